What follows belongs to an exercise in optimizing a design on an open flow for small area, a short achievable clock period and few clock cycles; a production flow would make more cautious choices.
In this exercise RTL edits were held to simulation tests only and were not proved equivalent to the original.
The runs stand in the order in which they began. Some may have run side by side, so a run need not build on the results above it, and the first need not be the original design.
Some runs may be left out. An edit can pass the tests and still lose a function that they never use.
No activity file was given, so power comes from the tool's default toggle rates.

File: run.sh
#!/bin/bash
# synth_recipe.tcl (not shown) runs the flow's synth.tcl, then flattens the netlist and writes it again
# the make line also repeats each setting of config.mk as NAME=value (left out here)
make -C /OpenROAD-flow-scripts/flow DESIGN_CONFIG=/design/flow/config.mk WORK_HOME=/design/flow/orfs CLKGATE_MAP_FILE= SYNTH_SCRIPT=/design/flow/synth_recipe.tcl finish
File: constraint.sdc
create_clock -name core_clock -period 12.0 [get_ports {i_clk}]
set_input_delay 2.4000 -clock core_clock [delete_from_list [all_inputs] [get_ports {i_clk}]]
set_output_delay 2.4000 -clock core_clock [all_outputs]
set_load 0.01 [all_outputs]
File: config.mk
export PLATFORM = sky130hd
export DESIGN_NAME = adc_divider_voltage_averager_core
export DESIGN_NICKNAME = adc_divider_voltage_averager_core
export VERILOG_FILES = /design/flow/design.v
export SDC_FILE = /design/flow/constraint.sdc
export NUM_CORES = 4
export LEC_CHECK = 0
export CAP_MARGIN = 20
export CORE_MARGIN = 2
export CORE_UTILIZATION = 40
export SLEW_MARGIN = 20
File: design.v
`timescale 1ns / 1ps
package adv_pkg;
    localparam int unsigned ADV_SAMPLES = 16;
    localparam int SAMPLE_W   = 12;
    localparam int CHAN_W     = 4;
    localparam int VOLT_W     = 20;
    localparam int REF_W      = 13;
    localparam int CORR_W     = 12;
    localparam int THR_W      = 10;
    localparam int CFG_IDX_W  = 2;
    localparam int CFG_DATA_W = 13;
    localparam logic [CFG_IDX_W-1:0] CFG_FILTER = 2'd0;
    localparam logic [CFG_IDX_W-1:0] CFG_REF    = 2'd1;
    localparam logic [CFG_IDX_W-1:0] CFG_CORR   = 2'd2;
    localparam logic [CFG_IDX_W-1:0] CFG_THR    = 2'd3;
    localparam logic [REF_W-1:0] REF_RESET = 13'd3300;
    localparam logic [THR_W-1:0] THR_RESET = 10'd100;
    localparam logic [VOLT_W-1:0] VOLT_MAX = 20'hFFFFF;
    localparam int VAL_W   = 20;     
    localparam int SUM_W   = 29;     
    localparam int POLY_W  = 52;     
    localparam int MUL_A_W = 41;
    localparam int MUL_B_W = 18;
    localparam int MUL_P_W = MUL_A_W + MUL_B_W;
    localparam int K_W     = 17;     
    localparam int NUM_W   = 38;     
    localparam int QUOT_W  = NUM_W + 1;
    localparam int DEN_W   = 13;
    localparam int MEAN_MAG_W = 29;  
    localparam int RECIP_W    = 30;  
    localparam int FOLD_W     = 12;  
    localparam logic [DEN_W-1:0] ADC_FULL_SCALE = 13'd4095;
    localparam logic signed [POLY_W-1:0] COEF_C3  = -52'sd17045;
    localparam logic signed [POLY_W-1:0] COEF_C2  = 52'sd2317324;
    localparam logic signed [POLY_W-1:0] COEF_C1  = 52'sd1694190585;
    localparam logic signed [POLY_W-1:0] COEF_C0R = 52'sd930411199086;
    localparam logic [1:0] COEF_SEL_C2 = 2'd0;
    localparam logic [1:0] COEF_SEL_C1 = 2'd1;
    localparam logic [1:0] COEF_SEL_C0 = 2'd2;
    localparam logic DIV_SEL_MEAN = 1'b0;
    localparam logic DIV_SEL_VOLT = 1'b1;
    typedef struct packed {
        logic [SAMPLE_W-1:0] adc_sample;
        logic [CHAN_W-1:0]   channel;
    } t_in;
    typedef struct packed {
        logic [VOLT_W-1:0] voltage_mv;
        logic [CHAN_W-1:0] result_channel;
    } t_out;
    typedef struct packed {
        logic       load_in;
        logic       chan_lat;
        logic       poly_step;
        logic [1:0] coef_sel;
        logic       acc_add;
        logic       sum_clr;
        logic       div_start;
        logic       div_sel;
        logic       mean_ld;
        logic       prod_ld;
        logic       out_ld;
    } t_cmd;
    typedef struct packed {
        logic filter_en;
        logic div_busy;
    } t_sts;
endpackage
`timescale 1ns / 1ps
import adv_pkg::*;
module adv_div
#(
    parameter int unsigned SAMPLES = ADV_SAMPLES
) (
    input  logic                     i_clk,
    input  logic                     i_rst_n,
    input  logic                     i_start,
    input  logic                     i_sel,
    input  logic signed [NUM_W-1:0]  i_num,
    output logic                     o_busy,
    output logic signed [QUOT_W-1:0] o_quot
);
    localparam int MEAN_SHIFT = MEAN_MAG_W + $clog2(SAMPLES);
    localparam logic [RECIP_W-1:0] MEAN_RECIP =
        RECIP_W'(((64'd1 << MEAN_SHIFT) + 64'(SAMPLES) - 64'd1) / 64'(SAMPLES));
    localparam int PROD_W = MEAN_MAG_W + RECIP_W;
    logic             r_busy, n_busy;
    logic             r_sel, n_sel;
    logic             r_neg, n_neg;
    logic [NUM_W-1:0] r_rem, n_rem;
    logic [NUM_W-1:0] r_q, n_q;
    logic [NUM_W-1:0]  w_den;
    logic [NUM_W-1:0]  w_mag;
    logic [PROD_W-1:0] w_mean_prod;
    logic [NUM_W-1:0]  w_fold_hi;
    assign w_den = (i_sel == DIV_SEL_MEAN) ? NUM_W'(SAMPLES) : NUM_W'(ADC_FULL_SCALE);
    assign w_mag = i_num[NUM_W-1]
                 ? NUM_W'(-i_num) + w_den - NUM_W'(1)
                 : NUM_W'(i_num);
    assign w_mean_prod = PROD_W'(r_rem[MEAN_MAG_W-1:0]) * PROD_W'(MEAN_RECIP);
    assign w_fold_hi = r_rem >> FOLD_W;
    always_comb begin
        n_busy = r_busy;
        n_sel  = r_sel;
        n_neg  = r_neg;
        n_rem  = r_rem;
        n_q    = r_q;
        if (i_start) begin
            n_busy = 1'b1;
            n_sel  = i_sel;
            n_neg  = i_num[NUM_W-1];
            n_rem  = w_mag;
            n_q    = '0;
        end else if (r_busy) begin
            if (r_sel == DIV_SEL_MEAN) begin
                n_q    = NUM_W'(w_mean_prod >> MEAN_SHIFT);
                n_busy = 1'b0;
            end else if (w_fold_hi != '0) begin
                n_q   = r_q + w_fold_hi;
                n_rem = NUM_W'(r_rem[FOLD_W-1:0]) + w_fold_hi;
            end else begin
                if (r_rem[FOLD_W-1:0] == FOLD_W'(ADC_FULL_SCALE)) begin
                    n_q = r_q + NUM_W'(1);
                end
                n_busy = 1'b0;
            end
        end
    end
    always_ff @(posedge i_clk) begin
        if (!i_rst_n) begin
            r_busy <= 1'b0;
        end else begin
            r_busy <= n_busy;
        end
        r_sel <= n_sel;
        r_neg <= n_neg;
        r_rem <= n_rem;
        r_q   <= n_q;
    end
    assign o_busy = r_busy;
    assign o_quot = r_neg ? -$signed({1'b0, r_q}) : $signed({1'b0, r_q});
endmodule
`timescale 1ns / 1ps
import adv_pkg::*;
module adv_dp
#(
    parameter int unsigned SAMPLES = ADV_SAMPLES
) (
    input  logic                  i_clk,
    input  logic                  i_rst_n,
    input  logic                  i_cfg_we,
    input  logic [CFG_IDX_W-1:0]  i_cfg_idx,
    input  logic [CFG_DATA_W-1:0] i_cfg_data,
    input  adv_pkg::t_in                   i_in,
    input  adv_pkg::t_cmd                  i_cmd,
    output adv_pkg::t_sts                  o_sts,
    output adv_pkg::t_out                  o_out
);
    logic                     r_filter;
    logic [REF_W-1:0]         r_ref;
    logic signed [CORR_W-1:0] r_corr;
    logic [THR_W-1:0]         r_thr;
    logic [SAMPLE_W-1:0]      r_x;
    logic                     r_filt;
    logic signed [POLY_W-1:0] r_poly;
    logic signed [SUM_W-1:0]  r_sum;
    logic [CHAN_W-1:0]        r_wchan;
    logic signed [VAL_W-1:0]  r_mean;
    logic signed [NUM_W-1:0]  r_prod;
    adv_pkg::t_out                     r_out;
    logic [K_W-1:0]              w_k;
    logic signed [MUL_A_W-1:0]   w_mul_a;
    logic signed [MUL_B_W-1:0]   w_mul_b;
    logic signed [MUL_P_W-1:0]   w_prod;
    logic signed [VAL_W-1:0]     w_val;
    logic signed [NUM_W-1:0]     w_num;
    logic                        w_busy;
    logic signed [QUOT_W-1:0]    w_quot;
    logic signed [QUOT_W:0]      w_trim;
    logic [VOLT_W-1:0]           w_volt;
    logic signed [POLY_W-1:0]    w_coef;
    assign w_k = (K_W'(r_ref) << 3) + (K_W'(r_ref) << 1) + K_W'(r_ref);
    assign w_mul_a = i_cmd.poly_step ? r_poly[MUL_A_W-1:0] : MUL_A_W'(r_mean);
    assign w_mul_b = i_cmd.poly_step ? $signed(MUL_B_W'(r_x)) : $signed(MUL_B_W'(w_k));
    assign w_prod  = MUL_P_W'(w_mul_a) * MUL_P_W'(w_mul_b);
    always_comb begin
        case (i_cmd.coef_sel)
            COEF_SEL_C2: w_coef = COEF_C2;
            COEF_SEL_C1: w_coef = COEF_C1;
            default:     w_coef = COEF_C0R;
        endcase
    end
    assign w_val = r_filt ? r_poly[POLY_W-1:32] : $signed(VAL_W'(r_x));
    assign w_num = (i_cmd.div_sel == DIV_SEL_MEAN) ? NUM_W'(r_sum) : r_prod;
    adv_div #(
        .SAMPLES (SAMPLES)
    ) u_div (
        .i_clk   (i_clk),
        .i_rst_n (i_rst_n),
        .i_start (i_cmd.div_start),
        .i_sel   (i_cmd.div_sel),
        .i_num   (w_num),
        .o_busy  (w_busy),
        .o_quot  (w_quot)
    );
    assign w_trim = (QUOT_W + 1)'(w_quot) + (QUOT_W + 1)'(r_corr);
    always_comb begin
        if (w_quot < $signed({1'b0, r_thr})) begin
            w_volt = '0;
        end else if (w_trim < 0) begin
            w_volt = '0;
        end else if (w_trim > $signed({1'b0, VOLT_MAX})) begin
            w_volt = VOLT_MAX;
        end else begin
            w_volt = w_trim[VOLT_W-1:0];
        end
    end
    always_ff @(posedge i_clk) begin
        if (!i_rst_n) begin
            r_filter <= 1'b0;
            r_ref    <= REF_RESET;
            r_corr   <= '0;
            r_thr    <= THR_RESET;
            r_sum    <= '0;
            r_wchan  <= '0;
        end else begin
            if (i_cfg_we) begin
                unique case (i_cfg_idx)
                    CFG_FILTER: r_filter <= i_cfg_data[0];
                    CFG_REF:    r_ref    <= i_cfg_data[REF_W-1:0];
                    CFG_CORR:   r_corr   <= $signed(i_cfg_data[CORR_W-1:0]);
                    CFG_THR:    r_thr    <= i_cfg_data[THR_W-1:0];
                    default:    ;
                endcase
            end
            if (i_cmd.sum_clr) begin
                r_sum <= '0;
            end else if (i_cmd.acc_add) begin
                r_sum <= r_sum + SUM_W'(w_val);
            end
            if (i_cmd.load_in && i_cmd.chan_lat) begin
                r_wchan <= i_in.channel;
            end
        end
    end
    always_ff @(posedge i_clk) begin
        if (i_cmd.load_in) begin
            r_x    <= i_in.adc_sample;
            r_filt <= r_filter;
            r_poly <= COEF_C3;
        end else if (i_cmd.poly_step) begin
            r_poly <= w_prod[POLY_W-1:0] + w_coef;
        end
        if (i_cmd.mean_ld) begin
            r_mean <= w_quot[VAL_W-1:0];
        end
        if (i_cmd.prod_ld) begin
            r_prod <= w_prod[NUM_W-1:0];
        end
        if (i_cmd.out_ld) begin
            r_out.voltage_mv     <= w_volt;
            r_out.result_channel <= r_wchan;
        end
    end
    assign o_sts.filter_en = r_filter;
    assign o_sts.div_busy  = w_busy;
    assign o_out           = r_out;
endmodule
`timescale 1ns / 1ps
import adv_pkg::*;
module adv_ctrl
#(
    parameter int unsigned SAMPLES = ADV_SAMPLES
) (
    input  logic i_clk,
    input  logic i_rst_n,
    input  logic i_in_valid,
    output logic o_in_ready,
    output logic o_out_valid,
    input  logic i_out_ready,
    input  adv_pkg::t_sts i_sts,
    output adv_pkg::t_cmd o_cmd
);
    localparam int CNT_W = (SAMPLES > 1) ? $clog2(SAMPLES) : 1;
    localparam logic [3:0] S_IDLE  = 4'd0;
    localparam logic [3:0] S_MAC   = 4'd1;
    localparam logic [3:0] S_ACC   = 4'd2;
    localparam logic [3:0] S_DIV1  = 4'd3;
    localparam logic [3:0] S_WAIT1 = 4'd4;
    localparam logic [3:0] S_MUL   = 4'd5;
    localparam logic [3:0] S_DIV2  = 4'd6;
    localparam logic [3:0] S_WAIT2 = 4'd7;
    localparam logic [3:0] S_OUT   = 4'd8;
    logic [3:0]       r_state, n_state;
    logic [1:0]       r_step, n_step;
    logic [CNT_W-1:0] r_cnt, n_cnt;
    logic             r_ovalid, n_ovalid;
    logic             w_last;
    assign w_last = (r_cnt == CNT_W'(SAMPLES - 1));
    always_comb begin
        n_state  = r_state;
        n_step   = r_step;
        n_cnt    = r_cnt;
        n_ovalid = (r_ovalid && !i_out_ready);
        o_cmd    = '0;
        unique case (r_state)
            S_IDLE: begin
                if (i_in_valid) begin
                    o_cmd.load_in  = 1'b1;
                    o_cmd.chan_lat = (r_cnt == '0);
                    n_step         = COEF_SEL_C2;
                    n_state        = i_sts.filter_en ? S_MAC : S_ACC;
                end
            end
            S_MAC: begin
                o_cmd.poly_step = 1'b1;
                o_cmd.coef_sel  = r_step;
                if (r_step == COEF_SEL_C0) begin
                    n_state = S_ACC;
                end else begin
                    n_step = r_step + 2'd1;
                end
            end
            S_ACC: begin
                o_cmd.acc_add = 1'b1;
                if (w_last) begin
                    n_cnt   = '0;
                    n_state = S_DIV1;
                end else begin
                    n_cnt   = r_cnt + CNT_W'(1);
                    n_state = S_IDLE;
                end
            end
            S_DIV1: begin
                o_cmd.div_start = 1'b1;
                o_cmd.div_sel   = DIV_SEL_MEAN;
                o_cmd.sum_clr   = 1'b1;
                n_state         = S_WAIT1;
            end
            S_WAIT1: begin
                if (!i_sts.div_busy) begin
                    o_cmd.mean_ld = 1'b1;
                    n_state       = S_MUL;
                end
            end
            S_MUL: begin
                o_cmd.prod_ld = 1'b1;
                n_state       = S_DIV2;
            end
            S_DIV2: begin
                o_cmd.div_start = 1'b1;
                o_cmd.div_sel   = DIV_SEL_VOLT;
                n_state         = S_WAIT2;
            end
            S_WAIT2: begin
                if (!i_sts.div_busy) begin
                    n_state = S_OUT;
                end
            end
            S_OUT: begin
                if (!r_ovalid || i_out_ready) begin
                    o_cmd.out_ld = 1'b1;
                    n_ovalid     = 1'b1;
                    n_state      = S_IDLE;
                end
            end
            default: begin
                n_state = S_IDLE;
            end
        endcase
    end
    always_ff @(posedge i_clk) begin
        if (!i_rst_n) begin
            r_state  <= S_IDLE;
            r_step   <= '0;
            r_cnt    <= '0;
            r_ovalid <= 1'b0;
        end else begin
            r_state  <= n_state;
            r_step   <= n_step;
            r_cnt    <= n_cnt;
            r_ovalid <= n_ovalid;
        end
    end
    assign o_in_ready  = (r_state == S_IDLE);
    assign o_out_valid = r_ovalid;
endmodule
`timescale 1ns / 1ps
import adv_pkg::*;
module adc_divider_voltage_averager_core
#(
    parameter int unsigned SAMPLES = ADV_SAMPLES
) (
    input  logic                  i_clk,
    input  logic                  i_rst_n,
    input  logic                  i_in_valid,
    output logic                  o_in_ready,
    input  logic [15:0]           i_in_data,    
    output logic                  o_out_valid,
    input  logic                  i_out_ready,
    output logic [23:0]           o_out_data,   
    input  logic                  i_cfg_we,
    input  logic [CFG_IDX_W-1:0]  i_cfg_idx,
    input  logic [CFG_DATA_W-1:0] i_cfg_data
);
    adv_pkg::t_cmd w_cmd;    
    adv_pkg::t_sts w_sts;    
    adv_pkg::t_in  w_in;     
    adv_pkg::t_out w_out;    
    assign w_in       = i_in_data;
    assign o_out_data = w_out;
    adv_ctrl #(
        .SAMPLES (SAMPLES)
    ) u_ctrl (
        .i_clk       (i_clk),
        .i_rst_n     (i_rst_n),
        .i_in_valid  (i_in_valid),
        .o_in_ready  (o_in_ready),
        .o_out_valid (o_out_valid),
        .i_out_ready (i_out_ready),
        .i_sts       (w_sts),
        .o_cmd       (w_cmd)
    );
    adv_dp #(
        .SAMPLES (SAMPLES)
    ) u_dp (
        .i_clk      (i_clk),
        .i_rst_n    (i_rst_n),
        .i_cfg_we   (i_cfg_we),
        .i_cfg_idx  (i_cfg_idx),
        .i_cfg_data (i_cfg_data),
        .i_in       (w_in),
        .i_cmd      (w_cmd),
        .o_sts      (w_sts),
        .o_out      (w_out)
    );
endmodule
==> results of run 1 <==
[registers in the layout (all words and copies together) (netlist names), 2 cells and up]
| register | count |
|---|---|
| u_ctrl.r_cnt | 4 |
| u_ctrl.r_state | 4 |
| u_ctrl.r_step | 2 |
| u_dp.r_corr | 12 |
| u_dp.r_mean | 20 |
| u_dp.r_out | 24 |
| u_dp.r_poly | 52 |
| u_dp.r_prod | 38 |
| u_dp.r_ref | 13 |
| u_dp.r_sum | 29 |
| u_dp.r_thr | 10 |
| u_dp.r_wchan | 4 |
| u_dp.r_x | 12 |
| u_dp.u_div.r_q | 38 |
| u_dp.u_div.r_rem | 38 |
[metal layers]
| metal | vias up | GRT usage |
|---|---|---|
| met5 | - | 0 |
| met4 | 6 | 0.07694 |
| met3 | 244 | 0.03350 |
| met2 | 1135 | 0.4057 |
| met1 | 18200 | 0.3317 |
| li1 | 16990 | - |
[area by class of cell]
cell class / instances / area, sq um / share of cell area
multi-input cells: 3871 / 32810 / 0.6835
flip-flops and latches: 306 / 7477 / 0.1558
inverters: 854 / 3206 / 0.06677
well taps: 1488 / 1862 / 0.03878
repair buffers: 149 / 1279 / 0.02664
clock buffers: 59 / 1176 / 0.02450
clock inverters: 17 / 193.9 / 0.004040
[synthesized netlist by cell type (all sizes together), types with 89 or more instances]
master and number:
nand2 881, edfxtp 135, nor2 334, ha 285, a21o 89, fa 615, xnor2 189, xor2 91
clkbuf 230, dfxtp 171, a21oi 264, o21ai 152, inv 853
[worst max path at each step]
stage | end | slack, ns | depth (start not counted)
after floorplan | u_dp.r_poly[48]$_SDFFE_PP1P_ | 2.07 | 39
after global placement | u_dp.r_poly[46]$_SDFFE_PP1P_ | 1.00 | 39
after detailed placement | u_dp.r_poly[48]$_SDFFE_PP1P_ | 0.88 | 39
after CTS | u_dp.r_poly[46]$_SDFFE_PP1P_ | 0.82 | 39
after global routing | u_dp.r_poly[48]$_SDFFE_PP1P_ | 0.18 | 39
final | u_dp.r_poly[48]$_SDFFE_PP1P_ | 0.97 | 39
[logic make-up after synthesis]
| family | Yosys count | share of synthesized area |
|---|---|---|
| adders and majority gates | 900 | 0.3575 |
| DFF | 306 | 0.1684 |
| AOI/OAI and AO/OA | 915 | 0.1361 |
| and+or+nand+nor | 1709 | 0.1713 |
| buffers and inverters | 1121 | 0.09571 |
| muxes | 66 | 0.01530 |
| xor gates and xnor gates | 281 | 0.05573 |
[cell usage in the layout, fill, tap and decap left out, types with 48 or more instances in the layout]
cell type,count
and2_1,66
nor3_1,82
o21ai_0,141
a31oi_1,54
nor2_1,330
buf_4,87
clkdlybuf4s50_1,60
o211ai_1,58
a21o_1,89
xor2_1,91
nand2_1,880
inv_1,852
mux2i_1,50
ha_1,285
fa_1,615
nand3_1,73
a21oi_1,262
edfxtp_1,135
dfxtp_1,171
xnor2_1,188
and3_1,48
[stage by stage]
stage                     instances  cell area (sq um)  hold slack (ns)  setup WS [ns]
after floorplan                5298              44410           0.4080          2.071
after global placement         6668              46630           0.4144          1.002
after global routing           6744              48010           0.4426         0.1756
after CTS                      6744              48000           0.4352         0.8223
final                          6744              48010           0.4321         0.9660
after detailed placement       6668              46630           0.4223         0.8819
==> out/qor.csv, run 1 <==
metric;value;unit
ys_ff_latch;306;
synth_area_leader_cell;fa_1;
num-nets-final;6159;
fin_util;0.4350;
synthFlopType;dfxtp_1;
hp-class;reg -> reg;
antenna_found_initial;8;
setup_tns;0;ns
wl;137.0;mm
rows;122;
slew_violations;0;
cp.arrival;11.47;ns
cts_resized;0;
first_global_vias;36660;
cp_slowest_cell;fa_1;
finalHoldViolCount;0;
relSlewSlack;0.3094;
hold_end;u_dp.r_out[3]$_DFFE_PP_;
crit_top_cell;fa_1;
n_fill_cell;11020;
place_hpwl;110.3;mm
rr_endpoint;u_dp.r_poly[48]$_SDFFE_PP1P_;
wire_per_inst;20.32;um
cts_tree;built;
postRouteAntennaNets;0;
period_share;0.9195;
die-height;337.2;um
core-area;0.1104;sq mm
synth_edf_count;135;
grt_pass1_wl;216.3;mm
die-area;0.1137;sq mm
ys_warn_count;3;
crit_buf_inv;6;
synth_area_leaders;fa_1 28%, edfxtp_1 9.1%, ha_1 8.0%, dfxtp_1 7.7%, nand2_1 7.4%;
worstHoldStart;u_dp.r_wchan[3]$_SDFFE_PN0P_;
finalSetupViolCount;0;
drtIter0Drc;2810;
place.gp.congestion;0.9397;
top_layer;met5;
routed-wl-met2;64.45;mm
cts_buffers;41;
r2r_slack;0.97;ns
cp_slowest_stage_delay;0.60;ns
start_util;0.4024;
async_flop_share;0;
syn-instance-count;5298;
clock_path_buffers;3;
grt_max_degree;65;
fmax;90.63;MHz
first_pass_iters;7;
dr_wl_met3;8.846;mm
cp-end-kind;register;
cp-startpoint;u_dp.r_ref[0]$_SDFFE_PN0P_;
rsz0062_at_grt;no;
skew;0.02772;ns
max_cap_violations;0;
num_antenna_cells;0;
io_buffers;61;
vias;36580;
fin_crit;11.03;ns
critPathLaunchType;register;
worstHoldPathCells;0;
pin_count;62;
worst_pin_slew;1.036;ns
drc;0;
cts_root_buffer;clkbuf_16;
gr-usage-all-layers;0.2451;
status;no timing/DRC/antenna violations;
rr_worst_depth;39;
path_max_fanout;16;
crit_family;adder cells;
path_clk_slew;0.06;ns
ys_seq_area_frac;0.1684;
drive_gt1_frac;0.04300;
required;12.43;ns
area_growth;8.103;%
die_w;337.2;um
htreeDepth;2;
wl_met1;59.03;mm
viasPerCell;5.423;
grt.overflow.total;0;
cts_hold_buf;0;
avgSynthCellArea;8.382;sq um
cts_sinks;306;
synth.distinct_cells;99;
crit-reg2reg-launch;u_dp.r_ref[0]$_SDFFE_PN0P_;
syn-cell-area;0.04441;sq mm
synth_top_area_share;0.2772;
cts_setup_buffers;0;
worstSkewPairLatency;0.58;ns
path_class;reg -> reg;
Testbench counts, summed over its fixed seeds: cycles 8,576.
Power of run 1 is left out: the tool's default activity adds up to more than one toggle a clock period on the data nets, which glitch-free logic cannot reach.
==> inputs of run 2 (changes only) <==
==> design.v (replaced) <==
`timescale 1ns / 1ps
package adv_pkg;
    localparam logic [12:0] REF_RESET = 13'd3300;
    localparam logic [9:0]  THR_RESET = 10'd100;
    localparam logic signed [28:0] S3_K = 29'sd67498996;
    localparam logic signed [41:0] D1   = -42'sd203289785351;
    localparam logic signed [41:0] D0S  = -42'sd129195078400;
endpackage
`timescale 1ns / 1ps
module adv_read (
    input  logic [28:0] i_n,
    input  logic        i_zero,    
    input  logic [9:0]  i_thr,
    input  logic [11:0] i_off,
    output logic [16:0] o_mv
);
    logic [4:0]  w_a;
    logic [11:0] w_b, w_c;
    logic [13:0] w_s;
    logic [1:0]  w_corr;
    logic [16:0] w_q;
    logic signed [17:0] w_r;
    assign w_a    = i_n[28:24];
    assign w_b    = i_n[23:12];
    assign w_c    = i_n[11:0];
    assign w_s    = 14'(w_a) + 14'(w_b) + 14'(w_c);
    assign w_corr = 2'(w_s >= 14'd4095) + 2'(w_s >= 14'd8190);
    assign w_q    = {w_a, 12'd0} + 17'(w_a) + 17'(w_b) + 17'(w_corr);
    assign w_r    = $signed({1'b0, w_q}) + 18'($signed(i_off));
    always_comb begin
        if (i_zero || (w_q < 17'(i_thr)) || w_r[17]) begin
            o_mv = '0;
        end else begin
            o_mv = w_r[16:0];
        end
    end
endmodule
`timescale 1ns / 1ps
module adv_mul (
    input  logic signed [29:0] i_a,
    input  logic signed [11:0] i_u,
    input  logic signed [41:0] i_c,
    output logic signed [41:0] o_p
);
    logic [12:0] w_b;
    logic [41:0] w_pp [6];
    logic [5:0]  w_ng;
    assign w_b = {i_u, 1'b0};
    for (genvar i = 0; i < 6; i++) begin : g_row
        logic        b0, b1, b2, one, two;
        logic [30:0] m, mx;
        assign b0  = w_b[2*i];
        assign b1  = w_b[2*i+1];
        assign b2  = w_b[2*i+2];
        assign one = b0 ^ b1;
        assign two = (b2 & ~b1 & ~b0) | (~b2 & b1 & b0);
        assign m   = ({31{one}} & {i_a[29], i_a}) | ({31{two}} & {i_a, 1'b0});
        assign mx  = m ^ {31{b2}};
        assign w_ng[i] = b2;
        assign w_pp[i] = 42'({{11{mx[30]}}, mx}) << (2 * i);
    end
    assign o_p = w_pp[0] + w_pp[1] + w_pp[2] + w_pp[3] + w_pp[4] + w_pp[5]
               + 42'(w_ng[0]) + 42'({w_ng[1], 2'b0}) + 42'({w_ng[2], 4'b0})
               + 42'({w_ng[3], 6'b0}) + 42'({w_ng[4], 8'b0}) + 42'({w_ng[5], 10'b0})
               + i_c;
endmodule
`timescale 1ns / 1ps
`timescale 1ns / 1ps
module adc_divider_voltage_averager_core (
    input  logic        i_clk,
    input  logic        i_rst_n,
    input  logic        i_in_valid,
    output logic        o_in_ready,
    input  logic [15:0] i_in_data,    
    output logic        o_out_valid,
    input  logic        i_out_ready,
    output logic [23:0] o_out_data,   
    input  logic        i_cfg_we,
    input  logic [1:0]  i_cfg_idx,
    input  logic [12:0] i_cfg_data
);
    localparam logic [1:0] PH_IDLE = 2'd0;
    localparam logic [1:0] PH_A    = 2'd1;    
    localparam logic [1:0] PH_B    = 2'd2;    
    localparam logic [1:0] PH_J    = 2'd3;    
    localparam logic [1:0] JS_IDLE = 2'd0;
    localparam logic [1:0] JS_PEND = 2'd1;    
    localparam logic [1:0] JS_RUN  = 2'd2;
    localparam logic [1:0] JS_DONE = 2'd3;    
    logic        r_filter;
    logic [12:0] r_ref;
    logic [11:0] r_off;
    logic [9:0]  r_thr;
    always_ff @(posedge i_clk) begin
        if (!i_rst_n) begin
            r_filter <= 1'b0;
            r_ref    <= adv_pkg::REF_RESET;
            r_off    <= '0;
            r_thr    <= adv_pkg::THR_RESET;
        end else if (i_cfg_we) begin
            case (i_cfg_idx)
                2'd0:    r_filter <= i_cfg_data[0];
                2'd1:    r_ref    <= i_cfg_data;
                2'd2:    r_off    <= i_cfg_data[11:0];
                default: r_thr    <= i_cfg_data[9:0];
            endcase
        end
    end
    logic [16:0] w_k;
    assign w_k = (17'(r_ref) << 3) + (17'(r_ref) << 1) + 17'(r_ref);
    logic        r_ready;
    logic        w_take;
    logic [3:0]  r_cnt;
    logic [11:0] r_xx;
    logic [3:0]  r_xc;
    logic        r_xv, r_xf, r_xfirst, r_xlast;
    logic        w_xon;
    logic [3:0]  r_wch, r_wch2;
    assign w_take = i_in_valid & r_ready;
    assign w_xon  = r_xv & r_xf;
    always_ff @(posedge i_clk) begin
        r_xx     <= i_in_data[15:4];
        r_xc     <= i_in_data[3:0];
        r_xf     <= r_filter;
        r_xfirst <= (r_cnt == 4'd0);
        r_xlast  <= (r_cnt == 4'd15);
        if (!i_rst_n) begin
            r_xv  <= 1'b0;
            r_cnt <= '0;
        end else begin
            r_xv <= w_take;
            if (w_take) r_cnt <= r_cnt + 4'd1;
        end
        if (r_xv && r_xfirst) r_wch  <= r_xc;
        if (r_xv && r_xlast)  r_wch2 <= r_wch;
    end
    logic [1:0]         r_ph;
    logic signed [29:0] r_a;
    logic signed [11:0] r_u;
    logic               r_rfirst, r_rlast;
    logic [1:0]         r_js;
    logic [28:0]        r_jp;
    logic               r_jzf;
    logic [3:0]         r_jch;
    logic               w_job_go;
    logic signed [28:0] w_s3;
    logic signed [41:0] w_c, w_p;
    assign w_job_go = (r_js == JS_PEND) && !w_xon && (r_ph != PH_A);
    assign w_s3     = -adv_pkg::S3_K - 29'(r_xx) * 29'sd17045;
    always_comb begin
        case (r_ph)
            PH_A:    w_c = adv_pkg::D1;
            PH_B:    w_c = adv_pkg::D0S;
            default: w_c = 42'({w_k, 11'd0});
        endcase
    end
    adv_mul u_mul (
        .i_a (r_a),
        .i_u (r_u),
        .i_c (w_c),
        .o_p (w_p)
    );
    always_ff @(posedge i_clk) begin
        if (!i_rst_n) begin
            r_ph <= PH_IDLE;
        end else if (w_xon) begin
            r_ph <= PH_A;
        end else if (r_ph == PH_A) begin
            r_ph <= PH_B;
        end else if (w_job_go) begin
            r_ph <= PH_J;
        end else begin
            r_ph <= PH_IDLE;
        end
        if (w_xon) begin
            r_a      <= 30'(w_s3);
            r_u      <= {~r_xx[11], r_xx[10:0]};
            r_rfirst <= r_xfirst;
            r_rlast  <= r_xlast;
        end else if (r_ph == PH_A) begin
            r_a <= w_p[39:10];
        end else if (w_job_go) begin
            r_a <= 30'(w_k);
            r_u <= r_jp[11:0];
        end
    end
    logic               r_vv, r_vfirst, r_vlast;
    logic signed [19:0] r_vval;
    logic signed [22:0] r_acc;
    logic               r_accfull;
    always_ff @(posedge i_clk) begin
        if (!i_rst_n) begin
            r_vv      <= 1'b0;
            r_accfull <= 1'b0;
        end else begin
            r_vv      <= (r_ph == PH_B) || (r_xv && !r_xf);
            r_accfull <= r_vv && r_vlast;
        end
        if (r_ph == PH_B) begin
            r_vval   <= w_p[41:22];
            r_vfirst <= r_rfirst;
            r_vlast  <= r_rlast;
        end else begin
            r_vval   <= 20'(r_xx);
            r_vfirst <= r_xfirst;
            r_vlast  <= r_xlast;
        end
        if (r_vv) begin
            r_acc <= (r_vfirst ? 23'sd0 : r_acc) + 23'(r_vval);
        end
    end
    logic        r_ov;
    logic [16:0] r_omv;
    logic [3:0]  r_och;
    logic [16:0] w_mv;
    logic        w_oload;
    logic [11:0] w_mu;
    assign w_mu    = r_acc[22] ? 12'h800 : {~r_acc[15], r_acc[14:4]};
    assign w_oload = (r_js == JS_DONE) && !r_ov;
    always_ff @(posedge i_clk) begin
        if (!i_rst_n) begin
            r_js <= JS_IDLE;
        end else if (r_accfull) begin
            r_js <= JS_PEND;
        end else if (w_job_go) begin
            r_js <= JS_RUN;
        end else if (r_js == JS_RUN) begin
            r_js <= JS_DONE;
        end else if (w_oload) begin
            r_js <= JS_IDLE;
        end
        if (r_accfull) begin
            r_jp  <= 29'(w_mu);
            r_jzf <= r_acc[22] && (r_ref != '0);
            r_jch <= r_wch2;
        end else if (r_js == JS_RUN) begin
            r_jp <= w_p[28:0];
        end
    end
    adv_read u_read (
        .i_n    (r_jp),
        .i_zero (r_jzf),
        .i_thr  (r_thr),
        .i_off  (r_off),
        .o_mv   (w_mv)
    );
    always_ff @(posedge i_clk) begin
        if (!i_rst_n) begin
            r_ov <= 1'b0;
        end else if (w_oload) begin
            r_ov <= 1'b1;
        end else if (i_out_ready) begin
            r_ov <= 1'b0;
        end
        if (w_oload) begin
            r_omv <= w_mv;
            r_och <= r_jch;
        end
    end
    assign o_out_valid = r_ov;
    assign o_out_data  = {3'b000, r_omv, r_och};
    logic [1:0] r_pend;
    logic [1:0] w_pend_n;
    logic [3:0] w_cnt_n;
    logic [1:0] w_js_n;
    logic       w_took_on, w_job_next, w_block;
    assign w_took_on = w_take & r_filter;
    assign w_cnt_n   = w_take ? r_cnt + 4'd1 : r_cnt;
    assign w_pend_n  = r_pend + 2'(w_take && (r_cnt == 4'd15)) - 2'(r_ov && i_out_ready);
    assign w_js_n    = r_accfull ? JS_PEND
                     : w_job_go ? JS_RUN
                     : (r_js == JS_RUN) ? JS_DONE
                     : w_oload ? JS_IDLE : r_js;
    assign w_job_next = (w_js_n == JS_PEND) && !w_took_on && !w_xon;
    assign w_block = w_took_on                                         
                   || (!r_filter && w_xon)                             
                   || (r_filter && (w_js_n == JS_PEND) && !w_job_next)  
                   || ((w_cnt_n == 4'd15) && (w_pend_n == 2'd2));      
    always_ff @(posedge i_clk) begin
        if (!i_rst_n) begin
            r_pend  <= '0;
            r_ready <= 1'b0;
        end else begin
            r_pend  <= w_pend_n;
            r_ready <= !w_block;
        end
    end
    assign o_in_ready = r_ready;
endmodule
==> out/qor.csv, run 2 <==
metric;value;unit;change
status;no timing/DRC/antenna violations;;
finalSetupViolCount;0;;unchanged
critPathLaunchType;register;;
cts_resized;0;;unchanged
async_flop_share;0;;unchanged
worst_pin_slew;1.098;ns;+0.06164 ns
cp_slowest_stage_delay;0.75;ns;+0.15 ns
die-area;0.06993;sq mm;-38%
relSlewSlack;0.2682;;-0.04119
largest-register;r_a;;
worstSkewPairLatency;0.57;ns;about the same
io_buffers;58;;-4.9%
power;0.005181;W;
fin_crit;9.189;ns;-1.845 ns
hold_end;r_wch[1]$_DFFE_PP_;;
skew;0.03478;ns;+0.007056 ns
dpl.cell_count;4025;;-40%
slew_violations;0;;unchanged
finalHoldViolCount;0;;unchanged
required;12.30;ns;-0.13 ns
fmax;108.8;MHz;+20%
rows;95;;-22%
drive_gt1_frac;0.05436;;+0.01136
avgSynthCellArea;8.245;sq um;-1.6%
path_clk_slew;0.09;ns;+0.03 ns
die-height;264.5;um;-22%
cp.arrival;9.48;ns;-1.99 ns
largest_reg_flops;30;;-42%
ys_warn_count;4;;+1
synth_area_leaders;ha_1 13%, fa_1 13%, edfxtp_1 13%, dfxtp_1 8.0%, a21oi_1 5.9%;;
grt_max_degree;87;;+34%
synthFlopType;edfxtp_1;;
synth_top_area_share;0.1328;;-0.1444
cts_tree;built;;
cts_buffers;27;;-34%
cts_sinks;222;;-27%
start_util;0.4040;;+0.001637
syn-instance-count;3291;;-38%
rsz0062_at_grt;no;;
drc;0;;unchanged
wire_per_inst;20.35;um;+0.16%
top_regs;r_a x30, r_jp x29, r_acc x23;;
grt_pass1_wl;130.4;mm;-40%
hp-class;reg -> reg;;
cts_setup_buffers;0;;unchanged
crit-reg2reg-launch;r_u[2]$_DFFE_PP_;;
path_class;reg -> reg;;
cp-end-kind;register;;
period_share;0.7657;;-0.1538
num_antenna_cells;0;;unchanged
worstHoldStart;r_xc[1]$_DFF_P_;;
viasPerCell;5.840;;+7.7%
synthTopCellsByCount;375 x nor2_1, 321 x a21oi_1, 288 x ha_1, 264 x nand2_1, 201 x clkbuf_1;;
area_growth;7.627;%;
ys_seq_area_frac;0.2055;;+0.03711
die_w;264.5;um;-22%
synth.distinct_cells;85;;-14%
r2r_slack;2.81;ns;+1.85 ns
synth_edf_count;113;;-16%
fin_util;0.4348;;about the same
num-nets-final;3682;;-40%
cp_slowest_cell;nand2_1;;
place.gp.congestion;0.9145;;-2.7%
final_common_cell;nor2_1;;
dp_slack;2.935;ns;+2.053 ns
worst_slack;2.811;ns;+1.845 ns
finalNonFillerCells;4074;;-40%
cp-startpoint;r_u[2]$_DFFE_PP_;;
yosysMostFrequentCell;nor2_1;;
antenna_found_initial;0;;-8
path_max_fanout;42;;+26
cts_root_buffer;clkbuf_16;;
n_fill_cell;6629;;-40%
final_cell_mix;369 x nor2_1, 321 x a21oi_1, 287 x ha_1;;
synth_area_leader_cell;ha_1;;
rr_endpoint;r_a[29]$_SDFFCE_PP1P_;;
first_global_vias;22080;;-40%
power.leakage;12.26;nW;
syn-cell-area;0.02713;sq mm;-39%
drtIter0Drc;2199;;-22%
first_pass_iters;5;;-2
ys_ff_latch;222;;-27%
max_cap_violations;0;;unchanged
core-area;0.06716;sq mm;-39%
power_density;177.4;mW/mm^2;
cts_hold_buf;0;;unchanged
gr-usage-all-layers;0.2342;;-0.01092
postRouteAntennaNets;0;;unchanged
vias;23790;;-35%
wl;82.91;mm;-39%
place_hpwl;61.97;mm;-44%
clock_path_buffers;3;;unchanged
pin_count;62;;unchanged
htreeDepth;1;;-1
setup_tns;0;ns;unchanged
max-vdd-ir-drop;250.4;uV;
grt.overflow.total;0;;unchanged
rr_worst_depth;31;;-21%
worstHoldPathCells;0;;unchanged
[run 2: cell types whose count changed in the layout (fill, tap and decap cells not counted), moves of 51 or more]
cell,before,now
a21oi_1,262,321
a221oi_1,6,138
dfxtp_1,171,108
fa_1,615,177
inv_1,852,185
nand2_1,880,264
nor3_1,82,31
o211ai_1,58,7
o22ai_1,4,130
xnor2_1,188,124
[run 2: layout make-up]
cell class / count / area (sq um) / share of cell area
clock inverters: 12 / 88.84 / 0.003042
flip-flops and latches: 222 / 5577 / 0.1910
repair buffers: 124 / 1076 / 0.03685
well taps: 873 / 1092 / 0.03740
inverters: 185 / 694.4 / 0.02378
multi-input cells: 2621 / 19870 / 0.6804
clock buffers: 37 / 805.8 / 0.02759
[run 2: cells by family after synthesis]
kind of cell    count (synthesis)  synth area share
buf+inv                       450           0.06331
flops                         222            0.2055
fa+ha+maj                     465            0.2634
other cells                     1         0.0001382
xor+xnor                      195           0.06322
mux                            38           0.01485
compound gates                995            0.2379
simple gates                  925            0.1517
[run 2: report_power, final]
group          leakage, nW  switching [W]  internal, W
registers             1.92      0.0000853     0.000860
clock network        0.449       0.000358     0.000475
logic                 9.89        0.00210      0.00131
[run 2: how the worst max path moves through the flow]
stage | cells after the start | to | slack, ns
after CTS | 31 | r_a[29]$_SDFFCE_PP1P_ | 2.87
after global routing | 31 | r_a[29]$_SDFFCE_PP1P_ | 2.16
after floorplan | 34 | r_a[29]$_SDFFCE_PP1P_ | 4.23
after global placement | 31 | r_a[29]$_SDFFCE_PP1P_ | 2.94
after detailed placement | 31 | r_a[29]$_SDFFCE_PP1P_ | 2.94
final | 31 | r_a[29]$_SDFFCE_PP1P_ | 2.81
[run 2: stage by stage]
step / hold slack, ns / instance area [sq um]
2_1_floorplan: 0.3611 / 27140
3_3_place_gp: 0.3899 / 28310
3_5_place_dp: 0.3887 / 28310
4_1_cts: 0.4036 / 29200
5_1_grt: 0.4094 / 29200
6_report: 0.4023 / 29200
[run 2: per-layer routing]
| metal | wire [um] | global-route usage | vias up |
|---|---|---|---|
| met3 | 5988 | 0.03010 | 93 |
| li1 | - | - | 11520 |
| met1 | 37840 | 0.3340 | 11290 |
| met5 | 0 | 0 | - |
| met2 | 36560 | 0.3692 | 888 |
| met4 | 2521 | 0.07049 | 0 |
[run 2: critical path, delay by kind of cell (launching register included)]
kind,cells,cell delay [ns]
AOI/OAI and AO/OA,16,3.68
and+or+nand+nor,6,1.72
buffers and inverters,1,0.26
DFF,1,0.36
adders and majority gates,6,2.45
xor gates and xnor gates,2,0.43
Testbench counts for the RTL of run 2, summed over its fixed seeds: cycles 3,496.
==> inputs of run 3 (changes only) <==
==> design.v (replaced) <==
`timescale 1ns / 1ps
package adv_pkg;
    localparam logic [12:0] REF_RESET = 13'd3300;
    localparam logic [9:0]  THR_RESET = 10'd100;
    localparam logic signed [41:0] D1   = -42'sd203289785351;
    localparam logic signed [41:0] D0S  = -42'sd129195078400;
endpackage
`timescale 1ns / 1ps
module adv_kr (
    input  logic        i_clk,
    input  logic [12:0] i_ref,
    output logic [28:0] o_kr
);
    logic [16:0] r_k;
    logic [4:0]  w_hi;
    logic        w_wrap;
    assign w_hi   = r_k[16:12];
    assign w_wrap = (&r_k[11:5]) && ((6'(r_k[4:0]) + 6'(w_hi)) >= 6'd32);
    always_ff @(posedge i_clk) begin
        r_k  <= (17'(i_ref) << 3) + (17'(i_ref) << 1) + 17'(i_ref);
        o_kr <= (29'(r_k) << 12) + 29'(r_k) + 29'(w_hi) + 29'(w_wrap) + 29'd1;
    end
endmodule
module adv_read (
    input  logic [16:0] i_mv,
    input  logic        i_zero,    
    input  logic [9:0]  i_thr,
    input  logic [11:0] i_off,
    output logic [16:0] o_mv
);
    logic signed [17:0] w_r;
    assign w_r = $signed({1'b0, i_mv}) + 18'($signed(i_off));
    always_comb begin
        if (i_zero || (i_mv < 17'(i_thr)) || w_r[17]) begin
            o_mv = '0;
        end else begin
            o_mv = w_r[16:0];
        end
    end
endmodule
`timescale 1ns / 1ps
module adv_mul (
    input  logic signed [29:0] i_a,
    input  logic signed [11:0] i_u,
    input  logic               i_pa,
    input  logic               i_pb,
    input  logic [28:0]        i_k,
    output logic [41:0]        o_sa,
    output logic [41:0]        o_sb
);
    logic [12:0] w_b;
    logic [5:0]  w_ng;
    logic [41:0] w_c;
    assign w_c[1] = 1'b0;
    assign w_c[2] = 1'b0;
    logic [30:0] w_pp0;
    logic [30:0] w_pp1;
    logic [30:0] w_pp2;
    logic [30:0] w_pp3;
    logic [30:0] w_pp4;
    logic [30:0] w_pp5;
    logic t1, t2, t3, t4, t5, t6, t7, t8, t9, t10, t11, t12, t13, t14, t15, t16, t17, t18, t19, t20, t21, t22, t23, t24, t25, t26, t27, t28, t29, t30, t31, t32, t33, t34, t35, t36, t37, t38, t39, t40, t41, t42, t43, t44, t45, t46, t47, t48, t49, t50, t51, t52, t53, t54, t55, t56, t57, t58, t59, t60, t61, t62, t63, t64, t65, t66, t67, t68, t69, t70, t71, t72, t73, t74, t75, t76, t77, t78, t79, t80, t81, t82, t83, t84, t85, t86, t87, t88, t89, t90, t91, t92, t93, t94, t95, t96, t97, t98, t99, t100, t101, t102, t103, t104, t105, t106, t107, t108, t109, t110, t111, t112, t113, t114, t115, t116, t117, t118, t119, t120, t121, t122, t123, t124, t125, t126, t127, t128, t129, t130, t131, t132, t133, t134, t135, t136, t137, t138, t139, t140, t141, t142, t143, t144, t145, t146, t147, t148, t149, t150, t151, t152, t153, t154, t155, t156, t157, t158, t159, t160, t161, t162, t163, t164, t165, t166, t167, t168, t169, t170, t171, t172, t173, t174, t175, t176, t177, t178, t179, t180, t181, t182, t183, t184, t185, t186, t187, t188, t189, t190, t191, t192, t193, t194, t195, t196, t197, t198, t199, t200, t201, t202, t203, t204, t205, t206, t207, t208, t209, t210, t211, t212, t213, t214, t215, t216, t217, t218, t219, t220, t221, t222, t223, t224, t225, t226, t227, t228, t229, t230, t231, t232, t233, t234, t235, t236, t237, t238, t239, t240, t241, t242, t243, t244, t245, t246, t247, t248, t249, t250, t251, t252, t253, t254, t255, t256, t257, t258, t259, t260, t261, t262, t263, t264, t265, t266, t267, t268, t269, t270, t271, t272, t273, t274, t275, t276, t277, t278, t279, t280, t281, t282, t283, t284, t285, t286, t287, t288, t289, t290, t291, t292, t293, t294, t295, t296, t297, t298, t299, t300, t301, t302, t303, t304, t305, t306, t307, t308, t309, t310, t311, t312, t313, t314, t315, t316, t317, t318, t319, t320, t321, t322, t323, t324, t325, t326, t327, t328, t329, t330, t331, t332, t333, t334, t335, t336, t337, t338, t339, t340, t341, t342, t343, t344, t345, t346, t347, t348, t349, t350, t351, t352, t353, t354, t355, t356, t357, t358, t359, t360, t361, t362, t363, t364, t365, t366, t367, t368, t369, t370, t371, t372, t373, t374, t375, t376, t377, t378;
    assign w_b = {i_u, 1'b0};
    adv_booth u_b0 (.i_a(i_a), .i_b(w_b[2:0]), .i_inv(i_pa), .o_pp(w_pp0), .o_neg(w_ng[0]));
    adv_booth u_b1 (.i_a(i_a), .i_b(w_b[4:2]), .i_inv(i_pa), .o_pp(w_pp1), .o_neg(w_ng[1]));
    adv_booth u_b2 (.i_a(i_a), .i_b(w_b[6:4]), .i_inv(i_pa), .o_pp(w_pp2), .o_neg(w_ng[2]));
    adv_booth u_b3 (.i_a(i_a), .i_b(w_b[8:6]), .i_inv(i_pa), .o_pp(w_pp3), .o_neg(w_ng[3]));
    adv_booth u_b4 (.i_a(i_a), .i_b(w_b[10:8]), .i_inv(i_pa), .o_pp(w_pp4), .o_neg(w_ng[4]));
    adv_booth u_b5 (.i_a(i_a), .i_b(w_b[12:10]), .i_inv(i_pa), .o_pp(w_pp5), .o_neg(w_ng[5]));
    assign w_c[0] = i_pa ? 1'b1 : (i_pb ? 1'b0 : 1'b0);
    assign w_c[3] = i_pa ? 1'b1 : (i_pb ? 1'b0 : 1'b0);
    assign w_c[4] = i_pa ? 1'b1 : (i_pb ? 1'b0 : 1'b0);
    assign w_c[5] = i_pa ? 1'b1 : (i_pb ? 1'b0 : 1'b0);
    assign w_c[6] = i_pa ? 1'b1 : (i_pb ? 1'b0 : 1'b0);
    assign w_c[7] = i_pa ? 1'b1 : (i_pb ? 1'b0 : 1'b0);
    assign w_c[8] = i_pa ? 1'b1 : (i_pb ? 1'b1 : 1'b0);
    assign w_c[9] = i_pa ? 1'b1 : (i_pb ? 1'b0 : 1'b0);
    assign w_c[10] = i_pa ? 1'b0 : (i_pb ? 1'b1 : 1'b0);
    assign w_c[11] = i_pa ? 1'b1 : (i_pb ? 1'b1 : i_k[0]);
    assign w_c[12] = i_pa ? 1'b0 : (i_pb ? 1'b0 : i_k[1]);
    assign w_c[13] = i_pa ? 1'b0 : (i_pb ? 1'b0 : i_k[2]);
    assign w_c[14] = i_pa ? 1'b0 : (i_pb ? 1'b0 : i_k[3]);
    assign w_c[15] = i_pa ? 1'b0 : (i_pb ? 1'b1 : i_k[4]);
    assign w_c[16] = i_pa ? 1'b0 : (i_pb ? 1'b1 : i_k[5]);
    assign w_c[17] = i_pa ? 1'b0 : (i_pb ? 1'b1 : i_k[6]);
    assign w_c[18] = i_pa ? 1'b1 : (i_pb ? 1'b1 : i_k[7]);
    assign w_c[19] = i_pa ? 1'b1 : (i_pb ? 1'b1 : i_k[8]);
    assign w_c[20] = i_pa ? 1'b1 : (i_pb ? 1'b1 : i_k[9]);
    assign w_c[21] = i_pa ? 1'b1 : (i_pb ? 1'b0 : i_k[10]);
    assign w_c[22] = i_pa ? 1'b1 : (i_pb ? 1'b1 : i_k[11]);
    assign w_c[23] = i_pa ? 1'b1 : (i_pb ? 1'b0 : i_k[12]);
    assign w_c[24] = i_pa ? 1'b0 : (i_pb ? 1'b1 : i_k[13]);
    assign w_c[25] = i_pa ? 1'b1 : (i_pb ? 1'b1 : i_k[14]);
    assign w_c[26] = i_pa ? 1'b0 : (i_pb ? 1'b0 : i_k[15]);
    assign w_c[27] = i_pa ? 1'b1 : (i_pb ? 1'b1 : i_k[16]);
    assign w_c[28] = i_pa ? 1'b0 : (i_pb ? 1'b0 : i_k[17]);
    assign w_c[29] = i_pa ? 1'b1 : (i_pb ? 1'b1 : i_k[18]);
    assign w_c[30] = i_pa ? 1'b0 : (i_pb ? 1'b1 : i_k[19]);
    assign w_c[31] = i_pa ? 1'b1 : (i_pb ? 1'b1 : i_k[20]);
    assign w_c[32] = i_pa ? 1'b0 : (i_pb ? 1'b1 : i_k[21]);
    assign w_c[33] = i_pa ? 1'b0 : (i_pb ? 1'b0 : i_k[22]);
    assign w_c[34] = i_pa ? 1'b0 : (i_pb ? 1'b0 : i_k[23]);
    assign w_c[35] = i_pa ? 1'b0 : (i_pb ? 1'b0 : i_k[24]);
    assign w_c[36] = i_pa ? 1'b1 : (i_pb ? 1'b0 : i_k[25]);
    assign w_c[37] = i_pa ? 1'b0 : (i_pb ? 1'b1 : i_k[26]);
    assign w_c[38] = i_pa ? 1'b1 : (i_pb ? 1'b1 : i_k[27]);
    assign w_c[39] = i_pa ? 1'b1 : (i_pb ? 1'b1 : i_k[28]);
    assign w_c[40] = i_pa ? 1'b1 : (i_pb ? 1'b1 : 1'b0);
    assign w_c[41] = i_pa ? 1'b1 : (i_pb ? 1'b1 : 1'b0);
    assign t1 = w_pp0[8] ^ w_pp1[6];
    assign t2 = w_pp0[8] & w_pp1[6];
    assign t3 = w_pp0[9] ^ w_pp1[7];
    assign t4 = w_pp0[9] & w_pp1[7];
    assign t5 = w_pp0[10] ^ w_pp1[8] ^ w_pp2[6];
    assign t6 = (w_pp0[10] & w_pp1[8]) | (w_pp2[6] & (w_pp0[10] ^ w_pp1[8]));
    assign t7 = w_pp3[4] ^ w_pp4[2];
    assign t8 = w_pp3[4] & w_pp4[2];
    assign t9 = w_pp0[11] ^ w_pp1[9] ^ w_pp2[7];
    assign t10 = (w_pp0[11] & w_pp1[9]) | (w_pp2[7] & (w_pp0[11] ^ w_pp1[9]));
    assign t11 = w_pp3[5] ^ w_pp4[3];
    assign t12 = w_pp3[5] & w_pp4[3];
    assign t13 = w_pp0[12] ^ w_pp1[10] ^ w_pp2[8];
    assign t14 = (w_pp0[12] & w_pp1[10]) | (w_pp2[8] & (w_pp0[12] ^ w_pp1[10]));
    assign t15 = w_pp3[6] ^ w_pp4[4];
    assign t16 = w_pp3[6] & w_pp4[4];
    assign t17 = w_pp0[13] ^ w_pp1[11] ^ w_pp2[9];
    assign t18 = (w_pp0[13] & w_pp1[11]) | (w_pp2[9] & (w_pp0[13] ^ w_pp1[11]));
    assign t19 = w_pp3[7] ^ w_pp4[5];
    assign t20 = w_pp3[7] & w_pp4[5];
    assign t21 = w_pp0[14] ^ w_pp1[12] ^ w_pp2[10];
    assign t22 = (w_pp0[14] & w_pp1[12]) | (w_pp2[10] & (w_pp0[14] ^ w_pp1[12]));
    assign t23 = w_pp3[8] ^ w_pp4[6];
    assign t24 = w_pp3[8] & w_pp4[6];
    assign t25 = w_pp0[15] ^ w_pp1[13] ^ w_pp2[11];
    assign t26 = (w_pp0[15] & w_pp1[13]) | (w_pp2[11] & (w_pp0[15] ^ w_pp1[13]));
    assign t27 = w_pp3[9] ^ w_pp4[7];
    assign t28 = w_pp3[9] & w_pp4[7];
    assign t29 = w_pp0[16] ^ w_pp1[14] ^ w_pp2[12];
    assign t30 = (w_pp0[16] & w_pp1[14]) | (w_pp2[12] & (w_pp0[16] ^ w_pp1[14]));
    assign t31 = w_pp3[10] ^ w_pp4[8];
    assign t32 = w_pp3[10] & w_pp4[8];
    assign t33 = w_pp0[17] ^ w_pp1[15] ^ w_pp2[13];
    assign t34 = (w_pp0[17] & w_pp1[15]) | (w_pp2[13] & (w_pp0[17] ^ w_pp1[15]));
    assign t35 = w_pp3[11] ^ w_pp4[9];
    assign t36 = w_pp3[11] & w_pp4[9];
    assign t37 = w_pp0[18] ^ w_pp1[16] ^ w_pp2[14];
    assign t38 = (w_pp0[18] & w_pp1[16]) | (w_pp2[14] & (w_pp0[18] ^ w_pp1[16]));
    assign t39 = w_pp3[12] ^ w_pp4[10];
    assign t40 = w_pp3[12] & w_pp4[10];
    assign t41 = w_pp0[19] ^ w_pp1[17] ^ w_pp2[15];
    assign t42 = (w_pp0[19] & w_pp1[17]) | (w_pp2[15] & (w_pp0[19] ^ w_pp1[17]));
    assign t43 = w_pp3[13] ^ w_pp4[11];
    assign t44 = w_pp3[13] & w_pp4[11];
    assign t45 = w_pp0[20] ^ w_pp1[18] ^ w_pp2[16];
    assign t46 = (w_pp0[20] & w_pp1[18]) | (w_pp2[16] & (w_pp0[20] ^ w_pp1[18]));
    assign t47 = w_pp3[14] ^ w_pp4[12];
    assign t48 = w_pp3[14] & w_pp4[12];
    assign t49 = w_pp0[21] ^ w_pp1[19] ^ w_pp2[17];
    assign t50 = (w_pp0[21] & w_pp1[19]) | (w_pp2[17] & (w_pp0[21] ^ w_pp1[19]));
    assign t51 = w_pp3[15] ^ w_pp4[13];
    assign t52 = w_pp3[15] & w_pp4[13];
    assign t53 = w_pp0[22] ^ w_pp1[20] ^ w_pp2[18];
    assign t54 = (w_pp0[22] & w_pp1[20]) | (w_pp2[18] & (w_pp0[22] ^ w_pp1[20]));
    assign t55 = w_pp3[16] ^ w_pp4[14];
    assign t56 = w_pp3[16] & w_pp4[14];
    assign t57 = w_pp0[23] ^ w_pp1[21] ^ w_pp2[19];
    assign t58 = (w_pp0[23] & w_pp1[21]) | (w_pp2[19] & (w_pp0[23] ^ w_pp1[21]));
    assign t59 = w_pp3[17] ^ w_pp4[15];
    assign t60 = w_pp3[17] & w_pp4[15];
    assign t61 = w_pp0[24] ^ w_pp1[22] ^ w_pp2[20];
    assign t62 = (w_pp0[24] & w_pp1[22]) | (w_pp2[20] & (w_pp0[24] ^ w_pp1[22]));
    assign t63 = w_pp3[18] ^ w_pp4[16];
    assign t64 = w_pp3[18] & w_pp4[16];
    assign t65 = w_pp0[25] ^ w_pp1[23] ^ w_pp2[21];
    assign t66 = (w_pp0[25] & w_pp1[23]) | (w_pp2[21] & (w_pp0[25] ^ w_pp1[23]));
    assign t67 = w_pp3[19] ^ w_pp4[17];
    assign t68 = w_pp3[19] & w_pp4[17];
    assign t69 = w_pp0[26] ^ w_pp1[24] ^ w_pp2[22];
    assign t70 = (w_pp0[26] & w_pp1[24]) | (w_pp2[22] & (w_pp0[26] ^ w_pp1[24]));
    assign t71 = w_pp3[20] ^ w_pp4[18];
    assign t72 = w_pp3[20] & w_pp4[18];
    assign t73 = w_pp0[27] ^ w_pp1[25] ^ w_pp2[23];
    assign t74 = (w_pp0[27] & w_pp1[25]) | (w_pp2[23] & (w_pp0[27] ^ w_pp1[25]));
    assign t75 = w_pp3[21] ^ w_pp4[19];
    assign t76 = w_pp3[21] & w_pp4[19];
    assign t77 = w_pp0[28] ^ w_pp1[26] ^ w_pp2[24];
    assign t78 = (w_pp0[28] & w_pp1[26]) | (w_pp2[24] & (w_pp0[28] ^ w_pp1[26]));
    assign t79 = w_pp3[22] ^ w_pp4[20];
    assign t80 = w_pp3[22] & w_pp4[20];
    assign t81 = w_pp0[29] ^ w_pp1[27] ^ w_pp2[25];
    assign t82 = (w_pp0[29] & w_pp1[27]) | (w_pp2[25] & (w_pp0[29] ^ w_pp1[27]));
    assign t83 = w_pp3[23] ^ w_pp4[21];
    assign t84 = w_pp3[23] & w_pp4[21];
    assign t85 = ~w_pp0[30] ^ w_pp1[28] ^ w_pp2[26];
    assign t86 = (~w_pp0[30] & w_pp1[28]) | (w_pp2[26] & (~w_pp0[30] ^ w_pp1[28]));
    assign t87 = w_pp3[24] ^ w_pp4[22] ^ w_pp5[20];
    assign t88 = (w_pp3[24] & w_pp4[22]) | (w_pp5[20] & (w_pp3[24] ^ w_pp4[22]));
    assign t89 = w_pp1[29] ^ w_pp2[27] ^ w_pp3[25];
    assign t90 = (w_pp1[29] & w_pp2[27]) | (w_pp3[25] & (w_pp1[29] ^ w_pp2[27]));
    assign t91 = w_pp4[23] ^ w_pp5[21];
    assign t92 = w_pp4[23] & w_pp5[21];
    assign t93 = ~w_pp1[30] ^ w_pp2[28] ^ w_pp3[26];
    assign t94 = (~w_pp1[30] & w_pp2[28]) | (w_pp3[26] & (~w_pp1[30] ^ w_pp2[28]));
    assign t95 = w_pp2[29] ^ w_pp3[27];
    assign t96 = w_pp2[29] & w_pp3[27];
    assign t97 = w_pp0[4] ^ w_pp1[2];
    assign t98 = w_pp0[4] & w_pp1[2];
    assign t99 = w_pp0[5] ^ w_pp1[3];
    assign t100 = w_pp0[5] & w_pp1[3];
    assign t101 = w_pp0[6] ^ w_pp1[4] ^ w_pp2[2];
    assign t102 = (w_pp0[6] & w_pp1[4]) | (w_pp2[2] & (w_pp0[6] ^ w_pp1[4]));
    assign t103 = w_pp3[0] ^ w_ng[3];
    assign t104 = w_pp3[0] & w_ng[3];
    assign t105 = w_pp0[7] ^ w_pp1[5] ^ w_pp2[3];
    assign t106 = (w_pp0[7] & w_pp1[5]) | (w_pp2[3] & (w_pp0[7] ^ w_pp1[5]));
    assign t107 = w_pp3[1] ^ w_c[7];
    assign t108 = w_pp3[1] & w_c[7];
    assign t109 = t1 ^ w_pp2[4] ^ w_pp3[2];
    assign t110 = (t1 & w_pp2[4]) | (w_pp3[2] & (t1 ^ w_pp2[4]));
    assign t111 = w_pp4[0] ^ w_ng[4] ^ w_c[8];
    assign t112 = (w_pp4[0] & w_ng[4]) | (w_c[8] & (w_pp4[0] ^ w_ng[4]));
    assign t113 = t2 ^ t3 ^ w_pp2[5];
    assign t114 = (t2 & t3) | (w_pp2[5] & (t2 ^ t3));
    assign t115 = w_pp3[3] ^ w_pp4[1] ^ w_c[9];
    assign t116 = (w_pp3[3] & w_pp4[1]) | (w_c[9] & (w_pp3[3] ^ w_pp4[1]));
    assign t117 = t4 ^ t5 ^ t7;
    assign t118 = (t4 & t5) | (t7 & (t4 ^ t5));
    assign t119 = w_pp5[0] ^ w_ng[5] ^ w_c[10];
    assign t120 = (w_pp5[0] & w_ng[5]) | (w_c[10] & (w_pp5[0] ^ w_ng[5]));
    assign t121 = t6 ^ t8 ^ t9;
    assign t122 = (t6 & t8) | (t9 & (t6 ^ t8));
    assign t123 = t11 ^ w_pp5[1] ^ w_c[11];
    assign t124 = (t11 & w_pp5[1]) | (w_c[11] & (t11 ^ w_pp5[1]));
    assign t125 = t10 ^ t12 ^ t13;
    assign t126 = (t10 & t12) | (t13 & (t10 ^ t12));
    assign t127 = t15 ^ w_pp5[2] ^ w_c[12];
    assign t128 = (t15 & w_pp5[2]) | (w_c[12] & (t15 ^ w_pp5[2]));
    assign t129 = t14 ^ t16 ^ t17;
    assign t130 = (t14 & t16) | (t17 & (t14 ^ t16));
    assign t131 = t19 ^ w_pp5[3] ^ w_c[13];
    assign t132 = (t19 & w_pp5[3]) | (w_c[13] & (t19 ^ w_pp5[3]));
    assign t133 = t18 ^ t20 ^ t21;
    assign t134 = (t18 & t20) | (t21 & (t18 ^ t20));
    assign t135 = t23 ^ w_pp5[4] ^ w_c[14];
    assign t136 = (t23 & w_pp5[4]) | (w_c[14] & (t23 ^ w_pp5[4]));
    assign t137 = t22 ^ t24 ^ t25;
    assign t138 = (t22 & t24) | (t25 & (t22 ^ t24));
    assign t139 = t27 ^ w_pp5[5] ^ w_c[15];
    assign t140 = (t27 & w_pp5[5]) | (w_c[15] & (t27 ^ w_pp5[5]));
    assign t141 = t26 ^ t28 ^ t29;
    assign t142 = (t26 & t28) | (t29 & (t26 ^ t28));
    assign t143 = t31 ^ w_pp5[6] ^ w_c[16];
    assign t144 = (t31 & w_pp5[6]) | (w_c[16] & (t31 ^ w_pp5[6]));
    assign t145 = t30 ^ t32 ^ t33;
    assign t146 = (t30 & t32) | (t33 & (t30 ^ t32));
    assign t147 = t35 ^ w_pp5[7] ^ w_c[17];
    assign t148 = (t35 & w_pp5[7]) | (w_c[17] & (t35 ^ w_pp5[7]));
    assign t149 = t34 ^ t36 ^ t37;
    assign t150 = (t34 & t36) | (t37 & (t34 ^ t36));
    assign t151 = t39 ^ w_pp5[8] ^ w_c[18];
    assign t152 = (t39 & w_pp5[8]) | (w_c[18] & (t39 ^ w_pp5[8]));
    assign t153 = t38 ^ t40 ^ t41;
    assign t154 = (t38 & t40) | (t41 & (t38 ^ t40));
    assign t155 = t43 ^ w_pp5[9] ^ w_c[19];
    assign t156 = (t43 & w_pp5[9]) | (w_c[19] & (t43 ^ w_pp5[9]));
    assign t157 = t42 ^ t44 ^ t45;
    assign t158 = (t42 & t44) | (t45 & (t42 ^ t44));
    assign t159 = t47 ^ w_pp5[10] ^ w_c[20];
    assign t160 = (t47 & w_pp5[10]) | (w_c[20] & (t47 ^ w_pp5[10]));
    assign t161 = t46 ^ t48 ^ t49;
    assign t162 = (t46 & t48) | (t49 & (t46 ^ t48));
    assign t163 = t51 ^ w_pp5[11] ^ w_c[21];
    assign t164 = (t51 & w_pp5[11]) | (w_c[21] & (t51 ^ w_pp5[11]));
    assign t165 = t50 ^ t52 ^ t53;
    assign t166 = (t50 & t52) | (t53 & (t50 ^ t52));
    assign t167 = t55 ^ w_pp5[12] ^ w_c[22];
    assign t168 = (t55 & w_pp5[12]) | (w_c[22] & (t55 ^ w_pp5[12]));
    assign t169 = t54 ^ t56 ^ t57;
    assign t170 = (t54 & t56) | (t57 & (t54 ^ t56));
    assign t171 = t59 ^ w_pp5[13] ^ w_c[23];
    assign t172 = (t59 & w_pp5[13]) | (w_c[23] & (t59 ^ w_pp5[13]));
    assign t173 = t58 ^ t60 ^ t61;
    assign t174 = (t58 & t60) | (t61 & (t58 ^ t60));
    assign t175 = t63 ^ w_pp5[14] ^ w_c[24];
    assign t176 = (t63 & w_pp5[14]) | (w_c[24] & (t63 ^ w_pp5[14]));
    assign t177 = t62 ^ t64 ^ t65;
    assign t178 = (t62 & t64) | (t65 & (t62 ^ t64));
    assign t179 = t67 ^ w_pp5[15] ^ w_c[25];
    assign t180 = (t67 & w_pp5[15]) | (w_c[25] & (t67 ^ w_pp5[15]));
    assign t181 = t66 ^ t68 ^ t69;
    assign t182 = (t66 & t68) | (t69 & (t66 ^ t68));
    assign t183 = t71 ^ w_pp5[16] ^ w_c[26];
    assign t184 = (t71 & w_pp5[16]) | (w_c[26] & (t71 ^ w_pp5[16]));
    assign t185 = t70 ^ t72 ^ t73;
    assign t186 = (t70 & t72) | (t73 & (t70 ^ t72));
    assign t187 = t75 ^ w_pp5[17] ^ w_c[27];
    assign t188 = (t75 & w_pp5[17]) | (w_c[27] & (t75 ^ w_pp5[17]));
    assign t189 = t74 ^ t76 ^ t77;
    assign t190 = (t74 & t76) | (t77 & (t74 ^ t76));
    assign t191 = t79 ^ w_pp5[18] ^ w_c[28];
    assign t192 = (t79 & w_pp5[18]) | (w_c[28] & (t79 ^ w_pp5[18]));
    assign t193 = t78 ^ t80 ^ t81;
    assign t194 = (t78 & t80) | (t81 & (t78 ^ t80));
    assign t195 = t83 ^ w_pp5[19] ^ w_c[29];
    assign t196 = (t83 & w_pp5[19]) | (w_c[29] & (t83 ^ w_pp5[19]));
    assign t197 = t82 ^ t84 ^ t85;
    assign t198 = (t82 & t84) | (t85 & (t82 ^ t84));
    assign t199 = t87 ^ w_c[30] ^ 1'b1;
    assign t200 = (t87 & w_c[30]) | (1'b1 & (t87 ^ w_c[30]));
    assign t201 = t86 ^ t88 ^ t89;
    assign t202 = (t86 & t88) | (t89 & (t86 ^ t88));
    assign t203 = t91 ^ w_c[31] ^ 1'b1;
    assign t204 = (t91 & w_c[31]) | (1'b1 & (t91 ^ w_c[31]));
    assign t205 = t90 ^ t92 ^ t93;
    assign t206 = (t90 & t92) | (t93 & (t90 ^ t92));
    assign t207 = w_pp4[24] ^ w_pp5[22] ^ w_c[32];
    assign t208 = (w_pp4[24] & w_pp5[22]) | (w_c[32] & (w_pp4[24] ^ w_pp5[22]));
    assign t209 = t94 ^ t95 ^ w_pp4[25];
    assign t210 = (t94 & t95) | (w_pp4[25] & (t94 ^ t95));
    assign t211 = w_pp5[23] ^ w_c[33] ^ 1'b1;
    assign t212 = (w_pp5[23] & w_c[33]) | (1'b1 & (w_pp5[23] ^ w_c[33]));
    assign t213 = t96 ^ ~w_pp2[30] ^ w_pp3[28];
    assign t214 = (t96 & ~w_pp2[30]) | (w_pp3[28] & (t96 ^ ~w_pp2[30]));
    assign t215 = w_pp4[26] ^ w_pp5[24] ^ w_c[34];
    assign t216 = (w_pp4[26] & w_pp5[24]) | (w_c[34] & (w_pp4[26] ^ w_pp5[24]));
    assign t217 = w_pp3[29] ^ w_pp4[27] ^ w_pp5[25];
    assign t218 = (w_pp3[29] & w_pp4[27]) | (w_pp5[25] & (w_pp3[29] ^ w_pp4[27]));
    assign t219 = w_c[35] ^ 1'b1;
    assign t220 = w_c[35] & 1'b1;
    assign t221 = ~w_pp3[30] ^ w_pp4[28] ^ w_pp5[26];
    assign t222 = (~w_pp3[30] & w_pp4[28]) | (w_pp5[26] & (~w_pp3[30] ^ w_pp4[28]));
    assign t223 = w_pp4[29] ^ w_pp5[27];
    assign t224 = w_pp4[29] & w_pp5[27];
    assign t225 = t97 ^ w_pp2[0];
    assign t226 = t97 & w_pp2[0];
    assign t227 = t98 ^ t99 ^ w_pp2[1];
    assign t228 = (t98 & t99) | (w_pp2[1] & (t98 ^ t99));
    assign t229 = t100 ^ t101 ^ t103;
    assign t230 = (t100 & t101) | (t103 & (t100 ^ t101));
    assign t231 = t102 ^ t104 ^ t105;
    assign t232 = (t102 & t104) | (t105 & (t102 ^ t104));
    assign t233 = t106 ^ t108 ^ t109;
    assign t234 = (t106 & t108) | (t109 & (t106 ^ t108));
    assign t235 = t110 ^ t112 ^ t113;
    assign t236 = (t110 & t112) | (t113 & (t110 ^ t112));
    assign t237 = t114 ^ t116 ^ t117;
    assign t238 = (t114 & t116) | (t117 & (t114 ^ t116));
    assign t239 = t118 ^ t120 ^ t121;
    assign t240 = (t118 & t120) | (t121 & (t118 ^ t120));
    assign t241 = t122 ^ t124 ^ t125;
    assign t242 = (t122 & t124) | (t125 & (t122 ^ t124));
    assign t243 = t126 ^ t128 ^ t129;
    assign t244 = (t126 & t128) | (t129 & (t126 ^ t128));
    assign t245 = t130 ^ t132 ^ t133;
    assign t246 = (t130 & t132) | (t133 & (t130 ^ t132));
    assign t247 = t134 ^ t136 ^ t137;
    assign t248 = (t134 & t136) | (t137 & (t134 ^ t136));
    assign t249 = t138 ^ t140 ^ t141;
    assign t250 = (t138 & t140) | (t141 & (t138 ^ t140));
    assign t251 = t142 ^ t144 ^ t145;
    assign t252 = (t142 & t144) | (t145 & (t142 ^ t144));
    assign t253 = t146 ^ t148 ^ t149;
    assign t254 = (t146 & t148) | (t149 & (t146 ^ t148));
    assign t255 = t150 ^ t152 ^ t153;
    assign t256 = (t150 & t152) | (t153 & (t150 ^ t152));
    assign t257 = t154 ^ t156 ^ t157;
    assign t258 = (t154 & t156) | (t157 & (t154 ^ t156));
    assign t259 = t158 ^ t160 ^ t161;
    assign t260 = (t158 & t160) | (t161 & (t158 ^ t160));
    assign t261 = t162 ^ t164 ^ t165;
    assign t262 = (t162 & t164) | (t165 & (t162 ^ t164));
    assign t263 = t166 ^ t168 ^ t169;
    assign t264 = (t166 & t168) | (t169 & (t166 ^ t168));
    assign t265 = t170 ^ t172 ^ t173;
    assign t266 = (t170 & t172) | (t173 & (t170 ^ t172));
    assign t267 = t174 ^ t176 ^ t177;
    assign t268 = (t174 & t176) | (t177 & (t174 ^ t176));
    assign t269 = t178 ^ t180 ^ t181;
    assign t270 = (t178 & t180) | (t181 & (t178 ^ t180));
    assign t271 = t182 ^ t184 ^ t185;
    assign t272 = (t182 & t184) | (t185 & (t182 ^ t184));
    assign t273 = t186 ^ t188 ^ t189;
    assign t274 = (t186 & t188) | (t189 & (t186 ^ t188));
    assign t275 = t190 ^ t192 ^ t193;
    assign t276 = (t190 & t192) | (t193 & (t190 ^ t192));
    assign t277 = t194 ^ t196 ^ t197;
    assign t278 = (t194 & t196) | (t197 & (t194 ^ t196));
    assign t279 = t198 ^ t200 ^ t201;
    assign t280 = (t198 & t200) | (t201 & (t198 ^ t200));
    assign t281 = t202 ^ t204 ^ t205;
    assign t282 = (t202 & t204) | (t205 & (t202 ^ t204));
    assign t283 = t206 ^ t208 ^ t209;
    assign t284 = (t206 & t208) | (t209 & (t206 ^ t208));
    assign t285 = t210 ^ t212 ^ t213;
    assign t286 = (t210 & t212) | (t213 & (t210 ^ t212));
    assign t287 = t214 ^ t216 ^ t217;
    assign t288 = (t214 & t216) | (t217 & (t214 ^ t216));
    assign t289 = t218 ^ t220 ^ t221;
    assign t290 = (t218 & t220) | (t221 & (t218 ^ t220));
    assign t291 = t222 ^ t223 ^ w_c[37];
    assign t292 = (t222 & t223) | (w_c[37] & (t222 ^ t223));
    assign t293 = t224 ^ ~w_pp4[30] ^ w_pp5[28];
    assign t294 = (t224 & ~w_pp4[30]) | (w_pp5[28] & (t224 ^ ~w_pp4[30]));
    assign t295 = w_pp5[29] ^ w_c[39];
    assign t296 = w_pp5[29] & w_c[39];
    assign t297 = w_pp0[0] ^ w_ng[0];
    assign t298 = w_pp0[0] & w_ng[0];
    assign t299 = w_pp0[2] ^ w_pp1[0];
    assign t300 = w_pp0[2] & w_pp1[0];
    assign t301 = w_pp0[3] ^ w_pp1[1] ^ w_c[3];
    assign t302 = (w_pp0[3] & w_pp1[1]) | (w_c[3] & (w_pp0[3] ^ w_pp1[1]));
    assign t303 = t225 ^ w_ng[2] ^ w_c[4];
    assign t304 = (t225 & w_ng[2]) | (w_c[4] & (t225 ^ w_ng[2]));
    assign t305 = t226 ^ t227 ^ w_c[5];
    assign t306 = (t226 & t227) | (w_c[5] & (t226 ^ t227));
    assign t307 = t228 ^ t229 ^ w_c[6];
    assign t308 = (t228 & t229) | (w_c[6] & (t228 ^ t229));
    assign t309 = t230 ^ t231 ^ t107;
    assign t310 = (t230 & t231) | (t107 & (t230 ^ t231));
    assign t311 = t232 ^ t233 ^ t111;
    assign t312 = (t232 & t233) | (t111 & (t232 ^ t233));
    assign t313 = t234 ^ t235 ^ t115;
    assign t314 = (t234 & t235) | (t115 & (t234 ^ t235));
    assign t315 = t236 ^ t237 ^ t119;
    assign t316 = (t236 & t237) | (t119 & (t236 ^ t237));
    assign t317 = t238 ^ t239 ^ t123;
    assign t318 = (t238 & t239) | (t123 & (t238 ^ t239));
    assign t319 = t240 ^ t241 ^ t127;
    assign t320 = (t240 & t241) | (t127 & (t240 ^ t241));
    assign t321 = t242 ^ t243 ^ t131;
    assign t322 = (t242 & t243) | (t131 & (t242 ^ t243));
    assign t323 = t244 ^ t245 ^ t135;
    assign t324 = (t244 & t245) | (t135 & (t244 ^ t245));
    assign t325 = t246 ^ t247 ^ t139;
    assign t326 = (t246 & t247) | (t139 & (t246 ^ t247));
    assign t327 = t248 ^ t249 ^ t143;
    assign t328 = (t248 & t249) | (t143 & (t248 ^ t249));
    assign t329 = t250 ^ t251 ^ t147;
    assign t330 = (t250 & t251) | (t147 & (t250 ^ t251));
    assign t331 = t252 ^ t253 ^ t151;
    assign t332 = (t252 & t253) | (t151 & (t252 ^ t253));
    assign t333 = t254 ^ t255 ^ t155;
    assign t334 = (t254 & t255) | (t155 & (t254 ^ t255));
    assign t335 = t256 ^ t257 ^ t159;
    assign t336 = (t256 & t257) | (t159 & (t256 ^ t257));
    assign t337 = t258 ^ t259 ^ t163;
    assign t338 = (t258 & t259) | (t163 & (t258 ^ t259));
    assign t339 = t260 ^ t261 ^ t167;
    assign t340 = (t260 & t261) | (t167 & (t260 ^ t261));
    assign t341 = t262 ^ t263 ^ t171;
    assign t342 = (t262 & t263) | (t171 & (t262 ^ t263));
    assign t343 = t264 ^ t265 ^ t175;
    assign t344 = (t264 & t265) | (t175 & (t264 ^ t265));
    assign t345 = t266 ^ t267 ^ t179;
    assign t346 = (t266 & t267) | (t179 & (t266 ^ t267));
    assign t347 = t268 ^ t269 ^ t183;
    assign t348 = (t268 & t269) | (t183 & (t268 ^ t269));
    assign t349 = t270 ^ t271 ^ t187;
    assign t350 = (t270 & t271) | (t187 & (t270 ^ t271));
    assign t351 = t272 ^ t273 ^ t191;
    assign t352 = (t272 & t273) | (t191 & (t272 ^ t273));
    assign t353 = t274 ^ t275 ^ t195;
    assign t354 = (t274 & t275) | (t195 & (t274 ^ t275));
    assign t355 = t276 ^ t277 ^ t199;
    assign t356 = (t276 & t277) | (t199 & (t276 ^ t277));
    assign t357 = t278 ^ t279 ^ t203;
    assign t358 = (t278 & t279) | (t203 & (t278 ^ t279));
    assign t359 = t280 ^ t281 ^ t207;
    assign t360 = (t280 & t281) | (t207 & (t280 ^ t281));
    assign t361 = t282 ^ t283 ^ t211;
    assign t362 = (t282 & t283) | (t211 & (t282 ^ t283));
    assign t363 = t284 ^ t285 ^ t215;
    assign t364 = (t284 & t285) | (t215 & (t284 ^ t285));
    assign t365 = t286 ^ t287 ^ t219;
    assign t366 = (t286 & t287) | (t219 & (t286 ^ t287));
    assign t367 = t288 ^ t289 ^ w_c[36];
    assign t368 = (t288 & t289) | (w_c[36] & (t288 ^ t289));
    assign t369 = t290 ^ t291 ^ 1'b1;
    assign t370 = (t290 & t291) | (1'b1 & (t290 ^ t291));
    assign t371 = t292 ^ t293 ^ w_c[38];
    assign t372 = (t292 & t293) | (w_c[38] & (t292 ^ t293));
    assign t373 = t294 ^ t295 ^ 1'b1;
    assign t374 = (t294 & t295) | (1'b1 & (t294 ^ t295));
    assign t375 = t296 ^ ~w_pp5[30] ^ w_c[40];
    assign t376 = (t296 & ~w_pp5[30]) | (w_c[40] & (t296 ^ ~w_pp5[30]));
    assign t377 = w_c[41] ^ 1'b1;
    assign t378 = w_c[41] & 1'b1;
    assign o_sa = {t376, t374, t372, t370, t368, t366, t364, t362, t360, t358, t356, t354, t352, t350, t348, t346, t344, t342, t340, t338, t336, t334, t332, t330, t328, t326, t324, t322, t320, t318, t316, t314, t312, t310, t308, t306, t304, t302, t300, t299, t298, t297};
    assign o_sb = {t377, t375, t373, t371, t369, t367, t365, t363, t361, t359, t357, t355, t353, t351, t349, t347, t345, t343, t341, t339, t337, t335, t333, t331, t329, t327, t325, t323, t321, t319, t317, t315, t313, t311, t309, t307, t305, t303, t301, w_ng[1], w_pp0[1], w_c[0]};
endmodule
module adv_booth (
    input  logic [29:0] i_a,
    input  logic [2:0]  i_b,
    input  logic        i_inv,
    output logic [30:0] o_pp,
    output logic        o_neg
);
    logic one, two;
    assign one   = i_b[0] ^ i_b[1];
    assign two   = (i_b[2] & ~i_b[1] & ~i_b[0]) | (~i_b[2] & i_b[1] & i_b[0]);
    assign o_neg = i_b[2] ^ i_inv;
    assign o_pp  = (({31{one}} & {i_a[29], i_a}) | ({31{two}} & {i_a, 1'b0})) ^ {31{o_neg}};
endmodule
module adv_s3t (
    input  logic [11:0] i_x,
    output logic [27:0] o_t
);
    logic [27:0] w_ta, w_tb;
    logic t379, t380, t381, t382, t383, t384, t385, t386, t387, t388, t389, t390, t391, t392, t393, t394, t395, t396, t397, t398, t399, t400, t401, t402, t403, t404, t405, t406, t407, t408, t409, t410, t411, t412, t413, t414, t415, t416, t417, t418, t419, t420, t421, t422, t423, t424, t425, t426, t427, t428, t429, t430, t431, t432, t433, t434, t435, t436, t437, t438, t439, t440, t441, t442, t443, t444, t445, t446, t447, t448, t449, t450, t451, t452, t453, t454, t455, t456, t457, t458, t459, t460, t461, t462, t463, t464, t465, t466, t467, t468, t469, t470, t471, t472, t473, t474, t475, t476, t477, t478, t479, t480;
    assign t379 = i_x[7] ^ i_x[5];
    assign t380 = i_x[7] & i_x[5];
    assign t381 = i_x[8] ^ i_x[6] ^ i_x[4];
    assign t382 = (i_x[8] & i_x[6]) | (i_x[4] & (i_x[8] ^ i_x[6]));
    assign t383 = i_x[9] ^ i_x[7] ^ i_x[5];
    assign t384 = (i_x[9] & i_x[7]) | (i_x[5] & (i_x[9] ^ i_x[7]));
    assign t385 = i_x[2] ^ i_x[0];
    assign t386 = i_x[2] & i_x[0];
    assign t387 = i_x[10] ^ i_x[8] ^ i_x[6];
    assign t388 = (i_x[10] & i_x[8]) | (i_x[6] & (i_x[10] ^ i_x[8]));
    assign t389 = i_x[3] ^ i_x[1];
    assign t390 = i_x[3] & i_x[1];
    assign t391 = i_x[11] ^ i_x[9] ^ i_x[7];
    assign t392 = (i_x[11] & i_x[9]) | (i_x[7] & (i_x[11] ^ i_x[9]));
    assign t393 = i_x[4] ^ i_x[2];
    assign t394 = i_x[4] & i_x[2];
    assign t395 = i_x[10] ^ i_x[8] ^ i_x[5];
    assign t396 = (i_x[10] & i_x[8]) | (i_x[5] & (i_x[10] ^ i_x[8]));
    assign t397 = i_x[3] ^ 1'b1;
    assign t398 = i_x[3] & 1'b1;
    assign t399 = i_x[11] ^ i_x[9] ^ i_x[6];
    assign t400 = (i_x[11] & i_x[9]) | (i_x[6] & (i_x[11] ^ i_x[9]));
    assign t401 = i_x[4] ^ 1'b1;
    assign t402 = i_x[4] & 1'b1;
    assign t403 = i_x[10] ^ i_x[7] ^ i_x[5];
    assign t404 = (i_x[10] & i_x[7]) | (i_x[5] & (i_x[10] ^ i_x[7]));
    assign t405 = i_x[0] ^ 1'b1;
    assign t406 = i_x[0] & 1'b1;
    assign t407 = i_x[11] ^ i_x[8] ^ i_x[6];
    assign t408 = (i_x[11] & i_x[8]) | (i_x[6] & (i_x[11] ^ i_x[8]));
    assign t409 = i_x[1] ^ 1'b1;
    assign t410 = i_x[1] & 1'b1;
    assign t411 = i_x[9] ^ i_x[7] ^ i_x[2];
    assign t412 = (i_x[9] & i_x[7]) | (i_x[2] & (i_x[9] ^ i_x[7]));
    assign t413 = i_x[4] ^ i_x[2];
    assign t414 = i_x[4] & i_x[2];
    assign t415 = i_x[5] ^ i_x[3] ^ i_x[1];
    assign t416 = (i_x[5] & i_x[3]) | (i_x[1] & (i_x[5] ^ i_x[3]));
    assign t417 = i_x[6] ^ i_x[4] ^ i_x[2];
    assign t418 = (i_x[6] & i_x[4]) | (i_x[2] & (i_x[6] ^ i_x[4]));
    assign t419 = t379 ^ i_x[3] ^ i_x[0];
    assign t420 = (t379 & i_x[3]) | (i_x[0] & (t379 ^ i_x[3]));
    assign t421 = t380 ^ t381 ^ i_x[1];
    assign t422 = (t380 & t381) | (i_x[1] & (t380 ^ t381));
    assign t423 = t382 ^ t383 ^ t385;
    assign t424 = (t382 & t383) | (t385 & (t382 ^ t383));
    assign t425 = t384 ^ t386 ^ t387;
    assign t426 = (t384 & t386) | (t387 & (t384 ^ t386));
    assign t427 = t388 ^ t390 ^ t391;
    assign t428 = (t388 & t390) | (t391 & (t388 ^ t390));
    assign t429 = t392 ^ t394 ^ t395;
    assign t430 = (t392 & t394) | (t395 & (t392 ^ t394));
    assign t431 = t396 ^ t398 ^ t399;
    assign t432 = (t396 & t398) | (t399 & (t396 ^ t398));
    assign t433 = t400 ^ t402 ^ t403;
    assign t434 = (t400 & t402) | (t403 & (t400 ^ t402));
    assign t435 = t404 ^ t406 ^ t407;
    assign t436 = (t404 & t406) | (t407 & (t404 ^ t406));
    assign t437 = t408 ^ t410 ^ t411;
    assign t438 = (t408 & t410) | (t411 & (t408 ^ t410));
    assign t439 = t412 ^ i_x[10] ^ i_x[8];
    assign t440 = (t412 & i_x[10]) | (i_x[8] & (t412 ^ i_x[10]));
    assign t441 = i_x[11] ^ i_x[9] ^ i_x[4];
    assign t442 = (i_x[11] & i_x[9]) | (i_x[4] & (i_x[11] ^ i_x[9]));
    assign t443 = i_x[2] ^ i_x[0];
    assign t444 = i_x[2] & i_x[0];
    assign t445 = i_x[3] ^ i_x[1];
    assign t446 = i_x[3] & i_x[1];
    assign t447 = t413 ^ i_x[0] ^ 1'b1;
    assign t448 = (t413 & i_x[0]) | (1'b1 & (t413 ^ i_x[0]));
    assign t449 = t414 ^ t415 ^ 1'b1;
    assign t450 = (t414 & t415) | (1'b1 & (t414 ^ t415));
    assign t451 = t416 ^ t417 ^ 1'b1;
    assign t452 = (t416 & t417) | (1'b1 & (t416 ^ t417));
    assign t453 = t418 ^ t419 ^ 1'b1;
    assign t454 = (t418 & t419) | (1'b1 & (t418 ^ t419));
    assign t455 = t420 ^ t421 ^ 1'b1;
    assign t456 = (t420 & t421) | (1'b1 & (t420 ^ t421));
    assign t457 = t422 ^ t423 ^ 1'b1;
    assign t458 = (t422 & t423) | (1'b1 & (t422 ^ t423));
    assign t459 = t424 ^ t425 ^ t389;
    assign t460 = (t424 & t425) | (t389 & (t424 ^ t425));
    assign t461 = t426 ^ t427 ^ t393;
    assign t462 = (t426 & t427) | (t393 & (t426 ^ t427));
    assign t463 = t428 ^ t429 ^ t397;
    assign t464 = (t428 & t429) | (t397 & (t428 ^ t429));
    assign t465 = t430 ^ t431 ^ t401;
    assign t466 = (t430 & t431) | (t401 & (t430 ^ t431));
    assign t467 = t432 ^ t433 ^ t405;
    assign t468 = (t432 & t433) | (t405 & (t432 ^ t433));
    assign t469 = t434 ^ t435 ^ t409;
    assign t470 = (t434 & t435) | (t409 & (t434 ^ t435));
    assign t471 = t436 ^ t437 ^ 1'b1;
    assign t472 = (t436 & t437) | (1'b1 & (t436 ^ t437));
    assign t473 = t438 ^ t439 ^ i_x[3];
    assign t474 = (t438 & t439) | (i_x[3] & (t438 ^ t439));
    assign t475 = t440 ^ t441 ^ 1'b1;
    assign t476 = (t440 & t441) | (1'b1 & (t440 ^ t441));
    assign t477 = t442 ^ i_x[10] ^ i_x[5];
    assign t478 = (t442 & i_x[10]) | (i_x[5] & (t442 ^ i_x[10]));
    assign t479 = i_x[11] ^ i_x[6];
    assign t480 = i_x[11] & i_x[6];
    assign w_ta = {1'b0, 1'b1, i_x[11], i_x[10], i_x[9], i_x[8], t480, t478, t476, t474, t472, t470, t468, t466, t464, t462, t460, t458, t456, t454, t452, t450, t448, t446, t444, t443, i_x[1], i_x[0]};
    assign w_tb = {1'b0, 1'b0, 1'b0, 1'b0, 1'b0, 1'b0, i_x[7], t479, t477, t475, t473, t471, t469, t467, t465, t463, t461, t459, t457, t455, t453, t451, t449, t447, t445, 1'b1, 1'b0, 1'b0};
    assign o_t  = w_ta + w_tb;
endmodule
`timescale 1ns / 1ps
`timescale 1ns / 1ps
module adc_divider_voltage_averager_core (
    input  logic        i_clk,
    input  logic        i_rst_n,
    input  logic        i_in_valid,
    output logic        o_in_ready,
    input  logic [15:0] i_in_data,    
    output logic        o_out_valid,
    input  logic        i_out_ready,
    output logic [23:0] o_out_data,   
    input  logic        i_cfg_we,
    input  logic [1:0]  i_cfg_idx,
    input  logic [12:0] i_cfg_data
);
    localparam logic [1:0] OP_NONE = 2'd0;
    localparam logic [1:0] OP_A    = 2'd1;    
    localparam logic [1:0] OP_B    = 2'd2;    
    localparam logic [1:0] OP_J    = 2'd3;    
    localparam logic [1:0] JS_IDLE = 2'd0;
    localparam logic [1:0] JS_PEND = 2'd1;    
    localparam logic [1:0] JS_RUN  = 2'd2;
    localparam logic [1:0] JS_DONE = 2'd3;    
    logic        r_filter;
    logic [12:0] r_ref;
    logic [11:0] r_off;
    logic [9:0]  r_thr;
    always_ff @(posedge i_clk) begin
        if (!i_rst_n) begin
            r_filter <= 1'b0;
            r_ref    <= adv_pkg::REF_RESET;
            r_off    <= '0;
            r_thr    <= adv_pkg::THR_RESET;
        end else if (i_cfg_we) begin
            case (i_cfg_idx)
                2'd0:    r_filter <= i_cfg_data[0];
                2'd1:    r_ref    <= i_cfg_data;
                2'd2:    r_off    <= i_cfg_data[11:0];
                default: r_thr    <= i_cfg_data[9:0];
            endcase
        end
    end
    logic [28:0] r_kr;
    adv_kr u_kr (
        .i_clk (i_clk),
        .i_ref (r_ref),
        .o_kr  (r_kr)
    );
    logic        r_ready;
    logic        w_take;
    logic [3:0]  r_cnt;
    logic [11:0] r_xx;
    logic [3:0]  r_xc;
    logic        r_xv, r_xf, r_xfirst, r_xlast;
    logic        w_xon;
    logic [3:0]  r_wch, r_wch2;
    assign w_take = i_in_valid & r_ready;
    assign w_xon  = r_xv & r_xf;
    always_ff @(posedge i_clk) begin
        r_xx     <= i_in_data[15:4];
        r_xc     <= i_in_data[3:0];
        r_xf     <= r_filter;
        r_xfirst <= (r_cnt == 4'd0);
        r_xlast  <= (r_cnt == 4'd15);
        if (!i_rst_n) begin
            r_xv  <= 1'b0;
            r_cnt <= '0;
        end else begin
            r_xv <= w_take;
            if (w_take) r_cnt <= r_cnt + 4'd1;
        end
        if (r_xv && r_xfirst) r_wch  <= r_xc;
        if (r_xv && r_xlast)  r_wch2 <= r_wch;
    end
    logic [1:0]         r_m1op, r_csop;
    logic signed [29:0] r_a;
    logic signed [11:0] r_u, r_u2;
    logic               r_m1first, r_m1last, r_csfirst, r_cslast;
    logic [41:0]        w_sa, w_sb, r_csa, r_csb, w_p;
    logic [1:0]         r_js;
    logic [16:0]        r_jp;
    logic               w_csa_op, w_job_go;
    logic [27:0]        w_t;
    assign w_csa_op = (r_csop == OP_A);
    assign w_job_go = (r_js == JS_PEND) && !w_csa_op && !w_xon;
    adv_s3t u_s3t (
        .i_x (r_xx),
        .o_t (w_t)
    );
    adv_mul u_mul (
        .i_a  (r_a),
        .i_u  (r_u),
        .i_pa (r_m1op == OP_A),
        .i_pb (r_m1op == OP_B),
        .i_k  (r_kr),
        .o_sa (w_sa),
        .o_sb (w_sb)
    );
    assign w_p = r_csa + r_csb;
    always_ff @(posedge i_clk) begin
        if (!i_rst_n) begin
            r_m1op <= OP_NONE;
            r_csop <= OP_NONE;
        end else begin
            if (w_csa_op) begin
                r_m1op <= OP_B;
            end else if (w_xon) begin
                r_m1op <= OP_A;
            end else if (w_job_go) begin
                r_m1op <= OP_J;
            end else begin
                r_m1op <= OP_NONE;
            end
            r_csop <= r_m1op;
        end
        r_u2 <= r_u;
        if (w_csa_op) begin
            r_a       <= w_p[39:10];
            r_u       <= r_u2;
            r_m1first <= r_csfirst;
            r_m1last  <= r_cslast;
        end else if (w_xon) begin
            r_a       <= 30'(w_t);
            r_u       <= {~r_xx[11], r_xx[10:0]};
            r_m1first <= r_xfirst;
            r_m1last  <= r_xlast;
        end else if (w_job_go) begin
            r_a <= 30'(r_kr);
            r_u <= r_jp[11:0];
        end
        r_csa     <= w_sa;
        r_csb     <= w_sb;
        r_csfirst <= r_m1first;
        r_cslast  <= r_m1last;
    end
    logic               r_vv, r_vfirst, r_vlast;
    logic signed [19:0] r_vval;
    logic signed [22:0] r_acc;
    logic               r_accfull;
    always_ff @(posedge i_clk) begin
        if (!i_rst_n) begin
            r_vv      <= 1'b0;
            r_accfull <= 1'b0;
        end else begin
            r_vv      <= (r_csop == OP_B) || (r_xv && !r_xf);
            r_accfull <= r_vv && r_vlast;
        end
        if (r_csop == OP_B) begin
            r_vval   <= w_p[41:22];
            r_vfirst <= r_csfirst;
            r_vlast  <= r_cslast;
        end else begin
            r_vval   <= 20'(r_xx);
            r_vfirst <= r_xfirst;
            r_vlast  <= r_xlast;
        end
        if (r_vv) begin
            r_acc <= (r_vfirst ? 23'sd0 : r_acc) + 23'(r_vval);
        end
    end
    logic        r_ov;
    logic [16:0] r_omv;
    logic [3:0]  r_och;
    logic        r_jzf;
    logic [3:0]  r_jch;
    logic [16:0] w_mv;
    logic        w_oload;
    logic [11:0] w_mu;
    assign w_mu    = r_acc[22] ? 12'h800 : {~r_acc[15], r_acc[14:4]};
    assign w_oload = (r_js == JS_DONE) && !r_ov;
    always_ff @(posedge i_clk) begin
        if (!i_rst_n) begin
            r_js <= JS_IDLE;
        end else if (r_accfull) begin
            r_js <= JS_PEND;
        end else if (w_job_go) begin
            r_js <= JS_RUN;
        end else if (r_csop == OP_J) begin
            r_js <= JS_DONE;
        end else if (w_oload) begin
            r_js <= JS_IDLE;
        end
        if (r_accfull) begin
            r_jp  <= 17'(w_mu);
            r_jzf <= r_acc[22] && (r_ref != '0);
            r_jch <= r_wch2;
        end else if (r_csop == OP_J) begin
            r_jp <= w_p[40:24];
        end
    end
    adv_read u_read (
        .i_mv   (r_jp),
        .i_zero (r_jzf),
        .i_thr  (r_thr),
        .i_off  (r_off),
        .o_mv   (w_mv)
    );
    always_ff @(posedge i_clk) begin
        if (!i_rst_n) begin
            r_ov <= 1'b0;
        end else if (w_oload) begin
            r_ov <= 1'b1;
        end else if (i_out_ready) begin
            r_ov <= 1'b0;
        end
        if (w_oload) begin
            r_omv <= w_mv;
            r_och <= r_jch;
        end
    end
    assign o_out_valid = r_ov;
    assign o_out_data  = {3'b000, r_omv, r_och};
    logic [1:0] r_pend;
    logic [1:0] w_pend_n;
    logic [3:0] w_cnt_n;
    logic [1:0] w_js_n;
    logic       w_ton, r_ton1, r_ton2, r_ton3;
    logic       w_job_next, w_block;
    assign w_ton    = w_take & r_filter;
    assign w_cnt_n  = w_take ? r_cnt + 4'd1 : r_cnt;
    assign w_pend_n = r_pend + 2'(w_take && (r_cnt == 4'd15)) - 2'(r_ov && i_out_ready);
    assign w_js_n   = r_accfull ? JS_PEND
                    : w_job_go ? JS_RUN
                    : (r_csop == OP_J) ? JS_DONE
                    : w_oload ? JS_IDLE : r_js;
    assign w_job_next = (w_js_n == JS_PEND) && !w_ton && !r_ton2;
    assign w_block = (r_filter && r_ton1)                             
                   || (!r_filter && (w_ton || r_ton1 || r_ton2 || r_ton3))  
                   || (r_filter && (w_js_n == JS_PEND) && !w_job_next)  
                   || ((w_cnt_n == 4'd15) && (w_pend_n == 2'd2));      
    always_ff @(posedge i_clk) begin
        if (!i_rst_n) begin
            r_pend  <= '0;
            r_ready <= 1'b0;
            r_ton1  <= 1'b0;
            r_ton2  <= 1'b0;
            r_ton3  <= 1'b0;
        end else begin
            r_pend  <= w_pend_n;
            r_ready <= !w_block;
            r_ton1  <= w_ton;
            r_ton2  <= r_ton1;
            r_ton3  <= r_ton2;
        end
    end
    assign o_in_ready = r_ready;
endmodule
==> out/qor.csv, run 3 <==
metric;value;unit;change
fin_crit;4.945;ns;-4.243 ns
skew;0.03367;ns;-0.001107 ns
yosys.area_share.simple;0.1106;;-0.04106
pin_count;62;;unchanged
drc;0;;unchanged
cp_slowest_cell;fa_1;;
num-nets-final;3178;;-14%
async_flop_share;0;;unchanged
relSlewSlack;0.3442;;+0.07596
multiInputGateArea;0.01659;sq mm;-16%
syn-instance-count;2776;;-16%
ys_ff_latch;359;;+62%
p_sw_frac;0.4120;;-0.07809
synth_area_leaders;dfxtp_1 19%, fa_1 15%, edfxtp_1 13%, ha_1 9.1%, xor2_1 6.6%;;
fmax;202.2;MHz;+86%
grt.overflow.total;0;;unchanged
syn-cell-area;0.02638;sq mm;-2.8%
die-area;0.06802;sq mm;-2.7%
rr_worst_depth;17;;-45%
cts_sinks;359;;+62%
die_w;260.8;um;-1.4%
antenna_found_initial;1;;+1
path_max_fanout;7;;-83%
worst_pin_slew;0.9826;ns;-0.1149 ns
r2r_slack;7.05;ns;+4.24 ns
synthTopCellsByCount;274 x inv_1, 246 x dfxtp_1, 202 x nand2_1, 199 x xor2_1, 194 x fa_1;;
synth_edf_count;113;;unchanged
status;no timing/DRC/antenna violations;;
synth_area_leader_cell;dfxtp_1;;
place_area;0.02782;sq mm;-1.7%
num_antenna_cells;0;;unchanged
muxShareOfSynthArea;0.003937;;-0.01091
rr_endpoint;r_a[25]$_DFFE_PP_;;
top_regs;r_csa x42, r_csb x42, r_a x30;;
area.sequential;0.008319;sq mm;+49%
synth_compound_area_frac;0.1553;;-0.08261
postRouteAntennaNets;0;;unchanged
place.gp.congestion;0.9445;;+3.3%
yosysMostFrequentCell;inv_1;;
power.leakage;12.36;nW;+0.81%
n_fill_cell;6185;;-6.7%
synth.distinct_cells;79;;-7.1%
clock_path_buffers;3;;unchanged
avgSynthCellArea;9.503;sq um;+15%
path_clk_slew;0.06;ns;-0.03 ns
cts_root_buffer;clkbuf_16;;
required;12.28;ns;-0.02 ns
intPower;0.003194;W;+21%
cts_buffers;43;;+59%
rows;94;;-1.1%
setup_tns;0;ns;unchanged
synth_comb_area_leader;adder cells;;
pwr-share-clk;0.251;;+0.090
cts_hold_buf;0;;unchanged
grt_pass1_wl;117.5;mm;-9.9%
crit_path_cell_trace;inv_1 > fa_1 > inv_1 > fa_1 > inv_1 > fa_1 > inv_1 > ha_1 > a21oi_1 > nor2b_1 > o21ai_0 > nand4bb_1 > o31a_1 > a221oi_1 > nor3_1 > mux2i_1 > o22ai_1;;
first_global_vias;20440;;-7.4%
synth_xor_xnor_area_share;0.1154;;+0.05222
drtIter0Drc;1495;;-32%
crit_family;adder cells;;
cp-end-kind;register;;
vias;19880;;-16%
worstHoldStart;r_m1last$_DFFE_PP_;;
rsz0062_at_grt;no;;
hold_end;r_cslast$_DFF_P_;;
critPathLaunchType;register;;
netSwitchingPower;0.002238;W;-12%
cp.arrival;5.23;ns;-4.25 ns
cts_setup_buffers;0;;unchanged
hp-class;reg -> reg;;
combPwrFrac;0.448;;-0.209
slew_violations;0;;unchanged
start_util;0.4027;;-0.001335
die-height;260.8;um;-1.4%
ys_warn_count;3;;-1
core-area;0.06551;sq mm;-2.5%
place_hpwl;56.26;mm;-9.2%
finalSetupViolCount;0;;unchanged
cts_tree;built;;
synth-adder-area-share;0.2378;;-0.02559
area_growth;11.24;%;
viasPerCell;5.438;;-6.9%
ys_seq_area_frac;0.3153;;+0.1098
crit_top_cell;inv_1;;
max_cap_violations;0;;unchanged
max-vdd-ir-drop;155.4;uV;-38%
synthFlopType;dfxtp_1;;
grt_max_degree;61;;-30%
final_common_cell;inv_1;;
pwr-share-seq;0.301;;+0.119
period_share;0.4121;;-0.3536
gr-usage-all-layers;0.2208;;-0.01344
io_buffers;58;;unchanged
worstHoldPathCells;0;;unchanged
path_class;reg -> reg;;
drive_gt1_frac;0.05337;;-0.0009913
cp_slowest_stage_delay;0.56;ns;-0.19 ns
power_density;185.1;mW/mm^2;+4.3%
fin_area;0.02934;sq mm;+0.48%
first_pass_iters;5;;unchanged
cts_resized;0;;unchanged
worstSkewPairLatency;0.60;ns;+0.03 ns
synth_top_area_share;0.1867;;+0.05388
htreeDepth;2;;+1
final_cell_mix;274 x inv_1, 245 x dfxtp_1, 200 x nand2_1;;
crit-reg2reg-launch;r_xx[5]$_DFF_P_;;
wl;74.10;mm;-11%
crit_buf_inv;4;;+3
wire_per_inst;20.27;um;-0.41%
finalHoldViolCount;0;;unchanged
[run 3: cell types whose count changed in the layout (fill, tap and decap cells not counted), moves of 43 or more]
cell / before / now
nor2_1: 369 / 151
a221oi_1: 138 / 4
inv_1: 185 / 274
o22ai_1: 130 / 13
a22oi_1: 9 / 147
o21ai_0: 126 / 83
dfxtp_1: 108 / 245
nand2_1: 264 / 200
ha_1: 287 / 190
a21oi_1: 321 / 177
xor2_1: 70 / 192
[run 3: per-layer routing]
layer / global-route usage / routed length (um) / share of wire
met4: 0.06984 / 2199 / 0.030
met1: 0.3041 / 33610 / 0.45
met5: 0 / 0 / 0
met2: 0.3574 / 34190 / 0.46
met3: 0.03157 / 4103 / 0.055
[run 3: cells by family (layout without fill, tap and decap cells)]
| family | count (synthesis) | after routing |
|---|---|---|
| AO/OA/AOI/OAI | 630 | 630 |
| other | 1 | 3 |
| XOR/XNOR | 346 | 346 |
| multiplexers | 10 | 10 |
| AND/OR/NAND/NOR | 617 | 617 |
| adder cells (fa/ha/maj) | 385 | 385 |
| buffers and inverters | 428 | 442 |
| flip-flops | 359 | 359 |
[run 3: layout make-up]
class | instances | share of cell area
multi-input cells | 1991 | 0.5654
flip-flops and latches | 359 | 0.2835
clock buffers | 65 | 0.04579
well taps | 864 | 0.03684
inverters | 275 | 0.03518
repair buffers | 87 | 0.02720
clock inverters | 15 | 0.006097
[run 3: power by group through the flow]
| stage | sequential (W) | clock (W) | combinational [W] |
|---|---|---|---|
| 4_1_cts | 0.00163 | 0.00139 | 0.00240 |
| 2_1_floorplan | 0.00158 | 0 | 0.00161 |
| 6_report | 0.00163 | 0.00136 | 0.00243 |
| 3_3_place_gp | 0.00165 | 0 | 0.00235 |
| 3_5_place_dp | 0.00165 | 0 | 0.00237 |
| 5_1_grt | 0.00165 | 0.00144 | 0.00266 |
[run 3: how the worst max path moves through the flow]
| stage | from | endpoint | slack (ns) | depth (start not counted) |
|---|---|---|---|---|
| floorplan | r_xx[9]$_DFF_P_ | r_a[25]$_DFFE_PP_ | 7.70 | 17 |
| global placement | r_xx[5]$_DFF_P_ | r_a[23]$_DFFE_PP_ | 7.22 | 17 |
| detailed placement | r_xx[5]$_DFF_P_ | r_a[25]$_DFFE_PP_ | 7.15 | 17 |
| CTS | r_xx[5]$_DFF_P_ | r_a[25]$_DFFE_PP_ | 7.13 | 17 |
| global route | r_xx[5]$_DFF_P_ | r_a[23]$_DFFE_PP_ | 6.76 | 17 |
| finish | r_xx[5]$_DFF_P_ | r_a[25]$_DFFE_PP_ | 7.05 | 17 |
[run 3: through the flow]
step	worst slack, ns	total power, W	hold WS (ns)	cells	util
detailed placement	7.151	0.004023	0.3397	3576	0.4246
global route	6.758	0.005745	0.3757	3656	0.4479
finish	7.055	0.005431	0.3589	3656	0.4479
floorplan	7.701	0.003195	0.3233	2778	-
CTS	7.129	0.005426	0.3596	3656	0.4479
global placement	7.217	0.004003	0.3320	3576	0.4246
Testbench counts for the RTL of run 3, summed over its fixed seeds: cycles 3,560.
==> inputs of run 4 (changes only) <==
--- a/design.v
+++ b/design.v
@@ -41,14 +41,13 @@
 `timescale 1ns / 1ps
 module adv_mul (
     input  logic signed [29:0] i_a,
-    input  logic signed [11:0] i_u,
+    input  logic [17:0]        i_sel,    
     input  logic               i_pa,
     input  logic               i_pb,
     input  logic [28:0]        i_k,
     output logic [41:0]        o_sa,
     output logic [41:0]        o_sb
 );
-    logic [12:0] w_b;
     logic [5:0]  w_ng;
     logic [41:0] w_c;
     assign w_c[1] = 1'b0;
@@ -60,13 +59,12 @@
     logic [30:0] w_pp4;
     logic [30:0] w_pp5;
     logic t1, t2, t3, t4, t5, t6, t7, t8, t9, t10, t11, t12, t13, t14, t15, t16, t17, t18, t19, t20, t21, t22, t23, t24, t25, t26, t27, t28, t29, t30, t31, t32, t33, t34, t35, t36, t37, t38, t39, t40, t41, t42, t43, t44, t45, t46, t47, t48, t49, t50, t51, t52, t53, t54, t55, t56, t57, t58, t59, t60, t61, t62, t63, t64, t65, t66, t67, t68, t69, t70, t71, t72, t73, t74, t75, t76, t77, t78, t79, t80, t81, t82, t83, t84, t85, t86, t87, t88, t89, t90, t91, t92, t93, t94, t95, t96, t97, t98, t99, t100, t101, t102, t103, t104, t105, t106, t107, t108, t109, t110, t111, t112, t113, t114, t115, t116, t117, t118, t119, t120, t121, t122, t123, t124, t125, t126, t127, t128, t129, t130, t131, t132, t133, t134, t135, t136, t137, t138, t139, t140, t141, t142, t143, t144, t145, t146, t147, t148, t149, t150, t151, t152, t153, t154, t155, t156, t157, t158, t159, t160, t161, t162, t163, t164, t165, t166, t167, t168, t169, t170, t171, t172, t173, t174, t175, t176, t177, t178, t179, t180, t181, t182, t183, t184, t185, t186, t187, t188, t189, t190, t191, t192, t193, t194, t195, t196, t197, t198, t199, t200, t201, t202, t203, t204, t205, t206, t207, t208, t209, t210, t211, t212, t213, t214, t215, t216, t217, t218, t219, t220, t221, t222, t223, t224, t225, t226, t227, t228, t229, t230, t231, t232, t233, t234, t235, t236, t237, t238, t239, t240, t241, t242, t243, t244, t245, t246, t247, t248, t249, t250, t251, t252, t253, t254, t255, t256, t257, t258, t259, t260, t261, t262, t263, t264, t265, t266, t267, t268, t269, t270, t271, t272, t273, t274, t275, t276, t277, t278, t279, t280, t281, t282, t283, t284, t285, t286, t287, t288, t289, t290, t291, t292, t293, t294, t295, t296, t297, t298, t299, t300, t301, t302, t303, t304, t305, t306, t307, t308, t309, t310, t311, t312, t313, t314, t315, t316, t317, t318, t319, t320, t321, t322, t323, t324, t325, t326, t327, t328, t329, t330, t331, t332, t333, t334, t335, t336, t337, t338, t339, t340, t341, t342, t343, t344, t345, t346, t347, t348, t349, t350, t351, t352, t353, t354, t355, t356, t357, t358, t359, t360, t361, t362, t363, t364, t365, t366, t367, t368, t369, t370, t371, t372, t373, t374, t375, t376, t377, t378;
-    assign w_b = {i_u, 1'b0};
-    adv_booth u_b0 (.i_a(i_a), .i_b(w_b[2:0]), .i_inv(i_pa), .o_pp(w_pp0), .o_neg(w_ng[0]));
-    adv_booth u_b1 (.i_a(i_a), .i_b(w_b[4:2]), .i_inv(i_pa), .o_pp(w_pp1), .o_neg(w_ng[1]));
-    adv_booth u_b2 (.i_a(i_a), .i_b(w_b[6:4]), .i_inv(i_pa), .o_pp(w_pp2), .o_neg(w_ng[2]));
-    adv_booth u_b3 (.i_a(i_a), .i_b(w_b[8:6]), .i_inv(i_pa), .o_pp(w_pp3), .o_neg(w_ng[3]));
-    adv_booth u_b4 (.i_a(i_a), .i_b(w_b[10:8]), .i_inv(i_pa), .o_pp(w_pp4), .o_neg(w_ng[4]));
-    adv_booth u_b5 (.i_a(i_a), .i_b(w_b[12:10]), .i_inv(i_pa), .o_pp(w_pp5), .o_neg(w_ng[5]));
+    adv_booth u_b0 (.i_a(i_a), .i_sel(i_sel[2:0]), .o_pp(w_pp0), .o_neg(w_ng[0]));
+    adv_booth u_b1 (.i_a(i_a), .i_sel(i_sel[5:3]), .o_pp(w_pp1), .o_neg(w_ng[1]));
+    adv_booth u_b2 (.i_a(i_a), .i_sel(i_sel[8:6]), .o_pp(w_pp2), .o_neg(w_ng[2]));
+    adv_booth u_b3 (.i_a(i_a), .i_sel(i_sel[11:9]), .o_pp(w_pp3), .o_neg(w_ng[3]));
+    adv_booth u_b4 (.i_a(i_a), .i_sel(i_sel[14:12]), .o_pp(w_pp4), .o_neg(w_ng[4]));
+    adv_booth u_b5 (.i_a(i_a), .i_sel(i_sel[17:15]), .o_pp(w_pp5), .o_neg(w_ng[5]));
     assign w_c[0] = i_pa ? 1'b1 : (i_pb ? 1'b0 : 1'b0);
     assign w_c[3] = i_pa ? 1'b1 : (i_pb ? 1'b0 : 1'b0);
     assign w_c[4] = i_pa ? 1'b1 : (i_pb ? 1'b0 : 1'b0);
@@ -490,15 +488,14 @@
 endmodule
 module adv_booth (
     input  logic [29:0] i_a,
-    input  logic [2:0]  i_b,
-    input  logic        i_inv,
+    input  logic [2:0]  i_sel,    
     output logic [30:0] o_pp,
     output logic        o_neg
 );
     logic one, two;
-    assign one   = i_b[0] ^ i_b[1];
-    assign two   = (i_b[2] & ~i_b[1] & ~i_b[0]) | (~i_b[2] & i_b[1] & i_b[0]);
-    assign o_neg = i_b[2] ^ i_inv;
+    assign one   = i_sel[2];
+    assign two   = i_sel[1];
+    assign o_neg = i_sel[0];
     assign o_pp  = (({31{one}} & {i_a[29], i_a}) | ({31{two}} & {i_a, 1'b0})) ^ {31{o_neg}};
 endmodule
 module adv_s3t (
@@ -614,6 +611,22 @@
     assign o_t  = w_ta + w_tb;
 endmodule
 `timescale 1ns / 1ps
+module adv_benc (
+    input  logic [11:0] i_u,
+    output logic [17:0] o_sel
+);
+    logic [12:0] w_b;
+    assign w_b = {i_u, 1'b0};
+    for (genvar i = 0; i < 6; i++) begin : g_dig
+        logic b0, b1, b2;
+        assign b0 = w_b[2*i];
+        assign b1 = w_b[2*i+1];
+        assign b2 = w_b[2*i+2];
+        assign o_sel[3*i+2] = b0 ^ b1;
+        assign o_sel[3*i+1] = (b2 & ~b1 & ~b0) | (~b2 & b1 & b0);
+        assign o_sel[3*i]   = b2;
+    end
+endmodule
 `timescale 1ns / 1ps
 module adc_divider_voltage_averager_core (
     input  logic        i_clk,
@@ -632,10 +645,6 @@
     localparam logic [1:0] OP_A    = 2'd1;    
     localparam logic [1:0] OP_B    = 2'd2;    
     localparam logic [1:0] OP_J    = 2'd3;    
-    localparam logic [1:0] JS_IDLE = 2'd0;
-    localparam logic [1:0] JS_PEND = 2'd1;    
-    localparam logic [1:0] JS_RUN  = 2'd2;
-    localparam logic [1:0] JS_DONE = 2'd3;    
     logic        r_filter;
     logic [12:0] r_ref;
     logic [11:0] r_off;
@@ -666,17 +675,17 @@
     logic [3:0]  r_cnt;
     logic [11:0] r_xx;
     logic [3:0]  r_xc;
-    logic        r_xv, r_xf, r_xfirst, r_xlast;
-    logic        w_xon;
+    logic        r_xv, r_xf;
+    logic        w_xon, w_xfirst, w_xlast;
     logic [3:0]  r_wch, r_wch2;
-    assign w_take = i_in_valid & r_ready;
-    assign w_xon  = r_xv & r_xf;
+    assign w_take   = i_in_valid & r_ready;
+    assign w_xon    = r_xv & r_xf;
+    assign w_xfirst = (r_cnt == 4'd1);
+    assign w_xlast  = (r_cnt == 4'd0);
     always_ff @(posedge i_clk) begin
-        r_xx     <= i_in_data[15:4];
-        r_xc     <= i_in_data[3:0];
-        r_xf     <= r_filter;
-        r_xfirst <= (r_cnt == 4'd0);
-        r_xlast  <= (r_cnt == 4'd15);
+        r_xx <= i_in_data[15:4];
+        r_xc <= i_in_data[3:0];
+        r_xf <= r_filter;
         if (!i_rst_n) begin
             r_xv  <= 1'b0;
             r_cnt <= '0;
@@ -684,32 +693,44 @@
             r_xv <= w_take;
             if (w_take) r_cnt <= r_cnt + 4'd1;
         end
-        if (r_xv && r_xfirst) r_wch  <= r_xc;
-        if (r_xv && r_xlast)  r_wch2 <= r_wch;
+        if (r_xv && w_xfirst) r_wch  <= r_xc;
+        if (r_xv && w_xlast)  r_wch2 <= r_wch;
     end
+    localparam logic [17:0] NEG_DIGITS = 18'b001_001_001_001_001_001;
     logic [1:0]         r_m1op, r_csop;
     logic signed [29:0] r_a;
-    logic signed [11:0] r_u, r_u2;
+    logic [17:0]        r_sel, r_sel2, w_sel_x, w_sel_j;
     logic               r_m1first, r_m1last, r_csfirst, r_cslast;
     logic [41:0]        w_sa, w_sb, r_csa, r_csb, w_p;
-    logic [1:0]         r_js;
-    logic [16:0]        r_jp;
-    logic               w_csa_op, w_job_go;
+    logic               r_jpend;
+    logic [11:0]        r_jp;
+    logic               r_accfull;
+    logic               w_csa_op, w_jwant, w_job_go;
+    logic [11:0]        w_mu;
     logic [27:0]        w_t;
     assign w_csa_op = (r_csop == OP_A);
-    assign w_job_go = (r_js == JS_PEND) && !w_csa_op && !w_xon;
+    assign w_jwant  = r_accfull || r_jpend;
+    assign w_job_go = w_jwant && !w_csa_op && !w_xon;
     adv_s3t u_s3t (
         .i_x (r_xx),
         .o_t (w_t)
     );
+    adv_benc u_enc_x (
+        .i_u   ({~r_xx[11], r_xx[10:0]}),
+        .o_sel (w_sel_x)
+    );
+    adv_benc u_enc_j (
+        .i_u   (r_jpend ? r_jp : w_mu),
+        .o_sel (w_sel_j)
+    );
     adv_mul u_mul (
-        .i_a  (r_a),
-        .i_u  (r_u),
-        .i_pa (r_m1op == OP_A),
-        .i_pb (r_m1op == OP_B),
-        .i_k  (r_kr),
-        .o_sa (w_sa),
-        .o_sb (w_sb)
+        .i_a   (r_a),
+        .i_sel (r_sel),
+        .i_pa  (r_m1op == OP_A),
+        .i_pb  (r_m1op == OP_B),
+        .i_k   (r_kr),
+        .o_sa  (w_sa),
+        .o_sb  (w_sb)
     );
     assign w_p = r_csa + r_csb;
     always_ff @(posedge i_clk) begin
@@ -728,20 +749,20 @@
             end
             r_csop <= r_m1op;
         end
-        r_u2 <= r_u;
+        r_sel2 <= r_sel;
         if (w_csa_op) begin
             r_a       <= w_p[39:10];
-            r_u       <= r_u2;
+            r_sel     <= r_sel2 ^ NEG_DIGITS;
             r_m1first <= r_csfirst;
             r_m1last  <= r_cslast;
         end else if (w_xon) begin
             r_a       <= 30'(w_t);
-            r_u       <= {~r_xx[11], r_xx[10:0]};
-            r_m1first <= r_xfirst;
-            r_m1last  <= r_xlast;
+            r_sel     <= w_sel_x ^ NEG_DIGITS;
+            r_m1first <= w_xfirst;
+            r_m1last  <= w_xlast;
         end else if (w_job_go) begin
-            r_a <= 30'(r_kr);
-            r_u <= r_jp[11:0];
+            r_a   <= 30'(r_kr);
+            r_sel <= w_sel_j;
         end
         r_csa     <= w_sa;
         r_csb     <= w_sb;
@@ -751,7 +772,6 @@
     logic               r_vv, r_vfirst, r_vlast;
     logic signed [19:0] r_vval;
     logic signed [22:0] r_acc;
-    logic               r_accfull;
     always_ff @(posedge i_clk) begin
         if (!i_rst_n) begin
             r_vv      <= 1'b0;
@@ -766,8 +786,8 @@
             r_vlast  <= r_cslast;
         end else begin
             r_vval   <= 20'(r_xx);
-            r_vfirst <= r_xfirst;
-            r_vlast  <= r_xlast;
+            r_vfirst <= w_xfirst;
+            r_vlast  <= w_xlast;
         end
         if (r_vv) begin
             r_acc <= (r_vfirst ? 23'sd0 : r_acc) + 23'(r_vval);
@@ -778,33 +798,27 @@
     logic [3:0]  r_och;
     logic        r_jzf;
     logic [3:0]  r_jch;
+    logic        r_jqv;
+    logic [16:0] r_jq;
     logic [16:0] w_mv;
-    logic        w_oload;
-    logic [11:0] w_mu;
-    assign w_mu    = r_acc[22] ? 12'h800 : {~r_acc[15], r_acc[14:4]};
-    assign w_oload = (r_js == JS_DONE) && !r_ov;
+    assign w_mu = r_acc[22] ? 12'h800 : {~r_acc[15], r_acc[14:4]};
     always_ff @(posedge i_clk) begin
         if (!i_rst_n) begin
-            r_js <= JS_IDLE;
-        end else if (r_accfull) begin
-            r_js <= JS_PEND;
-        end else if (w_job_go) begin
-            r_js <= JS_RUN;
-        end else if (r_csop == OP_J) begin
-            r_js <= JS_DONE;
-        end else if (w_oload) begin
-            r_js <= JS_IDLE;
+            r_jpend <= 1'b0;
+            r_jqv   <= 1'b0;
+        end else begin
+            r_jpend <= w_jwant && !w_job_go;
+            r_jqv   <= (r_csop == OP_J);
         end
         if (r_accfull) begin
-            r_jp  <= 17'(w_mu);
+            r_jp  <= w_mu;
             r_jzf <= r_acc[22] && (r_ref != '0);
             r_jch <= r_wch2;
-        end else if (r_csop == OP_J) begin
-            r_jp <= w_p[40:24];
         end
+        r_jq <= w_p[40:24];
     end
     adv_read u_read (
-        .i_mv   (r_jp),
+        .i_mv   (r_jq),
         .i_zero (r_jzf),
         .i_thr  (r_thr),
         .i_off  (r_off),
@@ -813,39 +827,34 @@
     always_ff @(posedge i_clk) begin
         if (!i_rst_n) begin
             r_ov <= 1'b0;
-        end else if (w_oload) begin
+        end else if (r_jqv) begin
             r_ov <= 1'b1;
         end else if (i_out_ready) begin
             r_ov <= 1'b0;
         end
-        if (w_oload) begin
+        if (r_jqv) begin
             r_omv <= w_mv;
             r_och <= r_jch;
         end
     end
     assign o_out_valid = r_ov;
     assign o_out_data  = {3'b000, r_omv, r_och};
-    logic [1:0] r_pend;
-    logic [1:0] w_pend_n;
+    logic       r_pend;
+    logic       w_pend_n;
     logic [3:0] w_cnt_n;
-    logic [1:0] w_js_n;
     logic       w_ton, r_ton1, r_ton2, r_ton3;
-    logic       w_job_next, w_block;
-    assign w_ton    = w_take & r_filter;
-    assign w_cnt_n  = w_take ? r_cnt + 4'd1 : r_cnt;
-    assign w_pend_n = r_pend + 2'(w_take && (r_cnt == 4'd15)) - 2'(r_ov && i_out_ready);
-    assign w_js_n   = r_accfull ? JS_PEND
-                    : w_job_go ? JS_RUN
-                    : (r_csop == OP_J) ? JS_DONE
-                    : w_oload ? JS_IDLE : r_js;
-    assign w_job_next = (w_js_n == JS_PEND) && !w_ton && !r_ton2;
-    assign w_block = (r_filter && r_ton1)                             
+    logic       w_jwant_n, w_block;
+    assign w_ton     = w_take & r_filter;
+    assign w_cnt_n   = w_take ? r_cnt + 4'd1 : r_cnt;
+    assign w_pend_n  = (w_take && (r_cnt == 4'd15)) || (r_pend && !(r_ov && i_out_ready));
+    assign w_jwant_n = (w_jwant && !w_job_go) || (r_vv && r_vlast);
+    assign w_block = (r_filter && r_ton1)                              
                    || (!r_filter && (w_ton || r_ton1 || r_ton2 || r_ton3))  
-                   || (r_filter && (w_js_n == JS_PEND) && !w_job_next)  
-                   || ((w_cnt_n == 4'd15) && (w_pend_n == 2'd2));      
+                   || (r_filter && w_jwant_n && (w_ton || r_ton2))      
+                   || ((w_cnt_n == 4'd15) && w_pend_n);                
     always_ff @(posedge i_clk) begin
         if (!i_rst_n) begin
-            r_pend  <= '0;
+            r_pend  <= 1'b0;
             r_ready <= 1'b0;
             r_ton1  <= 1'b0;
             r_ton2  <= 1'b0;
==> out/qor.csv, run 4 <==
metric;value;unit;change
path_max_fanout;10;;+3
multiInputGateArea;0.01641;sq mm;-1.1%
antenna_found_initial;1;;unchanged
worst_pin_slew;1.095;ns;+0.1119 ns
pin_count;62;;unchanged
cts_tree;built;;
path_class;reg -> reg;;
drtIter0Drc;1911;;+28%
syn-instance-count;2781;;+0.18%
cts_resized;0;;unchanged
power_density;210.2;mW/mm^2;+14%
yosysMostFrequentCell;inv_1;;
cp-end-kind;register;;
intPower;0.003577;W;+12%
skew;0.01941;ns;-0.01426 ns
io_buffers;58;;unchanged
worstHoldPathCells;0;;unchanged
finalSetupViolCount;0;;unchanged
wl;75.88;mm;+2.4%
p_sw_frac;0.4269;;+0.01490
start_util;0.4061;;+0.003383
die-height;263.0;um;+0.86%
synthFlopType;dfxtp_1;;
num-nets-final;3193;;+0.47%
place_area;0.02818;sq mm;+1.3%
die-area;0.06919;sq mm;+1.7%
critPathLaunchType;register;;
rr_worst_depth;17;;unchanged
max-vdd-ir-drop;171.9;uV;+11%
cts_buffers;45;;+4.7%
final_cell_mix;292 x inv_1, 259 x dfxtp_1, 211 x nand2_1;;
fin_util;0.4493;;+0.001353
required;12.29;ns;about the same
htreeDepth;2;;unchanged
netSwitchingPower;0.002664;W;+19%
fin_area;0.02970;sq mm;+1.2%
grt_pass1_wl;120.3;mm;+2.4%
wire_per_inst;20.69;um;+2.1%
synth.distinct_cells;78;;-1.3%
gr-usage-all-layers;0.2200;;-0.0007084
grt_max_degree;67;;+9.8%
fmax;200.1;MHz;-1.0%
drc;0;;unchanged
avgSynthCellArea;9.651;sq um;+1.6%
status;no timing/DRC/antenna violations;;
postRouteAntennaNets;0;;unchanged
cts_sinks;379;;+5.6%
synth_area_leader_cell;dfxtp_1;;
cts_setup_buffers;0;;unchanged
rows;94;;unchanged
area_growth;10.64;%;
drive_gt1_frac;0.04852;;-0.004847
first_global_vias;20940;;+2.5%
n_fill_cell;6324;;+2.2%
synth_edf_count;119;;+5.3%
fin_crit;4.996;ns;+0.05089 ns
synth_area_leaders;dfxtp_1 19%, fa_1 15%, edfxtp_1 13%, ha_1 9.0%, xnor2_1 6.6%;;
power.leakage;12.54;nW;+1.4%
relSlewSlack;0.2650;;-0.07915
max_cap_violations;0;;unchanged
syn-cell-area;0.02684;sq mm;+1.7%
first_pass_iters;8;;+3
die_w;263.0;um;+0.86%
period_share;0.4164;;+0.004241
slew_violations;0;;unchanged
rsz0062_at_grt;no;;
grt.overflow.total;0;;unchanged
pwr-share-seq;0.292;;-0.009
cts_root_buffer;clkbuf_16;;
synthTopCellsByCount;292 x inv_1, 260 x dfxtp_1, 213 x nand2_1, 203 x xnor2_1, 196 x fa_1;;
core-area;0.06610;sq mm;+0.90%
final_common_cell;inv_1;;
vias;20290;;+2.1%
path_clk_slew;0.06;ns;about the same
area.sequential;0.008780;sq mm;+5.5%
whs;0.3485;ns;-0.01035 ns
viasPerCell;5.532;;+1.7%
cts_hold_buf;0;;unchanged
async_flop_share;0;;unchanged
top_regs;r_csa x42, r_csb x42, r_a x30;;
setup_tns;0;ns;unchanged
combPwrFrac;0.486;;+0.038
finalHoldViolCount;0;;unchanged
worstSkewPairLatency;0.58;ns;-0.02 ns
ys_ff_latch;379;;+5.6%
cp.arrival;5.28;ns;+0.05 ns
place.gp.congestion;0.9242;;-2.1%
hp-class;reg -> reg;;
synth_top_area_share;0.1939;;+0.007239
ys_warn_count;3;;unchanged
pwr-share-clk;0.222;;-0.029
place_hpwl;56.37;mm;+0.19%
ys_seq_area_frac;0.3271;;+0.01175
clock_path_buffers;3;;unchanged
==> run 4: changes by cell type in the layout (fill, tap and decap cells not counted), sizes merged, moves of 14 or more <==
cell	delta
nor3	-32
nor2	-16
inv	+21
dfxtp	+14
nor4	+14
xnor2	+56
a22oi	+30
a21oi	-16
o21ai	+16
xor2	-88
==> run 4: final cells by class <==
cell class,instances,share of cell area
clock buffers,67,0.04626
multi-input cells,1960,0.5526
inverters,294,0.03716
clock inverters,16,0.004677
well taps,864,0.03640
flip-flops and latches,379,0.2956
diodes,1,0.00008426
repair buffers,87,0.02713
==> run 4: metal layers <==
metal  GRT usage  vias to the layer above  share of wire
met5           0                        -              0
met4     0.09946                        0          0.048
li1            -                     9471              -
met2      0.3508                      725           0.45
met1      0.2945                     9912           0.44
met3     0.03508                      183          0.061
==> run 4: final timing paths <==
check / startpoint / to / slack (ns)
hold reg to reg: r_m1last$_DFFE_PP_ / r_cslast$_DFF_P_ / 0.35
setup / recovery: r_xx[9]$_DFF_P_ / r_a[25]$_DFFE_PP_ / 7.00
setup reg to reg: r_xx[9]$_DFF_P_ / r_a[25]$_DFFE_PP_ / 7.00
hold / removal: r_m1last$_DFFE_PP_ / r_cslast$_DFF_P_ / 0.35
==> run 4: power groups by stage <==
| stage | combinational (W) | clock (W) | sequential [W] |
|---|---|---|---|
| floorplan | 0.00205 | 0 | 0.00172 |
| global placement | 0.00297 | 0 | 0.00184 |
| detailed placement | 0.00299 | 0 | 0.00184 |
| CTS | 0.00304 | 0.00142 | 0.00182 |
| global route | 0.00338 | 0.00146 | 0.00184 |
| finish | 0.00304 | 0.00138 | 0.00182 |
==> run 4: cell families after synthesis <==
kind of cell,count (synthesis),share of synthesized area
adders and majority gates,390,0.2366
other,1,0.0001397
AOI/OAI and AO/OA,654,0.1622
DFF,379,0.3271
and+or+nand+nor,581,0.1020
buffers and inverters,444,0.06251
xor gates and xnor gates,314,0.1025
muxes,18,0.006945
==> run 4: worst max-delay path, stage by stage (launching register included) <==
cell	delay, ns
dfxtp_1	0.57
inv_1	0.25
fa_1	0.54
inv_1	0.05
fa_1	0.50
inv_1	0.05
fa_1	0.48
inv_1	0.04
ha_1	0.36
a21oi_1	0.21
o21ai_0	0.14
nor4_1	0.17
o21ai_0	0.13
a41oi_1	0.41
o21ai_2	0.17
a2111oi_0	0.41
a31o_2	0.16
o32ai_1	0.07
==> run 4: per-stage QoR <==
stage	total power [W]	std cells	setup WS [ns]
6_report	0.006242	3668	7.004
2_1_floorplan	0.003776	2783	7.494
3_5_place_dp	0.004832	3584	7.060
4_1_cts	0.006281	3667	7.040
3_3_place_gp	0.004812	3583	7.094
5_1_grt	0.006689	3667	6.631
Testbench counts for the RTL of run 4, summed over its fixed seeds: cycles 3,512.
==> inputs of run 5 (changes only) <==
--- a/design.v
+++ b/design.v
@@ -14,11 +14,16 @@
     logic [16:0] r_k;
     logic [4:0]  w_hi;
     logic        w_wrap;
+    logic [12:0] w_lo;
+    logic        r_c;
     assign w_hi   = r_k[16:12];
     assign w_wrap = (&r_k[11:5]) && ((6'(r_k[4:0]) + 6'(w_hi)) >= 6'd32);
+    assign w_lo   = 13'(r_k[11:0]) + 13'(w_hi) + 13'(w_wrap) + 13'd1;
     always_ff @(posedge i_clk) begin
-        r_k  <= (17'(i_ref) << 3) + (17'(i_ref) << 1) + 17'(i_ref);
-        o_kr <= (29'(r_k) << 12) + 29'(r_k) + 29'(w_hi) + 29'(w_wrap) + 29'd1;
+        r_k         <= (17'(i_ref) << 3) + (17'(i_ref) << 1) + 17'(i_ref);
+        o_kr[11:0]  <= w_lo[11:0];
+        r_c         <= w_lo[12];
+        o_kr[28:12] <= r_k + 17'(w_hi) + 17'(r_c);
     end
 endmodule
 module adv_read (
@@ -502,113 +507,92 @@
     input  logic [11:0] i_x,
     output logic [27:0] o_t
 );
-    logic [27:0] w_ta, w_tb;
-    logic t379, t380, t381, t382, t383, t384, t385, t386, t387, t388, t389, t390, t391, t392, t393, t394, t395, t396, t397, t398, t399, t400, t401, t402, t403, t404, t405, t406, t407, t408, t409, t410, t411, t412, t413, t414, t415, t416, t417, t418, t419, t420, t421, t422, t423, t424, t425, t426, t427, t428, t429, t430, t431, t432, t433, t434, t435, t436, t437, t438, t439, t440, t441, t442, t443, t444, t445, t446, t447, t448, t449, t450, t451, t452, t453, t454, t455, t456, t457, t458, t459, t460, t461, t462, t463, t464, t465, t466, t467, t468, t469, t470, t471, t472, t473, t474, t475, t476, t477, t478, t479, t480;
-    assign t379 = i_x[7] ^ i_x[5];
-    assign t380 = i_x[7] & i_x[5];
-    assign t381 = i_x[8] ^ i_x[6] ^ i_x[4];
-    assign t382 = (i_x[8] & i_x[6]) | (i_x[4] & (i_x[8] ^ i_x[6]));
-    assign t383 = i_x[9] ^ i_x[7] ^ i_x[5];
-    assign t384 = (i_x[9] & i_x[7]) | (i_x[5] & (i_x[9] ^ i_x[7]));
-    assign t385 = i_x[2] ^ i_x[0];
-    assign t386 = i_x[2] & i_x[0];
-    assign t387 = i_x[10] ^ i_x[8] ^ i_x[6];
-    assign t388 = (i_x[10] & i_x[8]) | (i_x[6] & (i_x[10] ^ i_x[8]));
-    assign t389 = i_x[3] ^ i_x[1];
-    assign t390 = i_x[3] & i_x[1];
-    assign t391 = i_x[11] ^ i_x[9] ^ i_x[7];
-    assign t392 = (i_x[11] & i_x[9]) | (i_x[7] & (i_x[11] ^ i_x[9]));
-    assign t393 = i_x[4] ^ i_x[2];
-    assign t394 = i_x[4] & i_x[2];
-    assign t395 = i_x[10] ^ i_x[8] ^ i_x[5];
-    assign t396 = (i_x[10] & i_x[8]) | (i_x[5] & (i_x[10] ^ i_x[8]));
-    assign t397 = i_x[3] ^ 1'b1;
-    assign t398 = i_x[3] & 1'b1;
-    assign t399 = i_x[11] ^ i_x[9] ^ i_x[6];
-    assign t400 = (i_x[11] & i_x[9]) | (i_x[6] & (i_x[11] ^ i_x[9]));
-    assign t401 = i_x[4] ^ 1'b1;
-    assign t402 = i_x[4] & 1'b1;
-    assign t403 = i_x[10] ^ i_x[7] ^ i_x[5];
-    assign t404 = (i_x[10] & i_x[7]) | (i_x[5] & (i_x[10] ^ i_x[7]));
-    assign t405 = i_x[0] ^ 1'b1;
-    assign t406 = i_x[0] & 1'b1;
-    assign t407 = i_x[11] ^ i_x[8] ^ i_x[6];
-    assign t408 = (i_x[11] & i_x[8]) | (i_x[6] & (i_x[11] ^ i_x[8]));
-    assign t409 = i_x[1] ^ 1'b1;
-    assign t410 = i_x[1] & 1'b1;
-    assign t411 = i_x[9] ^ i_x[7] ^ i_x[2];
-    assign t412 = (i_x[9] & i_x[7]) | (i_x[2] & (i_x[9] ^ i_x[7]));
-    assign t413 = i_x[4] ^ i_x[2];
-    assign t414 = i_x[4] & i_x[2];
-    assign t415 = i_x[5] ^ i_x[3] ^ i_x[1];
-    assign t416 = (i_x[5] & i_x[3]) | (i_x[1] & (i_x[5] ^ i_x[3]));
-    assign t417 = i_x[6] ^ i_x[4] ^ i_x[2];
-    assign t418 = (i_x[6] & i_x[4]) | (i_x[2] & (i_x[6] ^ i_x[4]));
-    assign t419 = t379 ^ i_x[3] ^ i_x[0];
-    assign t420 = (t379 & i_x[3]) | (i_x[0] & (t379 ^ i_x[3]));
-    assign t421 = t380 ^ t381 ^ i_x[1];
-    assign t422 = (t380 & t381) | (i_x[1] & (t380 ^ t381));
-    assign t423 = t382 ^ t383 ^ t385;
-    assign t424 = (t382 & t383) | (t385 & (t382 ^ t383));
-    assign t425 = t384 ^ t386 ^ t387;
-    assign t426 = (t384 & t386) | (t387 & (t384 ^ t386));
-    assign t427 = t388 ^ t390 ^ t391;
-    assign t428 = (t388 & t390) | (t391 & (t388 ^ t390));
-    assign t429 = t392 ^ t394 ^ t395;
-    assign t430 = (t392 & t394) | (t395 & (t392 ^ t394));
-    assign t431 = t396 ^ t398 ^ t399;
-    assign t432 = (t396 & t398) | (t399 & (t396 ^ t398));
-    assign t433 = t400 ^ t402 ^ t403;
-    assign t434 = (t400 & t402) | (t403 & (t400 ^ t402));
-    assign t435 = t404 ^ t406 ^ t407;
-    assign t436 = (t404 & t406) | (t407 & (t404 ^ t406));
-    assign t437 = t408 ^ t410 ^ t411;
-    assign t438 = (t408 & t410) | (t411 & (t408 ^ t410));
-    assign t439 = t412 ^ i_x[10] ^ i_x[8];
-    assign t440 = (t412 & i_x[10]) | (i_x[8] & (t412 ^ i_x[10]));
-    assign t441 = i_x[11] ^ i_x[9] ^ i_x[4];
-    assign t442 = (i_x[11] & i_x[9]) | (i_x[4] & (i_x[11] ^ i_x[9]));
-    assign t443 = i_x[2] ^ i_x[0];
-    assign t444 = i_x[2] & i_x[0];
-    assign t445 = i_x[3] ^ i_x[1];
-    assign t446 = i_x[3] & i_x[1];
-    assign t447 = t413 ^ i_x[0] ^ 1'b1;
-    assign t448 = (t413 & i_x[0]) | (1'b1 & (t413 ^ i_x[0]));
-    assign t449 = t414 ^ t415 ^ 1'b1;
-    assign t450 = (t414 & t415) | (1'b1 & (t414 ^ t415));
-    assign t451 = t416 ^ t417 ^ 1'b1;
-    assign t452 = (t416 & t417) | (1'b1 & (t416 ^ t417));
-    assign t453 = t418 ^ t419 ^ 1'b1;
-    assign t454 = (t418 & t419) | (1'b1 & (t418 ^ t419));
-    assign t455 = t420 ^ t421 ^ 1'b1;
-    assign t456 = (t420 & t421) | (1'b1 & (t420 ^ t421));
-    assign t457 = t422 ^ t423 ^ 1'b1;
-    assign t458 = (t422 & t423) | (1'b1 & (t422 ^ t423));
-    assign t459 = t424 ^ t425 ^ t389;
-    assign t460 = (t424 & t425) | (t389 & (t424 ^ t425));
-    assign t461 = t426 ^ t427 ^ t393;
-    assign t462 = (t426 & t427) | (t393 & (t426 ^ t427));
-    assign t463 = t428 ^ t429 ^ t397;
-    assign t464 = (t428 & t429) | (t397 & (t428 ^ t429));
-    assign t465 = t430 ^ t431 ^ t401;
-    assign t466 = (t430 & t431) | (t401 & (t430 ^ t431));
-    assign t467 = t432 ^ t433 ^ t405;
-    assign t468 = (t432 & t433) | (t405 & (t432 ^ t433));
-    assign t469 = t434 ^ t435 ^ t409;
-    assign t470 = (t434 & t435) | (t409 & (t434 ^ t435));
-    assign t471 = t436 ^ t437 ^ 1'b1;
-    assign t472 = (t436 & t437) | (1'b1 & (t436 ^ t437));
-    assign t473 = t438 ^ t439 ^ i_x[3];
-    assign t474 = (t438 & t439) | (i_x[3] & (t438 ^ t439));
-    assign t475 = t440 ^ t441 ^ 1'b1;
-    assign t476 = (t440 & t441) | (1'b1 & (t440 ^ t441));
-    assign t477 = t442 ^ i_x[10] ^ i_x[5];
-    assign t478 = (t442 & i_x[10]) | (i_x[5] & (t442 ^ i_x[10]));
-    assign t479 = i_x[11] ^ i_x[6];
-    assign t480 = i_x[11] & i_x[6];
-    assign w_ta = {1'b0, 1'b1, i_x[11], i_x[10], i_x[9], i_x[8], t480, t478, t476, t474, t472, t470, t468, t466, t464, t462, t460, t458, t456, t454, t452, t450, t448, t446, t444, t443, i_x[1], i_x[0]};
-    assign w_tb = {1'b0, 1'b0, 1'b0, 1'b0, 1'b0, 1'b0, i_x[7], t479, t477, t475, t473, t471, t469, t467, t465, t463, t461, t459, t457, t455, t453, t451, t449, t447, t445, 1'b1, 1'b0, 1'b0};
-    assign o_t  = w_ta + w_tb;
+    logic [27:0] w_r0, w_r1, w_r2;
+    assign w_r0[0] = 1'(16'haaaa >> i_x[3:0]);
+    assign w_r0[1] = 1'(16'hcccc >> i_x[3:0]);
+    assign w_r0[2] = 1'(16'ha5a5 >> i_x[3:0]);
+    assign w_r0[3] = 1'(16'hc936 >> i_x[3:0]);
+    assign w_r0[4] = 1'(16'h5b6d >> i_x[3:0]);
+    assign w_r0[5] = 1'(16'h9249 >> i_x[3:0]);
+    assign w_r0[6] = 1'(16'h1c71 >> i_x[3:0]);
+    assign w_r0[7] = 1'(16'hb52b >> i_x[3:0]);
+    assign w_r0[8] = 1'(16'h264d >> i_x[3:0]);
+    assign w_r0[9] = 1'(16'h92db >> i_x[3:0]);
+    assign w_r0[10] = 1'(16'h2492 >> i_x[3:0]);
+    assign w_r0[11] = 1'(16'hc71c >> i_x[3:0]);
+    assign w_r0[12] = 1'(16'hf81f >> i_x[3:0]);
+    assign w_r0[13] = 1'(16'h001f >> i_x[3:0]);
+    assign w_r0[14] = 1'(16'haab5 >> i_x[3:0]);
+    assign w_r0[15] = 1'(16'hccd9 >> i_x[3:0]);
+    assign w_r0[16] = 1'(16'hf0e1 >> i_x[3:0]);
+    assign w_r0[17] = 1'(16'h00fe >> i_x[3:0]);
+    assign w_r0[18] = 1'(16'h00ff >> i_x[3:0]);
+    assign w_r0[19] = 1'(16'hff00 >> i_x[3:0]);
+    assign w_r0[20] = 1'b0;
+    assign w_r0[21] = 1'b0;
+    assign w_r0[22] = 1'b0;
+    assign w_r0[23] = 1'b0;
+    assign w_r0[24] = 1'b0;
+    assign w_r0[25] = 1'b0;
+    assign w_r0[26] = 1'b1;
+    assign w_r0[27] = 1'b0;
+    assign w_r1[0] = 1'b0;
+    assign w_r1[1] = 1'b0;
+    assign w_r1[2] = 1'b0;
+    assign w_r1[3] = 1'b0;
+    assign w_r1[4] = 1'(16'haaaa >> i_x[7:4]);
+    assign w_r1[5] = 1'(16'hcccc >> i_x[7:4]);
+    assign w_r1[6] = 1'(16'h5a5a >> i_x[7:4]);
+    assign w_r1[7] = 1'(16'h936c >> i_x[7:4]);
+    assign w_r1[8] = 1'(16'hb6da >> i_x[7:4]);
+    assign w_r1[9] = 1'(16'hdb6c >> i_x[7:4]);
+    assign w_r1[10] = 1'(16'h1c70 >> i_x[7:4]);
+    assign w_r1[11] = 1'(16'hb52a >> i_x[7:4]);
+    assign w_r1[12] = 1'(16'h264c >> i_x[7:4]);
+    assign w_r1[13] = 1'(16'h92da >> i_x[7:4]);
+    assign w_r1[14] = 1'(16'hdb6c >> i_x[7:4]);
+    assign w_r1[15] = 1'(16'h1c70 >> i_x[7:4]);
+    assign w_r1[16] = 1'(16'h1f80 >> i_x[7:4]);
+    assign w_r1[17] = 1'(16'he000 >> i_x[7:4]);
+    assign w_r1[18] = 1'(16'haaaa >> i_x[7:4]);
+    assign w_r1[19] = 1'(16'hcccc >> i_x[7:4]);
+    assign w_r1[20] = 1'(16'hf0f0 >> i_x[7:4]);
+    assign w_r1[21] = 1'(16'hff00 >> i_x[7:4]);
+    assign w_r1[22] = 1'b0;
+    assign w_r1[23] = 1'b0;
+    assign w_r1[24] = 1'b0;
+    assign w_r1[25] = 1'b0;
+    assign w_r1[26] = 1'b0;
+    assign w_r1[27] = 1'b0;
+    assign w_r2[0] = 1'b0;
+    assign w_r2[1] = 1'b0;
+    assign w_r2[2] = 1'b0;
+    assign w_r2[3] = 1'b0;
+    assign w_r2[4] = 1'b0;
+    assign w_r2[5] = 1'b0;
+    assign w_r2[6] = 1'b0;
+    assign w_r2[7] = 1'b0;
+    assign w_r2[8] = 1'(16'haaaa >> i_x[11:8]);
+    assign w_r2[9] = 1'(16'hcccc >> i_x[11:8]);
+    assign w_r2[10] = 1'(16'h5a5a >> i_x[11:8]);
+    assign w_r2[11] = 1'(16'h936c >> i_x[11:8]);
+    assign w_r2[12] = 1'(16'hb6da >> i_x[11:8]);
+    assign w_r2[13] = 1'(16'hdb6c >> i_x[11:8]);
+    assign w_r2[14] = 1'(16'h1c70 >> i_x[11:8]);
+    assign w_r2[15] = 1'(16'hb52a >> i_x[11:8]);
+    assign w_r2[16] = 1'(16'h264c >> i_x[11:8]);
+    assign w_r2[17] = 1'(16'h92da >> i_x[11:8]);
+    assign w_r2[18] = 1'(16'hdb6c >> i_x[11:8]);
+    assign w_r2[19] = 1'(16'h1c70 >> i_x[11:8]);
+    assign w_r2[20] = 1'(16'h1f80 >> i_x[11:8]);
+    assign w_r2[21] = 1'(16'he000 >> i_x[11:8]);
+    assign w_r2[22] = 1'(16'haaaa >> i_x[11:8]);
+    assign w_r2[23] = 1'(16'hcccc >> i_x[11:8]);
+    assign w_r2[24] = 1'(16'hf0f0 >> i_x[11:8]);
+    assign w_r2[25] = 1'(16'hff00 >> i_x[11:8]);
+    assign w_r2[26] = 1'b0;
+    assign w_r2[27] = 1'b0;
+    assign o_t = w_r0 + w_r1 + w_r2;
 endmodule
 `timescale 1ns / 1ps
 module adv_benc (
@@ -760,9 +744,11 @@
             r_sel     <= w_sel_x ^ NEG_DIGITS;
             r_m1first <= w_xfirst;
             r_m1last  <= w_xlast;
-        end else if (w_job_go) begin
-            r_a   <= 30'(r_kr);
-            r_sel <= w_sel_j;
+        end else begin
+            r_a       <= 30'(r_kr);
+            r_sel     <= w_sel_j;
+            r_m1first <= w_xfirst;
+            r_m1last  <= w_xlast;
         end
         r_csa     <= w_sa;
         r_csb     <= w_sb;
==> out/qor.csv, run 5 <==
metric;value;unit;change
relSlewSlack;0.2822;;+0.01712
critPathLaunchType;register;;
viasPerCell;5.457;;-1.3%
first_pass_iters;8;;unchanged
multiInputGateArea;0.01648;sq mm;+0.42%
num-nets-final;3159;;-1.1%
cts_resized;0;;unchanged
cts_sinks;380;;+0.26%
drive_gt1_frac;0.05227;;+0.003752
synth-adder-area-share;0.2337;;-0.002917
postRouteAntennaNets;0;;unchanged
synth_comb_area_leader;adder cells;;
muxShareOfSynthArea;0.009991;;+0.003046
avgSynthCellArea;9.528;sq um;-1.3%
cts_hold_buf;0;;unchanged
worstSkewPairLatency;0.59;ns;about the same
grt_pass1_wl;112.3;mm;-6.7%
synth_compound_area_frac;0.1706;;+0.008345
cts_tree;built;;
rsz0062_at_grt;no;;
place.gp.congestion;0.9249;;about the same
io_buffers;58;;unchanged
fin_crit;4.791;ns;-0.2055 ns
final_cell_mix;305 x dfxtp_1, 239 x inv_1, 224 x nand2_1;;
synth_xor_xnor_area_share;0.1036;;+0.001117
vias;19850;;-2.2%
top_regs;r_csa x42, r_csb x42, r_a x30;;
core-area;0.06539;sq mm;-1.1%
wire_per_inst;19.87;um;-3.9%
pin_count;62;;unchanged
die-height;260.4;um;-1.0%
synth_edf_count;69;;-42%
syn-cell-area;0.02630;sq mm;-2.0%
setup_tns;0;ns;unchanged
place_area;0.02760;sq mm;-2.1%
first_global_vias;19940;;-4.8%
die-area;0.06781;sq mm;-2.0%
worst_pin_slew;1.075;ns;-0.01929 ns
htreeDepth;2;;unchanged
rows;94;;unchanged
area.sequential;0.008305;sq mm;-5.4%
slew_violations;0;;unchanged
power.leakage;12.30;nW;-1.9%
synth_area_leader_cell;dfxtp_1;;
max_cap_violations;0;;unchanged
cts_setup_buffers;0;;unchanged
num_antenna_cells;0;;-1
path_max_fanout;23;;+13
required;12.45;ns;+0.16 ns
grt_max_degree;69;;+3.0%
drc;0;;unchanged
synth_top_area_share;0.2367;;+0.04283
cts_buffers;44;;-2.2%
cp.arrival;5.24;ns;-0.04 ns
status;no timing/DRC/antenna violations;;
syn-instance-count;2760;;-0.76%
finalSetupViolCount;0;;unchanged
ys_ff_latch;380;;+0.26%
drtIter0Drc;1456;;-24%
skew;0.02262;ns;+0.003217 ns
ys_warn_count;3;;unchanged
ys_seq_area_frac;0.3155;;-0.01152
synth.distinct_cells;86;;+10%
die_w;260.4;um;-1.0%
async_flop_share;0;;unchanged
fin_area;0.02913;sq mm;-1.9%
start_util;0.4022;;-0.003922
path_clk_slew;0.06;ns;about the same
max-vdd-ir-drop;199.2;uV;+16%
place_hpwl;54.05;mm;-4.1%
synthTopCellsByCount;311 x dfxtp_1, 239 x inv_1, 225 x nand2_1, 208 x ha_1, 202 x xnor2_1;;
finalHoldViolCount;0;;unchanged
cp-end-kind;register;;
n_fill_cell;6297;;-0.43%
power_density;268.6;mW/mm^2;+28%
clock_path_buffers;3;;unchanged
gr-usage-all-layers;0.2129;;-0.007163
antenna_found_initial;1;;unchanged
hp-class;reg -> reg;;
final_common_cell;dfxtp_1;;
synth_area_leaders;dfxtp_1 24%, fa_1 13%, ha_1 9.9%, edfxtp_1 7.9%, xnor2_1 6.7%;;
area_growth;10.77;%;
cts_root_buffer;clkbuf_16;;
fmax;208.7;MHz;+4.3%
synthFlopType;dfxtp_1;;
yosys.area_share.simple;0.1080;;+0.005913
wl;72.30;mm;-4.7%
yosysMostFrequentCell;dfxtp_1;;
period_share;0.3992;;-0.01713
grt.overflow.total;0;;unchanged
path_class;reg -> reg;;
## run 5: worst paths after layout
path                                        from                to  slack (ns)  cells after the start
worst max-delay path             r_xx[3]$_DFF_P_   r_a[27]$_DFF_P_        7.21                     16
worst min-delay path            r_m1last$_DFF_P_  r_cslast$_DFF_P_        0.33                      0
worst max register to register   r_xx[3]$_DFF_P_   r_a[27]$_DFF_P_        7.21                     16
worst min register to register  r_m1last$_DFF_P_  r_cslast$_DFF_P_        0.33                      0
## run 5: logic make-up after synthesis
logic type                 Yosys count
AOI/OAI and AO/OA                  656
and+or+nand+nor                    602
buffers and inverters              402
adders and majority gates          385
DFF                                380
xor gates and xnor gates           311
muxes                               23
other                                1
## run 5: final cells by class
class | count | area share
clock buffers | 59 | 0.04115
clock inverters | 23 | 0.01151
inverters | 242 | 0.03118
multi-input cells | 1980 | 0.5658
flip-flops and latches | 380 | 0.2851
well taps | 864 | 0.03711
repair buffers | 90 | 0.02818
## run 5: report_power, final
part,internal (W),switching [W]
sequential,0.00169,0.000390
clock,0.000859,0.000566
combinational,0.00176,0.00255
total,0.00431,0.00351
## run 5: per-stage QoR
stage          hold WS (ns)  setup WS, ns  power, W  utilization  std cells
2_1_floorplan        0.3096         7.936  0.004926            -       2762
3_3_place_gp         0.3134         7.319  0.006346       0.4220       3556
3_5_place_dp         0.3183         7.283  0.006403       0.4220       3556
4_1_cts              0.3269         7.252  0.007896       0.4455       3638
5_1_grt              0.3470         6.796  0.008490       0.4455       3638
6_report             0.3282         7.209  0.007823       0.4455       3638
## run 5: per-layer routing
| metal | global-route usage | share of wire |
|---|---|---|
| met2 | 0.3471 | 0.47 |
| met5 | 0 | 0 |
| met3 | 0.03069 | 0.054 |
| met1 | 0.2837 | 0.44 |
| met4 | 0.08683 | 0.039 |
## run 5: worst max-delay path, cell delays in order, from the launching register on
cell,delay (ns)
dfxtp_1,0.84
inv_1,0.42
or3_1,0.47
o21ai_0,0.09
a21oi_1,0.10
ha_1,0.23
ha_1,0.20
fa_1,0.42
a211oi_1,0.28
o21ai_0,0.22
a21boi_1,0.32
nor4b_1,0.12
o21ai_1,0.28
a21oi_1,0.14
and3_1,0.22
a211oi_1,0.21
a21oi_1,0.07
Testbench counts for the RTL of run 5, summed over its fixed seeds: cycles 3,512.
==> inputs of run 6 (changes only) <==
--- a/design.v
+++ b/design.v
@@ -658,7 +658,6 @@
     logic        w_take;
     logic [3:0]  r_cnt;
     logic [11:0] r_xx;
-    logic [3:0]  r_xc;
     logic        r_xv, r_xf;
     logic        w_xon, w_xfirst, w_xlast;
     logic [3:0]  r_wch, r_wch2;
@@ -668,7 +667,6 @@
     assign w_xlast  = (r_cnt == 4'd0);
     always_ff @(posedge i_clk) begin
         r_xx <= i_in_data[15:4];
-        r_xc <= i_in_data[3:0];
         r_xf <= r_filter;
         if (!i_rst_n) begin
             r_xv  <= 1'b0;
@@ -677,7 +675,7 @@
             r_xv <= w_take;
             if (w_take) r_cnt <= r_cnt + 4'd1;
         end
-        if (r_xv && w_xfirst) r_wch  <= r_xc;
+        if (w_take && (r_cnt == 4'd0)) r_wch <= i_in_data[3:0];
         if (r_xv && w_xlast)  r_wch2 <= r_wch;
     end
     localparam logic [17:0] NEG_DIGITS = 18'b001_001_001_001_001_001;
@@ -688,12 +686,12 @@
     logic [41:0]        w_sa, w_sb, r_csa, r_csb, w_p;
     logic               r_jpend;
     logic [11:0]        r_jp;
-    logic               r_accfull;
+    logic               w_vdone;
     logic               w_csa_op, w_jwant, w_job_go;
     logic [11:0]        w_mu;
     logic [27:0]        w_t;
     assign w_csa_op = (r_csop == OP_A);
-    assign w_jwant  = r_accfull || r_jpend;
+    assign w_jwant  = w_vdone || r_jpend;
     assign w_job_go = w_jwant && !w_csa_op && !w_xon;
     adv_s3t u_s3t (
         .i_x (r_xx),
@@ -704,7 +702,7 @@
         .o_sel (w_sel_x)
     );
     adv_benc u_enc_j (
-        .i_u   (r_jpend ? r_jp : w_mu),
+        .i_u   (r_jpend ? r_jp : w_mu),    
         .o_sel (w_sel_j)
     );
     adv_mul u_mul (
@@ -757,14 +755,14 @@
     end
     logic               r_vv, r_vfirst, r_vlast;
     logic signed [19:0] r_vval;
-    logic signed [22:0] r_acc;
+    logic signed [22:0] r_acc, w_acc;
+    assign w_vdone = r_vv && r_vlast;
+    assign w_acc   = (r_vfirst ? 23'sd0 : r_acc) + 23'(r_vval);
     always_ff @(posedge i_clk) begin
         if (!i_rst_n) begin
-            r_vv      <= 1'b0;
-            r_accfull <= 1'b0;
+            r_vv <= 1'b0;
         end else begin
-            r_vv      <= (r_csop == OP_B) || (r_xv && !r_xf);
-            r_accfull <= r_vv && r_vlast;
+            r_vv <= (r_csop == OP_B) || (r_xv && !r_xf);
         end
         if (r_csop == OP_B) begin
             r_vval   <= w_p[41:22];
@@ -776,7 +774,7 @@
             r_vlast  <= w_xlast;
         end
         if (r_vv) begin
-            r_acc <= (r_vfirst ? 23'sd0 : r_acc) + 23'(r_vval);
+            r_acc <= w_acc;
         end
     end
     logic        r_ov;
@@ -787,7 +785,7 @@
     logic        r_jqv;
     logic [16:0] r_jq;
     logic [16:0] w_mv;
-    assign w_mu = r_acc[22] ? 12'h800 : {~r_acc[15], r_acc[14:4]};
+    assign w_mu = w_acc[22] ? 12'h800 : {~w_acc[15], w_acc[14:4]};
     always_ff @(posedge i_clk) begin
         if (!i_rst_n) begin
             r_jpend <= 1'b0;
@@ -796,9 +794,9 @@
             r_jpend <= w_jwant && !w_job_go;
             r_jqv   <= (r_csop == OP_J);
         end
-        if (r_accfull) begin
+        if (w_vdone) begin
             r_jp  <= w_mu;
-            r_jzf <= r_acc[22] && (r_ref != '0);
+            r_jzf <= w_acc[22] && (r_ref != '0);
             r_jch <= r_wch2;
         end
         r_jq <= w_p[40:24];
@@ -833,7 +831,8 @@
     assign w_ton     = w_take & r_filter;
     assign w_cnt_n   = w_take ? r_cnt + 4'd1 : r_cnt;
     assign w_pend_n  = (w_take && (r_cnt == 4'd15)) || (r_pend && !(r_ov && i_out_ready));
-    assign w_jwant_n = (w_jwant && !w_job_go) || (r_vv && r_vlast);
+    assign w_jwant_n = (w_jwant && !w_job_go)
+                     || ((r_csop == OP_B) ? r_cslast : (r_xv && !r_xf && w_xlast));
     assign w_block = (r_filter && r_ton1)                              
                    || (!r_filter && (w_ton || r_ton1 || r_ton2 || r_ton3))  
                    || (r_filter && w_jwant_n && (w_ton || r_ton2))      
--- a/config.mk
+++ b/config.mk
@@ -5,6 +5,7 @@
 export SDC_FILE = /design/flow/constraint.sdc
 export NUM_CORES = 4
 export LEC_CHECK = 0
+export ABC_AREA = 1
 export CAP_MARGIN = 20
 export CORE_MARGIN = 2
 export CORE_UTILIZATION = 40
==> out/qor.csv, run 6 <==
metric;value;unit;change
status;no timing/DRC/antenna violations;;
cts_resized;0;;unchanged
synthTopCellsByCount;522 x inv_1, 515 x nand2_1, 306 x dfxtp_1, 260 x xor2_1, 246 x nor2_1;;
pin_count;62;;unchanged
start_util;0.4048;;+0.002658
multiInputGateArea;0.01655;sq mm;+0.43%
cp_slowest_stage_delay;0.76;ns;-0.08 ns
cts_buffers;44;;unchanged
rsz0062_at_grt;no;;
drive_gt1_frac;0.04583;;-0.006440
synth_area_leader_cell;dfxtp_1;;
critPathLaunchType;register;;
ys_seq_area_frac;0.3005;;-0.01506
first_pass_iters;6;;-2
cp.arrival;4.69;ns;-0.55 ns
r2r_slack;7.74;ns;+0.53 ns
yosysMostFrequentCell;inv_1;;
wl;83.94;mm;+16%
place_area;0.02865;sq mm;+3.8%
setup_tns;0;ns;unchanged
rr_worst_depth;16;;unchanged
die-area;0.07031;sq mm;+3.7%
ys_warn_count;3;;unchanged
grt_max_degree;45;;-35%
core-area;0.06740;sq mm;+3.1%
avgSynthCellArea;8.149;sq um;-14%
place.gp.congestion;0.9719;;+5.1%
final_common_cell;inv_1;;
first_global_vias;22320;;+12%
synth_area_leaders;dfxtp_1 22%, fa_1 13%, ha_1 9.5%, xor2_1 8.3%, edfxtp_1 7.6%;;
skew;0.02245;ns;-0.0001761 ns
period_share;0.3549;;-0.04429
whs;0.3254;ns;-0.002794 ns
slew_violations;0;;unchanged
worstSkewPairLatency;0.58;ns;about the same
crit-reg2reg-launch;r_xx[6]$_DFF_P_;;
num_antenna_cells;0;;unchanged
rr_endpoint;r_a[23]$_DFF_P_;;
path_max_fanout;15;;-35%
worstHoldStart;r_m1first$_DFF_P_;;
top_regs;r_csa x42, r_csb x42, r_a x30;;
cp_slowest_cell;dfxtp_1;;
fin_area;0.03011;sq mm;+3.4%
fin_crit;4.259;ns;-0.5315 ns
n_fill_cell;6697;;+6.4%
async_flop_share;0;;unchanged
die_w;265.2;um;+1.8%
num-nets-final;3769;;+19%
synthFlopType;dfxtp_1;;
synth_top_area_share;0.2245;;-0.01221
antenna_found_initial;0;;-1
crit_path_end;r_a[23]$_DFF_P_;;
hp-class;reg -> reg;;
worst_slack;7.741;ns;+0.5315 ns
drtIter0Drc;2052;;+41%
postRouteAntennaNets;0;;unchanged
path_clk_slew;0.06;ns;about the same
vias;22660;;+14%
die-height;265.2;um;+1.8%
syn-cell-area;0.02728;sq mm;+3.7%
finalSetupViolCount;0;;unchanged
syn-instance-count;3348;;+21%
wire_per_inst;19.73;um;-0.73%
cts_tree;built;;
final_cell_mix;522 x inv_1, 515 x nand2_1, 303 x dfxtp_1;;
synth_edf_count;69;;unchanged
grt_pass1_wl;130.1;mm;+16%
cts_hold_buf;0;;unchanged
relSlewSlack;0.2947;;+0.01253
grt.overflow.total;0;;unchanged
drc;0;;unchanged
worst_pin_slew;1.050;ns;-0.02487 ns
cts_sinks;375;;-1.3%
dp_slack;6.905;ns;-0.3779 ns
area.sequential;0.008202;sq mm;-1.3%
clock_path_buffers;3;;unchanged
io_buffers;58;;unchanged
place_hpwl;64.05;mm;+18%
cp-startpoint;r_xx[6]$_DFF_P_;;
htreeDepth;2;;unchanged
ys_ff_latch;375;;-1.3%
crit_top_cell;inv_1;;
crit_path_cell_trace;inv_1 > o31ai_1 > xnor2_1 > inv_1 > ha_1 > ha_1 > a21oi_1 > a21boi_0 > inv_1 > nand3_1 > nand2_1 > a21o_1 > nand3_1 > nand2_1 > o21ai_0 > o21ai_0;;
path_class;reg -> reg;;
gr-usage-all-layers;0.2391;;+0.02618
required;12.43;ns;-0.02 ns
fmax;234.8;MHz;+12%
area_growth;10.37;%;
cts_root_buffer;clkbuf_16;;
max_cap_violations;0;;unchanged
synth.distinct_cells;60;;-30%
cts_setup_buffers;0;;unchanged
viasPerCell;5.326;;-2.4%
finalHoldViolCount;0;;unchanged
rows;95;;+1.1%
cp-end-kind;register;;
==> run 6: logic make-up after synthesis <==
group / after synthesis / synth area share
AOI/OAI and AO/OA: 646 / 0.1378
xor gates and xnor gates: 285 / 0.09149
adders and majority gates: 385 / 0.2253
buffers and inverters: 670 / 0.09342
DFF: 375 / 0.3005
muxes: 1 / 0.0003669
other: 1 / 0.0001375
and+or+nand+nor: 985 / 0.1511
==> run 6: worst min path at each step <==
| stage | depth (start not counted) | slack (ns) | to |
|---|---|---|---|
| finish | 0 | 0.33 | r_csfirst$_DFF_P_ |
| global route | 0 | 0.33 | r_csfirst$_DFF_P_ |
| CTS | 0 | 0.33 | r_csfirst$_DFF_P_ |
| detailed placement | 0 | 0.31 | r_csfirst$_DFF_P_ |
| global placement | 0 | 0.31 | r_csfirst$_DFF_P_ |
| floorplan | 0 | 0.31 | r_csfirst$_DFF_P_ |
==> run 6: layout make-up <==
cell class | instances | area share
flip-flops and latches | 375 | 0.2724
inverters | 535 | 0.06669
multi-input cells | 2305 | 0.5496
well taps | 873 | 0.03627
repair buffers | 87 | 0.02726
clock buffers | 65 | 0.04300
clock inverters | 15 | 0.004778
==> run 6: metrics by stage <==
stage / util / instances
after floorplan: - / 3350
after global placement: 0.4249 / 4173
after detailed placement: 0.4251 / 4174
after CTS: 0.4464 / 4254
after global routing: 0.4468 / 4255
final: 0.4468 / 4255
==> run 6: per-layer routing <==
layer / share of wire / track usage / vias to the layer above
li1: - / - / 10890
met1: 0.45 / 0.3290 / 10820
met2: 0.44 / 0.3748 / 792
met3: 0.073 / 0.04027 / 154
met4: 0.040 / 0.09391 / 0
met5: 0 / 0 / -
==> run 6: critical path: cells and delay by family (launching register included) <==
| family | cells | cell delay, ns |
|---|---|---|
| compound gates | 6 | 1.81 |
| simple gates | 4 | 0.30 |
| fa+ha+maj | 2 | 0.64 |
| buf+inv | 3 | 0.40 |
| flops | 1 | 0.76 |
| xor+xnor | 1 | 0.19 |
Testbench counts for the RTL of run 6, summed over its fixed seeds: cycles 3,480.
Power of run 6 is not shown: the default activity estimate is doubtful for this run.
==> inputs of run 7 (changes only) <==
--- a/design.v
+++ b/design.v
@@ -14,16 +14,11 @@
     logic [16:0] r_k;
     logic [4:0]  w_hi;
     logic        w_wrap;
-    logic [12:0] w_lo;
-    logic        r_c;
     assign w_hi   = r_k[16:12];
     assign w_wrap = (&r_k[11:5]) && ((6'(r_k[4:0]) + 6'(w_hi)) >= 6'd32);
-    assign w_lo   = 13'(r_k[11:0]) + 13'(w_hi) + 13'(w_wrap) + 13'd1;
+    assign o_kr   = {r_k, 12'd0} + 29'(r_k) + 29'(w_hi) + 29'(w_wrap) + 29'd1;
     always_ff @(posedge i_clk) begin
-        r_k         <= (17'(i_ref) << 3) + (17'(i_ref) << 1) + 17'(i_ref);
-        o_kr[11:0]  <= w_lo[11:0];
-        r_c         <= w_lo[12];
-        o_kr[28:12] <= r_k + 17'(w_hi) + 17'(r_c);
+        r_k <= (17'(i_ref) << 3) + (17'(i_ref) << 1) + 17'(i_ref);
     end
 endmodule
 module adv_read (
@@ -648,11 +643,11 @@
             endcase
         end
     end
-    logic [28:0] r_kr;
+    logic [28:0] w_kr;
     adv_kr u_kr (
         .i_clk (i_clk),
         .i_ref (r_ref),
-        .o_kr  (r_kr)
+        .o_kr  (w_kr)
     );
     logic        r_ready;
     logic        w_take;
@@ -710,7 +705,7 @@
         .i_sel (r_sel),
         .i_pa  (r_m1op == OP_A),
         .i_pb  (r_m1op == OP_B),
-        .i_k   (r_kr),
+        .i_k   (r_a[28:0]),    
         .o_sa  (w_sa),
         .o_sb  (w_sb)
     );
@@ -743,7 +738,7 @@
             r_m1first <= w_xfirst;
             r_m1last  <= w_xlast;
         end else begin
-            r_a       <= 30'(r_kr);
+            r_a       <= 30'(w_kr);
             r_sel     <= w_sel_j;
             r_m1first <= w_xfirst;
             r_m1last  <= w_xlast;
==> out/qor.csv, run 7 <==
metric;value;unit;change
status;no timing/DRC/antenna violations;;
n_fill_cell;6686;;-0.16%
fin_crit;4.229;ns;-0.03051 ns
first_global_vias;21930;;-1.7%
grt_pass1_wl;127.9;mm;-1.7%
cts_sinks;345;;-8.0%
die-height;263.7;um;-0.55%
finalHoldViolCount;0;;unchanged
dpl.cell_count;4189;;+0.36%
die-area;0.06954;sq mm;-1.1%
cts_root_buffer;clkbuf_16;;
final_common_cell;nand2_1;;
cts_resized;0;;unchanged
setup_tns;0;ns;unchanged
rsz0062_at_grt;no;;
grt.overflow.total;0;;unchanged
syn-cell-area;0.02698;sq mm;-1.1%
cts_buffers;41;;-6.8%
finalNonFillerCells;4266;;+0.26%
avgSynthCellArea;8.008;sq um;-1.7%
path_max_fanout;11;;-4
cts_hold_buf;0;;unchanged
viasPerCell;5.335;;+0.16%
clock_path_buffers;3;;unchanged
cts_setup_buffers;0;;unchanged
synth_area_leader_cell;dfxtp_1;;
cts_tree;built;;
cp-end-kind;register;;
skew;0.02859;ns;+0.006142 ns
synth_area_leaders;dfxtp_1 20%, fa_1 13%, ha_1 9.3%, edfxtp_1 7.7%, nand2_1 7.7%;;
io_buffers;58;;unchanged
ys_ff_latch;345;;-8.0%
ys_warn_count;3;;unchanged
synth.distinct_cells;67;;+12%
relSlewSlack;0.3149;;+0.02018
postRouteAntennaNets;0;;unchanged
worstSkewPairLatency;0.60;ns;+0.02 ns
critPathLaunchType;register;;
htreeDepth;2;;unchanged
die_w;263.7;um;-0.55%
drc;0;;unchanged
num-nets-final;3773;;+0.11%
yosysMostFrequentCell;nand2_1;;
max_cap_violations;0;;unchanged
place_hpwl;64.21;mm;+0.26%
synthTopCellsByCount;552 x nand2_1, 478 x inv_1, 276 x dfxtp_1, 259 x nor2_1, 236 x xor2_1;;
hp-class;reg -> reg;;
rows;95;;unchanged
top_regs;r_csa x42, r_csb x42, r_a x30;;
first_pass_iters;5;;-1
synth_top_area_share;0.2048;;-0.01974
cp.arrival;4.71;ns;+0.02 ns
grt_max_degree;59;;+31%
finalSetupViolCount;0;;unchanged
drtIter0Drc;2061;;+0.44%
period_share;0.3524;;-0.002543
gr-usage-all-layers;0.2356;;-0.003455
core-area;0.06692;sq mm;-0.71%
antenna_found_initial;6;;+6
fmax;236.5;MHz;+0.72%
area_growth;9.845;%;
pin_count;62;;unchanged
start_util;0.4032;;-0.001649
vias;22760;;+0.42%
worst_pin_slew;1.026;ns;-0.02421 ns
synth_edf_count;69;;unchanged
wire_per_inst;19.39;um;-1.7%
synthFlopType;dfxtp_1;;
path_clk_slew;0.06;ns;about the same
place.gp.congestion;0.9599;;-1.2%
async_flop_share;0;;unchanged
fin_util;0.4429;;-0.003949
drive_gt1_frac;0.05926;;+0.01343
ys_seq_area_frac;0.2816;;-0.01889
cp_slowest_cell;dfxtp_1;;
syn-instance-count;3369;;+0.63%
required;12.48;ns;+0.05 ns
slew_violations;0;;unchanged
cp_slowest_stage_delay;0.61;ns;-0.15 ns
crit_path_cell_trace;inv_1 > ha_1 > or2_2 > nand2_1 > o21ai_0 > fa_1 > inv_1 > ha_1 > nand2_1 > nor2_1 > nand4_1 > o21ai_0 > a21oi_1 > o21ai_0 > o21ai_0 > nand2_1 > nand2_1;;
path_class;reg -> reg;;
final_cell_mix;552 x nand2_1, 476 x inv_1, 273 x dfxtp_1;;
wl;82.74;mm;-1.4%
## run 7: cells by family (layout without fill, tap and decap cells)
logic type               Yosys count  after routing  synth area share
AO/OA/AOI/OAI                    682            682            0.1461
XOR/XNOR                         260            260           0.08552
adder cells (fa/ha/maj)          378            378            0.2246
buffers and inverters            636            657           0.09173
flip-flops                       345            345            0.2816
other                              1              4         0.0001390
AND/OR/NAND/NOR                 1067           1067            0.1704
## run 7: per-stage QoR
stage | area [sq um] | setup WS [ns] | hold slack [ns]
3_5_place_dp | 28250 | 7.769 | 0.3153
3_3_place_gp | 28250 | 7.741 | 0.3103
5_1_grt | 29630 | 7.476 | 0.3348
4_1_cts | 29630 | 7.888 | 0.3275
2_1_floorplan | 26990 | 8.541 | 0.3096
6_report | 29640 | 7.771 | 0.3273
## run 7: layout make-up
| class | instances | area (sq um) | area share |
|---|---|---|---|
| tap | 873 | 1092 | 0.03686 |
| clock buffer | 54 | 1126 | 0.03800 |
| timing repair buffer | 81 | 753.2 | 0.02542 |
| clock inverter | 22 | 259.0 | 0.008739 |
| sequential | 345 | 7601 | 0.2565 |
| multi-input combinational | 2390 | 16930 | 0.5711 |
| inverter | 500 | 1877 | 0.06333 |
| antenna | 1 | 2.502 | 0.00008444 |
## run 7: worst paths after layout
path	start	end	slack, ns	depth (start not counted)
worst max-delay path	r_xx[9]$_DFF_P_	r_a[23]$_DFF_P_	7.77	17
worst min-delay path	r_m1first$_DFF_P_	r_csfirst$_DFF_P_	0.33	0
worst max register to register	r_xx[9]$_DFF_P_	r_a[23]$_DFF_P_	7.77	17
worst min register to register	r_m1first$_DFF_P_	r_csfirst$_DFF_P_	0.33	0
## run 7: metal layers
metal | vias up | global-route usage | wire length [um]
li1 | 10970 | - | -
met1 | 10770 | 0.3276 | 36960
met2 | 863 | 0.3620 | 35960
met5 | - | 0 | 12
met3 | 150 | 0.04148 | 6496
met4 | 2 | 0.09575 | 3312
## run 7: worst max-delay path: cells and delay by family (launching register included)
kind / cells / cell delay (ns)
AOI/OAI and AO/OA: 5 / 0.99
adders and majority gates: 3 / 1.34
buffers and inverters: 2 / 0.31
DFF: 1 / 0.61
and+or+nand+nor: 7 / 0.86
Testbench counts for the RTL of run 7, summed over its fixed seeds: cycles 3,480.
Power of run 7 is not shown: the default activity estimate is doubtful for this run.
==> inputs of run 8 (changes only) <==
--- a/design.v
+++ b/design.v
@@ -652,7 +652,7 @@
     logic        r_ready;
     logic        w_take;
     logic [3:0]  r_cnt;
-    logic [11:0] r_xx;
+    logic [11:0] r_xx, r_xl;
     logic        r_xv, r_xf;
     logic        w_xon, w_xfirst, w_xlast;
     logic [3:0]  r_wch, r_wch2;
@@ -662,6 +662,7 @@
     assign w_xlast  = (r_cnt == 4'd0);
     always_ff @(posedge i_clk) begin
         r_xx <= i_in_data[15:4];
+        r_xl <= i_in_data[15:4] & {12{r_filter}};
         r_xf <= r_filter;
         if (!i_rst_n) begin
             r_xv  <= 1'b0;
@@ -689,7 +690,7 @@
     assign w_jwant  = w_vdone || r_jpend;
     assign w_job_go = w_jwant && !w_csa_op && !w_xon;
     adv_s3t u_s3t (
-        .i_x (r_xx),
+        .i_x (r_xl),
         .o_t (w_t)
     );
     adv_benc u_enc_x (
==> out/qor.csv, run 8 <==
metric;value;unit;change
yosysMostFrequentCell;nand2_1;;
grt_pass1_wl;129.9;mm;+1.5%
final_common_cell;nand2_1;;
cp.depth;10;;-7
slew_violations;0;;unchanged
synth.distinct_cells;58;;-13%
grt.overflow.total;0;;unchanged
grt_max_degree;54;;-8.5%
final_cell_mix;579 x nand2_1, 517 x inv_1, 284 x dfxtp_1;;
status;no timing/DRC/antenna violations;;
critPathLaunchType;register;;
start_util;0.4045;;+0.001378
synth_edf_count;69;;unchanged
ys_seq_area_frac;0.2880;;+0.006380
num-nets-final;3848;;+2.0%
drc;0;;unchanged
ys_warn_count;3;;unchanged
place_hpwl;63.47;mm;-1.2%
top_regs;r_csa x42, r_csb x42, r_a x30;;
crit_family;adder cells;;
r2r_slack;8.03;ns;+0.26 ns
async_flop_share;0;;unchanged
synthTopCellsByCount;580 x nand2_1, 517 x inv_1, 288 x dfxtp_1, 284 x nor2_1, 235 x xor2_1;;
skew;0.04399;ns;+0.01540 ns
crit_top_cell;fa_1;;
gr-usage-all-layers;0.2361;;+0.0004561
finalSetupViolCount;0;;unchanged
worstSkewPairLatency;0.58;ns;-0.02 ns
clock_path_buffers;3;;unchanged
die_w;264.8;um;+0.43%
cts_setup_buffers;0;;unchanged
relSlewSlack;0.2481;;-0.06675
vias;23040;;+1.2%
wl;82.53;mm;-0.25%
max_cap_violations;0;;unchanged
required;12.45;ns;-0.03 ns
avgSynthCellArea;7.900;sq um;-1.3%
cts_root_buffer;clkbuf_16;;
drive_gt1_frac;0.04015;;-0.01911
path_max_fanout;29;;+18
worst_pin_slew;1.126;ns;+0.1001 ns
drtIter0Drc;2131;;+3.4%
cp_slowest_cell;fa_1;;
htreeDepth;2;;unchanged
antenna_found_initial;2;;-4
cts_sinks;357;;+3.5%
wire_per_inst;19.03;um;-1.9%
synth_top_area_share;0.2118;;+0.007047
cp-startpoint;r_sel[9]$_DFF_P_;;
syn-instance-count;3445;;+2.3%
die-height;264.8;um;+0.43%
path_class;reg -> reg;;
postRouteAntennaNets;0;;unchanged
fin_area;0.02987;sq mm;+0.78%
pin_count;62;;unchanged
cp-end-kind;register;;
first_pass_iters;5;;unchanged
cts_resized;0;;unchanged
cts_tree;built;;
viasPerCell;5.313;;-0.40%
place_area;0.02853;sq mm;+1.0%
cts_hold_buf;0;;unchanged
multiInputGateArea;0.01688;sq mm;-0.28%
synthFlopType;dfxtp_1;;
first_global_vias;22700;;+3.5%
area.sequential;0.007843;sq mm;+3.2%
die-area;0.07014;sq mm;+0.86%
cts_buffers;39;;-4.9%
crit_path_end;r_csb[33]$_DFF_P_;;
synth_area_leaders;dfxtp_1 21%, fa_1 13%, ha_1 9.2%, nand2_1 8.0%, edfxtp_1 7.6%;;
cp_slowest_stage_delay;0.58;ns;-0.03 ns
period_share;0.3307;;-0.02171
rr_endpoint;r_csb[33]$_DFF_P_;;
crit_path_cell_trace;buf_4 > clkinv_1 > xor2_1 > fa_1 > fa_1 > inv_1 > fa_1 > inv_1 > fa_1 > inv_1;;
crit-reg2reg-launch;r_sel[9]$_DFF_P_;;
rows;95;;unchanged
hp-class;reg -> reg;;
ys_ff_latch;357;;+3.5%
area_growth;9.742;%;about the same
rr_worst_depth;10;;-7
setup_tns;0;ns;unchanged
cp.arrival;4.42;ns;-0.29 ns
finalHoldViolCount;0;;unchanged
n_fill_cell;6774;;+1.3%
syn-cell-area;0.02722;sq mm;+0.88%
io_buffers;58;;unchanged
core-area;0.06728;sq mm;+0.53%
crit_buf_inv;5;;+3
rsz0062_at_grt;no;;
fin_crit;3.968;ns;-0.2605 ns
place.gp.congestion;0.9723;;+1.3%
fmax;252.0;MHz;+6.6%
path_clk_slew;0.06;ns;about the same
synth_area_leader_cell;dfxtp_1;;
[run 8: changes by cell type in the layout (fill, tap and decap cells not counted), sizes merged, moves of 5 or more]
| cell | previous run | this run |
|---|---|---|
| nand3 | 118 | 132 |
| nand2 | 578 | 585 |
| nor2 | 278 | 287 |
| nand4 | 14 | 23 |
| or2 | 20 | 27 |
| clkinv | 22 | 12 |
| nor4 | 14 | 19 |
| a21oi | 209 | 204 |
| inv | 497 | 523 |
| dfxtp | 276 | 288 |
| a21boi | 14 | 9 |
[run 8: final cells by class]
class / instances / area share
clock buffers: 55 / 0.03779
multi-input cells: 2428 / 0.5651
diodes: 1 / 0.00008378
inverters: 526 / 0.06611
clock inverters: 14 / 0.006493
repair buffers: 82 / 0.02530
flip-flops and latches: 357 / 0.2626
well taps: 873 / 0.03657
[run 8: metrics by stage]
step           hold WS [ns]  instances  worst slack (ns)    util
2_1_floorplan        0.3096       3447             8.481       -
3_3_place_gp         0.3105       4266             6.803  0.4242
3_5_place_dp         0.3175       4266             7.157  0.4241
4_1_cts              0.3294       4335             7.742  0.4438
5_1_grt              0.3305       4336             7.678  0.4439
6_report             0.3282       4336             8.032  0.4439
[run 8: how the worst min path moves through the flow]
stage / depth (start not counted) / from / to / slack (ns)
after detailed placement: 0 / r_m1first$_DFF_P_ / r_csfirst$_DFF_P_ / 0.32
after CTS: 0 / r_m1first$_DFF_P_ / r_csfirst$_DFF_P_ / 0.33
after global placement: 0 / r_m1first$_DFF_P_ / r_csfirst$_DFF_P_ / 0.31
final: 0 / r_m1first$_DFF_P_ / r_csfirst$_DFF_P_ / 0.33
after global routing: 0 / r_m1first$_DFF_P_ / r_csfirst$_DFF_P_ / 0.33
after floorplan: 0 / r_m1first$_DFF_P_ / r_csfirst$_DFF_P_ / 0.31
[run 8: cell families after synthesis]
| family | share of synthesized area |
|---|---|
| adder cells (fa/ha/maj) | 0.2226 |
| other | 0.0001378 |
| XOR/XNOR | 0.08270 |
| flip-flops | 0.2880 |
| buffers and inverters | 0.09282 |
| AND/OR/NAND/NOR | 0.1709 |
| AO/OA/AOI/OAI | 0.1428 |
[run 8: worst reg2reg max path: cells and delay by family (launching register included)]
| kind | cells | cell delay [ns] |
|---|---|---|
| XOR/XNOR | 1 | 0.32 |
| adder cells (fa/ha/maj) | 4 | 1.97 |
| buffers and inverters | 5 | 1.25 |
| flip-flops | 1 | 0.31 |
[run 8: layer usage]
metal | wire length, um | GRT usage
met2 | 36420 | 0.3719
met1 | 38240 | 0.3365
met3 | 5505 | 0.02852
met4 | 2351 | 0.07619
met5 | 13 | 0
Testbench counts for the RTL of run 8, summed over its fixed seeds: cycles 3,480.
Power of run 8 is not shown: default switching activity piles up to over one toggle a cycle in this logic, so the estimate is an artifact.
==> inputs of run 9 (changes only) <==
--- a/config.mk
+++ b/config.mk
@@ -6,7 +6,7 @@
 export NUM_CORES = 4
 export LEC_CHECK = 0
 export ABC_AREA = 1
-export CAP_MARGIN = 20
+export CAP_MARGIN = 70
 export CORE_MARGIN = 2
 export CORE_UTILIZATION = 40
-export SLEW_MARGIN = 20
+export SLEW_MARGIN = 70
==> out/qor.csv, run 9 <==
metric;value;unit;change
postRouteAntennaNets;0;;unchanged
place.gp.congestion;0.9723;;unchanged
period_share;0.3243;;-0.006436
grt.overflow.total;0;;unchanged
path_clk_slew;0.06;ns;about the same
ys_warn_count;3;;unchanged
antenna_found_initial;2;;unchanged
fin_util;0.4489;;+0.004966
hp-class;reg -> reg;;
vias;23070;;+0.14%
final_common_cell;nand2_1;;
core-area;0.06728;sq mm;unchanged
wire_per_inst;19.11;um;+0.40%
avgSynthCellArea;7.900;sq um;unchanged
first_global_vias;22570;;-0.59%
wl;83.06;mm;+0.64%
ys_ff_latch;357;;unchanged
path_class;reg -> reg;;
clock_path_buffers;3;;unchanged
syn-instance-count;3445;;unchanged
viasPerCell;5.309;;about the same
cts_hold_buf;0;;unchanged
rsz0062_at_grt;no;;
dpl.cell_count;4272;;+0.14%
fin_crit;3.891;ns;-0.07723 ns
gr-usage-all-layers;0.2357;;-0.0003539
multiInputGateArea;0.01706;sq mm;+1.1%
finalSetupViolCount;0;;unchanged
cts_buffers;39;;unchanged
drtIter0Drc;1972;;-7.5%
rr_worst_depth;17;;+7
pin_count;62;;unchanged
cp-end-kind;register;;
path_max_fanout;7;;-76%
rows;95;;unchanged
final_cell_mix;579 x nand2_1, 477 x inv_1, 279 x nor2_1;;
area.sequential;0.007861;sq mm;+0.24%
die-height;264.8;um;unchanged
cts_resized;0;;unchanged
synthTopCellsByCount;580 x nand2_1, 517 x inv_1, 288 x dfxtp_1, 284 x nor2_1, 235 x xor2_1;;
cts_setup_buffers;0;;unchanged
grt_pass1_wl;129.4;mm;-0.35%
cp.arrival;4.39;ns;-0.03 ns
worstSkewPairLatency;0.58;ns;about the same
synth_area_leaders;dfxtp_1 21%, fa_1 13%, ha_1 9.2%, nand2_1 8.0%, edfxtp_1 7.6%;;
synthFlopType;dfxtp_1;;
synth_area_leader_cell;dfxtp_1;;
first_pass_iters;5;;unchanged
finalHoldViolCount;0;;unchanged
status;no timing/DRC/antenna violations;;
n_fill_cell;6820;;+0.68%
fin_area;0.03020;sq mm;+1.1%
area_growth;10.97;%;
top_regs;r_csa x42, r_csb x42, r_a x30;;
synth.distinct_cells;58;;unchanged
critPathLaunchType;register;;
cts_root_buffer;clkbuf_16;;
setup_tns;0;ns;unchanged
cts_tree;built;;
cts_sinks;357;;unchanged
finalNonFillerCells;4346;;+0.23%
worstHoldPathCells;0;;unchanged
fmax;257.0;MHz;+2.0%
htreeDepth;2;;unchanged
yosysMostFrequentCell;nand2_1;;
die-area;0.07014;sq mm;unchanged
drive_gt1_frac;0.06396;;+0.02381
place_hpwl;63.60;mm;+0.21%
grt_max_degree;54;;unchanged
max_cap_violations;0;;unchanged
synth_edf_count;69;;unchanged
syn-cell-area;0.02722;sq mm;unchanged
die_w;264.8;um;unchanged
drc;0;;unchanged
io_buffers;58;;unchanged
num-nets-final;3856;;+0.21%
slew_violations;0;;unchanged
skew;0.03346;ns;-0.01052 ns
ys_seq_area_frac;0.2880;;unchanged
start_util;0.4045;;unchanged
async_flop_share;0;;unchanged
synth_top_area_share;0.2118;;unchanged
place_area;0.02880;sq mm;+0.94%
required;12.50;ns;+0.05 ns
==> run 9: cell counts after synthesis <==
No cell type changed its count.
==> run 9: worst max-delay path, cell delays in order, from the launching register on <==
cell,delay (ns)
dfxtp_1,0.53
inv_1,0.20
ha_1,0.34
or2_2,0.29
a21oi_1,0.14
a31oi_1,0.08
fa_1,0.50
ha_1,0.37
a21oi_1,0.23
o21ai_0,0.14
nand2_1,0.07
nand2_1,0.06
a31oi_1,0.21
o21ai_0,0.13
or2_2,0.28
nand3_1,0.09
nand3_1,0.09
nand2_1,0.09
==> run 9: stage by stage <==
step,hold slack [ns],worst slack (ns)
floorplan,0.3096,8.481
global placement,0.3105,6.803
detailed placement,0.3150,7.904
CTS,0.3264,8.080
global route,0.3487,7.747
finish,0.3274,8.109
==> run 9: cells by family (layout without fill, tap and decap cells) <==
| group | after synthesis | count (layout) | synth area share |
|---|---|---|---|
| simple gates | 1111 | 1111 | 0.1709 |
| buf+inv | 662 | 686 | 0.09282 |
| compound gates | 679 | 679 | 0.1428 |
| other cells | 1 | 5 | 0.0001378 |
| xor+xnor | 257 | 257 | 0.08270 |
| fa+ha+maj | 378 | 378 | 0.2226 |
| flops | 357 | 357 | 0.2880 |
==> run 9: worst paths after layout <==
path                          from                to  slack (ns)
setup / recovery   r_xl[5]$_DFF_P_   r_a[21]$_DFF_P_        8.11
hold / removal    r_m1last$_DFF_P_  r_cslast$_DFF_P_        0.33
setup reg to reg   r_xl[5]$_DFF_P_   r_a[21]$_DFF_P_        8.11
hold reg to reg   r_m1last$_DFF_P_  r_cslast$_DFF_P_        0.33
==> run 9: routing by layer <==
metal	up-vias	wire, um	track usage
met2	750	36430	0.3700
li1	11220	-	-
met5	-	10	0
met4	2	2828	0.08078
met1	10950	38050	0.3306
met3	146	5733	0.03586
==> run 9: layout make-up <==
| cell class | instances | area share |
|---|---|---|
| multi-input combinational | 2428 | 0.5649 |
| sequential | 357 | 0.2603 |
| inverter | 526 | 0.06629 |
| clock buffer | 53 | 0.03782 |
| tap | 873 | 0.03617 |
| timing repair buffer | 90 | 0.02879 |
| clock inverter | 17 | 0.005551 |
| antenna | 2 | 0.0001657 |
Power of run 9 is left out for the same reason.
==> inputs of run 10 (changes only) <==
--- a/design.v
+++ b/design.v
@@ -1,25 +1,20 @@
 `timescale 1ns / 1ps
 package adv_pkg;
-    localparam logic [12:0] REF_RESET = 13'd3300;
+    localparam logic [28:0] KR_RESET  = 29'd148721109;
     localparam logic [9:0]  THR_RESET = 10'd100;
     localparam logic signed [41:0] D1   = -42'sd203289785351;
     localparam logic signed [41:0] D0S  = -42'sd129195078400;
 endpackage
 `timescale 1ns / 1ps
-module adv_kr (
-    input  logic        i_clk,
-    input  logic [12:0] i_ref,
-    output logic [28:0] o_kr
+module adv_kt (
+    input  logic [16:0] i_k,
+    output logic [4:0]  o_t
 );
-    logic [16:0] r_k;
-    logic [4:0]  w_hi;
-    logic        w_wrap;
-    assign w_hi   = r_k[16:12];
-    assign w_wrap = (&r_k[11:5]) && ((6'(r_k[4:0]) + 6'(w_hi)) >= 6'd32);
-    assign o_kr   = {r_k, 12'd0} + 29'(r_k) + 29'(w_hi) + 29'(w_wrap) + 29'd1;
-    always_ff @(posedge i_clk) begin
-        r_k <= (17'(i_ref) << 3) + (17'(i_ref) << 1) + 17'(i_ref);
-    end
+    logic [4:0] w_hi;
+    logic       w_wrap;
+    assign w_hi   = i_k[16:12];
+    assign w_wrap = (&i_k[11:5]) && ((6'(i_k[4:0]) + 6'(w_hi)) >= 6'd32);
+    assign o_t    = w_hi + 5'(w_wrap) + 5'd1;
 endmodule
 module adv_read (
     input  logic [16:0] i_mv,
@@ -44,67 +39,70 @@
     input  logic [17:0]        i_sel,    
     input  logic               i_pa,
     input  logic               i_pb,
+    input  logic               i_pj,
+    input  logic               i_pk,
     input  logic [28:0]        i_k,
+    input  logic [4:0]         i_t,
     output logic [41:0]        o_sa,
     output logic [41:0]        o_sb
 );
     logic [5:0]  w_ng;
     logic [41:0] w_c;
-    assign w_c[1] = 1'b0;
-    assign w_c[2] = 1'b0;
     logic [30:0] w_pp0;
     logic [30:0] w_pp1;
     logic [30:0] w_pp2;
     logic [30:0] w_pp3;
     logic [30:0] w_pp4;
     logic [30:0] w_pp5;
-    logic t1, t2, t3, t4, t5, t6, t7, t8, t9, t10, t11, t12, t13, t14, t15, t16, t17, t18, t19, t20, t21, t22, t23, t24, t25, t26, t27, t28, t29, t30, t31, t32, t33, t34, t35, t36, t37, t38, t39, t40, t41, t42, t43, t44, t45, t46, t47, t48, t49, t50, t51, t52, t53, t54, t55, t56, t57, t58, t59, t60, t61, t62, t63, t64, t65, t66, t67, t68, t69, t70, t71, t72, t73, t74, t75, t76, t77, t78, t79, t80, t81, t82, t83, t84, t85, t86, t87, t88, t89, t90, t91, t92, t93, t94, t95, t96, t97, t98, t99, t100, t101, t102, t103, t104, t105, t106, t107, t108, t109, t110, t111, t112, t113, t114, t115, t116, t117, t118, t119, t120, t121, t122, t123, t124, t125, t126, t127, t128, t129, t130, t131, t132, t133, t134, t135, t136, t137, t138, t139, t140, t141, t142, t143, t144, t145, t146, t147, t148, t149, t150, t151, t152, t153, t154, t155, t156, t157, t158, t159, t160, t161, t162, t163, t164, t165, t166, t167, t168, t169, t170, t171, t172, t173, t174, t175, t176, t177, t178, t179, t180, t181, t182, t183, t184, t185, t186, t187, t188, t189, t190, t191, t192, t193, t194, t195, t196, t197, t198, t199, t200, t201, t202, t203, t204, t205, t206, t207, t208, t209, t210, t211, t212, t213, t214, t215, t216, t217, t218, t219, t220, t221, t222, t223, t224, t225, t226, t227, t228, t229, t230, t231, t232, t233, t234, t235, t236, t237, t238, t239, t240, t241, t242, t243, t244, t245, t246, t247, t248, t249, t250, t251, t252, t253, t254, t255, t256, t257, t258, t259, t260, t261, t262, t263, t264, t265, t266, t267, t268, t269, t270, t271, t272, t273, t274, t275, t276, t277, t278, t279, t280, t281, t282, t283, t284, t285, t286, t287, t288, t289, t290, t291, t292, t293, t294, t295, t296, t297, t298, t299, t300, t301, t302, t303, t304, t305, t306, t307, t308, t309, t310, t311, t312, t313, t314, t315, t316, t317, t318, t319, t320, t321, t322, t323, t324, t325, t326, t327, t328, t329, t330, t331, t332, t333, t334, t335, t336, t337, t338, t339, t340, t341, t342, t343, t344, t345, t346, t347, t348, t349, t350, t351, t352, t353, t354, t355, t356, t357, t358, t359, t360, t361, t362, t363, t364, t365, t366, t367, t368, t369, t370, t371, t372, t373, t374, t375, t376, t377, t378;
+    logic t1, t2, t3, t4, t5, t6, t7, t8, t9, t10, t11, t12, t13, t14, t15, t16, t17, t18, t19, t20, t21, t22, t23, t24, t25, t26, t27, t28, t29, t30, t31, t32, t33, t34, t35, t36, t37, t38, t39, t40, t41, t42, t43, t44, t45, t46, t47, t48, t49, t50, t51, t52, t53, t54, t55, t56, t57, t58, t59, t60, t61, t62, t63, t64, t65, t66, t67, t68, t69, t70, t71, t72, t73, t74, t75, t76, t77, t78, t79, t80, t81, t82, t83, t84, t85, t86, t87, t88, t89, t90, t91, t92, t93, t94, t95, t96, t97, t98, t99, t100, t101, t102, t103, t104, t105, t106, t107, t108, t109, t110, t111, t112, t113, t114, t115, t116, t117, t118, t119, t120, t121, t122, t123, t124, t125, t126, t127, t128, t129, t130, t131, t132, t133, t134, t135, t136, t137, t138, t139, t140, t141, t142, t143, t144, t145, t146, t147, t148, t149, t150, t151, t152, t153, t154, t155, t156, t157, t158, t159, t160, t161, t162, t163, t164, t165, t166, t167, t168, t169, t170, t171, t172, t173, t174, t175, t176, t177, t178, t179, t180, t181, t182, t183, t184, t185, t186, t187, t188, t189, t190, t191, t192, t193, t194, t195, t196, t197, t198, t199, t200, t201, t202, t203, t204, t205, t206, t207, t208, t209, t210, t211, t212, t213, t214, t215, t216, t217, t218, t219, t220, t221, t222, t223, t224, t225, t226, t227, t228, t229, t230, t231, t232, t233, t234, t235, t236, t237, t238, t239, t240, t241, t242, t243, t244, t245, t246, t247, t248, t249, t250, t251, t252, t253, t254, t255, t256, t257, t258, t259, t260, t261, t262, t263, t264, t265, t266, t267, t268, t269, t270, t271, t272, t273, t274, t275, t276, t277, t278, t279, t280, t281, t282, t283, t284, t285, t286, t287, t288, t289, t290, t291, t292, t293, t294, t295, t296, t297, t298, t299, t300, t301, t302, t303, t304, t305, t306, t307, t308, t309, t310, t311, t312, t313, t314, t315, t316, t317, t318, t319, t320, t321, t322, t323, t324, t325, t326, t327, t328, t329, t330, t331, t332, t333, t334, t335, t336, t337, t338, t339, t340, t341, t342, t343, t344, t345, t346, t347, t348, t349, t350, t351, t352, t353, t354, t355, t356, t357, t358, t359, t360, t361, t362, t363, t364, t365, t366, t367, t368, t369, t370, t371, t372, t373, t374, t375, t376, t377, t378, t379, t380, t381, t382, t383, t384;
     adv_booth u_b0 (.i_a(i_a), .i_sel(i_sel[2:0]), .o_pp(w_pp0), .o_neg(w_ng[0]));
     adv_booth u_b1 (.i_a(i_a), .i_sel(i_sel[5:3]), .o_pp(w_pp1), .o_neg(w_ng[1]));
     adv_booth u_b2 (.i_a(i_a), .i_sel(i_sel[8:6]), .o_pp(w_pp2), .o_neg(w_ng[2]));
     adv_booth u_b3 (.i_a(i_a), .i_sel(i_sel[11:9]), .o_pp(w_pp3), .o_neg(w_ng[3]));
     adv_booth u_b4 (.i_a(i_a), .i_sel(i_sel[14:12]), .o_pp(w_pp4), .o_neg(w_ng[4]));
     adv_booth u_b5 (.i_a(i_a), .i_sel(i_sel[17:15]), .o_pp(w_pp5), .o_neg(w_ng[5]));
-    assign w_c[0] = i_pa ? 1'b1 : (i_pb ? 1'b0 : 1'b0);
-    assign w_c[3] = i_pa ? 1'b1 : (i_pb ? 1'b0 : 1'b0);
-    assign w_c[4] = i_pa ? 1'b1 : (i_pb ? 1'b0 : 1'b0);
-    assign w_c[5] = i_pa ? 1'b1 : (i_pb ? 1'b0 : 1'b0);
-    assign w_c[6] = i_pa ? 1'b1 : (i_pb ? 1'b0 : 1'b0);
-    assign w_c[7] = i_pa ? 1'b1 : (i_pb ? 1'b0 : 1'b0);
-    assign w_c[8] = i_pa ? 1'b1 : (i_pb ? 1'b1 : 1'b0);
-    assign w_c[9] = i_pa ? 1'b1 : (i_pb ? 1'b0 : 1'b0);
-    assign w_c[10] = i_pa ? 1'b0 : (i_pb ? 1'b1 : 1'b0);
-    assign w_c[11] = i_pa ? 1'b1 : (i_pb ? 1'b1 : i_k[0]);
-    assign w_c[12] = i_pa ? 1'b0 : (i_pb ? 1'b0 : i_k[1]);
-    assign w_c[13] = i_pa ? 1'b0 : (i_pb ? 1'b0 : i_k[2]);
-    assign w_c[14] = i_pa ? 1'b0 : (i_pb ? 1'b0 : i_k[3]);
-    assign w_c[15] = i_pa ? 1'b0 : (i_pb ? 1'b1 : i_k[4]);
-    assign w_c[16] = i_pa ? 1'b0 : (i_pb ? 1'b1 : i_k[5]);
-    assign w_c[17] = i_pa ? 1'b0 : (i_pb ? 1'b1 : i_k[6]);
-    assign w_c[18] = i_pa ? 1'b1 : (i_pb ? 1'b1 : i_k[7]);
-    assign w_c[19] = i_pa ? 1'b1 : (i_pb ? 1'b1 : i_k[8]);
-    assign w_c[20] = i_pa ? 1'b1 : (i_pb ? 1'b1 : i_k[9]);
-    assign w_c[21] = i_pa ? 1'b1 : (i_pb ? 1'b0 : i_k[10]);
-    assign w_c[22] = i_pa ? 1'b1 : (i_pb ? 1'b1 : i_k[11]);
-    assign w_c[23] = i_pa ? 1'b1 : (i_pb ? 1'b0 : i_k[12]);
-    assign w_c[24] = i_pa ? 1'b0 : (i_pb ? 1'b1 : i_k[13]);
-    assign w_c[25] = i_pa ? 1'b1 : (i_pb ? 1'b1 : i_k[14]);
-    assign w_c[26] = i_pa ? 1'b0 : (i_pb ? 1'b0 : i_k[15]);
-    assign w_c[27] = i_pa ? 1'b1 : (i_pb ? 1'b1 : i_k[16]);
-    assign w_c[28] = i_pa ? 1'b0 : (i_pb ? 1'b0 : i_k[17]);
-    assign w_c[29] = i_pa ? 1'b1 : (i_pb ? 1'b1 : i_k[18]);
-    assign w_c[30] = i_pa ? 1'b0 : (i_pb ? 1'b1 : i_k[19]);
-    assign w_c[31] = i_pa ? 1'b1 : (i_pb ? 1'b1 : i_k[20]);
-    assign w_c[32] = i_pa ? 1'b0 : (i_pb ? 1'b1 : i_k[21]);
-    assign w_c[33] = i_pa ? 1'b0 : (i_pb ? 1'b0 : i_k[22]);
-    assign w_c[34] = i_pa ? 1'b0 : (i_pb ? 1'b0 : i_k[23]);
-    assign w_c[35] = i_pa ? 1'b0 : (i_pb ? 1'b0 : i_k[24]);
-    assign w_c[36] = i_pa ? 1'b1 : (i_pb ? 1'b0 : i_k[25]);
-    assign w_c[37] = i_pa ? 1'b0 : (i_pb ? 1'b1 : i_k[26]);
-    assign w_c[38] = i_pa ? 1'b1 : (i_pb ? 1'b1 : i_k[27]);
-    assign w_c[39] = i_pa ? 1'b1 : (i_pb ? 1'b1 : i_k[28]);
-    assign w_c[40] = i_pa ? 1'b1 : (i_pb ? 1'b1 : 1'b0);
-    assign w_c[41] = i_pa ? 1'b1 : (i_pb ? 1'b1 : 1'b0);
+    assign w_c[0] = i_pa | (i_pk & i_t[0]);
+    assign w_c[1] = (i_pk & i_t[1]);
+    assign w_c[2] = (i_pk & i_t[2]);
+    assign w_c[3] = i_pa | (i_pk & i_t[3]);
+    assign w_c[4] = i_pa | (i_pk & i_t[4]);
+    assign w_c[5] = i_pa;
+    assign w_c[6] = i_pa;
+    assign w_c[7] = i_pa;
+    assign w_c[8] = i_pa | i_pb;
+    assign w_c[9] = i_pa;
+    assign w_c[10] = i_pb;
+    assign w_c[11] = i_pa | i_pb | (i_pj & i_k[0]);
+    assign w_c[12] = (i_pj & i_k[1]) | (i_pk & i_k[0]);
+    assign w_c[13] = (i_pj & i_k[2]) | (i_pk & i_k[1]);
+    assign w_c[14] = (i_pj & i_k[3]) | (i_pk & i_k[2]);
+    assign w_c[15] = i_pb | (i_pj & i_k[4]) | (i_pk & i_k[3]);
+    assign w_c[16] = i_pb | (i_pj & i_k[5]) | (i_pk & i_k[4]);
+    assign w_c[17] = i_pb | (i_pj & i_k[6]) | (i_pk & i_k[5]);
+    assign w_c[18] = i_pa | i_pb | (i_pj & i_k[7]) | (i_pk & i_k[6]);
+    assign w_c[19] = i_pa | i_pb | (i_pj & i_k[8]) | (i_pk & i_k[7]);
+    assign w_c[20] = i_pa | i_pb | (i_pj & i_k[9]) | (i_pk & i_k[8]);
+    assign w_c[21] = i_pa | (i_pj & i_k[10]) | (i_pk & i_k[9]);
+    assign w_c[22] = i_pa | i_pb | (i_pj & i_k[11]) | (i_pk & i_k[10]);
+    assign w_c[23] = i_pa | (i_pj & i_k[12]) | (i_pk & i_k[11]);
+    assign w_c[24] = i_pb | (i_pj & i_k[13]) | (i_pk & i_k[12]);
+    assign w_c[25] = i_pa | i_pb | (i_pj & i_k[14]) | (i_pk & i_k[13]);
+    assign w_c[26] = (i_pj & i_k[15]) | (i_pk & i_k[14]);
+    assign w_c[27] = i_pa | i_pb | (i_pj & i_k[16]) | (i_pk & i_k[15]);
+    assign w_c[28] = (i_pj & i_k[17]) | (i_pk & i_k[16]);
+    assign w_c[29] = i_pa | i_pb | (i_pj & i_k[18]);
+    assign w_c[30] = i_pb | (i_pj & i_k[19]);
+    assign w_c[31] = i_pa | i_pb | (i_pj & i_k[20]);
+    assign w_c[32] = i_pb | (i_pj & i_k[21]);
+    assign w_c[33] = (i_pj & i_k[22]);
+    assign w_c[34] = (i_pj & i_k[23]);
+    assign w_c[35] = (i_pj & i_k[24]);
+    assign w_c[36] = i_pa | (i_pj & i_k[25]);
+    assign w_c[37] = i_pb | (i_pj & i_k[26]);
+    assign w_c[38] = i_pa | i_pb | (i_pj & i_k[27]);
+    assign w_c[39] = i_pa | i_pb | (i_pj & i_k[28]);
+    assign w_c[40] = i_pa | i_pb;
+    assign w_c[41] = i_pa | i_pb;
     assign t1 = w_pp0[8] ^ w_pp1[6];
     assign t2 = w_pp0[8] & w_pp1[6];
     assign t3 = w_pp0[9] ^ w_pp1[7];
@@ -329,162 +327,168 @@
     assign t222 = (~w_pp3[30] & w_pp4[28]) | (w_pp5[26] & (~w_pp3[30] ^ w_pp4[28]));
     assign t223 = w_pp4[29] ^ w_pp5[27];
     assign t224 = w_pp4[29] & w_pp5[27];
-    assign t225 = t97 ^ w_pp2[0];
-    assign t226 = t97 & w_pp2[0];
-    assign t227 = t98 ^ t99 ^ w_pp2[1];
-    assign t228 = (t98 & t99) | (w_pp2[1] & (t98 ^ t99));
-    assign t229 = t100 ^ t101 ^ t103;
-    assign t230 = (t100 & t101) | (t103 & (t100 ^ t101));
-    assign t231 = t102 ^ t104 ^ t105;
-    assign t232 = (t102 & t104) | (t105 & (t102 ^ t104));
-    assign t233 = t106 ^ t108 ^ t109;
-    assign t234 = (t106 & t108) | (t109 & (t106 ^ t108));
-    assign t235 = t110 ^ t112 ^ t113;
-    assign t236 = (t110 & t112) | (t113 & (t110 ^ t112));
-    assign t237 = t114 ^ t116 ^ t117;
-    assign t238 = (t114 & t116) | (t117 & (t114 ^ t116));
-    assign t239 = t118 ^ t120 ^ t121;
-    assign t240 = (t118 & t120) | (t121 & (t118 ^ t120));
-    assign t241 = t122 ^ t124 ^ t125;
-    assign t242 = (t122 & t124) | (t125 & (t122 ^ t124));
-    assign t243 = t126 ^ t128 ^ t129;
-    assign t244 = (t126 & t128) | (t129 & (t126 ^ t128));
-    assign t245 = t130 ^ t132 ^ t133;
-    assign t246 = (t130 & t132) | (t133 & (t130 ^ t132));
-    assign t247 = t134 ^ t136 ^ t137;
-    assign t248 = (t134 & t136) | (t137 & (t134 ^ t136));
-    assign t249 = t138 ^ t140 ^ t141;
-    assign t250 = (t138 & t140) | (t141 & (t138 ^ t140));
-    assign t251 = t142 ^ t144 ^ t145;
-    assign t252 = (t142 & t144) | (t145 & (t142 ^ t144));
-    assign t253 = t146 ^ t148 ^ t149;
-    assign t254 = (t146 & t148) | (t149 & (t146 ^ t148));
-    assign t255 = t150 ^ t152 ^ t153;
-    assign t256 = (t150 & t152) | (t153 & (t150 ^ t152));
-    assign t257 = t154 ^ t156 ^ t157;
-    assign t258 = (t154 & t156) | (t157 & (t154 ^ t156));
-    assign t259 = t158 ^ t160 ^ t161;
-    assign t260 = (t158 & t160) | (t161 & (t158 ^ t160));
-    assign t261 = t162 ^ t164 ^ t165;
-    assign t262 = (t162 & t164) | (t165 & (t162 ^ t164));
-    assign t263 = t166 ^ t168 ^ t169;
-    assign t264 = (t166 & t168) | (t169 & (t166 ^ t168));
-    assign t265 = t170 ^ t172 ^ t173;
-    assign t266 = (t170 & t172) | (t173 & (t170 ^ t172));
-    assign t267 = t174 ^ t176 ^ t177;
-    assign t268 = (t174 & t176) | (t177 & (t174 ^ t176));
-    assign t269 = t178 ^ t180 ^ t181;
-    assign t270 = (t178 & t180) | (t181 & (t178 ^ t180));
-    assign t271 = t182 ^ t184 ^ t185;
-    assign t272 = (t182 & t184) | (t185 & (t182 ^ t184));
-    assign t273 = t186 ^ t188 ^ t189;
-    assign t274 = (t186 & t188) | (t189 & (t186 ^ t188));
-    assign t275 = t190 ^ t192 ^ t193;
-    assign t276 = (t190 & t192) | (t193 & (t190 ^ t192));
-    assign t277 = t194 ^ t196 ^ t197;
-    assign t278 = (t194 & t196) | (t197 & (t194 ^ t196));
-    assign t279 = t198 ^ t200 ^ t201;
-    assign t280 = (t198 & t200) | (t201 & (t198 ^ t200));
-    assign t281 = t202 ^ t204 ^ t205;
-    assign t282 = (t202 & t204) | (t205 & (t202 ^ t204));
-    assign t283 = t206 ^ t208 ^ t209;
-    assign t284 = (t206 & t208) | (t209 & (t206 ^ t208));
-    assign t285 = t210 ^ t212 ^ t213;
-    assign t286 = (t210 & t212) | (t213 & (t210 ^ t212));
-    assign t287 = t214 ^ t216 ^ t217;
-    assign t288 = (t214 & t216) | (t217 & (t214 ^ t216));
-    assign t289 = t218 ^ t220 ^ t221;
-    assign t290 = (t218 & t220) | (t221 & (t218 ^ t220));
-    assign t291 = t222 ^ t223 ^ w_c[37];
-    assign t292 = (t222 & t223) | (w_c[37] & (t222 ^ t223));
-    assign t293 = t224 ^ ~w_pp4[30] ^ w_pp5[28];
-    assign t294 = (t224 & ~w_pp4[30]) | (w_pp5[28] & (t224 ^ ~w_pp4[30]));
-    assign t295 = w_pp5[29] ^ w_c[39];
-    assign t296 = w_pp5[29] & w_c[39];
-    assign t297 = w_pp0[0] ^ w_ng[0];
-    assign t298 = w_pp0[0] & w_ng[0];
-    assign t299 = w_pp0[2] ^ w_pp1[0];
-    assign t300 = w_pp0[2] & w_pp1[0];
-    assign t301 = w_pp0[3] ^ w_pp1[1] ^ w_c[3];
-    assign t302 = (w_pp0[3] & w_pp1[1]) | (w_c[3] & (w_pp0[3] ^ w_pp1[1]));
-    assign t303 = t225 ^ w_ng[2] ^ w_c[4];
-    assign t304 = (t225 & w_ng[2]) | (w_c[4] & (t225 ^ w_ng[2]));
-    assign t305 = t226 ^ t227 ^ w_c[5];
-    assign t306 = (t226 & t227) | (w_c[5] & (t226 ^ t227));
-    assign t307 = t228 ^ t229 ^ w_c[6];
-    assign t308 = (t228 & t229) | (w_c[6] & (t228 ^ t229));
-    assign t309 = t230 ^ t231 ^ t107;
-    assign t310 = (t230 & t231) | (t107 & (t230 ^ t231));
-    assign t311 = t232 ^ t233 ^ t111;
-    assign t312 = (t232 & t233) | (t111 & (t232 ^ t233));
-    assign t313 = t234 ^ t235 ^ t115;
-    assign t314 = (t234 & t235) | (t115 & (t234 ^ t235));
-    assign t315 = t236 ^ t237 ^ t119;
-    assign t316 = (t236 & t237) | (t119 & (t236 ^ t237));
-    assign t317 = t238 ^ t239 ^ t123;
-    assign t318 = (t238 & t239) | (t123 & (t238 ^ t239));
-    assign t319 = t240 ^ t241 ^ t127;
-    assign t320 = (t240 & t241) | (t127 & (t240 ^ t241));
-    assign t321 = t242 ^ t243 ^ t131;
-    assign t322 = (t242 & t243) | (t131 & (t242 ^ t243));
-    assign t323 = t244 ^ t245 ^ t135;
-    assign t324 = (t244 & t245) | (t135 & (t244 ^ t245));
-    assign t325 = t246 ^ t247 ^ t139;
-    assign t326 = (t246 & t247) | (t139 & (t246 ^ t247));
-    assign t327 = t248 ^ t249 ^ t143;
-    assign t328 = (t248 & t249) | (t143 & (t248 ^ t249));
-    assign t329 = t250 ^ t251 ^ t147;
-    assign t330 = (t250 & t251) | (t147 & (t250 ^ t251));
-    assign t331 = t252 ^ t253 ^ t151;
-    assign t332 = (t252 & t253) | (t151 & (t252 ^ t253));
-    assign t333 = t254 ^ t255 ^ t155;
-    assign t334 = (t254 & t255) | (t155 & (t254 ^ t255));
-    assign t335 = t256 ^ t257 ^ t159;
-    assign t336 = (t256 & t257) | (t159 & (t256 ^ t257));
-    assign t337 = t258 ^ t259 ^ t163;
-    assign t338 = (t258 & t259) | (t163 & (t258 ^ t259));
-    assign t339 = t260 ^ t261 ^ t167;
-    assign t340 = (t260 & t261) | (t167 & (t260 ^ t261));
-    assign t341 = t262 ^ t263 ^ t171;
-    assign t342 = (t262 & t263) | (t171 & (t262 ^ t263));
-    assign t343 = t264 ^ t265 ^ t175;
-    assign t344 = (t264 & t265) | (t175 & (t264 ^ t265));
-    assign t345 = t266 ^ t267 ^ t179;
-    assign t346 = (t266 & t267) | (t179 & (t266 ^ t267));
-    assign t347 = t268 ^ t269 ^ t183;
-    assign t348 = (t268 & t269) | (t183 & (t268 ^ t269));
-    assign t349 = t270 ^ t271 ^ t187;
-    assign t350 = (t270 & t271) | (t187 & (t270 ^ t271));
-    assign t351 = t272 ^ t273 ^ t191;
-    assign t352 = (t272 & t273) | (t191 & (t272 ^ t273));
-    assign t353 = t274 ^ t275 ^ t195;
-    assign t354 = (t274 & t275) | (t195 & (t274 ^ t275));
-    assign t355 = t276 ^ t277 ^ t199;
-    assign t356 = (t276 & t277) | (t199 & (t276 ^ t277));
-    assign t357 = t278 ^ t279 ^ t203;
-    assign t358 = (t278 & t279) | (t203 & (t278 ^ t279));
-    assign t359 = t280 ^ t281 ^ t207;
-    assign t360 = (t280 & t281) | (t207 & (t280 ^ t281));
-    assign t361 = t282 ^ t283 ^ t211;
-    assign t362 = (t282 & t283) | (t211 & (t282 ^ t283));
-    assign t363 = t284 ^ t285 ^ t215;
-    assign t364 = (t284 & t285) | (t215 & (t284 ^ t285));
-    assign t365 = t286 ^ t287 ^ t219;
-    assign t366 = (t286 & t287) | (t219 & (t286 ^ t287));
-    assign t367 = t288 ^ t289 ^ w_c[36];
-    assign t368 = (t288 & t289) | (w_c[36] & (t288 ^ t289));
-    assign t369 = t290 ^ t291 ^ 1'b1;
-    assign t370 = (t290 & t291) | (1'b1 & (t290 ^ t291));
-    assign t371 = t292 ^ t293 ^ w_c[38];
-    assign t372 = (t292 & t293) | (w_c[38] & (t292 ^ t293));
-    assign t373 = t294 ^ t295 ^ 1'b1;
-    assign t374 = (t294 & t295) | (1'b1 & (t294 ^ t295));
-    assign t375 = t296 ^ ~w_pp5[30] ^ w_c[40];
-    assign t376 = (t296 & ~w_pp5[30]) | (w_c[40] & (t296 ^ ~w_pp5[30]));
-    assign t377 = w_c[41] ^ 1'b1;
-    assign t378 = w_c[41] & 1'b1;
-    assign o_sa = {t376, t374, t372, t370, t368, t366, t364, t362, t360, t358, t356, t354, t352, t350, t348, t346, t344, t342, t340, t338, t336, t334, t332, t330, t328, t326, t324, t322, t320, t318, t316, t314, t312, t310, t308, t306, t304, t302, t300, t299, t298, t297};
-    assign o_sb = {t377, t375, t373, t371, t369, t367, t365, t363, t361, t359, t357, t355, t353, t351, t349, t347, t345, t343, t341, t339, t337, t335, t333, t331, t329, t327, t325, t323, t321, t319, t317, t315, t313, t311, t309, t307, t305, t303, t301, w_ng[1], w_pp0[1], w_c[0]};
+    assign t225 = w_pp0[2] ^ w_pp1[0];
+    assign t226 = w_pp0[2] & w_pp1[0];
+    assign t227 = w_pp0[3] ^ w_pp1[1];
+    assign t228 = w_pp0[3] & w_pp1[1];
+    assign t229 = t97 ^ w_pp2[0] ^ w_ng[2];
+    assign t230 = (t97 & w_pp2[0]) | (w_ng[2] & (t97 ^ w_pp2[0]));
+    assign t231 = t98 ^ t99 ^ w_pp2[1];
+    assign t232 = (t98 & t99) | (w_pp2[1] & (t98 ^ t99));
+    assign t233 = t100 ^ t101 ^ t103;
+    assign t234 = (t100 & t101) | (t103 & (t100 ^ t101));
+    assign t235 = t102 ^ t104 ^ t105;
+    assign t236 = (t102 & t104) | (t105 & (t102 ^ t104));
+    assign t237 = t106 ^ t108 ^ t109;
+    assign t238 = (t106 & t108) | (t109 & (t106 ^ t108));
+    assign t239 = t110 ^ t112 ^ t113;
+    assign t240 = (t110 & t112) | (t113 & (t110 ^ t112));
+    assign t241 = t114 ^ t116 ^ t117;
+    assign t242 = (t114 & t116) | (t117 & (t114 ^ t116));
+    assign t243 = t118 ^ t120 ^ t121;
+    assign t244 = (t118 & t120) | (t121 & (t118 ^ t120));
+    assign t245 = t122 ^ t124 ^ t125;
+    assign t246 = (t122 & t124) | (t125 & (t122 ^ t124));
+    assign t247 = t126 ^ t128 ^ t129;
+    assign t248 = (t126 & t128) | (t129 & (t126 ^ t128));
+    assign t249 = t130 ^ t132 ^ t133;
+    assign t250 = (t130 & t132) | (t133 & (t130 ^ t132));
+    assign t251 = t134 ^ t136 ^ t137;
+    assign t252 = (t134 & t136) | (t137 & (t134 ^ t136));
+    assign t253 = t138 ^ t140 ^ t141;
+    assign t254 = (t138 & t140) | (t141 & (t138 ^ t140));
+    assign t255 = t142 ^ t144 ^ t145;
+    assign t256 = (t142 & t144) | (t145 & (t142 ^ t144));
+    assign t257 = t146 ^ t148 ^ t149;
+    assign t258 = (t146 & t148) | (t149 & (t146 ^ t148));
+    assign t259 = t150 ^ t152 ^ t153;
+    assign t260 = (t150 & t152) | (t153 & (t150 ^ t152));
+    assign t261 = t154 ^ t156 ^ t157;
+    assign t262 = (t154 & t156) | (t157 & (t154 ^ t156));
+    assign t263 = t158 ^ t160 ^ t161;
+    assign t264 = (t158 & t160) | (t161 & (t158 ^ t160));
+    assign t265 = t162 ^ t164 ^ t165;
+    assign t266 = (t162 & t164) | (t165 & (t162 ^ t164));
+    assign t267 = t166 ^ t168 ^ t169;
+    assign t268 = (t166 & t168) | (t169 & (t166 ^ t168));
+    assign t269 = t170 ^ t172 ^ t173;
+    assign t270 = (t170 & t172) | (t173 & (t170 ^ t172));
+    assign t271 = t174 ^ t176 ^ t177;
+    assign t272 = (t174 & t176) | (t177 & (t174 ^ t176));
+    assign t273 = t178 ^ t180 ^ t181;
+    assign t274 = (t178 & t180) | (t181 & (t178 ^ t180));
+    assign t275 = t182 ^ t184 ^ t185;
+    assign t276 = (t182 & t184) | (t185 & (t182 ^ t184));
+    assign t277 = t186 ^ t188 ^ t189;
+    assign t278 = (t186 & t188) | (t189 & (t186 ^ t188));
+    assign t279 = t190 ^ t192 ^ t193;
+    assign t280 = (t190 & t192) | (t193 & (t190 ^ t192));
+    assign t281 = t194 ^ t196 ^ t197;
+    assign t282 = (t194 & t196) | (t197 & (t194 ^ t196));
+    assign t283 = t198 ^ t200 ^ t201;
+    assign t284 = (t198 & t200) | (t201 & (t198 ^ t200));
+    assign t285 = t202 ^ t204 ^ t205;
+    assign t286 = (t202 & t204) | (t205 & (t202 ^ t204));
+    assign t287 = t206 ^ t208 ^ t209;
+    assign t288 = (t206 & t208) | (t209 & (t206 ^ t208));
+    assign t289 = t210 ^ t212 ^ t213;
+    assign t290 = (t210 & t212) | (t213 & (t210 ^ t212));
+    assign t291 = t214 ^ t216 ^ t217;
+    assign t292 = (t214 & t216) | (t217 & (t214 ^ t216));
+    assign t293 = t218 ^ t220 ^ t221;
+    assign t294 = (t218 & t220) | (t221 & (t218 ^ t220));
+    assign t295 = t222 ^ t223 ^ w_c[37];
+    assign t296 = (t222 & t223) | (w_c[37] & (t222 ^ t223));
+    assign t297 = t224 ^ ~w_pp4[30] ^ w_pp5[28];
+    assign t298 = (t224 & ~w_pp4[30]) | (w_pp5[28] & (t224 ^ ~w_pp4[30]));
+    assign t299 = w_pp5[29] ^ w_c[39];
+    assign t300 = w_pp5[29] & w_c[39];
+    assign t301 = w_pp0[0] ^ w_ng[0];
+    assign t302 = w_pp0[0] & w_ng[0];
+    assign t303 = w_pp0[1] ^ w_c[1];
+    assign t304 = w_pp0[1] & w_c[1];
+    assign t305 = t225 ^ w_ng[1] ^ w_c[2];
+    assign t306 = (t225 & w_ng[1]) | (w_c[2] & (t225 ^ w_ng[1]));
+    assign t307 = t226 ^ t227 ^ w_c[3];
+    assign t308 = (t226 & t227) | (w_c[3] & (t226 ^ t227));
+    assign t309 = t228 ^ t229 ^ w_c[4];
+    assign t310 = (t228 & t229) | (w_c[4] & (t228 ^ t229));
+    assign t311 = t230 ^ t231 ^ w_c[5];
+    assign t312 = (t230 & t231) | (w_c[5] & (t230 ^ t231));
+    assign t313 = t232 ^ t233 ^ w_c[6];
+    assign t314 = (t232 & t233) | (w_c[6] & (t232 ^ t233));
+    assign t315 = t234 ^ t235 ^ t107;
+    assign t316 = (t234 & t235) | (t107 & (t234 ^ t235));
+    assign t317 = t236 ^ t237 ^ t111;
+    assign t318 = (t236 & t237) | (t111 & (t236 ^ t237));
+    assign t319 = t238 ^ t239 ^ t115;
+    assign t320 = (t238 & t239) | (t115 & (t238 ^ t239));
+    assign t321 = t240 ^ t241 ^ t119;
+    assign t322 = (t240 & t241) | (t119 & (t240 ^ t241));
+    assign t323 = t242 ^ t243 ^ t123;
+    assign t324 = (t242 & t243) | (t123 & (t242 ^ t243));
+    assign t325 = t244 ^ t245 ^ t127;
+    assign t326 = (t244 & t245) | (t127 & (t244 ^ t245));
+    assign t327 = t246 ^ t247 ^ t131;
+    assign t328 = (t246 & t247) | (t131 & (t246 ^ t247));
+    assign t329 = t248 ^ t249 ^ t135;
+    assign t330 = (t248 & t249) | (t135 & (t248 ^ t249));
+    assign t331 = t250 ^ t251 ^ t139;
+    assign t332 = (t250 & t251) | (t139 & (t250 ^ t251));
+    assign t333 = t252 ^ t253 ^ t143;
+    assign t334 = (t252 & t253) | (t143 & (t252 ^ t253));
+    assign t335 = t254 ^ t255 ^ t147;
+    assign t336 = (t254 & t255) | (t147 & (t254 ^ t255));
+    assign t337 = t256 ^ t257 ^ t151;
+    assign t338 = (t256 & t257) | (t151 & (t256 ^ t257));
+    assign t339 = t258 ^ t259 ^ t155;
+    assign t340 = (t258 & t259) | (t155 & (t258 ^ t259));
+    assign t341 = t260 ^ t261 ^ t159;
+    assign t342 = (t260 & t261) | (t159 & (t260 ^ t261));
+    assign t343 = t262 ^ t263 ^ t163;
+    assign t344 = (t262 & t263) | (t163 & (t262 ^ t263));
+    assign t345 = t264 ^ t265 ^ t167;
+    assign t346 = (t264 & t265) | (t167 & (t264 ^ t265));
+    assign t347 = t266 ^ t267 ^ t171;
+    assign t348 = (t266 & t267) | (t171 & (t266 ^ t267));
+    assign t349 = t268 ^ t269 ^ t175;
+    assign t350 = (t268 & t269) | (t175 & (t268 ^ t269));
+    assign t351 = t270 ^ t271 ^ t179;
+    assign t352 = (t270 & t271) | (t179 & (t270 ^ t271));
+    assign t353 = t272 ^ t273 ^ t183;
+    assign t354 = (t272 & t273) | (t183 & (t272 ^ t273));
+    assign t355 = t274 ^ t275 ^ t187;
+    assign t356 = (t274 & t275) | (t187 & (t274 ^ t275));
+    assign t357 = t276 ^ t277 ^ t191;
+    assign t358 = (t276 & t277) | (t191 & (t276 ^ t277));
+    assign t359 = t278 ^ t279 ^ t195;
+    assign t360 = (t278 & t279) | (t195 & (t278 ^ t279));
+    assign t361 = t280 ^ t281 ^ t199;
+    assign t362 = (t280 & t281) | (t199 & (t280 ^ t281));
+    assign t363 = t282 ^ t283 ^ t203;
+    assign t364 = (t282 & t283) | (t203 & (t282 ^ t283));
+    assign t365 = t284 ^ t285 ^ t207;
+    assign t366 = (t284 & t285) | (t207 & (t284 ^ t285));
+    assign t367 = t286 ^ t287 ^ t211;
+    assign t368 = (t286 & t287) | (t211 & (t286 ^ t287));
+    assign t369 = t288 ^ t289 ^ t215;
+    assign t370 = (t288 & t289) | (t215 & (t288 ^ t289));
+    assign t371 = t290 ^ t291 ^ t219;
+    assign t372 = (t290 & t291) | (t219 & (t290 ^ t291));
+    assign t373 = t292 ^ t293 ^ w_c[36];
+    assign t374 = (t292 & t293) | (w_c[36] & (t292 ^ t293));
+    assign t375 = t294 ^ t295 ^ 1'b1;
+    assign t376 = (t294 & t295) | (1'b1 & (t294 ^ t295));
+    assign t377 = t296 ^ t297 ^ w_c[38];
+    assign t378 = (t296 & t297) | (w_c[38] & (t296 ^ t297));
+    assign t379 = t298 ^ t299 ^ 1'b1;
+    assign t380 = (t298 & t299) | (1'b1 & (t298 ^ t299));
+    assign t381 = t300 ^ ~w_pp5[30] ^ w_c[40];
+    assign t382 = (t300 & ~w_pp5[30]) | (w_c[40] & (t300 ^ ~w_pp5[30]));
+    assign t383 = w_c[41] ^ 1'b1;
+    assign t384 = w_c[41] & 1'b1;
+    assign o_sa = {t382, t380, t378, t376, t374, t372, t370, t368, t366, t364, t362, t360, t358, t356, t354, t352, t350, t348, t346, t344, t342, t340, t338, t336, t334, t332, t330, t328, t326, t324, t322, t320, t318, t316, t314, t312, t310, t308, t306, t304, t302, t301};
+    assign o_sb = {t383, t381, t379, t377, t375, t373, t371, t369, t367, t365, t363, t361, t359, t357, t355, t353, t351, t349, t347, t345, t343, t341, t339, t337, t335, t333, t331, t329, t327, t325, t323, t321, t319, t317, t315, t313, t311, t309, t307, t305, t303, w_c[0]};
 endmodule
 module adv_booth (
     input  logic [29:0] i_a,
@@ -620,35 +624,53 @@
     input  logic [1:0]  i_cfg_idx,
     input  logic [12:0] i_cfg_data
 );
-    localparam logic [1:0] OP_NONE = 2'd0;
-    localparam logic [1:0] OP_A    = 2'd1;    
-    localparam logic [1:0] OP_B    = 2'd2;    
-    localparam logic [1:0] OP_J    = 2'd3;    
+    localparam logic [2:0] OP_NONE = 3'd0;
+    localparam logic [2:0] OP_A    = 3'd1;    
+    localparam logic [2:0] OP_B    = 3'd2;    
+    localparam logic [2:0] OP_J    = 3'd3;    
+    localparam logic [2:0] OP_K1   = 3'd4;    
+    localparam logic [2:0] OP_K2   = 3'd5;    
+    localparam logic [1:0] KS_OK   = 2'd0;
+    localparam logic [1:0] KS_NEED = 2'd1;
+    localparam logic [1:0] KS_BUSY = 2'd2;
     logic        r_filter;
-    logic [12:0] r_ref;
+    logic        r_refnz;
     logic [11:0] r_off;
     logic [9:0]  r_thr;
+    logic [28:0] r_kr;
+    logic [1:0]  r_kst;
+    logic        w_kgo;
+    logic [2:0]  r_m1op, r_csop;
+    logic [41:0] w_p;
     always_ff @(posedge i_clk) begin
         if (!i_rst_n) begin
             r_filter <= 1'b0;
-            r_ref    <= adv_pkg::REF_RESET;
+            r_refnz  <= 1'b1;
             r_off    <= '0;
             r_thr    <= adv_pkg::THR_RESET;
         end else if (i_cfg_we) begin
             case (i_cfg_idx)
                 2'd0:    r_filter <= i_cfg_data[0];
-                2'd1:    r_ref    <= i_cfg_data;
+                2'd1:    r_refnz  <= (i_cfg_data != '0);
                 2'd2:    r_off    <= i_cfg_data[11:0];
                 default: r_thr    <= i_cfg_data[9:0];
             endcase
         end
     end
-    logic [28:0] w_kr;
-    adv_kr u_kr (
-        .i_clk (i_clk),
-        .i_ref (r_ref),
-        .o_kr  (w_kr)
-    );
+    always_ff @(posedge i_clk) begin
+        if (!i_rst_n) begin
+            r_kr  <= adv_pkg::KR_RESET;
+            r_kst <= KS_OK;
+        end else if (i_cfg_we && (i_cfg_idx == 2'd1)) begin
+            r_kr  <= 29'(i_cfg_data);
+            r_kst <= KS_NEED;
+        end else if ((r_kst == KS_NEED) && w_kgo) begin
+            r_kst <= KS_BUSY;
+        end else if ((r_kst == KS_BUSY) && (r_csop == OP_K2)) begin
+            r_kr  <= w_p[28:0];
+            r_kst <= KS_OK;
+        end
+    end
     logic        r_ready;
     logic        w_take;
     logic [3:0]  r_cnt;
@@ -675,20 +697,25 @@
         if (r_xv && w_xlast)  r_wch2 <= r_wch;
     end
     localparam logic [17:0] NEG_DIGITS = 18'b001_001_001_001_001_001;
-    logic [1:0]         r_m1op, r_csop;
     logic signed [29:0] r_a;
     logic [17:0]        r_sel, r_sel2, w_sel_x, w_sel_j;
     logic               r_m1first, r_m1last, r_csfirst, r_cslast;
-    logic [41:0]        w_sa, w_sb, r_csa, r_csb, w_p;
+    logic [41:0]        w_sa, w_sb, r_csa, r_csb;
     logic               r_jpend;
     logic [11:0]        r_jp;
     logic               w_vdone;
-    logic               w_csa_op, w_jwant, w_job_go;
+    logic               w_csa_op, w_csk_op, w_chain, w_jwant, w_job_go, w_kwant, w_kinfl;
+    logic [4:0]         w_kt;
     logic [11:0]        w_mu;
     logic [27:0]        w_t;
     assign w_csa_op = (r_csop == OP_A);
     assign w_jwant  = w_vdone || r_jpend;
-    assign w_job_go = w_jwant && !w_csa_op && !w_xon;
+    assign w_csk_op = (r_csop == OP_K1);
+    assign w_chain  = w_csa_op || w_csk_op;
+    assign w_kinfl  = (r_m1op == OP_K1) || (r_m1op == OP_K2) || (r_csop == OP_K1) || (r_csop == OP_K2);
+    assign w_kwant  = (r_kst == KS_NEED) && !w_kinfl;
+    assign w_kgo    = w_kwant && !w_chain && !w_xon;
+    assign w_job_go = w_jwant && (r_kst == KS_OK) && !w_chain && !w_xon;
     adv_s3t u_s3t (
         .i_x (r_xl),
         .o_t (w_t)
@@ -698,15 +725,23 @@
         .o_sel (w_sel_x)
     );
     adv_benc u_enc_j (
-        .i_u   (r_jpend ? r_jp : w_mu),    
+        .i_u   (w_csk_op ? 12'd1 : w_kwant ? 12'd11
+                        : (r_jpend ? r_jp : w_mu)),    
         .o_sel (w_sel_j)
     );
+    adv_kt u_kt (
+        .i_k (r_a[16:0]),
+        .o_t (w_kt)
+    );
     adv_mul u_mul (
         .i_a   (r_a),
         .i_sel (r_sel),
         .i_pa  (r_m1op == OP_A),
         .i_pb  (r_m1op == OP_B),
-        .i_k   (r_a[28:0]),    
+        .i_pj  (r_m1op == OP_J),
+        .i_pk  (r_m1op == OP_K2),
+        .i_k   (r_a[28:0]),
+        .i_t   (w_kt),
         .o_sa  (w_sa),
         .o_sb  (w_sb)
     );
@@ -718,8 +753,12 @@
         end else begin
             if (w_csa_op) begin
                 r_m1op <= OP_B;
+            end else if (w_csk_op) begin
+                r_m1op <= OP_K2;
             end else if (w_xon) begin
                 r_m1op <= OP_A;
+            end else if (w_kgo) begin
+                r_m1op <= OP_K1;
             end else if (w_job_go) begin
                 r_m1op <= OP_J;
             end else begin
@@ -733,13 +772,18 @@
             r_sel     <= r_sel2 ^ NEG_DIGITS;
             r_m1first <= r_csfirst;
             r_m1last  <= r_cslast;
+        end else if (w_csk_op) begin
+            r_a       <= 30'(w_p[16:0]);
+            r_sel     <= w_sel_j;
+            r_m1first <= w_xfirst;
+            r_m1last  <= w_xlast;
         end else if (w_xon) begin
             r_a       <= 30'(w_t);
             r_sel     <= w_sel_x ^ NEG_DIGITS;
             r_m1first <= w_xfirst;
             r_m1last  <= w_xlast;
         end else begin
-            r_a       <= 30'(w_kr);
+            r_a       <= 30'(r_kr);
             r_sel     <= w_sel_j;
             r_m1first <= w_xfirst;
             r_m1last  <= w_xlast;
@@ -792,7 +836,7 @@
         end
         if (w_vdone) begin
             r_jp  <= w_mu;
-            r_jzf <= w_acc[22] && (r_ref != '0);
+            r_jzf <= w_acc[22] && r_refnz;
             r_jch <= r_wch2;
         end
         r_jq <= w_p[40:24];
@@ -823,15 +867,19 @@
     logic       w_pend_n;
     logic [3:0] w_cnt_n;
     logic       w_ton, r_ton1, r_ton2, r_ton3;
-    logic       w_jwant_n, w_block;
+    logic       w_jwant_n, w_kwant_n, w_block, w_fnext;
     assign w_ton     = w_take & r_filter;
     assign w_cnt_n   = w_take ? r_cnt + 4'd1 : r_cnt;
     assign w_pend_n  = (w_take && (r_cnt == 4'd15)) || (r_pend && !(r_ov && i_out_ready));
+    assign w_kwant_n = (i_cfg_we && (i_cfg_idx == 2'd1)) || ((r_kst == KS_NEED) && !w_kgo);
     assign w_jwant_n = (w_jwant && !w_job_go)
                      || ((r_csop == OP_B) ? r_cslast : (r_xv && !r_xf && w_xlast));
+    assign w_fnext = (i_cfg_we && (i_cfg_idx == 2'd0)) ? i_cfg_data[0] : r_filter;
     assign w_block = (r_filter && r_ton1)                              
+                   || (w_fnext && w_kgo)                               
                    || (!r_filter && (w_ton || r_ton1 || r_ton2 || r_ton3))  
-                   || (r_filter && w_jwant_n && (w_ton || r_ton2))      
+                   || (r_filter && (w_jwant_n || w_kwant_n)
+                       && (w_ton || r_ton2 || (r_m1op == OP_K1)))      
                    || ((w_cnt_n == 4'd15) && w_pend_n);                
     always_ff @(posedge i_clk) begin
         if (!i_rst_n) begin
--- a/config.mk
+++ b/config.mk
@@ -6,7 +6,7 @@
 export NUM_CORES = 4
 export LEC_CHECK = 0
 export ABC_AREA = 1
-export CAP_MARGIN = 70
+export CAP_MARGIN = 20
 export CORE_MARGIN = 2
 export CORE_UTILIZATION = 40
-export SLEW_MARGIN = 70
+export SLEW_MARGIN = 20
==> out/qor.csv, run 10 <==
metric;value;unit;change
synthFlopType;dfxtp_1;;
hp-class;reg -> reg;;
ys_ff_latch;362;;+1.4%
antenna_found_initial;0;;-2
worstSkewPairLatency;0.57;ns;about the same
fin_crit;4.267;ns;+0.3760 ns
die_w;261.9;um;-1.1%
r2r_slack;7.73;ns;-0.38 ns
top_regs;r_csa x42, r_csb x42, r_a x30;;
grt_pass1_wl;127.6;mm;-1.4%
relSlewSlack;0.2492;;
vias;22350;;-3.1%
io_buffers;58;;unchanged
max_cap_violations;0;;unchanged
cp.arrival;4.77;ns;+0.38 ns
rows;94;;-1.1%
die-area;0.06861;sq mm;-2.2%
cts_setup_buffers;0;;unchanged
grt.overflow.total;0;;unchanged
yosysMostFrequentCell;inv_1;;
clock_path_buffers;3;;unchanged
rsz0062_at_grt;no;;
worst_pin_slew;1.126;ns;
pin_count;62;;unchanged
wire_per_inst;19.66;um;+2.9%
path_class;reg -> reg;;
rr_endpoint;r_a[27]$_DFF_P_;;
critPathLaunchType;register;;
period_share;0.3556;;+0.03134
ys_warn_count;2;;-1
cts_tree;built;;
finalNonFillerCells;4242;;-2.4%
start_util;0.4040;;-0.0004915
first_pass_iters;5;;unchanged
final_cell_mix;564 x inv_1, 558 x nand2_1, 293 x dfxtp_1;;
ys_seq_area_frac;0.2983;;+0.01030
fin_util;0.4457;;-0.003243
core-area;0.06586;sq mm;-2.1%
dpl.cell_count;4166;;-2.5%
slew_violations;0;;unchanged
cts_sinks;362;;+1.4%
setup_tns;0;ns;unchanged
synth_edf_count;69;;unchanged
path_clk_slew;0.06;ns;about the same
place_hpwl;64.52;mm;+1.4%
cts_hold_buf;0;;unchanged
hold_end;r_cslast$_DFF_P_;;
synth.distinct_cells;61;;+5.2%
avgSynthCellArea;7.937;sq um;+0.46%
cts_buffers;41;;+5.1%
cp-end-kind;register;;
htreeDepth;2;;unchanged
path_max_fanout;10;;+3
worstHoldPathCells;0;;unchanged
postRouteAntennaNets;0;;unchanged
syn-cell-area;0.02661;sq mm;-2.2%
worstHoldStart;r_m1last$_DFF_P_;;
final_common_cell;inv_1;;
gr-usage-all-layers;0.2430;;+0.007309
synth_area_leaders;dfxtp_1 22%, fa_1 12%, ha_1 8.7%, inv_1 8.0%, nand2_1 7.9%;;
status;no timing/DRC/antenna violations;;
skew;0.02651;ns;-0.006951 ns
finalHoldViolCount;0;;unchanged
wl;83.41;mm;+0.43%
grt_max_degree;45;;-17%
cts_resized;0;;unchanged
num_antenna_cells;0;;-2
required;12.50;ns;about the same
n_fill_cell;6685;;-2.0%
crit-reg2reg-launch;r_xl[9]$_DFF_P_;;
whs;0.3286;ns;+0.001160 ns
async_flop_share;0;;unchanged
finalSetupViolCount;0;;unchanged
drive_gt1_frac;0.04233;;-0.02163
first_global_vias;21770;;-3.5%
synthTopCellsByCount;564 x inv_1, 558 x nand2_1, 293 x dfxtp_1, 244 x nor2_1, 239 x xor2_1;;
viasPerCell;5.268;;-0.76%
die-height;261.9;um;-1.1%
rr_worst_depth;20;;+3
synth_area_leader_cell;dfxtp_1;;
area_growth;10.30;%;
synth_top_area_share;0.2204;;+0.008572
place.gp.congestion;0.9831;;+1.1%
num-nets-final;3729;;-3.3%
drc;0;;unchanged
fmax;234.4;MHz;-8.8%
cts_root_buffer;clkbuf_16;;
syn-instance-count;3353;;-2.7%
drtIter0Drc;1982;;+0.51%
==> run 10: changes by cell type in the layout (fill, tap and decap cells not counted), sizes merged, moves of 7 or more <==
cell,previous run,this run
fa,177,162
nand3,132,94
nor4,19,9
inv,523,574
nor2,287,249
ha,201,185
o2111ai,1,9
a221oi,2,12
o221ai,2,13
and2,10,2
or2,27,10
a21oi,204,183
nand2,585,571
o211ai,15,22
==> run 10: worst max path at each step <==
stage          cells past startpoint       startpoint  slack (ns)               endpoint
4_1_cts                           20  r_xl[9]$_DFF_P_        7.80        r_a[27]$_DFF_P_
3_5_place_dp                       8          i_rst_n        7.27  r_kr[28]$_SDFFE_PP0P_
5_1_grt                           19  r_xl[9]$_DFF_P_        7.34        r_a[18]$_DFF_P_
2_1_floorplan                      7     i_cfg_idx[1]        8.36   r_kr[2]$_SDFFE_PN1P_
3_3_place_gp                       8          i_rst_n        7.30  r_kr[25]$_SDFFE_PP0P_
6_report                          20  r_xl[9]$_DFF_P_        7.73        r_a[27]$_DFF_P_
==> run 10: worst max-delay path, stage by stage (launching register included) <==
cell and delay, ns:
dfxtp_1 0.52, inv_1 0.22, ha_1 0.34, nand2_1 0.09, nand2_1 0.08, a21boi_0 0.33
inv_1 0.12, fa_1 0.45, ha_1 0.38, inv_1 0.05, o21ai_0 0.40, a21oi_1 0.12
nand2_1 0.09, a31oi_1 0.06, o21bai_1 0.22, nand2_1 0.10, o21ai_0 0.13, nand4_1 0.21
nand2_1 0.18, inv_1 0.07, nand2_1 0.05
==> run 10: logic make-up (layout without fill, tap and decap cells) <==
family,after synthesis,count (layout),share of synthesized area
other,1,3,0.0001409
buffers and inverters,714,737,0.1019
and+or+nand+nor,988,988,0.1533
adders and majority gates,347,347,0.2088
xor gates and xnor gates,261,261,0.08590
DFF,362,362,0.2983
muxes,2,2,0.0007523
AOI/OAI and AO/OA,678,678,0.1509
==> run 10: cell type report <==
class	count	area, sq um	area share
multi-input combinational	2279	15980	0.5444
sequential	362	7938	0.2704
inverter	575	2158	0.07353
clock buffer	60	1189	0.04049
tap	864	1081	0.03683
timing repair buffer	87	805.8	0.02745
clock inverter	15	201.4	0.006863
==> run 10: layer usage <==
layer / GRT usage / part of all wire / up-vias
li1: - / - / 10870
met1: 0.3422 / 0.46 / 10620
met2: 0.3775 / 0.44 / 731
met3: 0.03684 / 0.069 / 128
met4: 0.08945 / 0.037 / 0
met5: 0 / 0 / -
==> run 10: stage by stage <==
step | worst slack (ns) | instance area (sq um)
4_1_cts | 7.802 | 29340
3_5_place_dp | 7.271 | 27950
3_3_place_gp | 7.297 | 27950
2_1_floorplan | 8.357 | 26620
6_report | 7.733 | 29350
5_1_grt | 7.342 | 29350
Testbench counts for the RTL of run 10, summed over its fixed seeds: cycles 3,496.
Power of run 10 is not shown: the default activity estimate is doubtful for this run.
==> inputs of run 11 (changes only) <==
==> design.v: back to that of run 8 <==
--- a/config.mk
+++ b/config.mk
@@ -8,5 +8,6 @@
 export ABC_AREA = 1
 export CAP_MARGIN = 20
 export CORE_MARGIN = 2
-export CORE_UTILIZATION = 40
+export CORE_UTILIZATION = 65
+export PLACE_DENSITY = 0.75
 export SLEW_MARGIN = 20
==> out/qor.csv, run 11 <==
metric;value;unit;change
vias;24380;;+9.1%
syn-instance-count;3445;;+2.7%
antenna_found_initial;2;;+2
setup_tns;0;ns;unchanged
rows;74;;-21%
die-area;0.04352;sq mm;-37%
finalHoldViolCount;0;;unchanged
num-nets-final;3848;;+3.2%
rsz0062_at_grt;no;;
hp-class;reg -> reg;;
drc;0;;unchanged
synthTopCellsByCount;580 x nand2_1, 517 x inv_1, 288 x dfxtp_1, 284 x nor2_1, 235 x xor2_1;;
fin_crit;4.078;ns;-0.1892 ns
cp-end-kind;register;;
synth.distinct_cells;58;;-4.9%
slew_violations;0;;unchanged
n_fill_cell;3253;;-51%
htreeDepth;2;;unchanged
skew;0.02064;ns;-0.005871 ns
grt_pass1_wl;132.0;mm;+3.4%
wl;85.03;mm;+1.9%
drtIter0Drc;2758;;+39%
drive_gt1_frac;0.03839;;-0.003938
rr_worst_depth;9;;-55%
required;12.45;ns;-0.05 ns
worstSkewPairLatency;0.57;ns;about the same
first_global_vias;24130;;+11%
period_share;0.3398;;-0.01576
async_flop_share;0;;unchanged
worstHoldPathCells;0;;unchanged
rr_endpoint;r_csb[30]$_DFF_P_;;
crit-reg2reg-launch;r_sel[6]$_DFF_P_;;
final_common_cell;nand2_1;;
grt_max_degree;55;;+22%
status;no timing/DRC/antenna violations;;
start_util;0.6620;;+0.2580
cts_tree;built;;
fmax;245.2;MHz;+4.6%
r2r_slack;7.92;ns;+0.19 ns
hold_end;r_cslast$_DFF_P_;;
postRouteAntennaNets;0;;unchanged
yosysMostFrequentCell;nand2_1;;
ys_seq_area_frac;0.2880;;-0.01030
top_regs;r_csa x42, r_csb x42, r_a x30;;
path_clk_slew;0.06;ns;about the same
relSlewSlack;0.3003;;+0.05118
cts_root_buffer;clkbuf_16;;
die_w;208.6;um;-20%
fin_util;0.7148;;+0.2691
grt.overflow.total;0;;unchanged
place_hpwl;64.40;mm;-0.18%
synthFlopType;dfxtp_1;;
cp.arrival;4.53;ns;-0.24 ns
finalSetupViolCount;0;;unchanged
synth_area_leader_cell;dfxtp_1;;
area_growth;7.963;%;
max_cap_violations;0;;unchanged
path_class;reg -> reg;;
ys_ff_latch;357;;-1.4%
syn-cell-area;0.02722;sq mm;+2.3%
cts_setup_buffers;0;;unchanged
gr-usage-all-layers;0.3885;;+0.1455
worst_pin_slew;1.049;ns;-0.07676 ns
worstHoldStart;r_m1last$_DFF_P_;;
path_max_fanout;27;;+17
cts_hold_buf;0;;unchanged
viasPerCell;6.097;;+16%
synth_area_leaders;dfxtp_1 21%, fa_1 13%, ha_1 9.2%, nand2_1 8.0%, edfxtp_1 7.6%;;
cts_resized;0;;unchanged
pin_count;62;;unchanged
cts_sinks;357;;-1.4%
ys_warn_count;3;;+1
final_cell_mix;580 x nand2_1, 517 x inv_1, 287 x dfxtp_1;;
avgSynthCellArea;7.900;sq um;-0.46%
io_buffers;58;;unchanged
synth_edf_count;69;;unchanged
place.gp.congestion;1.016;;+3.4%
die-height;208.6;um;-20%
first_pass_iters;7;;+2
clock_path_buffers;3;;unchanged
wire_per_inst;21.26;um;+8.1%
critPathLaunchType;register;;
core-area;0.04111;sq mm;-38%
cts_buffers;39;;-4.9%
synth_top_area_share;0.2118;;-0.008572
## run 11: worst max-delay path: stages, from the launching register on
cell	delay [ns]
dfxtp_1	0.78
inv_2	0.61
xor2_1	0.33
fa_1	0.56
inv_1	0.06
fa_1	0.45
fa_1	0.49
inv_1	0.05
fa_1	0.53
inv_1	0.05
## run 11: layout make-up
type | count | area [sq um] | share of cell area
Clock buffer | 55 | 1116 | 0.03798
Clock inverter | 16 | 140.1 | 0.004769
Sequential cell | 357 | 7839 | 0.2668
Inverter | 526 | 1974 | 0.06719
Multi-Input combinational cell | 2428 | 16870 | 0.5740
Tap cell | 532 | 665.6 | 0.02265
Timing Repair Buffer | 82 | 773.2 | 0.02632
Antenna cell | 3 | 7.507 | 0.0002555
## run 11: metrics by stage
step	setup WS, ns	area [sq um]	hold slack, ns	std cells
after floorplan	8.481	27220	0.3096	3447
after global placement	7.320	28080	0.3136	3922
after detailed placement	7.217	28100	0.3150	3923
after CTS	7.811	29360	0.3322	3994
after global routing	7.714	29380	0.3459	3997
final	7.922	29380	0.3317	3999
## run 11: worst max path at each step
stage	start	endpoint
4_1_cts	i_cfg_idx[0]	r_ref[1]$_SDFFE_PN0P_
2_1_floorplan	r_sel[0]$_DFF_P_	r_csb[10]$_DFF_P_
6_report	r_sel[6]$_DFF_P_	r_csb[30]$_DFF_P_
3_5_place_dp	i_cfg_idx[0]	r_ref[0]$_SDFFE_PN0P_
3_3_place_gp	i_cfg_idx[0]	r_ref[1]$_SDFFE_PN0P_
5_1_grt	r_xl[8]$_DFF_P_	r_a[22]$_DFF_P_
## run 11: layer usage
metal  wire [um]  vias up  GRT usage
met1       33660    11500     0.5016
met4        4269        0     0.1869
met3        9336      279    0.09814
li1            -    11200          -
met5           0        -          0
met2       37770     1407     0.6130
## run 11: cells by family (layout without fill, tap and decap cells)
| kind of cell | Yosys count | in the layout | share of synthesized area |
|---|---|---|---|
| AOI/OAI and AO/OA | 679 | 679 | 0.1428 |
| DFF | 357 | 357 | 0.2880 |
| adders and majority gates | 378 | 378 | 0.2226 |
| buffers and inverters | 662 | 679 | 0.09282 |
| xor gates and xnor gates | 257 | 257 | 0.08270 |
| other | 1 | 6 | 0.0001378 |
| and+or+nand+nor | 1111 | 1111 | 0.1709 |
Testbench counts for the RTL of run 11, summed over its fixed seeds: cycles 3,480.
Power of run 11 is not shown: default switching activity piles up to over one toggle a cycle in this logic, so the estimate is an artifact.
==> inputs of run 12 (changes only) <==
--- a/design.v
+++ b/design.v
@@ -652,27 +652,25 @@
     logic        r_ready;
     logic        w_take;
     logic [3:0]  r_cnt;
-    logic [11:0] r_xx, r_xl;
-    logic        r_xv, r_xf;
+    logic [11:0] r_xl;
+    logic        r_xv;
     logic        w_xon, w_xfirst, w_xlast;
     logic [3:0]  r_wch, r_wch2;
     assign w_take   = i_in_valid & r_ready;
-    assign w_xon    = r_xv & r_xf;
+    assign w_xon    = r_xv;
     assign w_xfirst = (r_cnt == 4'd1);
     assign w_xlast  = (r_cnt == 4'd0);
     always_ff @(posedge i_clk) begin
-        r_xx <= i_in_data[15:4];
         r_xl <= i_in_data[15:4] & {12{r_filter}};
-        r_xf <= r_filter;
         if (!i_rst_n) begin
             r_xv  <= 1'b0;
             r_cnt <= '0;
         end else begin
-            r_xv <= w_take;
+            r_xv <= w_take && r_filter;    
             if (w_take) r_cnt <= r_cnt + 4'd1;
         end
         if (w_take && (r_cnt == 4'd0)) r_wch <= i_in_data[3:0];
-        if (r_xv && w_xlast)  r_wch2 <= r_wch;
+        if (w_take && (r_cnt == 4'd15)) r_wch2 <= r_wch;
     end
     localparam logic [17:0] NEG_DIGITS = 18'b001_001_001_001_001_001;
     logic [1:0]         r_m1op, r_csop;
@@ -681,7 +679,7 @@
     logic               r_m1first, r_m1last, r_csfirst, r_cslast;
     logic [41:0]        w_sa, w_sb, r_csa, r_csb, w_p;
     logic               r_jpend;
-    logic [11:0]        r_jp;
+    logic [16:0]        r_jp;    
     logic               w_vdone;
     logic               w_csa_op, w_jwant, w_job_go;
     logic [11:0]        w_mu;
@@ -694,11 +692,11 @@
         .o_t (w_t)
     );
     adv_benc u_enc_x (
-        .i_u   ({~r_xx[11], r_xx[10:0]}),
+        .i_u   ({~r_xl[11], r_xl[10:0]}),
         .o_sel (w_sel_x)
     );
     adv_benc u_enc_j (
-        .i_u   (r_jpend ? r_jp : w_mu),    
+        .i_u   (r_jpend ? r_jp[11:0] : w_mu),    
         .o_sel (w_sel_j)
     );
     adv_mul u_mul (
@@ -758,16 +756,16 @@
         if (!i_rst_n) begin
             r_vv <= 1'b0;
         end else begin
-            r_vv <= (r_csop == OP_B) || (r_xv && !r_xf);
+            r_vv <= (r_csop == OP_B) || (w_take && !r_filter);
         end
         if (r_csop == OP_B) begin
             r_vval   <= w_p[41:22];
             r_vfirst <= r_csfirst;
             r_vlast  <= r_cslast;
         end else begin
-            r_vval   <= 20'(r_xx);
-            r_vfirst <= w_xfirst;
-            r_vlast  <= w_xlast;
+            r_vval   <= 20'(i_in_data[15:4]);
+            r_vfirst <= (r_cnt == 4'd0);
+            r_vlast  <= (r_cnt == 4'd15);
         end
         if (r_vv) begin
             r_acc <= w_acc;
@@ -779,7 +777,6 @@
     logic        r_jzf;
     logic [3:0]  r_jch;
     logic        r_jqv;
-    logic [16:0] r_jq;
     logic [16:0] w_mv;
     assign w_mu = w_acc[22] ? 12'h800 : {~w_acc[15], w_acc[14:4]};
     always_ff @(posedge i_clk) begin
@@ -791,14 +788,16 @@
             r_jqv   <= (r_csop == OP_J);
         end
         if (w_vdone) begin
-            r_jp  <= w_mu;
+            r_jp  <= 17'(w_mu);
             r_jzf <= w_acc[22] && (r_ref != '0);
             r_jch <= r_wch2;
         end
-        r_jq <= w_p[40:24];
+        if (r_csop == OP_J) begin
+            r_jp <= w_p[40:24];
+        end
     end
     adv_read u_read (
-        .i_mv   (r_jq),
+        .i_mv   (r_jp),
         .i_zero (r_jzf),
         .i_thr  (r_thr),
         .i_off  (r_off),
@@ -822,15 +821,15 @@
     logic       r_pend;
     logic       w_pend_n;
     logic [3:0] w_cnt_n;
-    logic       w_ton, r_ton1, r_ton2, r_ton3;
+    logic       w_ton, r_ton1, r_ton2, r_ton3, r_ton4;
     logic       w_jwant_n, w_block;
     assign w_ton     = w_take & r_filter;
     assign w_cnt_n   = w_take ? r_cnt + 4'd1 : r_cnt;
     assign w_pend_n  = (w_take && (r_cnt == 4'd15)) || (r_pend && !(r_ov && i_out_ready));
     assign w_jwant_n = (w_jwant && !w_job_go)
-                     || ((r_csop == OP_B) ? r_cslast : (r_xv && !r_xf && w_xlast));
+                     || ((r_csop == OP_B) ? r_cslast : (w_take && !r_filter && (r_cnt == 4'd15)));
     assign w_block = (r_filter && r_ton1)                              
-                   || (!r_filter && (w_ton || r_ton1 || r_ton2 || r_ton3))  
+                   || (!r_filter && (w_ton || r_ton1 || r_ton2 || r_ton3 || r_ton4))  
                    || (r_filter && w_jwant_n && (w_ton || r_ton2))      
                    || ((w_cnt_n == 4'd15) && w_pend_n);                
     always_ff @(posedge i_clk) begin
@@ -840,12 +839,14 @@
             r_ton1  <= 1'b0;
             r_ton2  <= 1'b0;
             r_ton3  <= 1'b0;
+            r_ton4  <= 1'b0;
         end else begin
             r_pend  <= w_pend_n;
             r_ready <= !w_block;
             r_ton1  <= w_ton;
             r_ton2  <= r_ton1;
             r_ton3  <= r_ton2;
+            r_ton4  <= r_ton3;
         end
     end
     assign o_in_ready = r_ready;
--- a/config.mk
+++ b/config.mk
@@ -8,6 +8,5 @@
 export ABC_AREA = 1
 export CAP_MARGIN = 20
 export CORE_MARGIN = 2
-export CORE_UTILIZATION = 65
-export PLACE_DENSITY = 0.75
+export CORE_UTILIZATION = 40
 export SLEW_MARGIN = 20
==> out/qor.csv, run 12 <==
metric;value;unit;change
status;no timing/DRC/antenna violations;;
finalSetupViolCount;0;;unchanged
place_hpwl;66.40;mm;+3.1%
cts_setup_buffers;0;;unchanged
synth.distinct_cells;59;;+1.7%
clock_path_buffers;3;;unchanged
path_clk_slew;0.06;ns;about the same
wl;86.18;mm;+1.4%
cp.arrival;4.72;ns;+0.19 ns
ys_ff_latch;332;;-7.0%
ys_seq_area_frac;0.2756;;-0.01242
grt.overflow.total;0;;unchanged
synth_edf_count;74;;+7.2%
cts_buffers;39;;unchanged
cts_hold_buf;0;;unchanged
skew;0.03491;ns;+0.01427 ns
rsz0062_at_grt;no;;
pin_count;62;;unchanged
top_regs;r_csa x42, r_csb x42, r_a x30;;
place.gp.congestion;0.9796;;-3.6%
worst_pin_slew;1.164;ns;+0.1147 ns
core-area;0.06610;sq mm;+61%
grt_max_degree;53;;-3.6%
cts_sinks;332;;-7.0%
yosysMostFrequentCell;nand2_1;;
async_flop_share;0;;unchanged
hp-class;reg -> reg;;
synth_xor_xnor_area_share;0.08266;;about the same
fmax;234.7;MHz;-4.3%
synthFlopType;dfxtp_1;;
first_global_vias;22300;;-7.6%
num-nets-final;3847;;-0.026%
synth_compound_area_frac;0.1451;;+0.002267
ys_warn_count;3;;unchanged
cts_root_buffer;clkbuf_16;;
num_antenna_cells;0;;-3
synth_area_leader_cell;dfxtp_1;;
cts_tree;built;;
worstSkewPairLatency;0.61;ns;+0.04 ns
vias;23390;;-4.1%
first_pass_iters;8;;+1
syn-instance-count;3439;;-0.17%
synthTopCellsByCount;612 x nand2_1, 499 x inv_1, 291 x nor2_1, 258 x dfxtp_1, 230 x xor2_1;;
synth_comb_area_leader;adder cells;;
synth-adder-area-share;0.2260;;+0.003387
max_cap_violations;0;;unchanged
cp-end-kind;register;;
die-height;262.9;um;+26%
relSlewSlack;0.2230;;-0.07731
avgSynthCellArea;7.795;sq um;-1.3%
area_growth;9.587;%;
fin_crit;4.261;ns;+0.1835 ns
gr-usage-all-layers;0.2462;;-0.1423
drtIter0Drc;2321;;-16%
antenna_found_initial;1;;-1
slew_violations;0;;unchanged
setup_tns;0;ns;unchanged
synth_top_area_share;0.1927;;-0.01918
muxShareOfSynthArea;0;;unchanged
postRouteAntennaNets;0;;unchanged
start_util;0.4056;;-0.2565
grt_pass1_wl;132.7;mm;+0.55%
drive_gt1_frac;0.03985;;+0.001455
critPathLaunchType;register;;
io_buffers;58;;unchanged
die_w;262.9;um;+26%
path_max_fanout;9;;-67%
path_class;reg -> reg;;
required;12.46;ns;about the same
die-area;0.06911;sq mm;+59%
final_common_cell;nand2_1;;
syn-cell-area;0.02681;sq mm;-1.5%
synth_area_leaders;dfxtp_1 19%, fa_1 13%, ha_1 9.4%, nand2_1 8.6%, edfxtp_1 8.3%;;
drc;0;;unchanged
rows;94;;+27%
period_share;0.3551;;+0.01529
viasPerCell;5.406;;-11%
finalHoldViolCount;0;;unchanged
yosys.area_share.simple;0.1776;;+0.006708
cts_resized;0;;unchanged
wire_per_inst;19.92;um;-6.3%
final_cell_mix;612 x nand2_1, 499 x inv_1, 290 x nor2_1;;
htreeDepth;2;;unchanged
## run 12: cell count changes after synthesis, moves of 8 or more
cell      before  now
nand2_1      580  612
o211ai_1      15    5
clkbuf_1     110  101
dfxtp_1      288  258
a21o_1        14    6
inv_1        517  499
o21bai_1      11   21
## run 12: kinds of logic after synthesis
family / after synthesis
AND/OR/NAND/NOR: 1145
adder cells (fa/ha/maj): 378
AO/OA/AOI/OAI: 683
other: 1
flip-flops: 332
buffers and inverters: 647
XOR/XNOR: 253
## run 12: metal layers
| layer | GRT usage | routed length, um |
|---|---|---|
| met1 | 0.3562 | 39160 |
| met2 | 0.3705 | 36510 |
| met3 | 0.04001 | 7372 |
| met4 | 0.08602 | 3138 |
| met5 | 0 | 0 |
## run 12: final cells by class
class                      count  area [sq um]
tap                          864          1081
timing repair buffer          84         775.7
inverter                     514          1929
multi-input combinational   2462         16940
clock inverter                19         197.7
sequential                   332          7390
clock buffer                  52          1065
fill                        6658         36720
## run 12: worst paths after layout
kind / startpoint / end / slack (ns) / depth (start not counted)
worst max-delay path: r_xl[9]$_DFF_P_ / r_a[22]$_DFF_P_ / 7.74 / 18
worst min-delay path: r_m1first$_DFF_P_ / r_csfirst$_DFF_P_ / 0.33 / 0
worst max register to register: r_xl[9]$_DFF_P_ / r_a[22]$_DFF_P_ / 7.74 / 18
worst min register to register: r_m1first$_DFF_P_ / r_csfirst$_DFF_P_ / 0.33 / 0
## run 12: critical path: stages (launching register included)
cell,delay (ns)
dfxtp_1,0.58
inv_1,0.28
ha_1,0.30
or2_2,0.33
nand2_1,0.09
o21ai_0,0.14
fa_1,0.56
inv_1,0.04
ha_1,0.36
nand2_1,0.11
nor2_1,0.16
nand4_1,0.09
o21ai_0,0.34
a21oi_1,0.17
or2_2,0.30
nand3_1,0.07
nand2_1,0.07
nand2_1,0.07
nand2_1,0.05
## run 12: per-stage QoR
step	instances	utilization	area, sq um	hold WS, ns	setup WS, ns
final	4327	0.4445	29380	0.3280	7.739
after global routing	4327	0.4445	29380	0.3443	7.457
after CTS	4327	0.4445	29380	0.3311	7.782
after detailed placement	4256	0.4254	28120	0.3157	7.704
after global placement	4256	0.4254	28120	0.3143	7.770
after floorplan	3441	-	26820	0.3096	8.481
Testbench counts for the RTL of run 12, summed over its fixed seeds: cycles 3,464.
Power of run 12 is not shown: the default activity estimate is doubtful for this run.
==> inputs of run 13 (changes only) <==
--- a/design.v
+++ b/design.v
@@ -773,9 +773,7 @@
     end
     logic        r_ov;
     logic [16:0] r_omv;
-    logic [3:0]  r_och;
     logic        r_jzf;
-    logic [3:0]  r_jch;
     logic        r_jqv;
     logic [16:0] w_mv;
     assign w_mu = w_acc[22] ? 12'h800 : {~w_acc[15], w_acc[14:4]};
@@ -790,7 +788,6 @@
         if (w_vdone) begin
             r_jp  <= 17'(w_mu);
             r_jzf <= w_acc[22] && (r_ref != '0);
-            r_jch <= r_wch2;
         end
         if (r_csop == OP_J) begin
             r_jp <= w_p[40:24];
@@ -813,11 +810,10 @@
         end
         if (r_jqv) begin
             r_omv <= w_mv;
-            r_och <= r_jch;
         end
     end
     assign o_out_valid = r_ov;
-    assign o_out_data  = {3'b000, r_omv, r_och};
+    assign o_out_data  = {3'b000, r_omv, r_wch2};
     logic       r_pend;
     logic       w_pend_n;
     logic [3:0] w_cnt_n;
==> out/qor.csv, run 13 <==
metric;value;unit;change
status;no timing/DRC/antenna violations;;
path_max_fanout;7;;-2
max_cap_violations;0;;unchanged
path_clk_slew;0.07;ns;about the same
viasPerCell;5.387;;-0.35%
synth_top_area_share;0.1952;;+0.002551
slew_violations;0;;unchanged
grt_max_degree;42;;-21%
synth.distinct_cells;57;;-3.4%
yosysMostFrequentCell;nand2_1;;
ys_warn_count;3;;unchanged
ys_ff_latch;324;;-2.4%
cp-end-kind;register;;
die_w;261.2;um;-0.65%
pin_count;62;;unchanged
async_flop_share;0;;unchanged
relSlewSlack;0.2837;;+0.06068
required;12.47;ns;about the same
fin_crit;4.113;ns;-0.1484 ns
cp_slowest_stage_delay;0.56;ns;-0.02 ns
whs;0.3284;ns;+0.0004390 ns
start_util;0.4031;;-0.002431
die-area;0.06822;sq mm;-1.3%
place.gp.congestion;1.017;;+3.8%
gr-usage-all-layers;0.2516;;+0.005434
cts_root_buffer;clkbuf_16;;
crit_buf_inv;4;;+2
syn-instance-count;3403;;-1.0%
cp_slowest_cell;fa_1;;
clock_path_buffers;3;;unchanged
routed-wl-met2;37.56;mm;+2.9%
first_global_vias;22210;;-0.40%
postRouteAntennaNets;0;;unchanged
die-height;261.2;um;-0.65%
drtIter0Drc;2337;;+0.69%
worstSkewPairLatency;0.59;ns;-0.02 ns
crit_path_cell_trace;inv_1 > ha_1 > nand2_1 > inv_1 > o21ai_0 > o21ai_0 > fa_1 > inv_1 > ha_1 > nand3_1 > nand3_1 > inv_1 > o21a_1 > o21ai_0 > a21oi_1 > nor2_1 > a31oi_1 > a21oi_1;;
crit_family;compound AO/OA/AOI/OAI gates;;
skew;0.02305;ns;-0.01186 ns
hp-class;reg -> reg;;
synth_area_leader_cell;dfxtp_1;;
syn-cell-area;0.02646;sq mm;-1.3%
first_pass_iters;6;;-2
antenna_found_initial;0;;-1
finalHoldViolCount;0;;unchanged
setup_tns;0;ns;unchanged
cts_tree;built;;
grt_pass1_wl;131.7;mm;-0.76%
final_cell_mix;614 x nand2_1, 506 x inv_1, 264 x nor2_1;;
cts_buffers;38;;-2.6%
crit_top_cell;inv_1;;
wl_met1;39.24;mm;+0.21%
dr_wl_met3;6.905;mm;-6.3%
drive_gt1_frac;0.03654;;-0.003311
cts_resized;0;;unchanged
worst_pin_slew;1.071;ns;-0.09337 ns
wire_per_inst;20.13;um;+1.1%
io_buffers;58;;unchanged
vias;23080;;-1.3%
rows;94;;unchanged
ys_seq_area_frac;0.2701;;-0.005431
cts_hold_buf;0;;unchanged
cts_setup_buffers;0;;unchanged
synthFlopType;dfxtp_1;;
cts_sinks;324;;-2.4%
path_class;reg -> reg;;
synth_area_leaders;dfxtp_1 20%, fa_1 13%, ha_1 9.5%, nand2_1 8.7%, xor2_1 7.8%;;
place_hpwl;65.55;mm;-1.3%
num_antenna_cells;0;;unchanged
top_regs;r_csa x42, r_csb x42, r_a x30;;
grt.overflow.total;0;;unchanged
fmax;243.1;MHz;+3.6%
drc;0;;unchanged
synthTopCellsByCount;614 x nand2_1, 506 x inv_1, 265 x nor2_1, 258 x dfxtp_1, 237 x xor2_1;;
synth_edf_count;66;;-11%
final_common_cell;nand2_1;;
area_growth;9.917;%;
core-area;0.06563;sq mm;-0.71%
avgSynthCellArea;7.775;sq um;-0.26%
num-nets-final;3806;;-1.1%
period_share;0.3427;;-0.01237
cp.arrival;4.58;ns;-0.14 ns
top_layer;met4;;
htreeDepth;2;;unchanged
rsz0062_at_grt;no;;
wl;86.26;mm;about the same
critPathLaunchType;register;;
finalSetupViolCount;0;;unchanged
[run 13: layout make-up]
class | instances | area (sq um)
clock inverter | 22 | 304.0
inverter | 518 | 1944
timing repair buffer | 83 | 768.2
sequential | 324 | 7149
multi-input combinational | 2427 | 16810
tap | 864 | 1081
clock buffer | 47 | 1026
fill | 6662 | 36550
[run 13: path summary, 6_finish.rpt]
path                     start           endpoint  slack, ns  cells past startpoint
max            r_xl[4]$_DFF_P_    r_a[27]$_DFF_P_       7.89                     18
min          r_m1first$_DFF_P_  r_csfirst$_DFF_P_       0.33                      0
max reg2reg    r_xl[4]$_DFF_P_    r_a[27]$_DFF_P_       7.89                     18
min reg2reg  r_m1first$_DFF_P_  r_csfirst$_DFF_P_       0.33                      0
[run 13: routing by layer]
layer | up-vias | track usage
met5 | - | 0
li1 | 11060 | -
met4 | 0 | 0.08333
met2 | 874 | 0.3862
met3 | 157 | 0.05091
met1 | 10990 | 0.3534
[run 13: kinds of logic (layout without fill, tap and decap cells)]
group	after synthesis	after routing	share of synthesized area
simple gates	1102	1102	0.1715
flops	324	324	0.2701
xor+xnor	262	262	0.08673
fa+ha+maj	378	378	0.2290
compound gates	682	682	0.1475
buf+inv	654	670	0.09496
other cells	1	3	0.0001417
[run 13: stage by stage]
stage	util	instances	instance area [sq um]	worst slack [ns]
floorplan	-	3405	26470	8.481
global placement	0.4229	4216	27750	7.735
detailed placement	0.4229	4216	27750	7.668
CTS	0.4431	4285	29080	7.917
global route	0.4431	4285	29080	7.571
finish	0.4431	4285	29080	7.887
Testbench counts for the RTL of run 13, summed over its fixed seeds: cycles 3,464.
Power of run 13 is not shown: the default activity estimate is doubtful for this run.
==> inputs of run 14 (changes only) <==
--- a/design.v
+++ b/design.v
@@ -652,25 +652,27 @@
     logic        r_ready;
     logic        w_take;
     logic [3:0]  r_cnt;
-    logic [11:0] r_xl;
-    logic        r_xv;
+    logic [11:0] r_xx, r_xl;
+    logic        r_xv, r_xf;
     logic        w_xon, w_xfirst, w_xlast;
     logic [3:0]  r_wch, r_wch2;
     assign w_take   = i_in_valid & r_ready;
-    assign w_xon    = r_xv;
+    assign w_xon    = r_xv & r_xf;
     assign w_xfirst = (r_cnt == 4'd1);
     assign w_xlast  = (r_cnt == 4'd0);
     always_ff @(posedge i_clk) begin
+        r_xx <= i_in_data[15:4];
         r_xl <= i_in_data[15:4] & {12{r_filter}};
+        r_xf <= r_filter;
         if (!i_rst_n) begin
             r_xv  <= 1'b0;
             r_cnt <= '0;
         end else begin
-            r_xv <= w_take && r_filter;    
+            r_xv <= w_take;
             if (w_take) r_cnt <= r_cnt + 4'd1;
         end
         if (w_take && (r_cnt == 4'd0)) r_wch <= i_in_data[3:0];
-        if (w_take && (r_cnt == 4'd15)) r_wch2 <= r_wch;
+        if (r_xv && w_xlast)  r_wch2 <= r_wch;
     end
     localparam logic [17:0] NEG_DIGITS = 18'b001_001_001_001_001_001;
     logic [1:0]         r_m1op, r_csop;
@@ -692,7 +694,7 @@
         .o_t (w_t)
     );
     adv_benc u_enc_x (
-        .i_u   ({~r_xl[11], r_xl[10:0]}),
+        .i_u   ({~r_xx[11], r_xx[10:0]}),
         .o_sel (w_sel_x)
     );
     adv_benc u_enc_j (
@@ -756,16 +758,16 @@
         if (!i_rst_n) begin
             r_vv <= 1'b0;
         end else begin
-            r_vv <= (r_csop == OP_B) || (w_take && !r_filter);
+            r_vv <= (r_csop == OP_B) || (r_xv && !r_xf);
         end
         if (r_csop == OP_B) begin
             r_vval   <= w_p[41:22];
             r_vfirst <= r_csfirst;
             r_vlast  <= r_cslast;
         end else begin
-            r_vval   <= 20'(i_in_data[15:4]);
-            r_vfirst <= (r_cnt == 4'd0);
-            r_vlast  <= (r_cnt == 4'd15);
+            r_vval   <= 20'(r_xx);
+            r_vfirst <= w_xfirst;
+            r_vlast  <= w_xlast;
         end
         if (r_vv) begin
             r_acc <= w_acc;
@@ -817,15 +819,15 @@
     logic       r_pend;
     logic       w_pend_n;
     logic [3:0] w_cnt_n;
-    logic       w_ton, r_ton1, r_ton2, r_ton3, r_ton4;
+    logic       w_ton, r_ton1, r_ton2, r_ton3;
     logic       w_jwant_n, w_block;
     assign w_ton     = w_take & r_filter;
     assign w_cnt_n   = w_take ? r_cnt + 4'd1 : r_cnt;
     assign w_pend_n  = (w_take && (r_cnt == 4'd15)) || (r_pend && !(r_ov && i_out_ready));
     assign w_jwant_n = (w_jwant && !w_job_go)
-                     || ((r_csop == OP_B) ? r_cslast : (w_take && !r_filter && (r_cnt == 4'd15)));
+                     || ((r_csop == OP_B) ? r_cslast : (r_xv && !r_xf && w_xlast));
     assign w_block = (r_filter && r_ton1)                              
-                   || (!r_filter && (w_ton || r_ton1 || r_ton2 || r_ton3 || r_ton4))  
+                   || (!r_filter && (w_ton || r_ton1 || r_ton2 || r_ton3))  
                    || (r_filter && w_jwant_n && (w_ton || r_ton2))      
                    || ((w_cnt_n == 4'd15) && w_pend_n);                
     always_ff @(posedge i_clk) begin
@@ -835,14 +837,12 @@
             r_ton1  <= 1'b0;
             r_ton2  <= 1'b0;
             r_ton3  <= 1'b0;
-            r_ton4  <= 1'b0;
         end else begin
             r_pend  <= w_pend_n;
             r_ready <= !w_block;
             r_ton1  <= w_ton;
             r_ton2  <= r_ton1;
             r_ton3  <= r_ton2;
-            r_ton4  <= r_ton3;
         end
     end
     assign o_in_ready = r_ready;
==> out/qor.csv, run 14 <==
metric;value;unit;change
status;no timing/DRC/antenna violations;;
period_share;0.3449;;+0.002112
num-nets-final;3789;;-0.45%
hold_end;r_cslast$_DFF_P_;;
cp-end-kind;register;;
slew_violations;0;;unchanged
synthTopCellsByCount;539 x nand2_1, 487 x inv_1, 282 x nor2_1, 271 x dfxtp_1, 237 x xor2_1;;
die-area;0.06885;sq mm;+0.93%
first_pass_iters;6;;unchanged
yosys.area_share.simple;0.1726;;+0.001118
synth_compound_area_frac;0.1478;;+0.0002642
area.sequential;0.007410;sq mm;+3.6%
synth_xor_xnor_area_share;0.08428;;-0.002448
drtIter0Drc;1936;;-17%
cts_buffers;41;;+7.9%
syn-cell-area;0.02671;sq mm;+0.94%
hp-class;reg -> reg;;
worstHoldPathCells;0;;unchanged
gr-usage-all-layers;0.2457;;-0.005912
grt_pass1_wl;131.7;mm;about the same
final_common_cell;nand2_1;;
muxShareOfSynthArea;0;;unchanged
cts_setup_buffers;0;;unchanged
synth_comb_area_leader;adder cells;;
place_hpwl;64.93;mm;-0.95%
relSlewSlack;0.2285;;-0.05525
synth_top_area_share;0.2031;;+0.007925
n_fill_cell;6661;;-0.015%
ys_seq_area_frac;0.2773;;+0.007226
ys_ff_latch;337;;+4.0%
synthFlopType;dfxtp_1;;
synth_edf_count;66;;unchanged
dp_slack;7.723;ns;+0.05428 ns
io_buffers;58;;unchanged
critPathLaunchType;register;;
finalNonFillerCells;4272;;-0.30%
worst_pin_slew;1.128;ns;+0.05734 ns
grt_max_degree;57;;+36%
setup_tns;0;ns;unchanged
worstHoldStart;r_m1last$_DFF_P_;;
path_max_fanout;14;;+7
ys_warn_count;3;;unchanged
wl;85.88;mm;-0.44%
place.gp.congestion;0.9992;;-1.7%
viasPerCell;5.427;;+0.73%
wire_per_inst;20.10;um;-0.13%
die-height;262.4;um;+0.46%
clock_path_buffers;3;;unchanged
htreeDepth;2;;unchanged
avgSynthCellArea;7.890;sq um;+1.5%
area_growth;10.23;%;
postRouteAntennaNets;0;;unchanged
final_cell_mix;539 x nand2_1, 485 x inv_1, 281 x nor2_1;;
synth.distinct_cells;62;;+8.8%
rows;94;;unchanged
worstSkewPairLatency;0.60;ns;about the same
cp.arrival;4.62;ns;+0.04 ns
cts_hold_buf;0;;unchanged
required;12.48;ns;about the same
synth-adder-area-share;0.2268;;-0.002135
multiInputGateArea;0.01689;sq mm;+0.46%
fin_crit;4.138;ns;+0.02534 ns
yosysMostFrequentCell;nand2_1;;
drive_gt1_frac;0.04520;;+0.008662
cts_tree;built;;
cts_resized;0;;unchanged
start_util;0.4048;;+0.001618
rsz0062_at_grt;no;;
pin_count;62;;unchanged
skew;0.03481;ns;+0.01176 ns
rr_endpoint;r_csb[31]$_DFF_P_;;
first_global_vias;22400;;+0.85%
rr_worst_depth;10;;-8
vias;23180;;+0.43%
finalHoldViolCount;0;;unchanged
r2r_slack;7.86;ns;-0.03 ns
grt.overflow.total;0;;unchanged
cts_sinks;337;;+4.0%
path_class;reg -> reg;;
die_w;262.4;um;+0.46%
path_clk_slew;0.06;ns;about the same
top_regs;r_csa x42, r_csb x42, r_a x30;;
async_flop_share;0;;unchanged
core-area;0.06598;sq mm;+0.54%
fmax;241.6;MHz;-0.61%
crit-reg2reg-launch;r_sel[0]$_DFF_P_;;
syn-instance-count;3385;;-0.53%
cp-startpoint;r_sel[0]$_DFF_P_;;
antenna_found_initial;0;;unchanged
worst_slack;7.862;ns;-0.02534 ns
drc;0;;unchanged
max_cap_violations;0;;unchanged
synth_area_leader_cell;dfxtp_1;;
synth_area_leaders;dfxtp_1 20%, fa_1 13%, ha_1 9.4%, xor2_1 7.8%, nand2_1 7.6%;;
dpl.cell_count;4195;;-0.50%
cts_root_buffer;clkbuf_16;;
finalSetupViolCount;0;;unchanged
-- run 14: cell type report --
| cell class | instances | share of cell area |
|---|---|---|
| repair buffers | 85 | 0.02712 |
| clock buffers | 58 | 0.04114 |
| multi-input cells | 2416 | 0.5736 |
| diodes | 1 | 0.00008500 |
| inverters | 494 | 0.06299 |
| flip-flops and latches | 337 | 0.2517 |
| well taps | 864 | 0.03672 |
| clock inverters | 17 | 0.006673 |
-- run 14: how the worst max path moves through the flow --
stage | to | slack (ns) | cells past startpoint
2_1_floorplan | r_a[18]$_DFF_P_ | 8.58 | 18
3_3_place_gp | r_csb[30]$_DFF_P_ | 7.55 | 9
3_5_place_dp | r_off[1]$_SDFFE_PN0P_ | 7.72 | 6
4_1_cts | r_csb[31]$_DFF_P_ | 7.94 | 10
5_1_grt | r_a[20]$_DFF_P_ | 7.60 | 19
6_report | r_csb[31]$_DFF_P_ | 7.86 | 10
-- run 14: cells by family (layout without fill, tap and decap cells) --
| kind of cell | Yosys count | after routing |
|---|---|---|
| compound gates | 690 | 690 |
| xor+xnor | 257 | 257 |
| fa+ha+maj | 378 | 378 |
| buf+inv | 634 | 654 |
| flops | 337 | 337 |
| other cells | 1 | 4 |
| simple gates | 1088 | 1088 |
-- run 14: routing by layer --
metal | vias up | track usage | wire (um)
li1 | 11080 | - | -
met1 | 11060 | 0.3369 | 38270
met2 | 869 | 0.3831 | 37490
met3 | 175 | 0.03954 | 6510
met4 | 0 | 0.1066 | 3620
met5 | - | 0 | 0
-- run 14: worst max-delay path: stages (launching register included) --
cell and delay [ns]:
dfxtp_1 0.69, clkinv_1 0.61, buf_8 0.36, xor2_1 0.20
fa_1 0.50, fa_1 0.56, inv_1 0.05, fa_1 0.47
inv_1 0.05, fa_1 0.49, inv_1 0.04
-- run 14: through the flow --
| step | util | hold slack, ns | cell area, sq um |
|---|---|---|---|
| floorplan | - | 0.3096 | 26710 |
| global placement | 0.4244 | 0.3107 | 28000 |
| detailed placement | 0.4246 | 0.3150 | 28010 |
| CTS | 0.4459 | 0.3275 | 29420 |
| global route | 0.4461 | 0.3376 | 29440 |
| finish | 0.4462 | 0.3257 | 29440 |
Testbench counts for the RTL of run 14, summed over its fixed seeds: cycles 3,480.
Power of run 14 is not shown: the default activity estimate is doubtful for this run.

-- port drivers added, routing unchanged --
In the flow no input, the clock included, has a driving cell. The finished layouts below were timed again as built, in two steps. Step 1: set_driving_cell puts a clkbuf_16 on i_clk and a buf_2 on each other input, an assumption about the parent block. Step 2 also shifts input and output timing later by t, the mid clock arrival at the registers, as if the neighbouring blocks saw the same clock. a / b / c = ideal / step 1 / step 2; a / b = the first two.
run | t (ns) | setup WS [ns] | slew at the worst register clock pin (ns) | worst slew at a driven data input, ns
run 1 | 0.631 | 0.966 / 0.966 / 0.966 | 0.06 / 0.06 | 0.08
run 2 | 0.613 | 2.811 / 2.811 / 2.811 | 0.09 / 0.09 | 0.05
run 3 | 0.645 | 7.055 / 7.055 / 7.055 | 0.07 / 0.07 | 0.05
run 4 | 0.629 | 7.004 / 7.004 / 7.004 | 0.07 / 0.07 | 0.04
run 5 | 0.642 | 7.209 / 7.209 / 7.209 | 0.06 / 0.06 | 0.04
run 6 | 0.623 | 7.741 / 7.741 / 7.698 | 0.06 / 0.06 | 0.06
run 7 | 0.637 | 7.771 / 7.771 / 7.709 | 0.07 / 0.07 | 0.04
run 8 | 0.617 | 8.032 / 8.032 / 7.564 | 0.08 / 0.08 | 0.09
run 9 | 0.621 | 8.109 / 8.064 / 7.821 | 0.08 / 0.08 | 0.10
run 10 | 0.615 | 7.733 / 7.733 / 7.241 | 0.06 / 0.06 | 0.04
run 11 | 0.627 | 7.922 / 7.922 / 7.643 | 0.07 / 0.07 | 0.08
run 12 | 0.651 | 7.739 / 7.739 / 7.690 | 0.06 / 0.06 | 0.05
run 13 | 0.641 | 7.887 / 7.887 / 7.650 | 0.07 / 0.07 | 0.04
run 14 | 0.639 | 7.862 / 7.862 / 7.716 | 0.06 / 0.06 | 0.05
After both steps setup and hold are still met in every run listed. The setup slack of run 10, which loses most, moves by 0.000 ns with the drivers and by -0.492 ns with both steps.
